What follows belongs to an exercise in optimizing a design on an open flow for small area and a short achievable clock period; a production flow would make more cautious choices.
At most, simulation tests tie the RTL to the original design; equivalence was not proved.
Runs are listed by start time; runs that overlapped did not see each other's results, and the first one shown may already differ from the original design.
Not every run is shown, and edits may drop behaviour that the tests do not exercise.
For runs 2, 6 and 7, only the layout was checked, not whether the RTL still works.
No activity file was given, so power comes from the tool's default toggle rates.

==> flow/design.v <==
`default_nettype none
package isa_pkg;
  localparam int word_width = 32;
  localparam int reg_addr_width = 5;
  localparam int num_regs = 32;
  localparam int link_register = 31;
  localparam int opcode_lsb = 26;
  localparam int opcode_width = 6;
  localparam int rs_lsb = 21;
  localparam int rt_lsb = 16;
  localparam int rd_lsb = 11;
  localparam int shamt_lsb = 6;
  localparam int shamt_width = 5;
  localparam int funct_width = 6;
  localparam int jump_index_width = 26;
  typedef logic [word_width-1:0] word_t;
  typedef logic [reg_addr_width-1:0] reg_addr_t;
  typedef enum logic [opcode_width-1:0] {
    op_special = 6'h00, op_regimm = 6'h01, op_j     = 6'h02, op_jal   = 6'h03,
    op_beq     = 6'h04, op_bne    = 6'h05, op_blez  = 6'h06, op_bgtz  = 6'h07,
    op_addi    = 6'h08, op_addiu  = 6'h09, op_slti  = 6'h0a, op_sltiu = 6'h0b,
    op_andi    = 6'h0c, op_ori    = 6'h0d, op_xori  = 6'h0e, op_lui   = 6'h0f,
    op_lb      = 6'h20, op_lh     = 6'h21, op_lw    = 6'h23, op_lbu   = 6'h24,
    op_lhu     = 6'h25, op_sb     = 6'h28, op_sh    = 6'h29, op_sw    = 6'h2b
  } opcode_t;
  typedef enum logic [funct_width-1:0] {
    fn_sll  = 6'h00, fn_srl  = 6'h02, fn_sra  = 6'h03, fn_sllv = 6'h04,
    fn_srlv = 6'h06, fn_srav = 6'h07, fn_jr   = 6'h08, fn_jalr = 6'h09,
    fn_add  = 6'h20, fn_addu = 6'h21, fn_sub  = 6'h22, fn_subu = 6'h23,
    fn_and  = 6'h24, fn_or   = 6'h25, fn_xor  = 6'h26, fn_nor  = 6'h27,
    fn_slt  = 6'h2a, fn_sltu = 6'h2b
  } funct_t;
  typedef enum logic [reg_addr_width-1:0] {
    ri_bltz   = 5'h00,
    ri_bgez   = 5'h01,
    ri_bltzal = 5'h10,
    ri_bgezal = 5'h11
  } regimm_t;
endpackage
`default_nettype wire
`default_nettype none
package decode_pkg;
  localparam int imm_width = 16;
  typedef enum logic [3:0] {
    alu_none,
    alu_add,
    alu_sub,
    alu_slt,
    alu_sltu,
    alu_and,
    alu_nor,
    alu_or,
    alu_xor,
    alu_sll,
    alu_srl,
    alu_sra,
    alu_lui
  } alu_op_t;
  typedef enum logic [1:0] {
    mem_none,
    mem_byte,
    mem_half,
    mem_word
  } mem_size_t;
  localparam int branch_kind_width = 4;
  localparam int branch_eq_bit = 0;
  localparam int branch_ne_bit = 1;
  localparam int branch_sign_bit = 2;
  localparam int branch_jump_bit = 3;
  localparam int branch_cond_width = 2;
endpackage
`default_nettype wire
`default_nettype none
module decode_latch (
  input  logic      clock,
  input  logic      reset,
  input  logic      if_valid,
  input  isa_pkg::word_t     if_instruction,
  input  isa_pkg::word_t     if_pc,
  input  logic      ex_allow_in,
  input  logic      ex_write_valid,
  input  isa_pkg::reg_addr_t ex_write_register,
  input  isa_pkg::reg_addr_t rs,
  input  isa_pkg::reg_addr_t rt,
  input  logic      rs_used,
  input  logic      rt_used,
  output logic      allow_in,
  output logic      ex_valid,
  output isa_pkg::word_t     instruction,
  output isa_pkg::word_t     pc
);
  logic valid;
  logic hazard;
  logic ready;
  assign hazard = ex_write_valid && (ex_write_register != '0) &&
                  ((rs_used && ex_write_register == rs) ||
                   (rt_used && ex_write_register == rt));
  assign ready = !hazard;
  assign allow_in = !valid || (ready && ex_allow_in);
  assign ex_valid = valid && ready;
  always_ff @(posedge clock) begin
    if (reset) begin
      valid <= 1'b0;
    end else if (allow_in) begin
      valid <= if_valid;
    end
  end
  always_ff @(posedge clock) begin
    if (if_valid && allow_in) begin
      instruction <= if_instruction;
      pc <= if_pc;
    end
  end
endmodule
`default_nettype wire
`default_nettype none
module instr_decoder (
  input  isa_pkg::word_t                        instruction,
  output isa_pkg::reg_addr_t                    rs,
  output isa_pkg::reg_addr_t                    rt,
  output logic                         rs_used,
  output logic                         rt_used,
  output logic [decode_pkg::imm_width-1:0]         immediate,
  output isa_pkg::reg_addr_t                    write_register,
  output logic                         register_write,
  output decode_pkg::alu_op_t                      alu_op,
  output logic                         src1_is_shamt,
  output logic                         src1_is_pc,
  output logic                         src2_is_imm,
  output logic                         src2_is_unsigned,
  output logic                         src2_is_8,
  output logic                         mem_write,
  output logic                         is_load,
  output decode_pkg::mem_size_t                    mem_size,
  output logic                         mem_unsigned,
  output logic [decode_pkg::branch_kind_width-1:0] branch_kind,
  output logic [decode_pkg::branch_cond_width-1:0] branch_cond,
  output logic                         target_from_rs
);
  isa_pkg::opcode_t opcode;
  isa_pkg::funct_t funct;
  isa_pkg::reg_addr_t rd;
  logic [isa_pkg::shamt_width-1:0] shamt;
  decode_pkg::alu_op_t special_op;
  logic shift_by_shamt;
  logic link_dest;
  logic rt_dest;
  function automatic logic [3:0] special_alu_op(logic [5:0] f);
    case (f)
      isa_pkg::fn_add, isa_pkg::fn_addu: special_alu_op = decode_pkg::alu_add;
      isa_pkg::fn_sub, isa_pkg::fn_subu: special_alu_op = decode_pkg::alu_sub;
      isa_pkg::fn_slt: special_alu_op = decode_pkg::alu_slt;
      isa_pkg::fn_sltu: special_alu_op = decode_pkg::alu_sltu;
      isa_pkg::fn_and: special_alu_op = decode_pkg::alu_and;
      isa_pkg::fn_nor: special_alu_op = decode_pkg::alu_nor;
      isa_pkg::fn_or: special_alu_op = decode_pkg::alu_or;
      isa_pkg::fn_xor: special_alu_op = decode_pkg::alu_xor;
      isa_pkg::fn_sll, isa_pkg::fn_sllv: special_alu_op = decode_pkg::alu_sll;
      isa_pkg::fn_srl, isa_pkg::fn_srlv: special_alu_op = decode_pkg::alu_srl;
      isa_pkg::fn_sra, isa_pkg::fn_srav: special_alu_op = decode_pkg::alu_sra;
      default: special_alu_op = decode_pkg::alu_none;
    endcase
  endfunction
  function automatic logic [1:0] access_size(logic [5:0] op);
    case (op)
      isa_pkg::op_lb, isa_pkg::op_lbu, isa_pkg::op_sb: access_size = decode_pkg::mem_byte;
      isa_pkg::op_lh, isa_pkg::op_lhu, isa_pkg::op_sh: access_size = decode_pkg::mem_half;
      default: access_size = decode_pkg::mem_word;
    endcase
  endfunction
  assign opcode = isa_pkg::opcode_t'(instruction[isa_pkg::opcode_lsb +: isa_pkg::opcode_width]);
  assign funct = isa_pkg::funct_t'(instruction[isa_pkg::funct_width-1:0]);
  assign rs = instruction[isa_pkg::rs_lsb +: isa_pkg::reg_addr_width];
  assign rt = instruction[isa_pkg::rt_lsb +: isa_pkg::reg_addr_width];
  assign rd = instruction[isa_pkg::rd_lsb +: isa_pkg::reg_addr_width];
  assign shamt = instruction[isa_pkg::shamt_lsb +: isa_pkg::shamt_width];
  assign immediate = instruction[decode_pkg::imm_width-1:0];
  assign special_op = decode_pkg::alu_op_t'(special_alu_op(funct));
  assign shift_by_shamt = (funct == isa_pkg::fn_sll || funct == isa_pkg::fn_srl || funct == isa_pkg::fn_sra);
  always_comb begin
    alu_op = decode_pkg::alu_none;
    rs_used = 1'b0;
    rt_used = 1'b0;
    register_write = 1'b0;
    link_dest = 1'b0;
    rt_dest = 1'b0;
    src1_is_shamt = 1'b0;
    src1_is_pc = 1'b0;
    src2_is_imm = 1'b0;
    src2_is_unsigned = 1'b0;
    src2_is_8 = 1'b0;
    mem_write = 1'b0;
    is_load = 1'b0;
    mem_size = decode_pkg::mem_none;
    mem_unsigned = 1'b0;
    branch_kind = '0;
    branch_cond = '0;
    target_from_rs = 1'b0;
    case (opcode)
      isa_pkg::op_special: begin
        if (funct == isa_pkg::fn_jr || funct == isa_pkg::fn_jalr) begin
          if (rt == '0 && shamt == '0 && (funct == isa_pkg::fn_jalr || rd == '0)) begin
            rs_used = 1'b1;
            target_from_rs = 1'b1;
            branch_kind[decode_pkg::branch_jump_bit] = 1'b1;
            link_dest = (funct == isa_pkg::fn_jalr);
          end
        end else if (special_op != decode_pkg::alu_none && (shift_by_shamt ? rs == '0 : shamt == '0)) begin
          alu_op = special_op;
          register_write = 1'b1;
          rs_used = !shift_by_shamt;
          rt_used = 1'b1;
          src1_is_shamt = shift_by_shamt;
        end
      end
      isa_pkg::op_regimm: begin
        if ((rt == isa_pkg::ri_bltz || rt == isa_pkg::ri_bgez || rt == isa_pkg::ri_bltzal || rt == isa_pkg::ri_bgezal)) begin
          rs_used = 1'b1;
          branch_kind[decode_pkg::branch_sign_bit] = 1'b1;
          branch_cond = {1'b0, rt == isa_pkg::ri_bgez || rt == isa_pkg::ri_bgezal};
          link_dest = (rt == isa_pkg::ri_bltzal || rt == isa_pkg::ri_bgezal);
        end
      end
      isa_pkg::op_j, isa_pkg::op_jal: begin
        branch_kind[decode_pkg::branch_jump_bit] = 1'b1;
        link_dest = (opcode == isa_pkg::op_jal);
      end
      isa_pkg::op_beq, isa_pkg::op_bne: begin
        rs_used = 1'b1;
        rt_used = 1'b1;
        branch_kind[decode_pkg::branch_eq_bit] = (opcode == isa_pkg::op_beq);
        branch_kind[decode_pkg::branch_ne_bit] = (opcode == isa_pkg::op_bne);
      end
      isa_pkg::op_blez, isa_pkg::op_bgtz: begin
        if (rt == '0) begin
          rs_used = 1'b1;
          branch_kind[decode_pkg::branch_sign_bit] = 1'b1;
          branch_cond = {1'b1, opcode == isa_pkg::op_bgtz};
        end
      end
      isa_pkg::op_addi, isa_pkg::op_addiu, isa_pkg::op_slti, isa_pkg::op_sltiu, isa_pkg::op_andi, isa_pkg::op_ori, isa_pkg::op_xori: begin
        rs_used = 1'b1;
        src2_is_imm = 1'b1;
        register_write = 1'b1;
        rt_dest = 1'b1;
        src2_is_unsigned = (opcode == isa_pkg::op_andi || opcode == isa_pkg::op_ori || opcode == isa_pkg::op_xori);
        case (opcode)
          isa_pkg::op_addi, isa_pkg::op_addiu: alu_op = decode_pkg::alu_add;
          isa_pkg::op_slti: alu_op = decode_pkg::alu_slt;
          isa_pkg::op_sltiu: alu_op = decode_pkg::alu_sltu;
          isa_pkg::op_andi: alu_op = decode_pkg::alu_and;
          isa_pkg::op_ori: alu_op = decode_pkg::alu_or;
          default: alu_op = decode_pkg::alu_xor;
        endcase
      end
      isa_pkg::op_lui: begin
        if (rs == '0) begin
          alu_op = decode_pkg::alu_lui;
          src2_is_imm = 1'b1;
          register_write = 1'b1;
          rt_dest = 1'b1;
        end
      end
      isa_pkg::op_lb, isa_pkg::op_lbu, isa_pkg::op_lh, isa_pkg::op_lhu, isa_pkg::op_lw: begin
        alu_op = decode_pkg::alu_add;
        rs_used = 1'b1;
        src2_is_imm = 1'b1;
        register_write = 1'b1;
        rt_dest = 1'b1;
        is_load = 1'b1;
        mem_size = decode_pkg::mem_size_t'(access_size(opcode));
        mem_unsigned = (opcode == isa_pkg::op_lbu || opcode == isa_pkg::op_lhu);
      end
      isa_pkg::op_sb, isa_pkg::op_sh, isa_pkg::op_sw: begin
        alu_op = decode_pkg::alu_add;
        rs_used = 1'b1;
        rt_used = 1'b1;
        src2_is_imm = 1'b1;
        mem_write = 1'b1;
        mem_size = decode_pkg::mem_size_t'(access_size(opcode));
      end
      default: begin
      end
    endcase
    if (link_dest) begin
      alu_op = decode_pkg::alu_add;
      register_write = 1'b1;
      src1_is_pc = 1'b1;
      src2_is_8 = 1'b1;
    end
  end
  assign write_register = link_dest ? isa_pkg::reg_addr_t'(isa_pkg::link_register) : rt_dest ? rt : rd;
endmodule
`default_nettype wire
`default_nettype none
module register_file (
  input  logic      clock,
  input  isa_pkg::reg_addr_t read_address_1,
  input  isa_pkg::reg_addr_t read_address_2,
  output isa_pkg::word_t     read_data_1,
  output isa_pkg::word_t     read_data_2,
  input  logic      write_enable,
  input  isa_pkg::reg_addr_t write_address,
  input  isa_pkg::word_t     write_data
);
  isa_pkg::word_t registers [isa_pkg::num_regs];
  always_ff @(posedge clock) begin
    if (write_enable && write_address != '0) begin
      registers[write_address] <= write_data;
    end
  end
  assign read_data_1 = (read_address_1 == '0) ? '0 : registers[read_address_1];
  assign read_data_2 = (read_address_2 == '0) ? '0 : registers[read_address_2];
endmodule
`default_nettype wire
`default_nettype none
module operand_read (
  input  logic      clock,
  input  isa_pkg::reg_addr_t rs,
  input  isa_pkg::reg_addr_t rt,
  input  logic      wb_write_enable,
  input  isa_pkg::reg_addr_t wb_write_register,
  input  isa_pkg::word_t     wb_write_data,
  output isa_pkg::word_t     rs_value,
  output isa_pkg::word_t     rt_value
);
  isa_pkg::word_t rs_array_value;
  isa_pkg::word_t rt_array_value;
  logic rs_forward;
  logic rt_forward;
  register_file register_file_i (
    .clock          (clock),
    .read_address_1 (rs),
    .read_address_2 (rt),
    .read_data_1    (rs_array_value),
    .read_data_2    (rt_array_value),
    .write_enable   (wb_write_enable),
    .write_address  (wb_write_register),
    .write_data     (wb_write_data)
  );
  assign rs_forward = wb_write_enable && wb_write_register != '0 && wb_write_register == rs;
  assign rt_forward = wb_write_enable && wb_write_register != '0 && wb_write_register == rt;
  assign rs_value = rs_forward ? wb_write_data : rs_array_value;
  assign rt_value = rt_forward ? wb_write_data : rt_array_value;
endmodule
`default_nettype wire
`default_nettype none
module branch_unit (
  input  logic                         valid,
  input  isa_pkg::word_t                        pc,
  input  isa_pkg::word_t                        rs_value,
  input  isa_pkg::word_t                        rt_value,
  input  logic [decode_pkg::imm_width-1:0]         immediate,
  input  logic [isa_pkg::jump_index_width-1:0]  jump_index,
  input  logic [decode_pkg::branch_kind_width-1:0] branch_kind,
  input  logic [decode_pkg::branch_cond_width-1:0] branch_cond,
  input  logic                         target_from_rs,
  output logic                         taken,
  output isa_pkg::word_t                        target
);
  isa_pkg::word_t pc_plus_4;
  isa_pkg::word_t offset;
  logic equal;
  logic negative;
  logic positive;
  logic sign_met;
  assign pc_plus_4 = pc + isa_pkg::word_t'(4);
  assign offset = {{(isa_pkg::word_width - decode_pkg::imm_width - 2){immediate[decode_pkg::imm_width-1]}}, immediate, 2'b00};
  assign equal = (rs_value == rt_value);
  assign negative = rs_value[isa_pkg::word_width-1];
  assign positive = !negative && (rs_value != '0);
  always_comb begin
    if (branch_cond[1]) begin
      sign_met = branch_cond[0] ? positive : !positive;
    end else begin
      sign_met = branch_cond[0] ? !negative : negative;
    end
  end
  assign taken = valid && ((branch_kind[decode_pkg::branch_eq_bit] && equal) ||
                           (branch_kind[decode_pkg::branch_ne_bit] && !equal) ||
                           (branch_kind[decode_pkg::branch_sign_bit] && sign_met) ||
                           branch_kind[decode_pkg::branch_jump_bit]);
  assign target = target_from_rs ? rs_value :
                  branch_kind[decode_pkg::branch_jump_bit] ?
                    {pc_plus_4[isa_pkg::word_width-1 -: 4], jump_index, 2'b00} :
                  pc_plus_4 + offset;
endmodule
`default_nettype wire
`default_nettype none
module decode_stage (
  input  logic                 clock,
  input  logic                 reset,
  input  logic                 if_valid,
  input  isa_pkg::word_t                if_instruction,
  input  isa_pkg::word_t                if_pc,
  input  logic                 ex_allow_in,
  input  logic                 ex_write_valid,
  input  isa_pkg::reg_addr_t            ex_write_register,
  input  logic                 wb_write_enable,
  input  isa_pkg::reg_addr_t            wb_write_register,
  input  isa_pkg::word_t                wb_write_data,
  output logic                 allow_in,
  output logic                 branch_taken,
  output isa_pkg::word_t                branch_target,
  output logic                 ex_valid,
  output isa_pkg::word_t                ex_pc,
  output isa_pkg::word_t                ex_rs_value,
  output isa_pkg::word_t                ex_rt_value,
  output logic [decode_pkg::imm_width-1:0] ex_immediate,
  output isa_pkg::reg_addr_t            ex_dest_register,
  output logic                 ex_register_write,
  output decode_pkg::alu_op_t              ex_alu_op,
  output logic                 ex_src1_is_shamt,
  output logic                 ex_src1_is_pc,
  output logic                 ex_src2_is_imm,
  output logic                 ex_src2_is_unsigned,
  output logic                 ex_src2_is_8,
  output logic                 ex_mem_write,
  output logic                 ex_is_load,
  output decode_pkg::mem_size_t            ex_mem_size,
  output logic                 ex_mem_unsigned
);
  isa_pkg::word_t instruction;
  isa_pkg::reg_addr_t rs;
  isa_pkg::reg_addr_t rt;
  logic rs_used;
  logic rt_used;
  logic [decode_pkg::branch_kind_width-1:0] branch_kind;
  logic [decode_pkg::branch_cond_width-1:0] branch_cond;
  logic target_from_rs;
  decode_latch decode_latch_i (
    .clock             (clock),
    .reset             (reset),
    .if_valid          (if_valid),
    .if_instruction    (if_instruction),
    .if_pc             (if_pc),
    .ex_allow_in       (ex_allow_in),
    .ex_write_valid    (ex_write_valid),
    .ex_write_register (ex_write_register),
    .rs                (rs),
    .rt                (rt),
    .rs_used           (rs_used),
    .rt_used           (rt_used),
    .allow_in          (allow_in),
    .ex_valid          (ex_valid),
    .instruction       (instruction),
    .pc                (ex_pc)
  );
  instr_decoder instr_decoder_i (
    .instruction      (instruction),
    .rs               (rs),
    .rt               (rt),
    .rs_used          (rs_used),
    .rt_used          (rt_used),
    .immediate        (ex_immediate),
    .write_register   (ex_dest_register),
    .register_write   (ex_register_write),
    .alu_op           (ex_alu_op),
    .src1_is_shamt    (ex_src1_is_shamt),
    .src1_is_pc       (ex_src1_is_pc),
    .src2_is_imm      (ex_src2_is_imm),
    .src2_is_unsigned (ex_src2_is_unsigned),
    .src2_is_8        (ex_src2_is_8),
    .mem_write        (ex_mem_write),
    .is_load          (ex_is_load),
    .mem_size         (ex_mem_size),
    .mem_unsigned     (ex_mem_unsigned),
    .branch_kind      (branch_kind),
    .branch_cond      (branch_cond),
    .target_from_rs   (target_from_rs)
  );
  operand_read operand_read_i (
    .clock             (clock),
    .rs                (rs),
    .rt                (rt),
    .wb_write_enable   (wb_write_enable),
    .wb_write_register (wb_write_register),
    .wb_write_data     (wb_write_data),
    .rs_value          (ex_rs_value),
    .rt_value          (ex_rt_value)
  );
  branch_unit branch_unit_i (
    .valid          (ex_valid),
    .pc             (ex_pc),
    .rs_value       (ex_rs_value),
    .rt_value       (ex_rt_value),
    .immediate      (ex_immediate),
    .jump_index     (instruction[isa_pkg::jump_index_width-1:0]),
    .branch_kind    (branch_kind),
    .branch_cond    (branch_cond),
    .target_from_rs (target_from_rs),
    .taken          (branch_taken),
    .target         (branch_target)
  );
endmodule
`default_nettype wire
==> flow/run.sh <==
#!/bin/bash
# synth_recipe.tcl (not shown) runs the flow's synth.tcl, then flattens the netlist and writes it again
# the make line also repeats each setting of config.mk as NAME=value (left out here)
make -C /OpenROAD-flow-scripts/flow DESIGN_CONFIG=/design/flow/config.mk WORK_HOME=/design/flow/orfs CLKGATE_MAP_FILE= SYNTH_SCRIPT=/design/flow/synth_recipe.tcl finish
==> flow/config.mk <==
export PLATFORM = sky130hd
export DESIGN_NAME = decode_stage
export DESIGN_NICKNAME = decode_stage
export VERILOG_FILES = /design/flow/design.v
export SDC_FILE = /design/flow/constraint.sdc
export NUM_CORES = 4
export LEC_CHECK = 0
export CAP_MARGIN = 20
export CORE_MARGIN = 2
export CORE_UTILIZATION = 40
export SETUP_SLACK_MARGIN = 0.3
export SLEW_MARGIN = 20
==> flow/constraint.sdc <==
create_clock -name core_clock -period 7.5 [get_ports {clock}]
set_input_delay 1.5000 -clock core_clock [delete_from_list [all_inputs] [get_ports {clock}]]
set_output_delay 1.5000 -clock core_clock [all_outputs]
set_load 0.01 [all_outputs]
==> impl_metrics.ini, run 1 <==
[synth]
synth_seq_area_share_pct = 60.8
yosysTopAreaCell = edfxtp_1
async_reset_ff_share_pct = 0
yosysWarnings = 4
synth.most_common_cell = edfxtp_1
synthFlopType = edfxtp_1
synth.avg_cell_area_sq_um = 17.0
synth_area_sq_um = 54200
synth_cell_types = 81
netlist_top_cells_count = 1088 x edfxtp_1, 461 x mux4_2, 157 x mux2i_1
ys_ff_latch = 1103
yosys-top-cells-area = edfxtp_1 60%, mux4_2 19%, mux2i_1 2.9%
synthCells = 3192
synth_edf_count = 1088
synth_top_area_share_pct = 60.3

[cts]
clkLatencyLatePin_ns = 0.75
clkSlewWorstSetupHoldPaths_ns = 0.06
tritoncts = done
clock-sinks = 1103
clock_tree.buffer_depth = 3
hold_buffers = 0
numCtsBuffers = 113
root_buffer = clkbuf_16
htreeDepth = 3

[routing]
viasPerCell = 6.66
drc = 0
wl_um = 208000
dr.pass1.iters = 6
drtIter0Drc = 6039
wl_per_cell_um = 37.5
postRouteAntennaNets = 0
num_vias = 36828

[setup_path]
crit_fanout = 9
critPathBufInv = 7
crit_required_ns = 6.00
cp_top_family = buffers and inverters
cp_slowest_stage_delay_ns = 0.52
end_kind = primary output
cp_slowest_cell = clkdlybuf4s50_1
worstPathCellList = clkdlybuf4s50_1 -> buf_4 -> xnor2_1 -> nand4_1 -> buf_4 -> o211ai_1 -> buf_4 -> buf_12 -> buf_6 -> a311oi_1 -> a221oi_1 -> xor2_1 -> nand4_1 -> or4_4 -> or3b_1 -> nand3_1 -> dlymetal6s2s_1
arrival_ns = 5.49
cpMostUsedCell = buf_4
start_kind = primary input
critical_path_class = in2out

[cells_and_area]
syn2layout_area_growth_pct = 20.1
drive_gt1_share_pct = 27.5
fin_area_sq_um = 65100
layout.nets = 3801
fill_cells = 11274

[grt]
grt_max_degree = 58
grt_usage_pct = 29.5
grt-busiest-layer = met2
grtUsageMet3_pct = 7.86
grt_util_met1_pct = 38.1
grt_pass1_vias = 35605
antenna_found_initial = 7
grt_overflow = 0
grtUsageMet2_pct = 45.8
grt_pass1_wl_um = 283000

[floorplanning]
rows = 135
io_pins = 279
core-area_sq_um = 135000
start_util_pct = 40.2
die_area_sq_um = 139000
die_height_um = 372
die_w_um = 372

[placed_design]
dpl-instance-area_sq_um = 60800
hpwl_um = 138000
dp_worst_setup_slack_ns = -0.0904
io_buffers = 278
place_congestion = 0.972

[worst_hold_path]
min_path_type = reg2reg

[sta]
hold_viol_final = 0
finalCritPeriodShare_pct = 93.2
finalWorstSetupSlack_ns = 0.514
relSlewSlack_pct = 21.0
fmax_mhz = 143
worst_clock_skew_ns = 0.0147
layout_min_cycle_time_ns = 6.99
tightest_slew_ns = 1.18
rsz0062_at_grt = false
setup_viol = 0
drv_slew = 0

[power]
power.total_mw = 16.2
vdd_drop_max_mv = 0.204
p_leak_nw = 21.4
powerDensity_nw_per_um2 = 248

[run_status]
status = no timing/DRC/antenna violations

[run]
maxCapViolations = 0
## kinds of logic (layout without fill, tap and decap cells)
| family | count (synthesis) | count (layout) | share of synthesized area (%) |
|---|---|---|---|
| xor+xnor | 103 | 103 | 1.66 |
| other cells | 1 | 33 | 0.00692 |
| simple gates | 481 | 481 | 4.40 |
| fa+ha+maj | 35 | 35 | 0.822 |
| mux | 622 | 622 | 22.1 |
| buf+inv | 300 | 827 | 2.72 |
| compound gates | 547 | 547 | 7.45 |
| flops | 1103 | 1103 | 60.8 |
## state kept, by name, indices dropped and copies added, names as in the netlist, named ones only
| signal | count |
|---|---|
| decode_latch_i.pc | 32 |
| decode_latch_i.valid | 1 |
| operand_read_i.register_file_i.registers | 1024 |
| decode_latch_i.instruction | 32 |
| instr_decoder_i.special_op | 4 |
## cell type report
cell class	instances	area, sq um	share of cell area, %
flip-flops and latches	1103	33000	50.7
multi-input cells	1820	20400	31.4
repair buffers	563	5350	8.22
clock buffers	125	2890	4.44
well taps	1781	2230	3.42
clock inverters	86	1000	1.54
inverters	53	199	0.306
diodes	1	2.50	0.00384
## what timing repair did
item | in CTS | in global routing
setup endpoints to repair | 4 | 6
resized for setup | 26 | 19
pin swaps | 4 | 4
setup buffers | 8 | 8
hold endpoints to repair | 0 | 0
gates cloned | 0 | 1
## cell usage in the layout, fill, tap and decap left out, types with 35 or more instances in the layout
| cell type | netlist | final |
|---|---|---|
| buf_4 | 44 | 249 |
| nand3_1 | 57 | 57 |
| clkbuf_16 | 0 | 115 |
| xnor2_1 | 68 | 68 |
| mux2i_1 | 157 | 157 |
| nor2_1 | 89 | 56 |
| inv_1 | 52 | 50 |
| clkdlybuf4s50_1 | 0 | 277 |
| nor3_1 | 36 | 35 |
| edfxtp_1 | 1088 | 1088 |
| o22ai_1 | 38 | 38 |
| a22oi_1 | 71 | 71 |
| a221oi_1 | 82 | 67 |
| o21ai_0 | 53 | 51 |
| a21oi_1 | 75 | 74 |
| nand2_1 | 142 | 141 |
| mux4_2 | 461 | 461 |
| xor2_1 | 35 | 35 |
## path summary, 6_finish.rpt
| check | slack [ns] | to | startpoint | depth (start not counted) |
|---|---|---|---|---|
| setup / recovery | 0.51 | branch_taken | wb_write_register[4] | 17 |
| hold / removal | 0.79 | decode_latch_i.valid$_SDFFE_PP0N_ | decode_latch_i.valid$_SDFFE_PP0N_ | 3 |
| setup reg to reg | 2.60 | instr_decoder_i.special_op[3]$_DFF_P_ | decode_latch_i.instruction[7]$_DFFE_PN_ | 13 |
| hold reg to reg | 0.79 | decode_latch_i.valid$_SDFFE_PP0N_ | decode_latch_i.valid$_SDFFE_PP0N_ | 3 |
## per-layer routing
layer	routed length, um	vias up
met5	52	-
met4	12100	8
met3	26200	556
met2	94300	2763
met1	74900	19117
li1	-	14384
## per-stage QoR
| stage | hold slack [ns] | instances | setup TNS (ns) | utilization (%) |
|---|---|---|---|---|
| 2_1_floorplan | 0.546 | 3223 | 0 | - |
| 3_3_place_gp | 0.738 | 5301 | -0.0542 | 45.0 |
| 3_5_place_dp | 0.750 | 5303 | -0.0904 | 45.1 |
| 4_1_cts | 0.788 | 5522 | 0 | 48.1 |
| 5_1_grt | 0.809 | 5531 | 0 | 48.2 |
| 6_report | 0.788 | 5532 | 0 | 48.2 |
## where the power goes
group          internal, mW  total [mW]  switching, mW
combinational          1.34        3.16           1.82
sequential             6.89        7.03          0.135
clock                  3.45        5.98           2.53
total                  11.7        16.2           4.49
## worst register-to-register path, delay by kind of cell, from the launching register on
kind / cells / cell delay, ns
AND/OR/NAND/NOR: 7 / 2.91
AO/OA/AOI/OAI: 3 / 0.63
buffers and inverters: 2 / 0.57
flip-flops: 1 / 0.56
adder cells (fa/ha/maj): 1 / 0.17
==> run 2: changes to the inputs <==
--- a/flow/design.v
+++ b/flow/design.v
@@ -304,5 +304,5 @@
   input  isa_pkg::word_t     write_data
 );
-  isa_pkg::word_t registers [isa_pkg::num_regs];
+  isa_pkg::word_t registers [1:isa_pkg::num_regs-1];
   always_ff @(posedge clock) begin
     if (write_enable && write_address != '0) begin
@@ -310,6 +310,12 @@
     end
   end
-  assign read_data_1 = (read_address_1 == '0) ? '0 : registers[read_address_1];
-  assign read_data_2 = (read_address_2 == '0) ? '0 : registers[read_address_2];
+  always_comb begin
+    read_data_1 = '0;
+    read_data_2 = '0;
+    for (int i = 1; i < isa_pkg::num_regs; i++) begin
+      read_data_1 = read_data_1 | (registers[i] & {isa_pkg::word_width{read_address_1 == 5'(i)}});
+      read_data_2 = read_data_2 | (registers[i] & {isa_pkg::word_width{read_address_2 == 5'(i)}});
+    end
+  end
 endmodule
 `default_nettype wire
@@ -323,5 +329,8 @@
   input  isa_pkg::word_t     wb_write_data,
   output isa_pkg::word_t     rs_value,
-  output isa_pkg::word_t     rt_value
+  output isa_pkg::word_t     rt_value,
+  output logic      equal,
+  output logic      negative,
+  output logic      nonzero
 );
   isa_pkg::word_t rs_array_value;
@@ -329,4 +338,7 @@
   logic rs_forward;
   logic rt_forward;
+  logic eq_array;
+  logic eq_rs_wb;
+  logic eq_wb_rt;
   register_file register_file_i (
     .clock          (clock),
@@ -343,4 +355,10 @@
   assign rs_value = rs_forward ? wb_write_data : rs_array_value;
   assign rt_value = rt_forward ? wb_write_data : rt_array_value;
+  assign eq_array = (rs_array_value == rt_array_value);
+  assign eq_rs_wb = (rs_array_value == wb_write_data);
+  assign eq_wb_rt = (wb_write_data == rt_array_value);
+  assign equal = rs_forward ? (rt_forward || eq_wb_rt) : (rt_forward ? eq_rs_wb : eq_array);
+  assign negative = rs_forward ? wb_write_data[isa_pkg::word_width-1] : rs_array_value[isa_pkg::word_width-1];
+  assign nonzero = rs_forward ? (wb_write_data != '0) : (rs_array_value != '0);
 endmodule
 `default_nettype wire
@@ -350,5 +368,7 @@
   input  isa_pkg::word_t                        pc,
   input  isa_pkg::word_t                        rs_value,
-  input  isa_pkg::word_t                        rt_value,
+  input  logic                         equal,
+  input  logic                         negative,
+  input  logic                         nonzero,
   input  logic [decode_pkg::imm_width-1:0]         immediate,
   input  logic [isa_pkg::jump_index_width-1:0]  jump_index,
@@ -361,13 +381,9 @@
   isa_pkg::word_t pc_plus_4;
   isa_pkg::word_t offset;
-  logic equal;
-  logic negative;
   logic positive;
   logic sign_met;
   assign pc_plus_4 = pc + isa_pkg::word_t'(4);
   assign offset = {{(isa_pkg::word_width - decode_pkg::imm_width - 2){immediate[decode_pkg::imm_width-1]}}, immediate, 2'b00};
-  assign equal = (rs_value == rt_value);
-  assign negative = rs_value[isa_pkg::word_width-1];
-  assign positive = !negative && (rs_value != '0);
+  assign positive = !negative && nonzero;
   always_comb begin
     if (branch_cond[1]) begin
@@ -429,4 +445,7 @@
   logic [decode_pkg::branch_cond_width-1:0] branch_cond;
   logic target_from_rs;
+  logic equal;
+  logic negative;
+  logic nonzero;
   decode_latch decode_latch_i (
     .clock             (clock),
@@ -478,5 +497,8 @@
     .wb_write_data     (wb_write_data),
     .rs_value          (ex_rs_value),
-    .rt_value          (ex_rt_value)
+    .rt_value          (ex_rt_value),
+    .equal             (equal),
+    .negative          (negative),
+    .nonzero           (nonzero)
   );
   branch_unit branch_unit_i (
@@ -484,5 +506,7 @@
     .pc             (ex_pc),
     .rs_value       (ex_rs_value),
-    .rt_value       (ex_rt_value),
+    .equal          (equal),
+    .negative       (negative),
+    .nonzero        (nonzero),
     .immediate      (ex_immediate),
     .jump_index     (instruction[isa_pkg::jump_index_width-1:0]),
--- a/flow/config.mk
+++ b/flow/config.mk
@@ -8,5 +8,5 @@
 export CAP_MARGIN = 20
 export CORE_MARGIN = 2
-export CORE_UTILIZATION = 40
-export SETUP_SLACK_MARGIN = 0.3
+export CORE_UTILIZATION = 55
+export SETUP_SLACK_MARGIN = 2.5
 export SLEW_MARGIN = 20
==> run 2 against run 1 <==
Net effect:
- the flow now stops in global routing
- area after synthesis fell by 4.5%
- synthesized cell count rose by 31%
==> impl_metrics.ini, run 2 <==
[grt]
grt_usage_pct = 69.2
grt_overflow = 1
grt_max_degree = 75

[floorplanning]
die_w_um = 311
start_util_pct = 55.5
io_pins = 279
rows = 112
die_height_um = 311

[placed_design]
place_congestion = 1.13
io_buffers = 278
hpwl_um = 190000

[cts]
root_buffer = clkbuf_16
numCtsBuffers = 107
htreeDepth = 3
clock_tree.buffer_depth = 3
hold_buffers = 0
clock-sinks = 1061

[synth]
synthCells = 4167
synth_top_area_share_pct = 61.2
synth_edf_count = 1056
yosysTopAreaCell = edfxtp_1
yosys-top-cells-area = edfxtp_1 61%, and3_1 8.7%, a22oi_1 6.3%
ys_ff_latch = 1061
synth_area_sq_um = 51800
synth_seq_area_share_pct = 61.4
netlist_top_cells_count = 1056 x edfxtp_1, 720 x and3_1, 437 x a22oi_1
synth_cell_types = 87
synthFlopType = edfxtp_1
synth.most_common_cell = edfxtp_1
async_reset_ff_share_pct = 0
yosysWarnings = 4
synth.avg_cell_area_sq_um = 12.4

[run_status]
stop_stage = global routing
status = aborted with a tool error
first-error = [ERROR GRT-0232] Routing congestion too high. Check the congestion heatmap in the GUI.
## run 2: cell count changes after synthesis, sizes merged, moves of 151 or more
cell and change:
and3 +697, mux4 -461, a22oi +366, clkbuf +151, nor2 +170, a2111oi +204
## run 2: metrics by stage
step           area, sq um  total power, mW  instances  worst slack, ns
2_1_floorplan        51800             7.59       4167             1.69
3_3_place_gp         58600             8.85       5743            0.172
3_5_place_dp         58700             8.85       5747            0.289
4_1_cts              65300             14.4       6161            0.909
## run 2: cells by family after synthesis
group	share of synthesized area, %
AO/OA/AOI/OAI	13.8
XOR/XNOR	2.15
adder cells (fa/ha/maj)	0.860
buffers and inverters	2.95
flip-flops	61.4
multiplexers	0.672
AND/OR/NAND/NOR	18.2
## run 2: timing repair
| action | CTS |
|---|---|
| setup endpoints to repair | 114 |
| resized for setup | 290 |
| endpoints found under the hold margin | 0 |
| pin swaps | 75 |
| setup buffers | 196 |
| gates cloned | 19 |
## run 2: power by group through the flow
stage,Clock (mW),Sequential [mW],Combinational [mW]
after CTS,5.48,6.69,2.26
after detailed placement,0,6.82,2.03
after global placement,0,6.82,2.03
after floorplan,0,6.79,0.801
## run 2: worst max-delay path by stage
stage	from	endpoint	slack, ns	depth (start not counted)
floorplan	wb_write_register[3]	branch_taken	1.69	14
CTS	decode_latch_i.instruction[25]$_DFFE_PP_	branch_taken	0.91	14
global placement	wb_write_register[3]	branch_taken	0.17	15
detailed placement	wb_write_register[3]	branch_taken	0.29	15
## run 2: per-layer routing
metal,GRT usage (%),overflow
met1,74.2,0
met2,82.3,0
met3,54.9,0
met4,60.9,1
met5,30.0,0
==> run 3: changes to the inputs <==
--- a/flow/design.v
+++ b/flow/design.v
@@ -72,47 +72,4 @@
 `default_nettype wire
 `default_nettype none
-module decode_latch (
-  input  logic      clock,
-  input  logic      reset,
-  input  logic      if_valid,
-  input  isa_pkg::word_t     if_instruction,
-  input  isa_pkg::word_t     if_pc,
-  input  logic      ex_allow_in,
-  input  logic      ex_write_valid,
-  input  isa_pkg::reg_addr_t ex_write_register,
-  input  isa_pkg::reg_addr_t rs,
-  input  isa_pkg::reg_addr_t rt,
-  input  logic      rs_used,
-  input  logic      rt_used,
-  output logic      allow_in,
-  output logic      ex_valid,
-  output isa_pkg::word_t     instruction,
-  output isa_pkg::word_t     pc
-);
-  logic valid;
-  logic hazard;
-  logic ready;
-  assign hazard = ex_write_valid && (ex_write_register != '0) &&
-                  ((rs_used && ex_write_register == rs) ||
-                   (rt_used && ex_write_register == rt));
-  assign ready = !hazard;
-  assign allow_in = !valid || (ready && ex_allow_in);
-  assign ex_valid = valid && ready;
-  always_ff @(posedge clock) begin
-    if (reset) begin
-      valid <= 1'b0;
-    end else if (allow_in) begin
-      valid <= if_valid;
-    end
-  end
-  always_ff @(posedge clock) begin
-    if (if_valid && allow_in) begin
-      instruction <= if_instruction;
-      pc <= if_pc;
-    end
-  end
-endmodule
-`default_nettype wire
-`default_nettype none
 module instr_decoder (
   input  isa_pkg::word_t                        instruction,
@@ -294,114 +251,107 @@
 `default_nettype wire
 `default_nettype none
-module register_file (
-  input  logic      clock,
-  input  isa_pkg::reg_addr_t read_address_1,
-  input  isa_pkg::reg_addr_t read_address_2,
-  output isa_pkg::word_t     read_data_1,
-  output isa_pkg::word_t     read_data_2,
-  input  logic      write_enable,
-  input  isa_pkg::reg_addr_t write_address,
-  input  isa_pkg::word_t     write_data
+module rf_aoi222 (
+  input  logic a0, s0, a1, s1, a2, s2,
+  output logic y
 );
-  isa_pkg::word_t registers [1:isa_pkg::num_regs-1];
-  always_ff @(posedge clock) begin
-    if (write_enable && write_address != '0) begin
-      registers[write_address] <= write_data;
-    end
-  end
-  always_comb begin
-    read_data_1 = '0;
-    read_data_2 = '0;
-    for (int i = 1; i < isa_pkg::num_regs; i++) begin
-      read_data_1 = read_data_1 | (registers[i] & {isa_pkg::word_width{read_address_1 == 5'(i)}});
-      read_data_2 = read_data_2 | (registers[i] & {isa_pkg::word_width{read_address_2 == 5'(i)}});
-    end
+  assign y = !((a0 && s0) || (a1 && s1) || (a2 && s2));
+endmodule
+module rf_read_bit (
+  input  logic [31:1] d,
+  input  logic [31:1] s,
+  output logic        y
+);
+  logic [10:0] t;
+  for (genvar g = 0; g < 10; g++) begin : g_aoi
+    rf_aoi222 aoi_i (
+      .a0(d[3*g+1]), .s0(s[3*g+1]),
+      .a1(d[3*g+2]), .s1(s[3*g+2]),
+      .a2(d[3*g+3]), .s2(s[3*g+3]),
+      .y (t[g])
+    );
   end
+  assign t[10] = !(d[31] && s[31]);
+  assign y = !(&t);
 endmodule
-`default_nettype wire
-`default_nettype none
-module operand_read (
-  input  logic      clock,
-  input  isa_pkg::reg_addr_t rs,
-  input  isa_pkg::reg_addr_t rt,
-  input  logic      wb_write_enable,
-  input  isa_pkg::reg_addr_t wb_write_register,
-  input  isa_pkg::word_t     wb_write_data,
-  output isa_pkg::word_t     rs_value,
-  output isa_pkg::word_t     rt_value,
-  output logic      equal,
-  output logic      negative,
-  output logic      nonzero
+module eq32 (
+  input  isa_pkg::word_t a,
+  input  isa_pkg::word_t b,
+  output logic           y
 );
-  isa_pkg::word_t rs_array_value;
-  isa_pkg::word_t rt_array_value;
-  logic rs_forward;
-  logic rt_forward;
-  logic eq_array;
-  logic eq_rs_wb;
-  logic eq_wb_rt;
-  register_file register_file_i (
-    .clock          (clock),
-    .read_address_1 (rs),
-    .read_address_2 (rt),
-    .read_data_1    (rs_array_value),
-    .read_data_2    (rt_array_value),
-    .write_enable   (wb_write_enable),
-    .write_address  (wb_write_register),
-    .write_data     (wb_write_data)
-  );
-  assign rs_forward = wb_write_enable && wb_write_register != '0 && wb_write_register == rs;
-  assign rt_forward = wb_write_enable && wb_write_register != '0 && wb_write_register == rt;
-  assign rs_value = rs_forward ? wb_write_data : rs_array_value;
-  assign rt_value = rt_forward ? wb_write_data : rt_array_value;
-  assign eq_array = (rs_array_value == rt_array_value);
-  assign eq_rs_wb = (rs_array_value == wb_write_data);
-  assign eq_wb_rt = (wb_write_data == rt_array_value);
-  assign equal = rs_forward ? (rt_forward || eq_wb_rt) : (rt_forward ? eq_rs_wb : eq_array);
-  assign negative = rs_forward ? wb_write_data[isa_pkg::word_width-1] : rs_array_value[isa_pkg::word_width-1];
-  assign nonzero = rs_forward ? (wb_write_data != '0) : (rs_array_value != '0);
+  assign y = (a == b);
 endmodule
-`default_nettype wire
-`default_nettype none
-module branch_unit (
-  input  logic                         valid,
-  input  isa_pkg::word_t                        pc,
-  input  isa_pkg::word_t                        rs_value,
-  input  logic                         equal,
-  input  logic                         negative,
-  input  logic                         nonzero,
-  input  logic [decode_pkg::imm_width-1:0]         immediate,
-  input  logic [isa_pkg::jump_index_width-1:0]  jump_index,
-  input  logic [decode_pkg::branch_kind_width-1:0] branch_kind,
-  input  logic [decode_pkg::branch_cond_width-1:0] branch_cond,
-  input  logic                         target_from_rs,
-  output logic                         taken,
-  output isa_pkg::word_t                        target
+module forward_match (
+  input  logic               write_enable,
+  input  isa_pkg::reg_addr_t write_register,
+  input  isa_pkg::reg_addr_t read_register,
+  output logic               y
 );
-  isa_pkg::word_t pc_plus_4;
-  isa_pkg::word_t offset;
-  logic positive;
-  logic sign_met;
-  assign pc_plus_4 = pc + isa_pkg::word_t'(4);
-  assign offset = {{(isa_pkg::word_width - decode_pkg::imm_width - 2){immediate[decode_pkg::imm_width-1]}}, immediate, 2'b00};
-  assign positive = !negative && nonzero;
-  always_comb begin
-    if (branch_cond[1]) begin
-      sign_met = branch_cond[0] ? positive : !positive;
-    end else begin
-      sign_met = branch_cond[0] ? !negative : negative;
-    end
-  end
-  assign taken = valid && ((branch_kind[decode_pkg::branch_eq_bit] && equal) ||
-                           (branch_kind[decode_pkg::branch_ne_bit] && !equal) ||
-                           (branch_kind[decode_pkg::branch_sign_bit] && sign_met) ||
-                           branch_kind[decode_pkg::branch_jump_bit]);
-  assign target = target_from_rs ? rs_value :
-                  branch_kind[decode_pkg::branch_jump_bit] ?
-                    {pc_plus_4[isa_pkg::word_width-1 -: 4], jump_index, 2'b00} :
-                  pc_plus_4 + offset;
+  assign y = write_enable && write_register != '0 && write_register == read_register;
+endmodule
+module branch_early (
+  input  logic [decode_pkg::branch_kind_width-1:0] kind,
+  input  logic [decode_pkg::branch_cond_width-1:0] cond,
+  input  logic rs_negative,
+  input  logic rs_nonzero,
+  input  logic wb_negative,
+  output logic eq_kind,
+  output logic ne_kind,
+  output logic blez_kind,
+  output logic bgtz_positive,
+  output logic rs_outcome,
+  output logic wb_outcome
+);
+  logic jump;
+  logic bltz;
+  logic bgez;
+  logic bgtz;
+  assign jump = kind[decode_pkg::branch_jump_bit];
+  assign eq_kind = kind[decode_pkg::branch_eq_bit];
+  assign ne_kind = kind[decode_pkg::branch_ne_bit];
+  assign bltz = kind[decode_pkg::branch_sign_bit] && cond == 2'b00;
+  assign bgez = kind[decode_pkg::branch_sign_bit] && cond == 2'b01;
+  assign blez_kind = kind[decode_pkg::branch_sign_bit] && cond == 2'b10;
+  assign bgtz = kind[decode_pkg::branch_sign_bit] && cond == 2'b11;
+  assign rs_outcome = jump || (bltz && rs_negative) || (bgez && !rs_negative) ||
+                      (blez_kind && (rs_negative || !rs_nonzero)) ||
+                      (bgtz && !rs_negative && rs_nonzero);
+  assign wb_outcome = jump || (bltz && wb_negative) || (bgez && !wb_negative) ||
+                      (blez_kind && wb_negative);
+  assign bgtz_positive = bgtz && !wb_negative;
+endmodule
+module branch_late (
+  input  logic valid,
+  input  logic rs_forward,
+  input  logic rt_forward,
+  input  logic eq_array,
+  input  logic eq_rs_wb,
+  input  logic eq_wb_rt,
+  input  logic wb_nonzero,
+  input  logic eq_kind,
+  input  logic ne_kind,
+  input  logic blez_kind,
+  input  logic bgtz_positive,
+  input  logic rs_outcome,
+  input  logic wb_outcome,
+  output logic taken
+);
+  logic c00;
+  logic c01;
+  logic c10;
+  logic c11;
+  assign c00 = !rs_forward && !rt_forward;
+  assign c01 = !rs_forward && rt_forward;
+  assign c10 = rs_forward && !rt_forward;
+  assign c11 = rs_forward && rt_forward;
+  assign taken = valid && (
+      (!rs_forward && rs_outcome) ||
+      (c00 && eq_kind && eq_array) || (c00 && ne_kind && !eq_array) ||
+      (c01 && eq_kind && eq_rs_wb) || (c01 && ne_kind && !eq_rs_wb) ||
+      (rs_forward && wb_outcome) ||
+      (rs_forward && bgtz_positive && wb_nonzero) ||
+      (rs_forward && blez_kind && !wb_nonzero) ||
+      (c10 && eq_kind && eq_wb_rt) || (c10 && ne_kind && !eq_wb_rt) ||
+      (c11 && eq_kind));
 endmodule
-`default_nettype wire
-`default_nettype none
 module decode_stage (
   input  logic                 clock,
@@ -437,84 +387,201 @@
   output logic                 ex_mem_unsigned
 );
-  isa_pkg::word_t instruction;
+  logic valid;
+  logic load;
   isa_pkg::reg_addr_t rs;
   isa_pkg::reg_addr_t rt;
   logic rs_used;
   logic rt_used;
+  logic hazard;
   logic [decode_pkg::branch_kind_width-1:0] branch_kind;
   logic [decode_pkg::branch_cond_width-1:0] branch_cond;
   logic target_from_rs;
-  logic equal;
-  logic negative;
-  logic nonzero;
-  decode_latch decode_latch_i (
-    .clock             (clock),
-    .reset             (reset),
-    .if_valid          (if_valid),
-    .if_instruction    (if_instruction),
-    .if_pc             (if_pc),
-    .ex_allow_in       (ex_allow_in),
-    .ex_write_valid    (ex_write_valid),
-    .ex_write_register (ex_write_register),
-    .rs                (rs),
-    .rt                (rt),
-    .rs_used           (rs_used),
-    .rt_used           (rt_used),
-    .allow_in          (allow_in),
-    .ex_valid          (ex_valid),
-    .instruction       (instruction),
-    .pc                (ex_pc)
-  );
+  isa_pkg::word_t static_target;
+  isa_pkg::reg_addr_t if_rs;
+  isa_pkg::reg_addr_t if_rt;
+  logic if_rs_used;
+  logic if_rt_used;
+  logic [15:0] if_immediate;
+  isa_pkg::reg_addr_t if_dest_register;
+  logic if_register_write;
+  decode_pkg::alu_op_t if_alu_op;
+  logic if_src1_is_shamt;
+  logic if_src1_is_pc;
+  logic if_src2_is_imm;
+  logic if_src2_is_unsigned;
+  logic if_src2_is_8;
+  logic if_mem_write;
+  logic if_is_load;
+  decode_pkg::mem_size_t if_mem_size;
+  logic if_mem_unsigned;
+  logic [decode_pkg::branch_kind_width-1:0] if_branch_kind;
+  logic [decode_pkg::branch_cond_width-1:0] if_branch_cond;
+  logic if_target_from_rs;
+  isa_pkg::word_t if_static_target;
   instr_decoder instr_decoder_i (
-    .instruction      (instruction),
-    .rs               (rs),
-    .rt               (rt),
-    .rs_used          (rs_used),
-    .rt_used          (rt_used),
-    .immediate        (ex_immediate),
-    .write_register   (ex_dest_register),
-    .register_write   (ex_register_write),
-    .alu_op           (ex_alu_op),
-    .src1_is_shamt    (ex_src1_is_shamt),
-    .src1_is_pc       (ex_src1_is_pc),
-    .src2_is_imm      (ex_src2_is_imm),
-    .src2_is_unsigned (ex_src2_is_unsigned),
-    .src2_is_8        (ex_src2_is_8),
-    .mem_write        (ex_mem_write),
-    .is_load          (ex_is_load),
-    .mem_size         (ex_mem_size),
-    .mem_unsigned     (ex_mem_unsigned),
-    .branch_kind      (branch_kind),
-    .branch_cond      (branch_cond),
-    .target_from_rs   (target_from_rs)
-  );
-  operand_read operand_read_i (
-    .clock             (clock),
-    .rs                (rs),
-    .rt                (rt),
-    .wb_write_enable   (wb_write_enable),
-    .wb_write_register (wb_write_register),
-    .wb_write_data     (wb_write_data),
-    .rs_value          (ex_rs_value),
-    .rt_value          (ex_rt_value),
-    .equal             (equal),
-    .negative          (negative),
-    .nonzero           (nonzero)
-  );
-  branch_unit branch_unit_i (
-    .valid          (ex_valid),
-    .pc             (ex_pc),
-    .rs_value       (ex_rs_value),
-    .equal          (equal),
-    .negative       (negative),
-    .nonzero        (nonzero),
-    .immediate      (ex_immediate),
-    .jump_index     (instruction[isa_pkg::jump_index_width-1:0]),
-    .branch_kind    (branch_kind),
-    .branch_cond    (branch_cond),
-    .target_from_rs (target_from_rs),
-    .taken          (branch_taken),
-    .target         (branch_target)
+    .instruction      (if_instruction),
+    .rs               (if_rs),
+    .rt               (if_rt),
+    .rs_used          (if_rs_used),
+    .rt_used          (if_rt_used),
+    .immediate        (if_immediate),
+    .write_register   (if_dest_register),
+    .register_write   (if_register_write),
+    .alu_op           (if_alu_op),
+    .src1_is_shamt    (if_src1_is_shamt),
+    .src1_is_pc       (if_src1_is_pc),
+    .src2_is_imm      (if_src2_is_imm),
+    .src2_is_unsigned (if_src2_is_unsigned),
+    .src2_is_8        (if_src2_is_8),
+    .mem_write        (if_mem_write),
+    .is_load          (if_is_load),
+    .mem_size         (if_mem_size),
+    .mem_unsigned     (if_mem_unsigned),
+    .branch_kind      (if_branch_kind),
+    .branch_cond      (if_branch_cond),
+    .target_from_rs   (if_target_from_rs)
   );
+  logic [30:0] if_branch_sum;
+  logic [3:0] if_jump_region;
+  assign if_branch_sum = {if_pc[31:2], 1'b1} + {{14{if_instruction[15]}}, if_instruction[15:0], 1'b1};
+  assign if_jump_region = if_pc[31:28] + 4'(&if_pc[27:2]);
+  assign if_static_target = (if_instruction[31:27] == 5'b00001) ?
+                              {if_jump_region, if_instruction[25:0], 2'b00} :
+                              {if_branch_sum[30:1], if_pc[1:0]};
+  assign hazard = ex_write_valid &&
+                  ((rs_used && ex_write_register == rs) ||
+                   (rt_used && ex_write_register == rt));
+  assign allow_in = !valid || (!hazard && ex_allow_in);
+  assign ex_valid = valid && !hazard;
+  assign load = if_valid && allow_in;
+  always_ff @(posedge clock) begin
+    if (reset) begin
+      valid <= 1'b0;
+    end else if (allow_in) begin
+      valid <= if_valid;
+    end
+  end
+  always_ff @(posedge clock) begin
+    if (load) begin
+      ex_pc <= if_pc;
+      rs <= if_rs;
+      rt <= if_rt;
+      rs_used <= if_rs_used && if_rs != '0;
+      rt_used <= if_rt_used && if_rt != '0;
+      ex_immediate <= if_immediate;
+      ex_dest_register <= if_dest_register;
+      ex_register_write <= if_register_write;
+      ex_alu_op <= if_alu_op;
+      ex_src1_is_shamt <= if_src1_is_shamt;
+      ex_src1_is_pc <= if_src1_is_pc;
+      ex_src2_is_imm <= if_src2_is_imm;
+      ex_src2_is_unsigned <= if_src2_is_unsigned;
+      ex_src2_is_8 <= if_src2_is_8;
+      ex_mem_write <= if_mem_write;
+      ex_is_load <= if_is_load;
+      ex_mem_size <= if_mem_size;
+      ex_mem_unsigned <= if_mem_unsigned;
+      branch_kind <= if_branch_kind;
+      branch_cond <= if_branch_cond;
+      target_from_rs <= if_target_from_rs;
+      static_target <= if_static_target;
+    end
+  end
+  isa_pkg::word_t registers [1:31];
+  logic [31:1] write_select;
+  logic [31:1] if_rs_select;
+  logic [31:1] if_rt_select;
+  for (genvar r = 1; r < 32; r++) begin : g_reg
+    assign write_select[r] = wb_write_enable && (wb_write_register == 5'(r));
+    assign if_rs_select[r] = (if_rs == 5'(r));
+    assign if_rt_select[r] = (if_rt == 5'(r));
+    always_ff @(posedge clock) begin
+      if (write_select[r]) begin
+        registers[r] <= wb_write_data;
+      end
+    end
+  end
+  isa_pkg::word_t if_rs_array_value;
+  isa_pkg::word_t if_rt_array_value;
+  for (genvar b = 0; b < 32; b++) begin : g_read
+    logic [31:1] column;
+    for (genvar r = 1; r < 32; r++) begin : g_col
+      assign column[r] = registers[r][b];
+    end
+    rf_read_bit rs_bit_i (.d(column), .s(if_rs_select), .y(if_rs_array_value[b]));
+    rf_read_bit rt_bit_i (.d(column), .s(if_rt_select), .y(if_rt_array_value[b]));
+  end
+  logic wb_nonzero;
+  logic if_rs_forward;
+  logic if_rt_forward;
+  logic rs_forward;
+  logic rt_forward;
+  assign wb_nonzero = wb_write_enable && wb_write_register != '0;
+  assign if_rs_forward = wb_nonzero && wb_write_register == if_rs;
+  assign if_rt_forward = wb_nonzero && wb_write_register == if_rt;
+  forward_match rs_forward_i (.write_enable(wb_write_enable), .write_register(wb_write_register),
+                              .read_register(rs), .y(rs_forward));
+  forward_match rt_forward_i (.write_enable(wb_write_enable), .write_register(wb_write_register),
+                              .read_register(rt), .y(rt_forward));
+  isa_pkg::word_t rs_array_value;
+  isa_pkg::word_t rt_array_value;
+  logic hold_rs_forward;
+  logic hold_rt_forward;
+  forward_match hold_rs_forward_i (.write_enable(wb_write_enable), .write_register(wb_write_register),
+                                   .read_register(rs), .y(hold_rs_forward));
+  forward_match hold_rt_forward_i (.write_enable(wb_write_enable), .write_register(wb_write_register),
+                                   .read_register(rt), .y(hold_rt_forward));
+  always_ff @(posedge clock) begin
+    if (load) begin
+      rs_array_value <= if_rs_forward ? wb_write_data : if_rs_array_value;
+      rt_array_value <= if_rt_forward ? wb_write_data : if_rt_array_value;
+    end else begin
+      if (hold_rs_forward) rs_array_value <= wb_write_data;
+      if (hold_rt_forward) rt_array_value <= wb_write_data;
+    end
+  end
+  assign ex_rs_value = rs_forward ? wb_write_data : rs_array_value;
+  assign ex_rt_value = rt_forward ? wb_write_data : rt_array_value;
+  logic eq_array;
+  logic eq_rs_wb;
+  logic eq_wb_rt;
+  logic rs_nonzero;
+  logic wb_data_nonzero;
+  logic branch_rs_forward;
+  logic branch_rt_forward;
+  eq32 eq_array_i (.a(rs_array_value), .b(rt_array_value), .y(eq_array));
+  eq32 eq_rs_wb_i (.a(rs_array_value), .b(wb_write_data), .y(eq_rs_wb));
+  eq32 eq_wb_rt_i (.a(wb_write_data), .b(rt_array_value), .y(eq_wb_rt));
+  assign rs_nonzero = (rs_array_value != '0);
+  assign wb_data_nonzero = (wb_write_data != '0);
+  forward_match branch_rs_forward_i (.write_enable(wb_write_enable), .write_register(wb_write_register),
+                                     .read_register(rs), .y(branch_rs_forward));
+  forward_match branch_rt_forward_i (.write_enable(wb_write_enable), .write_register(wb_write_register),
+                                     .read_register(rt), .y(branch_rt_forward));
+  logic eq_kind;
+  logic ne_kind;
+  logic blez_kind;
+  logic bgtz_positive;
+  logic rs_outcome;
+  logic wb_outcome;
+  branch_early branch_early_i (
+    .kind(branch_kind), .cond(branch_cond),
+    .rs_negative(rs_array_value[31]), .rs_nonzero(rs_nonzero),
+    .wb_negative(wb_write_data[31]),
+    .eq_kind(eq_kind), .ne_kind(ne_kind), .blez_kind(blez_kind),
+    .bgtz_positive(bgtz_positive), .rs_outcome(rs_outcome), .wb_outcome(wb_outcome));
+  branch_late branch_late_i (
+    .valid(ex_valid),
+    .rs_forward(branch_rs_forward), .rt_forward(branch_rt_forward),
+    .eq_array(eq_array), .eq_rs_wb(eq_rs_wb), .eq_wb_rt(eq_wb_rt),
+    .wb_nonzero(wb_data_nonzero),
+    .eq_kind(eq_kind), .ne_kind(ne_kind), .blez_kind(blez_kind),
+    .bgtz_positive(bgtz_positive), .rs_outcome(rs_outcome), .wb_outcome(wb_outcome),
+    .taken(branch_taken));
+  logic target_rs_forward;
+  forward_match target_rs_forward_i (.write_enable(wb_write_enable), .write_register(wb_write_register),
+                                     .read_register(rs), .y(target_rs_forward));
+  assign branch_target = !target_from_rs ? static_target :
+                         target_rs_forward ? wb_write_data : rs_array_value;
 endmodule
 `default_nettype wire
==> flow/flow/run.sh (new file) <==
#!/bin/bash
# Standard layout with two changes: input/output ports get the smallest
# buffer (buf_1) instead of clkdlybuf4s50_1, and CTS adds no dummy loads.
# Every tool's output goes to ORFS's own per-step logs under orfs/logs;
# make's output goes to flow_make.log here.
set -euo pipefail
export BUFFER_PORTS_ARGS="-buffer_cell sky130_fd_sc_hd__buf_1"
export CTS_ARGS="-sink_clustering_enable -repair_clock_nets -sink_clustering_size 24 -sink_clustering_max_diameter 50 -dont_use_dummy_load"
bash standard.sh > flow_make.log 2>&1
==> flow/standard.sh (new file) <==
#!/bin/bash
# synth_recipe.tcl (not shown) runs the flow's synth.tcl, then flattens the netlist and writes it again
# the make line also repeats each setting of config.mk as NAME=value (left out here)
make -C /OpenROAD-flow-scripts/flow DESIGN_CONFIG=/design/flow/config.mk WORK_HOME=/design/flow/orfs CLKGATE_MAP_FILE= SYNTH_SCRIPT=/design/flow/synth_recipe.tcl "${@:-finish}"
--- a/flow/config.mk
+++ b/flow/config.mk
@@ -6,7 +6,8 @@
 export NUM_CORES = 4
 export LEC_CHECK = 0
-export CAP_MARGIN = 20
+export CAP_MARGIN = 0
 export CORE_MARGIN = 2
-export CORE_UTILIZATION = 55
-export SETUP_SLACK_MARGIN = 2.5
-export SLEW_MARGIN = 20
+export CORE_UTILIZATION = 35
+export SETUP_SLACK_MARGIN = 2.8
+export SLEW_MARGIN = 0
+export SYNTH_HIERARCHICAL = 1
removed: flow/run.sh
==> run 3 against run 2 <==
Net effect:
- synthesized cell count shrank 23%
- area after synthesis shrank 0.16%
- the layout now fails its checks (max-capacitance violations, max-slew violations)
==> impl_metrics.ini, run 3 <==
[routing]
dr.pass1.iters = 12
wl_um = 226000
wl_per_cell_um = 39.8
num_vias = 40390
viasPerCell = 7.10
postRouteAntennaNets = 0
drtIter0Drc = 9415
drc = 0

[power]
powerDensity_nw_per_um2 = 232
clkPwrFrac_pct = 35.4
p_leak_nw = 20.1
switching_share_pct = 25.1
internal_power_mw = 10.7
power_frac_comb_pct = 11.2
netSwitchingPower_mw = 3.59
power.total_mw = 14.3
vdd_drop_max_mv = 0.215
pwr-share-seq_pct = 53.4

[setup_path]
startpoint = wb_write_data[18]
arrival_ns = 3.43
critPathBufInv = 3
r2r_start = rs[0]$_DFFE_PP_
cpMostUsedCell = nor2_1
cp_slowest_cell = nor4_1
critical_path_class = in2out
endpoint = branch_taken
cp_top_family = simple AND/OR/NAND/NOR gates
r2r_cells = 8
reg2reg_to = ex_pc[30]$_DFFE_PP_
crit_fanout = 20
worstPathCellList = clkbuf_16 -> buf_12 -> xor2_1 -> nor4_1 -> nand4_1 -> nor2_1 -> nor2_1 -> mux2i_1 -> a221oi_2 -> buf_4
crit_required_ns = 6.00
r2r_slack_ns = 3.67
cp_slowest_stage_delay_ns = 0.31
crit_cells = 10
start_kind = primary input
end_kind = primary output

[cells_and_area]
final_cell_mix = 1175 x edfxtp_1, 640 x a222oi_1, 172 x buf_4, 158 x nand4_1, 153 x buf_1
syn2layout_area_growth_pct = 19.3
multi_input_area_sq_um = 16900
fill_cells = 13248
layout.nets = 3902
seqCellArea_sq_um = 35300
drive_gt1_share_pct = 20.9
largest_reg_flops = 992
top_register = registers
final_common_cell = edfxtp_1

[floorplanning]
io_pins = 279
rows = 141
die_height_um = 388
die_area_sq_um = 151000
start_util_pct = 35.1
core-area_sq_um = 147000
die_w_um = 388

[cts]
root_buffer = clkbuf_16
tritoncts = done
clock_tree.buffer_depth = 3
numCtsBuffers = 117
htreeDepth = 3
clkSlewWorstSetupHoldPaths_ns = 0.08
clock-sinks = 1176
clkLatencyLatePin_ns = 0.73

[sta]
setup_tns_ns = 0
worst_clock_skew_ns = 0.0731
fmax_mhz = 203
hold_viol_final = 0
rsz0062_at_grt = true
relSlewSlack_pct = -0.534
setup_viol = 0
finalCritPeriodShare_pct = 65.7
tightest_slew_ns = 1.51
layout_min_cycle_time_ns = 4.93
drv_slew = 17

[placed_design]
place_congestion = 0.971
hpwl_um = 138000
io_buffers = 278

[synth]
ys_ff_latch = 1176
netlist_top_cells_count = 1175 x edfxtp_1, 640 x a222oi_1, 181 x nor2_1
synth_edf_count = 1175
synthCells = 3224
synth_cell_types = 88
synth.most_common_cell = edfxtp_1
synthFlopType = edfxtp_1
synth.avg_cell_area_sq_um = 16.0
yosysTopAreaCell = edfxtp_1
async_reset_ff_share_pct = 0
synth_area_sq_um = 51700
synth_seq_area_share_pct = 68.3
yosysWarnings = 9
synth_top_area_share_pct = 68.3
yosys-top-cells-area = edfxtp_1 68%, a222oi_1 12%, mux2_2 2.8%

[grt]
grt_overflow = 0
antenna_found_initial = 27
grt_max_degree = 84
grt_pass1_wl_um = 306000
grt_usage_pct = 28.8
grt_pass1_vias = 38017

[worst_hold_path]
min_path_type = reg2reg

[run]
maxCapViolations = 1

[run_status]
status = failed layout checks
violations = max-capacitance violations, max-slew violations
run 3: area by class of cell:
class	count	share of cell area, %
well taps	1930	3.92
multi-input cells	1939	27.4
clock buffers	117	4.75
inverters	17	0.110
repair buffers	501	6.53
diodes	8	0.0325
flip-flops and latches	1176	57.3
run 3: metal layers:
metal | share of wire [%] | routed length (um) | global-route usage, %
met5 | 0.048 | 109 | 0
met2 | 44 | 98500 | 43.5
met1 | 35 | 79000 | 36.8
met3 | 17 | 37400 | 11.3
met4 | 5.0 | 11200 | 11.6
run 3: how the worst min path moves through the flow:
stage	from	slack [ns]	endpoint	depth (start not counted)
6_report	registers[31][3]$_DFFE_PP_	0.70	rt_array_value[3]$_DFFE_PP_	2
5_1_grt	valid$_SDFFE_PP0P_	0.73	valid$_SDFFE_PP0P_	2
4_1_cts	registers[31][3]$_DFFE_PP_	0.70	rt_array_value[3]$_DFFE_PP_	2
3_5_place_dp	valid$_SDFFE_PP0P_	0.68	valid$_SDFFE_PP0P_	2
3_3_place_gp	registers[31][4]$_DFFE_PP_	0.68	rt_array_value[4]$_DFFE_PP_	2
2_1_floorplan	valid$_SDFFE_PP0P_	0.61	valid$_SDFFE_PP0P_	2
run 3: stage by stage:
stage	area [sq um]	hold slack, ns	worst slack (ns)	util, %	std cells
after global routing	61600	0.732	2.55	41.9	5681
after CTS	60900	0.696	2.61	41.4	5653
after global placement	56300	0.685	1.77	38.3	5487
after detailed placement	56300	0.683	1.73	38.3	5487
final	61700	0.699	2.57	41.9	5688
after floorplan	51700	0.610	2.91	-	3224
run 3: power by group through the flow:
stage	Sequential [mW]	Combinational (mW)	Clock, mW
after global placement	7.75	1.34	0
final	7.63	1.60	5.06
after global routing	7.63	1.65	5.29
after detailed placement	7.75	1.34	0
after floorplan	7.65	0.670	0
after CTS	7.62	1.47	5.05
run 3: cell families (layout without fill, tap and decap cells):
kind of cell	count (synthesis)	count (layout)	synth area share (%)
mux	173	173	3.71
compound gates	905	905	16.4
flops	1176	1176	68.3
other cells	0	8	0
simple gates	645	650	6.48
fa+ha+maj	38	38	0.934
buf+inv	114	635	1.20
xor+xnor	173	173	2.93
run 3: worst reg2reg max path: stages (launching register included):
cell and delay (ns):
edfxtp_1 0.61, xnor2_1 0.24, nand4_1 0.10, o22ai_1 0.25, nand2_1 0.11, a21bo_2 0.26
nand2_1 0.28, clkinvlp_4 0.75, buf_4 0.73
run 3: timing repair:
action	CTS	global route
pin swaps	32	42
gates cloned	11	4
gates resized for setup	256	181
endpoints found under the setup margin	97	90
hold buffers	0	0
setup buffers	38	23
run 3: Yosys stat by module, one instance, submodules excluded:
module,copies in the design,cells,area [sq um],flops+latches
decode_stage,1,1944,40600,1176
instr_decoder,1,164,1150,0
eq32,3,43,347,0
branch_early,1,12,86.3,0
forward_match,7,10,76.3,0
branch_late,1,9,75.1,0
rf_read_bit,64,4,27.5,0
rf_aoi222,640,1,10.0,0
==> run 4: changes to the inputs <==
--- a/flow/config.mk
+++ b/flow/config.mk
@@ -9,5 +9,5 @@
 export CORE_MARGIN = 2
 export CORE_UTILIZATION = 35
-export SETUP_SLACK_MARGIN = 2.8
+export SETUP_SLACK_MARGIN = 3.2
 export SLEW_MARGIN = 0
 export SYNTH_HIERARCHICAL = 1
==> run 4 against run 3 <==
Net effect:
- cell area increased by 0.96%
- largest cell class unchanged
- total power about the same
- now clean on timing, DRC and antenna
- maximum frequency increased by 1.9%
- critical endpoint unchanged
- area after synthesis unchanged
==> impl_metrics.ini, run 4 <==
[run_status]
status = no timing/DRC/antenna violations

[cts]
clock_tree.buffer_depth = 3
tritoncts = done
htreeDepth = 3
root_buffer = clkbuf_16
numCtsBuffers = 116
clock-sinks = 1176
clkLatencyLatePin_ns = 0.74
clkSlewWorstSetupHoldPaths_ns = 0.06

[placed_design]
dpl-instance-area_sq_um = 56400
hpwl_um = 140000
io_buffers = 278
place_congestion = 0.962

[floorplanning]
core-area_sq_um = 147000
rows = 141
io_pins = 279
start_util_pct = 35.1
die_area_sq_um = 151000
die_w_um = 388
die_height_um = 388

[routing]
wl_met3_um = 37400
drtIter0Drc = 9335
wl_um = 226000
drc = 0
wl_per_cell_um = 39.7
num_vias = 40105
dr.pass1.iters = 13
wl_met1_um = 78500
postRouteAntennaNets = 0
met2WireLength_um = 97600
viasPerCell = 7.04
highest_layer = met5

[cells_and_area]
syn2layout_area_growth_pct = 20.4
seqCellArea_sq_um = 35300
top_register = registers
largest_reg_flops = 992
layout.nets = 3914
fin_area_sq_um = 62300
final_cell_mix = 1175 x edfxtp_1, 640 x a222oi_1, 178 x buf_4, 158 x nand4_1, 138 x buf_1
final_common_cell = edfxtp_1
drive_gt1_share_pct = 21.9
fill_cells = 13185
multi_input_area_sq_um = 17000

[power]
powerDensity_nw_per_um2 = 229
vdd_drop_max_mv = 0.185
p_leak_nw = 20.4

[sta]
relSlewSlack_pct = 8.26
layout_min_cycle_time_ns = 4.84
tightest_slew_ns = 1.37
fmax_mhz = 207
rsz0062_at_grt = true
setup_viol = 0
worst_clock_skew_ns = 0.0813
finalCritPeriodShare_pct = 64.5
hold_viol_final = 0
setup_tns_ns = 0
drv_slew = 0

[synth]
async_reset_ff_share_pct = 0
synth_edf_count = 1175
yosys-top-cells-area = edfxtp_1 68%, a222oi_1 12%, mux2_2 2.8%
synthCells = 3224
yosysWarnings = 9
synthFlopType = edfxtp_1
netlist_top_cells_count = 1175 x edfxtp_1, 640 x a222oi_1, 181 x nor2_1
yosysTopAreaCell = edfxtp_1
ys_ff_latch = 1176
synth_area_sq_um = 51700
synth.most_common_cell = edfxtp_1
synth.avg_cell_area_sq_um = 16.0
synth_seq_area_share_pct = 68.3
synth_cell_types = 88
synth_top_area_share_pct = 68.3

[setup_path]
crit_fanout = 4
crit_required_ns = 6.00
end_kind = primary output
critical_path_class = in2out
arrival_ns = 3.34
start_kind = primary input

[grt]
grt_usage_pct = 28.5
grt_pass1_wl_um = 302000
antenna_found_initial = 12
grt_pass1_vias = 37270
grt_max_degree = 67
grt_overflow = 0

[run]
maxCapViolations = 0

[worst_hold_path]
min_path_type = reg2reg
[run 4: cell counts after synthesis]
No cell type changed its count.
[run 4: final cells by class]
cell class              instances  area share (%)
flip-flops and latches       1176            56.7
repair buffers                516            7.26
inverters                      17           0.109
diodes                          3          0.0121
well taps                    1930            3.88
multi-input cells            1937            27.4
clock buffers                 116            4.66
[run 4: critical path, stage by stage]
cell      delay, ns
clkbuf_8       0.16
buf_12         0.16
nor4_2         0.27
nand4_1        0.19
or2_4          0.33
mux2_2         0.28
nor3b_2        0.18
a221oi_2       0.08
buf_4          0.16
[run 4: final timing paths]
check / startpoint / to / slack (ns) / cells past startpoint
worst max register to register: rs[0]$_DFFE_PP_ / ex_pc[28]$_DFFE_PP_ / 4.05 / 9
worst min register to register: registers[31][5]$_DFFE_PP_ / rt_array_value[5]$_DFFE_PP_ / 0.68 / 2
worst min-delay path: registers[31][5]$_DFFE_PP_ / rt_array_value[5]$_DFFE_PP_ / 0.68 / 2
worst max-delay path: wb_write_data[30] / branch_taken / 2.66 / 9
[run 4: cells by family after synthesis]
| kind of cell | count (synthesis) | synth area share, % |
|---|---|---|
| simple gates | 645 | 6.48 |
| flops | 1176 | 68.3 |
| mux | 173 | 3.71 |
| buf+inv | 114 | 1.20 |
| compound gates | 905 | 16.4 |
| xor+xnor | 173 | 2.93 |
| fa+ha+maj | 38 | 0.934 |
[run 4: what timing repair did]
item / CTS / global route
endpoints found under the hold margin: 0 / 0
gates resized for setup: 266 / 278
pin swaps: 46 / 28
setup endpoints to repair: 131 / 112
hold buffers: 0 / 0
setup buffers: 41 / 17
cloned: 16 / 5
[run 4: layer usage]
layer | vias up | GRT usage, %
met5 | - | 0
met3 | 549 | 10.4
met2 | 3810 | 43.0
li1 | 15697 | -
met1 | 20037 | 36.9
met4 | 12 | 12.2
[run 4: per-module statistics from Yosys, one instance, submodules excluded, a selection]
module | cells | flops+latches | cell area (sq um)
rf_read_bit | 4 | 0 | 27.5
branch_early | 12 | 0 | 86.3
eq32 | 43 | 0 | 347
forward_match | 10 | 0 | 76.3
decode_stage | 1944 | 1176 | 40600
instr_decoder | 164 | 0 | 1150
[run 4: per-stage QoR]
| stage | hold WS [ns] | instances | total power, mW | utilization, % | setup WS [ns] |
|---|---|---|---|---|---|
| floorplan | 0.642 | 3224 | 8.32 | - | 3.10 |
| global placement | 0.680 | 5497 | 9.10 | 38.3 | 1.63 |
| detailed placement | 0.686 | 5497 | 9.10 | 38.3 | 1.62 |
| CTS | 0.687 | 5670 | 14.1 | 41.6 | 2.71 |
| global route | 0.715 | 5692 | 14.6 | 42.3 | 2.62 |
| finish | 0.685 | 5695 | 14.3 | 42.3 | 2.66 |
[run 4: power breakdown]
| part | internal, mW | switching (mW) | total (mW) |
|---|---|---|---|
| combinational | 0.599 | 1.06 | 1.66 |
| clock | 2.68 | 2.30 | 4.98 |
| sequential | 7.43 | 0.206 | 7.63 |
==> run 5: changes to the inputs <==
--- a/flow/flow/run.sh
+++ b/flow/flow/run.sh
@@ -6,4 +6,4 @@
 set -euo pipefail
 export BUFFER_PORTS_ARGS="-buffer_cell sky130_fd_sc_hd__buf_1"
-export CTS_ARGS="-sink_clustering_enable -repair_clock_nets -sink_clustering_size 24 -sink_clustering_max_diameter 50 -dont_use_dummy_load"
+export CTS_ARGS="-sink_clustering_enable -repair_clock_nets -sink_clustering_size 20 -sink_clustering_max_diameter 80 -dont_use_dummy_load"
 bash standard.sh > flow_make.log 2>&1
--- a/flow/config.mk
+++ b/flow/config.mk
@@ -6,8 +6,8 @@
 export NUM_CORES = 4
 export LEC_CHECK = 0
-export CAP_MARGIN = 0
+export CAP_MARGIN = 10
 export CORE_MARGIN = 2
 export CORE_UTILIZATION = 35
-export SETUP_SLACK_MARGIN = 3.2
-export SLEW_MARGIN = 0
+export SETUP_SLACK_MARGIN = 3.0
+export SLEW_MARGIN = 10
 export SYNTH_HIERARCHICAL = 1
==> run 5 against run 4 <==
Net effect:
- still clean on timing, DRC and antenna
- worst hold slack better by 0.025 ns
- area after synthesis stayed put
- clock power is 22% lower
- critical path type unchanged
- critical endpoint unchanged
- highest routed layer unchanged
==> impl_metrics.ini, run 5 <==
[synth]
yosysWarnings = 9
synth.most_common_cell = edfxtp_1
synth.avg_cell_area_sq_um = 16.0
synth_top_area_share_pct = 68.3
yosys-top-cells-area = edfxtp_1 68%, a222oi_1 12%, mux2_2 2.8%
async_reset_ff_share_pct = 0
synthFlopType = edfxtp_1
synth_area_sq_um = 51700
synth_cell_types = 88
ys_ff_latch = 1176
synthCells = 3224
synth_edf_count = 1175
netlist_top_cells_count = 1175 x edfxtp_1, 640 x a222oi_1, 181 x nor2_1
synth_seq_area_share_pct = 68.3
yosysTopAreaCell = edfxtp_1

[power]
vdd_drop_max_mv = 0.160
clkPwrFrac_pct = 29.5
power_frac_comb_pct = 12.5
switching_share_pct = 25.8
pwr-share-seq_pct = 58.1
internal_power_mw = 9.73
powerDensity_nw_per_um2 = 215
p_leak_nw = 19.8
netSwitchingPower_mw = 3.38

[setup_path]
start_kind = primary input
end_kind = primary output
startpoint = wb_write_data[0]
critical_path_class = in2out
critPathBufInv = 2
cp_slowest_stage_delay_ns = 0.34
cp_top_family = simple AND/OR/NAND/NOR gates
arrival_ns = 3.46
r2r_start = rs[2]$_DFFE_PP_
cp_slowest_cell = nor4_1
crit_required_ns = 6.00
crit_fanout = 18
worstPathCellList = clkbuf_4 -> nor4_1 -> nand4_1 -> or2_4 -> mux2_2 -> nor3b_2 -> a221oi_2 -> buf_4

[floorplanning]
rows = 141
io_pins = 279
die_w_um = 388
start_util_pct = 35.1
core-area_sq_um = 147000
die_area_sq_um = 151000
die_height_um = 388

[placed_design]
place_congestion = 0.981
placed_cells = 5488
io_buffers = 278
hpwl_um = 141000
dp_worst_setup_slack_ns = 1.72

[cells_and_area]
drive_gt1_share_pct = 20.5
final_cell_mix = 1175 x edfxtp_1, 640 x a222oi_1, 168 x buf_4, 158 x nand4_1, 147 x buf_1
seqCellArea_sq_um = 35300
fin_util_pct = 41.5
largest_reg_flops = 992
top_register = registers
syn2layout_area_growth_pct = 18.1
layout.cells.non_filler = 5649
layout.nets = 3863
multi_input_area_sq_um = 17000
final_common_cell = edfxtp_1
fill_cells = 13443

[routing]
drtIter0Drc = 9740
wl_per_cell_um = 41.0
wl_um = 232000
postRouteAntennaNets = 0
viasPerCell = 7.12
drc = 0
dr.pass1.iters = 15
num_vias = 40205

[cts]
clkLatencyLatePin_ns = 0.70
root_buffer = clkbuf_16
numCtsBuffers = 73
hold_buffers = 0
tritoncts = done
clock-sinks = 1176
clock_tree.buffer_depth = 3
clkSlewWorstSetupHoldPaths_ns = 0.08
htreeDepth = 3

[sta]
setup_viol = 0
fmax_mhz = 202
relSlewSlack_pct = 3.26
layout_min_cycle_time_ns = 4.96
rsz0062_at_grt = true
worst_clock_skew_ns = 0.0723
hold_viol_final = 0
finalWorstSetupSlack_ns = 2.54
drv_slew = 0
finalCritPeriodShare_pct = 66.1
setup_tns_ns = 0
tightest_slew_ns = 1.45

[run]
maxCapViolations = 0

[run_status]
status = no timing/DRC/antenna violations

[worst_hold_path]
hp-start = registers[31][8]$_DFFE_PP_
min_path_type = reg2reg

[grt]
grt_pass1_wl_um = 307000
antenna_found_initial = 19
grt_usage_pct = 29.2
grt_overflow = 0
grt_max_degree = 120
grt_pass1_vias = 37710
## run 5: cell counts after synthesis
No cell type changed its count.
## run 5: path summary, 6_finish.rpt
check | to | slack, ns | depth (start not counted)
worst min-delay path | rt_array_value[8]$_DFFE_PP_ | 0.71 | 2
worst max register to register | rs_array_value[23]$_DFFE_PP_ | 4.39 | 8
worst min register to register | rt_array_value[8]$_DFFE_PP_ | 0.71 | 2
worst max-delay path | branch_taken | 2.54 | 8
## run 5: logic make-up after synthesis
family | after synthesis | synth area share, %
buffers and inverters | 114 | 1.20
adder cells (fa/ha/maj) | 38 | 0.934
XOR/XNOR | 173 | 2.93
multiplexers | 173 | 3.71
AND/OR/NAND/NOR | 645 | 6.48
flip-flops | 1176 | 68.3
AO/OA/AOI/OAI | 905 | 16.4
## run 5: per-layer routing
metal,wire length [um],track usage [%]
met2,99000,43.1
met4,14500,15.3
met3,38400,11.4
met5,290,0.989
met1,79600,36.8
## run 5: per-module statistics from Yosys, one instance, submodules excluded
module	flip-flops and latches	cells	copies in the design
decode_stage	1176	1944	1
branch_early	0	12	1
eq32	0	43	3
branch_late	0	9	1
instr_decoder	0	164	1
rf_aoi222	0	1	640
rf_read_bit	0	4	64
forward_match	0	10	7
## run 5: power groups by stage
stage	clock network, mW	logic [mW]	registers [mW]
after detailed placement	0	1.35	7.75
after global routing	4.07	1.68	7.62
after floorplan	0	0.670	7.65
final	3.86	1.63	7.62
after global placement	0	1.35	7.75
after CTS	3.87	1.48	7.60
## run 5: metrics by stage
step	hold slack [ns]	power [mW]	cell area (sq um)
2_1_floorplan	0.621	8.32	51700
3_3_place_gp	0.677	9.09	56300
3_5_place_dp	0.685	9.10	56300
4_1_cts	0.710	13.0	60000
5_1_grt	0.736	13.4	61000
6_report	0.709	13.1	61100
## run 5: worst register-to-register path, cell delays in order (launching register included)
cell	delay, ns
edfxtp_1	0.57
xnor2_1	0.22
nand4_1	0.10
o22ai_1	0.22
nand2_1	0.09
a21bo_2	0.27
nand2_2	0.20
a31o_4	0.65
mux2_2	0.53
## run 5: cell type report
class	count	share of cell area (%)
Sequential cell	1176	57.8
Tap cell	1930	3.95
Multi-Input combinational cell	1937	27.8
Antenna cell	8	0.0328
Timing Repair Buffer	508	7.33
Clock buffer	73	2.99
Inverter	17	0.111
## run 5: timing repair
action / CTS / global route
pin swaps: 48 / 22
endpoints found under the setup margin: 98 / 107
gates cloned: 15 / 9
resized for setup: 258 / 240
setup buffers: 34 / 22
==> run 6: changes to the inputs <==
--- a/flow/design.v
+++ b/flow/design.v
@@ -274,4 +274,22 @@
   assign y = !(&t);
 endmodule
+module gate_xor2 (input logic a, input logic b, output logic y);
+  assign y = a ^ b;
+endmodule
+module gate_xnor2 (input logic a, input logic b, output logic y);
+  assign y = !(a ^ b);
+endmodule
+module gate_nand2 (input logic a, input logic b, output logic y);
+  assign y = !(a && b);
+endmodule
+module gate_nor2 (input logic a, input logic b, output logic y);
+  assign y = !(a || b);
+endmodule
+module gate_nand3 (input logic a, input logic b, input logic c, output logic y);
+  assign y = !(a && b && c);
+endmodule
+module gate_nand4 (input logic a, input logic b, input logic c, input logic d, output logic y);
+  assign y = !(a && b && c && d);
+endmodule
 module eq32 (
   input  isa_pkg::word_t a,
@@ -279,5 +297,47 @@
   output logic           y
 );
-  assign y = (a == b);
+  logic [31:0] d;
+  logic [15:0] e1;
+  logic [7:0] d2;
+  logic [3:0] e3;
+  logic [1:0] d4;
+  for (genvar k = 0; k < 32; k++) begin : g_x
+    gate_xor2 x_i (.a(a[k]), .b(b[k]), .y(d[k]));
+  end
+  for (genvar k = 0; k < 16; k++) begin : g_1
+    gate_nor2 n_i (.a(d[2*k]), .b(d[2*k+1]), .y(e1[k]));
+  end
+  for (genvar k = 0; k < 8; k++) begin : g_2
+    gate_nand2 n_i (.a(e1[2*k]), .b(e1[2*k+1]), .y(d2[k]));
+  end
+  for (genvar k = 0; k < 4; k++) begin : g_3
+    gate_nor2 n_i (.a(d2[2*k]), .b(d2[2*k+1]), .y(e3[k]));
+  end
+  for (genvar k = 0; k < 2; k++) begin : g_4
+    gate_nand2 n_i (.a(e3[2*k]), .b(e3[2*k+1]), .y(d4[k]));
+  end
+  gate_nor2 n5_i (.a(d4[0]), .b(d4[1]), .y(y));
+endmodule
+module zero32 (
+  input  isa_pkg::word_t a,
+  output logic           y
+);
+  logic [15:0] z1;
+  logic [7:0] n2;
+  logic [3:0] z3;
+  logic [1:0] n4;
+  for (genvar k = 0; k < 16; k++) begin : g_1
+    gate_nor2 n_i (.a(a[2*k]), .b(a[2*k+1]), .y(z1[k]));
+  end
+  for (genvar k = 0; k < 8; k++) begin : g_2
+    gate_nand2 n_i (.a(z1[2*k]), .b(z1[2*k+1]), .y(n2[k]));
+  end
+  for (genvar k = 0; k < 4; k++) begin : g_3
+    gate_nor2 n_i (.a(n2[2*k]), .b(n2[2*k+1]), .y(z3[k]));
+  end
+  for (genvar k = 0; k < 2; k++) begin : g_4
+    gate_nand2 n_i (.a(z3[2*k]), .b(z3[2*k+1]), .y(n4[k]));
+  end
+  gate_nor2 n5_i (.a(n4[0]), .b(n4[1]), .y(y));
 endmodule
 module forward_match (
@@ -285,13 +345,35 @@
   input  isa_pkg::reg_addr_t write_register,
   input  isa_pkg::reg_addr_t read_register,
+  input  logic               read_nonzero,
   output logic               y
 );
-  assign y = write_enable && write_register != '0 && write_register == read_register;
+  logic [4:0] same;
+  logic low_differs;
+  logic high_differs;
+  for (genvar k = 0; k < 5; k++) begin : g_x
+    gate_xnor2 x_i (.a(write_register[k]), .b(read_register[k]), .y(same[k]));
+  end
+  gate_nand3 low_i (.a(same[0]), .b(same[1]), .c(same[2]), .y(low_differs));
+  gate_nand4 high_i (.a(same[3]), .b(same[4]), .c(write_enable), .d(read_nonzero), .y(high_differs));
+  gate_nor2 y_i (.a(low_differs), .b(high_differs), .y(y));
+endmodule
+module sign_outcome (
+  input  logic [decode_pkg::branch_kind_width-1:0] kind,
+  input  logic [decode_pkg::branch_cond_width-1:0] cond,
+  input  logic negative,
+  input  logic nonzero,
+  output logic outcome
+);
+  logic sign;
+  assign sign = kind[decode_pkg::branch_sign_bit];
+  assign outcome = kind[decode_pkg::branch_jump_bit] ||
+                   (sign && cond == 2'b00 && negative) ||
+                   (sign && cond == 2'b01 && !negative) ||
+                   (sign && cond == 2'b10 && (negative || !nonzero)) ||
+                   (sign && cond == 2'b11 && !negative && nonzero);
 endmodule
 module branch_early (
   input  logic [decode_pkg::branch_kind_width-1:0] kind,
   input  logic [decode_pkg::branch_cond_width-1:0] cond,
-  input  logic rs_negative,
-  input  logic rs_nonzero,
   input  logic wb_negative,
   output logic eq_kind,
@@ -299,5 +381,4 @@
   output logic blez_kind,
   output logic bgtz_positive,
-  output logic rs_outcome,
   output logic wb_outcome
 );
@@ -313,19 +394,14 @@
   assign blez_kind = kind[decode_pkg::branch_sign_bit] && cond == 2'b10;
   assign bgtz = kind[decode_pkg::branch_sign_bit] && cond == 2'b11;
-  assign rs_outcome = jump || (bltz && rs_negative) || (bgez && !rs_negative) ||
-                      (blez_kind && (rs_negative || !rs_nonzero)) ||
-                      (bgtz && !rs_negative && rs_nonzero);
   assign wb_outcome = jump || (bltz && wb_negative) || (bgez && !wb_negative) ||
                       (blez_kind && wb_negative);
   assign bgtz_positive = bgtz && !wb_negative;
 endmodule
-module branch_late (
-  input  logic valid,
+module gate_mux2i (input logic s, input logic a0, input logic a1, output logic y);
+  assign y = !(s ? a1 : a0);
+endmodule
+module branch_mid (
   input  logic rs_forward,
   input  logic rt_forward,
-  input  logic eq_array,
-  input  logic eq_rs_wb,
-  input  logic eq_wb_rt,
-  input  logic wb_nonzero,
   input  logic eq_kind,
   input  logic ne_kind,
@@ -334,5 +410,12 @@
   input  logic rs_outcome,
   input  logic wb_outcome,
-  output logic taken
+  output logic array_equal,
+  output logic array_unequal,
+  output logic rs_wb_equal,
+  output logic rs_wb_unequal,
+  output logic wb_rt_equal,
+  output logic wb_rt_unequal,
+  output logic wb_zero,
+  output logic wb_nonzero
 );
   logic c00;
@@ -340,17 +423,46 @@
   logic c10;
   logic c11;
+  logic base;
   assign c00 = !rs_forward && !rt_forward;
   assign c01 = !rs_forward && rt_forward;
   assign c10 = rs_forward && !rt_forward;
   assign c11 = rs_forward && rt_forward;
-  assign taken = valid && (
-      (!rs_forward && rs_outcome) ||
-      (c00 && eq_kind && eq_array) || (c00 && ne_kind && !eq_array) ||
-      (c01 && eq_kind && eq_rs_wb) || (c01 && ne_kind && !eq_rs_wb) ||
-      (rs_forward && wb_outcome) ||
-      (rs_forward && bgtz_positive && wb_nonzero) ||
-      (rs_forward && blez_kind && !wb_nonzero) ||
-      (c10 && eq_kind && eq_wb_rt) || (c10 && ne_kind && !eq_wb_rt) ||
-      (c11 && eq_kind));
+  assign base = (!rs_forward && rs_outcome) || (rs_forward && wb_outcome) || (c11 && eq_kind);
+  assign array_equal = (base || (c00 && eq_kind));
+  assign array_unequal = (base || (c00 && ne_kind));
+  assign rs_wb_equal = (base || (c01 && eq_kind));
+  assign rs_wb_unequal = (base || (c01 && ne_kind));
+  assign wb_rt_equal = (base || (c10 && eq_kind));
+  assign wb_rt_unequal = (base || (c10 && ne_kind));
+  assign wb_zero = (base || (rs_forward && blez_kind));
+  assign wb_nonzero = (base || (rs_forward && bgtz_positive));
+endmodule
+module gate_a41oi (input logic a1, input logic a2, input logic a3, input logic a4, input logic b1,
+                   output logic y);
+  assign y = !((a1 && a2 && a3 && a4) || b1);
+endmodule
+module branch_late (
+  input  logic invalid,
+  input  logic eq_array,
+  input  logic eq_rs_wb,
+  input  logic eq_wb_rt,
+  input  logic wb_data_zero,
+  input  logic array_equal,
+  input  logic array_unequal,
+  input  logic rs_wb_equal,
+  input  logic rs_wb_unequal,
+  input  logic wb_rt_equal,
+  input  logic wb_rt_unequal,
+  input  logic wb_zero,
+  input  logic wb_nonzero,
+  output logic taken
+);
+  logic [3:0] not_taken;
+  gate_mux2i array_i (.s(eq_array), .a0(array_unequal), .a1(array_equal), .y(not_taken[0]));
+  gate_mux2i rs_wb_i (.s(eq_rs_wb), .a0(rs_wb_unequal), .a1(rs_wb_equal), .y(not_taken[1]));
+  gate_mux2i wb_rt_i (.s(eq_wb_rt), .a0(wb_rt_unequal), .a1(wb_rt_equal), .y(not_taken[2]));
+  gate_mux2i zero_i (.s(wb_data_zero), .a0(wb_nonzero), .a1(wb_zero), .y(not_taken[3]));
+  gate_a41oi taken_i (.a1(not_taken[0]), .a2(not_taken[1]), .a3(not_taken[2]), .a4(not_taken[3]),
+                     .b1(invalid), .y(taken));
 endmodule
 module decode_stage (
@@ -449,7 +561,11 @@
                               {if_jump_region, if_instruction[25:0], 2'b00} :
                               {if_branch_sum[30:1], if_pc[1:0]};
-  assign hazard = ex_write_valid &&
-                  ((rs_used && ex_write_register == rs) ||
-                   (rt_used && ex_write_register == rt));
+  logic rs_hazard;
+  logic rt_hazard;
+  forward_match rs_hazard_i (.write_enable(ex_write_valid), .write_register(ex_write_register),
+                             .read_register(rs), .read_nonzero(rs_used), .y(rs_hazard));
+  forward_match rt_hazard_i (.write_enable(ex_write_valid), .write_register(ex_write_register),
+                             .read_register(rt), .read_nonzero(rt_used), .y(rt_hazard));
+  assign hazard = rs_hazard || rt_hazard;
   assign allow_in = !valid || (!hazard && ex_allow_in);
   assign ex_valid = valid && !hazard;
@@ -513,4 +629,8 @@
   end
   logic wb_nonzero;
+  logic rs_field_nonzero;
+  logic rt_field_nonzero;
+  assign rs_field_nonzero = (rs != '0);
+  assign rt_field_nonzero = (rt != '0);
   logic if_rs_forward;
   logic if_rt_forward;
@@ -521,7 +641,7 @@
   assign if_rt_forward = wb_nonzero && wb_write_register == if_rt;
   forward_match rs_forward_i (.write_enable(wb_write_enable), .write_register(wb_write_register),
-                              .read_register(rs), .y(rs_forward));
+                              .read_register(rs), .read_nonzero(rs_field_nonzero), .y(rs_forward));
   forward_match rt_forward_i (.write_enable(wb_write_enable), .write_register(wb_write_register),
-                              .read_register(rt), .y(rt_forward));
+                              .read_register(rt), .read_nonzero(rt_field_nonzero), .y(rt_forward));
   isa_pkg::word_t rs_array_value;
   isa_pkg::word_t rt_array_value;
@@ -529,16 +649,31 @@
   logic hold_rt_forward;
   forward_match hold_rs_forward_i (.write_enable(wb_write_enable), .write_register(wb_write_register),
-                                   .read_register(rs), .y(hold_rs_forward));
+                                   .read_register(rs), .read_nonzero(rs_field_nonzero), .y(hold_rs_forward));
   forward_match hold_rt_forward_i (.write_enable(wb_write_enable), .write_register(wb_write_register),
-                                   .read_register(rt), .y(hold_rt_forward));
-  always_ff @(posedge clock) begin
+                                   .read_register(rt), .read_nonzero(rt_field_nonzero), .y(hold_rt_forward));
+  isa_pkg::word_t rs_next;
+  isa_pkg::word_t rt_next;
+  logic if_rs_zero;
+  logic rs_zero_next;
+  logic rs_zero;
+  logic wb_data_zero;
+  zero32 if_rs_zero_i (.a(if_rs_array_value), .y(if_rs_zero));
+  zero32 wb_data_zero_i (.a(wb_write_data), .y(wb_data_zero));
+  always_comb begin
     if (load) begin
-      rs_array_value <= if_rs_forward ? wb_write_data : if_rs_array_value;
-      rt_array_value <= if_rt_forward ? wb_write_data : if_rt_array_value;
+      rs_next = if_rs_forward ? wb_write_data : if_rs_array_value;
+      rt_next = if_rt_forward ? wb_write_data : if_rt_array_value;
+      rs_zero_next = if_rs_forward ? wb_data_zero : if_rs_zero;
     end else begin
-      if (hold_rs_forward) rs_array_value <= wb_write_data;
-      if (hold_rt_forward) rt_array_value <= wb_write_data;
+      rs_next = hold_rs_forward ? wb_write_data : rs_array_value;
+      rt_next = hold_rt_forward ? wb_write_data : rt_array_value;
+      rs_zero_next = hold_rs_forward ? wb_data_zero : rs_zero;
     end
   end
+  always_ff @(posedge clock) begin
+    rs_array_value <= rs_next;
+    rt_array_value <= rt_next;
+    rs_zero <= rs_zero_next;
+  end
   assign ex_rs_value = rs_forward ? wb_write_data : rs_array_value;
   assign ex_rt_value = rt_forward ? wb_write_data : rt_array_value;
@@ -546,6 +681,4 @@
   logic eq_rs_wb;
   logic eq_wb_rt;
-  logic rs_nonzero;
-  logic wb_data_nonzero;
   logic branch_rs_forward;
   logic branch_rt_forward;
@@ -553,33 +686,50 @@
   eq32 eq_rs_wb_i (.a(rs_array_value), .b(wb_write_data), .y(eq_rs_wb));
   eq32 eq_wb_rt_i (.a(wb_write_data), .b(rt_array_value), .y(eq_wb_rt));
-  assign rs_nonzero = (rs_array_value != '0);
-  assign wb_data_nonzero = (wb_write_data != '0);
   forward_match branch_rs_forward_i (.write_enable(wb_write_enable), .write_register(wb_write_register),
-                                     .read_register(rs), .y(branch_rs_forward));
+                                     .read_register(rs), .read_nonzero(rs_field_nonzero), .y(branch_rs_forward));
   forward_match branch_rt_forward_i (.write_enable(wb_write_enable), .write_register(wb_write_register),
-                                     .read_register(rt), .y(branch_rt_forward));
+                                     .read_register(rt), .read_nonzero(rt_field_nonzero), .y(branch_rt_forward));
   logic eq_kind;
   logic ne_kind;
   logic blez_kind;
   logic bgtz_positive;
-  logic rs_outcome;
   logic wb_outcome;
+  logic rs_outcome;
+  sign_outcome rs_outcome_i (
+    .kind(branch_kind), .cond(branch_cond),
+    .negative(rs_array_value[31]), .nonzero(!rs_zero), .outcome(rs_outcome));
   branch_early branch_early_i (
     .kind(branch_kind), .cond(branch_cond),
-    .rs_negative(rs_array_value[31]), .rs_nonzero(rs_nonzero),
     .wb_negative(wb_write_data[31]),
     .eq_kind(eq_kind), .ne_kind(ne_kind), .blez_kind(blez_kind),
-    .bgtz_positive(bgtz_positive), .rs_outcome(rs_outcome), .wb_outcome(wb_outcome));
-  branch_late branch_late_i (
-    .valid(ex_valid),
+    .bgtz_positive(bgtz_positive), .wb_outcome(wb_outcome));
+  logic array_equal;
+  logic array_unequal;
+  logic rs_wb_equal;
+  logic rs_wb_unequal;
+  logic wb_rt_equal;
+  logic wb_rt_unequal;
+  logic wb_zero;
+  logic wb_nonzero_taken;
+  branch_mid branch_mid_i (
     .rs_forward(branch_rs_forward), .rt_forward(branch_rt_forward),
-    .eq_array(eq_array), .eq_rs_wb(eq_rs_wb), .eq_wb_rt(eq_wb_rt),
-    .wb_nonzero(wb_data_nonzero),
     .eq_kind(eq_kind), .ne_kind(ne_kind), .blez_kind(blez_kind),
     .bgtz_positive(bgtz_positive), .rs_outcome(rs_outcome), .wb_outcome(wb_outcome),
+    .array_equal(array_equal), .array_unequal(array_unequal),
+    .rs_wb_equal(rs_wb_equal), .rs_wb_unequal(rs_wb_unequal),
+    .wb_rt_equal(wb_rt_equal), .wb_rt_unequal(wb_rt_unequal),
+    .wb_zero(wb_zero), .wb_nonzero(wb_nonzero_taken));
+  branch_late branch_late_i (
+    .invalid(!ex_valid),
+    .eq_array(eq_array), .eq_rs_wb(eq_rs_wb), .eq_wb_rt(eq_wb_rt),
+    .wb_data_zero(wb_data_zero),
+    .array_equal(array_equal), .array_unequal(array_unequal),
+    .rs_wb_equal(rs_wb_equal), .rs_wb_unequal(rs_wb_unequal),
+    .wb_rt_equal(wb_rt_equal), .wb_rt_unequal(wb_rt_unequal),
+    .wb_zero(wb_zero), .wb_nonzero(wb_nonzero_taken),
     .taken(branch_taken));
   logic target_rs_forward;
   forward_match target_rs_forward_i (.write_enable(wb_write_enable), .write_register(wb_write_register),
-                                     .read_register(rs), .y(target_rs_forward));
+                                     .read_register(rs), .read_nonzero(rs_field_nonzero), .y(target_rs_forward));
   assign branch_target = !target_from_rs ? static_target :
                          target_rs_forward ? wb_write_data : rs_array_value;
==> run 6 against run 5 <==
Net effect:
- largest power group unchanged
- still clean on timing, DRC and antenna
- combinational power about the same
- sequential share of layout area is 0.22 points lower
- core utilization increased by 0.098 points
- global-route usage fell by 1.9 points
==> impl_metrics.ini, run 6 <==
[sta]
rsz0062_at_grt = true
setup_tns_ns = 0
fmax_mhz = 214
hold_viol_final = 0
finalCritPeriodShare_pct = 62.2
drv_slew = 0
relSlewSlack_pct = 25.6
holdWs_ns = 0.546
setup_viol = 0
worst_clock_skew_ns = 0.0629
tightest_slew_ns = 1.12
layout_min_cycle_time_ns = 4.67

[cts]
clock-sinks = 1177
root_buffer = clkbuf_16
clock_tree.buffer_depth = 3
clkSlewWorstSetupHoldPaths_ns = 0.06
clkLatencyLatePin_ns = 0.67
htreeDepth = 3
tritoncts = done
numCtsBuffers = 72
hold_buffers = 0

[routing]
dr.pass1.iters = 12
wl_um = 214000
wl_per_cell_um = 37.1
drc = 0
viasPerCell = 6.88
drtIter0Drc = 9310
postRouteAntennaNets = 0
num_vias = 39825

[run_status]
status = no timing/DRC/antenna violations

[synth]
synth.most_common_cell = edfxtp_1
yosys-top-cells-area = edfxtp_1 68%, a222oi_1 12%, nor2_1 2.0%
synthFlopType = edfxtp_1
yosysWarnings = 9
ys_ff_latch = 1177
synth_cell_types = 86
synth_seq_area_share_pct = 68.1
synth_edf_count = 1176
yosysTopAreaCell = edfxtp_1
synthCells = 3334
netlist_top_cells_count = 1176 x edfxtp_1, 640 x a222oi_1, 275 x nor2_1
synth.avg_cell_area_sq_um = 15.6
synth_area_sq_um = 51900
synth_top_area_share_pct = 68.1
async_reset_ff_share_pct = 0

[worst_hold_path]
min_path_type = reg2reg

[cells_and_area]
largest_reg_flops = 992
drive_gt1_share_pct = 19.7
top_register = registers
syn2layout_area_growth_pct = 18.3
fin_area_sq_um = 61400
final_common_cell = edfxtp_1
layout.nets = 4003
layout.cells.non_filler = 5785
final_cell_mix = 1176 x edfxtp_1, 640 x a222oi_1, 204 x buf_4, 187 x nand2_1, 164 x nor2_1

[power]
power.total_mw = 13.0
p_leak_nw = 20.0
vdd_drop_max_mv = 0.219
powerDensity_nw_per_um2 = 212

[setup_path]
crit_fanout = 7
crit_required_ns = 6.00
end_kind = primary output
critical_path_class = in2out
arrival_ns = 3.17
start_kind = primary input

[floorplanning]
rows = 141
start_util_pct = 35.2
die_w_um = 389
die_area_sq_um = 151000
io_pins = 279
die_height_um = 389
core-area_sq_um = 147000

[placed_design]
io_buffers = 278
placed_cells = 5622
dpl-instance-area_sq_um = 56800
place_congestion = 0.908
hpwl_um = 130000

[run]
maxCapViolations = 0

[grt]
grt_usage_pct = 27.2
grt_max_degree = 68
grt_pass1_wl_um = 294000
grt_pass1_vias = 37929
grt_overflow = 0
antenna_found_initial = 11
run 6: changes by cell type after synthesis, sizes merged, moves of 8 or more:
cell,previous run,this run
o21ai,35,55
xnor2,36,63
a21o,18,10
inv,17,28
nand3,14,25
and4,11,0
nand2,138,194
nor2,181,276
nor4,62,6
xor2,137,114
run 6: final timing paths:
check                                           from                            to  slack (ns)  cells past startpoint
worst max-delay path            wb_write_register[2]             branch_target[22]        2.83                     11
worst min-delay path              valid$_SDFFE_PP0N_            valid$_SDFFE_PP0N_        0.55                      2
worst max register to register       rs[0]$_DFFE_PP_  rt_array_value[27]$_DFFE_PP_        4.04                     10
worst min register to register    valid$_SDFFE_PP0N_            valid$_SDFFE_PP0N_        0.55                      2
run 6: critical path, stage by stage:
cell and delay (ns):
buf_1 0.09, buf_6 0.15, xnor2_2 0.12, nand3_1 0.13
nor2_4 0.15, buf_12 0.17, buf_12 0.11, buf_16 0.12
mux2i_2 0.29, a21oi_2 0.12, buf_2 0.20
run 6: what timing repair did:
| action | in CTS | in global routing |
|---|---|---|
| pin swaps | 45 | 25 |
| hold endpoints to repair | 0 | 0 |
| endpoints found under the setup margin | 98 | 105 |
| gates resized for setup | 294 | 191 |
| gates cloned | 20 | 1 |
| setup buffers | 50 | 16 |
run 6: area by class of cell:
class / instances / area, sq um
inverters: 28 / 105
clock buffers: 72 / 1800
repair buffers: 530 / 4460
flip-flops and latches: 1177 / 35300
fillers: 13388 / 86100
diodes: 4 / 10.0
well taps: 1930 / 2410
multi-input cells: 2044 / 17200
run 6: through the flow:
step / util, % / setup slack [ns]
floorplan: - / 2.15
global placement: 38.5 / 1.52
detailed placement: 38.5 / 1.52
CTS: 41.1 / 2.87
global route: 41.6 / 2.80
finish: 41.6 / 2.83
run 6: cells by family after synthesis:
| family | count (synthesis) | share of synthesized area [%] |
|---|---|---|
| AO/OA/AOI/OAI | 906 | 16.4 |
| XOR/XNOR | 177 | 2.99 |
| adder cells (fa/ha/maj) | 38 | 0.931 |
| buffers and inverters | 118 | 1.12 |
| flip-flops | 1177 | 68.1 |
| multiplexers | 177 | 3.74 |
| AND/OR/NAND/NOR | 741 | 6.72 |
run 6: routing by layer:
layer / track usage, % / share of wire, % / up-vias
met5: 0 / 0.030 / -
met4: 13.5 / 5.7 / 10
met3: 8.41 / 15 / 567
met2: 42.7 / 45 / 3508
met1: 34.2 / 35 / 19905
li1: - / - / 15835
run 6: report_power, final:
part           leakage, nW  internal, mW  switching, mW
Clock                0.887          1.71           2.14
Combinational         8.37         0.583           1.04
Sequential            10.7          7.42          0.137
Total                 20.0          9.71           3.31
run 6: modules after synthesis (local to each module, per instance), excerpt:
module / copies in the design / flip-flops and latches / cells
branch_mid: 1 / 0 / 20
branch_early: 1 / 0 / 8
sign_outcome: 1 / 0 / 4
gate_a41oi: 1 / 0 / 1
gate_mux2i: 4 / 0 / 1
gate_xor2: 96 / 0 / 1
gate_xnor2: 45 / 0 / 1
gate_nand4: 9 / 0 / 1
gate_nand3: 9 / 0 / 1
gate_nor2: 114 / 0 / 1
gate_nand2: 50 / 0 / 1
==> run 7: changes to the inputs <==
--- a/flow/config.mk
+++ b/flow/config.mk
@@ -8,5 +8,5 @@
 export CAP_MARGIN = 10
 export CORE_MARGIN = 2
-export CORE_UTILIZATION = 35
+export CORE_UTILIZATION = 40
 export SETUP_SLACK_MARGIN = 3.0
 export SLEW_MARGIN = 10
==> run 7 against run 6 <==
Net effect:
- combinational power about the same
- sequential share of layout area rose by 0.67 points
- cell count is 3.7% lower
- die area decreased by 12%
- cell area fell by 1.2%
- setup slack improved by 0.013 ns
- total power decreased by 0.89%
- count of clock-buffer cells in the layout fell by 1
- critical path type unchanged
- largest cell class unchanged
==> impl_metrics.ini, run 7 <==
[sta]
setup_tns_ns = 0
setup_viol = 0
tightest_slew_ns = 1.23
relSlewSlack_pct = 18.3
worst_clock_skew_ns = 0.0666
hold_viol_final = 0
finalWorstSetupSlack_ns = 2.85
fmax_mhz = 215
layout_min_cycle_time_ns = 4.65
finalCritPeriodShare_pct = 62.0
rsz0062_at_grt = true
drv_slew = 0

[setup_path]
start_kind = primary input
crit_fanout = 8
arrival_ns = 3.15
cp_top_family = simple AND/OR/NAND/NOR gates
end_kind = primary output
cp_slowest_stage_delay_ns = 0.23
cp_slowest_cell = mux2i_1
crit_required_ns = 6.00
worstPathCellList = buf_4 -> xor2_1 -> nor2_1 -> nand2_1 -> nor2_4 -> nand2_4 -> nor2_4 -> mux2i_1 -> a41oi_2 -> buf_4
critPathBufInv = 2
critical_path_class = in2out

[synth]
synth_area_sq_um = 51900
synth_cell_types = 86
synth.avg_cell_area_sq_um = 15.6
async_reset_ff_share_pct = 0
synth_edf_count = 1176
netlist_top_cells_count = 1176 x edfxtp_1, 640 x a222oi_1, 275 x nor2_1
ys_ff_latch = 1177
synth.most_common_cell = edfxtp_1
synth_top_area_share_pct = 68.1
yosysWarnings = 9
yosys-top-cells-area = edfxtp_1 68%, a222oi_1 12%, nor2_1 2.0%
synthCells = 3334
synth_seq_area_share_pct = 68.1
yosysTopAreaCell = edfxtp_1
synthFlopType = edfxtp_1

[run_status]
status = no timing/DRC/antenna violations

[cts]
tritoncts = done
hold_buffers = 0
clock-sinks = 1177
clkLatencyLatePin_ns = 0.67
clkSlewWorstSetupHoldPaths_ns = 0.07
root_buffer = clkbuf_16
clock_tree.buffer_depth = 3
numCtsBuffers = 71
htreeDepth = 3

[grt]
grt_pass1_wl_um = 279000
grt_overflow = 0
grt_pass1_vias = 36945
grt_usage_pct = 29.6
antenna_found_initial = 6
grt_max_degree = 65

[power]
vdd_drop_max_mv = 0.185
p_leak_nw = 19.7
powerDensity_nw_per_um2 = 213

[run]
maxCapViolations = 0

[cells_and_area]
final_common_cell = edfxtp_1
layout.nets = 3977
syn2layout_area_growth_pct = 17.0
top_register = registers
largest_reg_flops = 992
multi_input_area_sq_um = 17000
fill_cells = 11254
drive_gt1_share_pct = 17.0
seqCellArea_sq_um = 35300
fin_area_sq_um = 60600
final_cell_mix = 1176 x edfxtp_1, 640 x a222oi_1, 202 x buf_1, 187 x nand2_1, 164 x buf_4

[placed_design]
place_congestion = 0.926
io_buffers = 278
dpl-instance-area_sq_um = 56400
hpwl_um = 128000
dp_worst_setup_slack_ns = 1.75

[floorplanning]
die_w_um = 364
core-area_sq_um = 129000
io_pins = 279
rows = 132
start_util_pct = 40.1
die_height_um = 364
die_area_sq_um = 133000

[routing]
num_vias = 39228
postRouteAntennaNets = 0
wl_per_cell_um = 36.8
viasPerCell = 7.04
drtIter0Drc = 9147
drc = 0
dr.pass1.iters = 14
wl_um = 205000

[worst_hold_path]
min_path_type = reg2reg
run 7: cell types whose count changed in the layout (fill, tap and decap cells not counted), sizes merged:
cell and delta:
bufbuf +8, clkbuf -16, buf -17, nor2 -1
run 7: power by group:
group | internal [mW] | leakage (nW) | total (mW) | switching, mW
logic | 0.557 | 8.06 | 1.59 | 1.03
registers | 7.42 | 10.7 | 7.55 | 0.128
clock network | 1.69 | 0.875 | 3.77 | 2.09
run 7: per-layer routing:
layer | track usage (%) | wire length (um) | up-vias
met5 | 0 | 0 | -
met4 | 11.9 | 9540 | 0
met3 | 8.84 | 29300 | 452
met2 | 46.6 | 92900 | 3309
met1 | 38.4 | 73400 | 19674
li1 | - | - | 15793
run 7: layout make-up:
cell class | instances | area share [%]
Sequential cell | 1177 | 58.3
Multi-Input combinational cell | 2043 | 28.0
Timing Repair Buffer | 506 | 7.07
Tap cell | 1742 | 3.59
Clock buffer | 71 | 2.93
Inverter | 28 | 0.173
Antenna cell | 4 | 0.0165
run 7: through the flow:
stage               instances  hold WS [ns]  total power, mW  util [%]
finish                   5571         0.531             12.9      47.0
global route             5568         0.562             13.2      46.9
CTS                      5543         0.535             12.8      46.4
detailed placement       5416         0.525             9.05      43.7
global placement         5416         0.512             9.05      43.7
floorplan                3334         0.564             8.36         -
run 7: final timing paths:
check / from / end / slack (ns) / depth (start not counted)
setup / recovery: wb_write_data[18] / branch_taken / 2.85 / 10
hold / removal: valid$_SDFFE_PP0N_ / valid$_SDFFE_PP0N_ / 0.53 / 2
setup reg to reg: rs[3]$_DFFE_PP_ / static_target[25]$_DFFE_PP_ / 3.92 / 8
hold reg to reg: valid$_SDFFE_PP0N_ / valid$_SDFFE_PP0N_ / 0.53 / 2
run 7: Yosys stat by module (local to each module, per instance), excerpt:
module | times used | area (sq um) | flops+latches
instr_decoder | 1 | 1110 | 0
gate_nor2 | 114 | 3.75 | 0
rf_read_bit | 64 | 27.5 | 0
gate_mux2i | 4 | 10.0 | 0
branch_mid | 1 | 105 | 0
branch_early | 1 | 52.6 | 0
sign_outcome | 1 | 33.8 | 0
gate_a41oi | 1 | 16.3 | 0
gate_nand4 | 9 | 6.26 | 0
gate_nand3 | 9 | 5.00 | 0
gate_xor2 | 96 | 8.76 | 0
gate_nand2 | 50 | 3.75 | 0
decode_stage | 1 | 40400 | 1177
run 7: kinds of logic after synthesis:
group | Yosys count | share of synthesized area, %
flip-flops | 1177 | 68.1
adder cells (fa/ha/maj) | 38 | 0.931
buffers and inverters | 118 | 1.12
AO/OA/AOI/OAI | 906 | 16.4
AND/OR/NAND/NOR | 741 | 6.72
XOR/XNOR | 177 | 2.99
multiplexers | 177 | 3.74
run 7: what timing repair did:
item / in CTS / in global routing
setup buffers: 38 / 17
cloned: 18 / 7
resized for setup: 221 / 140
setup endpoints to repair: 98 / 69
pin swaps: 28 / 43
run 7: worst reg2reg max path, delay by kind of cell, from the launching register on:
family                 cells  cell delay, ns
AND/OR/NAND/NOR            4            0.43
XOR/XNOR                   1            0.21
AO/OA/AOI/OAI              1            0.50
buffers and inverters      2            1.43
flip-flops                 1            0.57
==> run 8: changes to the inputs <==
--- a/flow/design.v
+++ b/flow/design.v
@@ -593,5 +593,4 @@
       ex_src2_is_imm <= if_src2_is_imm;
       ex_src2_is_unsigned <= if_src2_is_unsigned;
-      ex_src2_is_8 <= if_src2_is_8;
       ex_mem_write <= if_mem_write;
       ex_is_load <= if_is_load;
@@ -601,7 +600,9 @@
       branch_cond <= if_branch_cond;
       target_from_rs <= if_target_from_rs;
-      static_target <= if_static_target;
+      static_target[31:2] <= if_static_target[31:2];
     end
   end
+  assign ex_src2_is_8 = ex_src1_is_pc;
+  assign static_target[1:0] = branch_kind[decode_pkg::branch_jump_bit] ? 2'b00 : ex_pc[1:0];
   isa_pkg::word_t registers [1:31];
   logic [31:1] write_select;
--- a/flow/flow/run.sh
+++ b/flow/flow/run.sh
@@ -6,4 +6,4 @@
 set -euo pipefail
 export BUFFER_PORTS_ARGS="-buffer_cell sky130_fd_sc_hd__buf_1"
-export CTS_ARGS="-sink_clustering_enable -repair_clock_nets -sink_clustering_size 20 -sink_clustering_max_diameter 80 -dont_use_dummy_load"
+export CTS_ARGS="-sink_clustering_enable -repair_clock_nets -sink_clustering_size 24 -sink_clustering_max_diameter 100 -dont_use_dummy_load"
 bash standard.sh > flow_make.log 2>&1
--- a/flow/config.mk
+++ b/flow/config.mk
@@ -8,5 +8,5 @@
 export CAP_MARGIN = 10
 export CORE_MARGIN = 2
-export CORE_UTILIZATION = 40
+export CORE_UTILIZATION = 35
 export SETUP_SLACK_MARGIN = 3.0
 export SLEW_MARGIN = 10
==> run 8 against run 7 <==
Net effect:
- still clean
- area after synthesis barely moved
- register-to-register slack got worse by 0.14 ns
- cell area rose by 0.82%
- sequential power barely moved
- setup slack got worse by 0.089 ns
- worst hold slack improved by 0.013 ns
- first-iteration DRC count rose by 9.0%
==> impl_metrics.ini, run 8 <==
[setup_path]
cp_slowest_cell = mux2i_1
r2r_start = rs[3]$_DFFE_PP_
crit_required_ns = 6.00
critPathBufInv = 4
r2r_slack_ns = 3.78
crit_fanout = 15
crit_cells = 11
arrival_ns = 3.24
reg2reg_to = static_target[15]$_DFFE_PP_
cp_top_family = simple AND/OR/NAND/NOR gates
cp_slowest_stage_delay_ns = 0.27
critical_path_class = in2out
worstPathCellList = clkbuf_16 -> buf_12 -> buf_8 -> nor2_1 -> nand2_1 -> nor2_2 -> nand2_2 -> nor2_4 -> mux2i_1 -> a41oi_2 -> buf_6
end_kind = primary output
start_kind = primary input
r2r_cells = 8

[sta]
fmax_mhz = 211
setup_tns_ns = 0
tightest_slew_ns = 1.22
hold_viol_final = 0
layout_min_cycle_time_ns = 4.74
setup_viol = 0
finalCritPeriodShare_pct = 63.2
drv_slew = 0
relSlewSlack_pct = 18.4
holdWs_ns = 0.544
rsz0062_at_grt = true
finalWorstSetupSlack_ns = 2.76
worst_clock_skew_ns = 0.0637

[grt]
grt_pass1_wl_um = 284000
grt_overflow = 0
grt_usage_pct = 26.2
grt_max_degree = 65
antenna_found_initial = 9
grt_pass1_vias = 36887

[synth]
synth_area_sq_um = 51800
synth.avg_cell_area_sq_um = 15.5
synthCells = 3339
yosysWarnings = 10

[power]
vdd_drop_max_mv = 0.186
powerDensity_nw_per_um2 = 206
power.total_mw = 12.6
p_leak_nw = 20.0

[routing]
drtIter0Drc = 9971
num_vias = 39421
drc = 0
wl_um = 210000
wl_per_cell_um = 36.4
viasPerCell = 6.84
dr.pass1.iters = 14
postRouteAntennaNets = 0

[worst_hold_path]
min_path_type = reg2reg
worstHoldEndpoint = valid$_SDFFE_PP0N_
holdPathStages = 2
hp-start = valid$_SDFFE_PP0N_

[cells_and_area]
fin_util_pct = 41.5
final_cell_mix = 1173 x edfxtp_1, 640 x a222oi_1, 183 x nor2_1, 175 x buf_4, 168 x nand2_1
fill_cells = 13314
largest_reg_flops = 992
syn2layout_area_growth_pct = 18.0
layout.cells.non_filler = 5763
top_register = registers
final_common_cell = edfxtp_1
fin_area_sq_um = 61100
layout.nets = 3981
drive_gt1_share_pct = 18.8

[cts]
htreeDepth = 2
clkSlewWorstSetupHoldPaths_ns = 0.09
tritoncts = done
numCtsBuffers = 56
clkLatencyLatePin_ns = 0.72
root_buffer = clkbuf_16
clock-sinks = 1174
clock_tree.buffer_depth = 3

[floorplanning]
start_util_pct = 35.2
io_pins = 279
core-area_sq_um = 147000
die_area_sq_um = 151000
rows = 141
die_height_um = 389
die_w_um = 389

[placed_design]
placed_cells = 5614
io_buffers = 278
hpwl_um = 131000
dp_worst_setup_slack_ns = 1.84
dpl-instance-area_sq_um = 56700
place_congestion = 0.944

[run_status]
status = no timing/DRC/antenna violations

[run]
maxCapViolations = 0
==> run 8: cell type report <==
type | count | area (sq um) | area share [%]
antenna | 4 | 10.0 | 0.0164
clock buffer | 56 | 1400 | 2.29
inverter | 24 | 90.1 | 0.147
multi-input combinational | 2051 | 17300 | 28.3
sequential | 1174 | 35200 | 57.6
tap | 1930 | 2410 | 3.95
timing repair buffer | 524 | 4690 | 7.68
==> run 8: worst reg2reg max path: cells and delay by family, from the launching register on <==
| family | cells | cell delay, ns |
|---|---|---|
| AO/OA/AOI/OAI | 1 | 0.62 |
| XOR/XNOR | 1 | 0.20 |
| flip-flops | 1 | 0.56 |
| buffers and inverters | 2 | 1.38 |
| AND/OR/NAND/NOR | 4 | 0.46 |
==> run 8: worst max path at each step <==
stage                         start                            to  slack [ns]
2_1_floorplan  ex_write_register[3]  rs_array_value[10]$_DFFE_PP_        2.19
3_3_place_gp   wb_write_register[2]               ex_rs_value[10]        1.85
3_5_place_dp   wb_write_register[2]               ex_rs_value[10]        1.84
4_1_cts           wb_write_data[18]                  branch_taken        2.83
5_1_grt        wb_write_register[4]             branch_target[16]        2.73
6_report          wb_write_data[19]                  branch_taken        2.76
==> run 8: per-layer routing <==
metal  track usage, %  wire length (um)  share of wire, %
met1             35.1             76700                37
met3             6.78             30000                14
met2             41.3             93600                45
met5                0                47             0.022
met4             9.17              9620               4.6
==> run 8: where the power goes <==
part	leakage [nW]	switching (mW)	total [mW]	internal, mW
Sequential	10.7	0.156	7.56	7.40
Combinational	8.62	1.05	1.67	0.623
Clock	0.690	2.03	3.36	1.33
Total	20.0	3.23	12.6	9.35
==> run 8: what timing repair did <==
item                                    4_1_cts  5_1_grt
resized for setup                           303      219
pin swaps                                    38       40
hold buffers                                  0        0
cloned                                       14        7
setup buffers                                47       21
endpoints found under the setup margin      108      108
==> run 9: changes to the inputs <==
--- a/flow/design.v
+++ b/flow/design.v
@@ -636,13 +636,7 @@
   logic if_rs_forward;
   logic if_rt_forward;
-  logic rs_forward;
-  logic rt_forward;
   assign wb_nonzero = wb_write_enable && wb_write_register != '0;
   assign if_rs_forward = wb_nonzero && wb_write_register == if_rs;
   assign if_rt_forward = wb_nonzero && wb_write_register == if_rt;
-  forward_match rs_forward_i (.write_enable(wb_write_enable), .write_register(wb_write_register),
-                              .read_register(rs), .read_nonzero(rs_field_nonzero), .y(rs_forward));
-  forward_match rt_forward_i (.write_enable(wb_write_enable), .write_register(wb_write_register),
-                              .read_register(rt), .read_nonzero(rt_field_nonzero), .y(rt_forward));
   isa_pkg::word_t rs_array_value;
   isa_pkg::word_t rt_array_value;
@@ -677,6 +671,19 @@
     rs_zero <= rs_zero_next;
   end
-  assign ex_rs_value = rs_forward ? wb_write_data : rs_array_value;
-  assign ex_rt_value = rt_forward ? wb_write_data : rt_array_value;
+  logic [3:0] rs_forward_byte;
+  logic [3:0] rt_forward_byte;
+  logic [3:0] target_forward_byte;
+  for (genvar k = 0; k < 4; k++) begin : g_byte
+    forward_match rs_byte_i (.write_enable(wb_write_enable), .write_register(wb_write_register),
+                             .read_register(rs), .read_nonzero(rs_field_nonzero), .y(rs_forward_byte[k]));
+    forward_match rt_byte_i (.write_enable(wb_write_enable), .write_register(wb_write_register),
+                             .read_register(rt), .read_nonzero(rt_field_nonzero), .y(rt_forward_byte[k]));
+    forward_match target_byte_i (.write_enable(wb_write_enable), .write_register(wb_write_register),
+                                 .read_register(rs), .read_nonzero(rs_field_nonzero), .y(target_forward_byte[k]));
+    assign ex_rs_value[8*k +: 8] = rs_forward_byte[k] ? wb_write_data[8*k +: 8] : rs_array_value[8*k +: 8];
+    assign ex_rt_value[8*k +: 8] = rt_forward_byte[k] ? wb_write_data[8*k +: 8] : rt_array_value[8*k +: 8];
+    assign branch_target[8*k +: 8] = !target_from_rs ? static_target[8*k +: 8] :
+                                     target_forward_byte[k] ? wb_write_data[8*k +: 8] : rs_array_value[8*k +: 8];
+  end
   logic eq_array;
   logic eq_rs_wb;
@@ -730,9 +737,4 @@
     .wb_zero(wb_zero), .wb_nonzero(wb_nonzero_taken),
     .taken(branch_taken));
-  logic target_rs_forward;
-  forward_match target_rs_forward_i (.write_enable(wb_write_enable), .write_register(wb_write_register),
-                                     .read_register(rs), .read_nonzero(rs_field_nonzero), .y(target_rs_forward));
-  assign branch_target = !target_from_rs ? static_target :
-                         target_rs_forward ? wb_write_data : rs_array_value;
 endmodule
 `default_nettype wire
--- a/flow/config.mk
+++ b/flow/config.mk
@@ -8,5 +8,5 @@
 export CAP_MARGIN = 10
 export CORE_MARGIN = 2
-export CORE_UTILIZATION = 35
+export CORE_UTILIZATION = 40
 export SETUP_SLACK_MARGIN = 3.0
 export SLEW_MARGIN = 10
==> run 9 against run 8 <==
Net effect:
- clock power about the same
- critical path depth unchanged
- setup slack better by 0.066 ns
- maximum frequency up 1.4%
- wire length down 4.0%
- total power down 0.73%
- largest cell class unchanged
==> impl_metrics.ini, run 9 <==
[setup_path]
start_kind = primary input
end_kind = primary output
cp_slowest_cell = mux2i_2
arrival_ns = 3.18
crit_fanout = 6
cp_slowest_stage_delay_ns = 0.25
critical_path_class = in2out
crit_required_ns = 6.00
cpMostUsedCell = nor2_4
worstPathCellList = clkbuf_16 -> buf_12 -> buf_4 -> nor2_4 -> nand2_2 -> nor2_4 -> nand2_2 -> nor2_4 -> mux2i_2 -> a41oi_2 -> buf_2

[grt]
grt_overflow = 0
grt_usage_pct = 28.7
grt_pass1_vias = 37563
antenna_found_initial = 22
grt_pass1_wl_um = 280000
grt_max_degree = 121

[cts]
clkSlewWorstSetupHoldPaths_ns = 0.10
clock-sinks = 1174
tritoncts = done
htreeDepth = 2
clock_tree.buffer_depth = 3
clkLatencyLatePin_ns = 0.70
numCtsBuffers = 57
root_buffer = clkbuf_16

[sta]
setup_tns_ns = 0
rsz0062_at_grt = true
relSlewSlack_pct = 10.4
finalCritPeriodShare_pct = 62.3
tightest_slew_ns = 1.34
worst_clock_skew_ns = 0.0504
hold_viol_final = 0
layout_min_cycle_time_ns = 4.68
holdWs_ns = 0.557
setup_viol = 0
fmax_mhz = 214
drv_slew = 0

[power]
vdd_drop_max_mv = 0.228
powerDensity_nw_per_um2 = 208
p_leak_nw = 19.2

[floorplanning]
die_area_sq_um = 134000
start_util_pct = 40.4
core-area_sq_um = 130000
die_w_um = 366
die_height_um = 366
rows = 132
io_pins = 279

[cells_and_area]
final_cell_mix = 1173 x edfxtp_1, 640 x a222oi_1, 215 x buf_1, 174 x nor2_1, 173 x nand2_1
layout.nets = 4013
final_common_cell = edfxtp_1
syn2layout_area_growth_pct = 14.7
top_register = registers
fill_cells = 11414
largest_reg_flops = 992
drive_gt1_share_pct = 17.4

[synth]
synthCells = 3420
synth_area_sq_um = 52500
synth.avg_cell_area_sq_um = 15.3
yosysWarnings = 10

[run]
maxCapViolations = 0

[routing]
wl_um = 201000
viasPerCell = 7.03
drc = 0
drtIter0Drc = 9288
dr.pass1.iters = 14
postRouteAntennaNets = 0
wl_per_cell_um = 35.9
num_vias = 39476

[run_status]
status = no timing/DRC/antenna violations

[worst_hold_path]
min_path_type = reg2reg

[placed_design]
io_buffers = 278
hpwl_um = 129000
place_congestion = 0.919
==> run 9: path summary, 6_finish.rpt <==
path | start | end | slack (ns) | cells past startpoint
setup / recovery | wb_write_data[18] | branch_taken | 2.82 | 11
hold / removal | valid$_SDFFE_PP0N_ | valid$_SDFFE_PP0N_ | 0.56 | 2
setup reg to reg | rs[3]$_DFFE_PP_ | rs_array_value[19]$_DFFE_PP_ | 3.96 | 10
hold reg to reg | valid$_SDFFE_PP0N_ | valid$_SDFFE_PP0N_ | 0.56 | 2
==> run 9: final cells by class <==
| type | instances | area [sq um] | area share (%) |
|---|---|---|---|
| inverter | 27 | 101 | 0.168 |
| timing repair buffer | 480 | 3470 | 5.77 |
| antenna | 9 | 22.5 | 0.0374 |
| sequential | 1174 | 35200 | 58.5 |
| tap | 1742 | 2180 | 3.62 |
| clock buffer | 57 | 1430 | 2.37 |
| multi-input combinational | 2123 | 17800 | 29.5 |
==> run 9: metal layers <==
| layer | GRT usage, % | vias to the layer above | routed length (um) |
|---|---|---|---|
| met2 | 45.4 | 3244 | 91700 |
| met5 | 0 | - | 90 |
| met3 | 7.37 | 502 | 26700 |
| met1 | 38.1 | 19726 | 73500 |
| met4 | 11.0 | 14 | 9560 |
| li1 | - | 15990 | - |
==> run 9: worst max-delay path, delay by kind of cell <==
| family | cells | cell delay [ns] |
|---|---|---|
| buf+inv | 4 | 0.58 |
| simple gates | 5 | 0.67 |
| compound gates | 1 | 0.16 |
| mux | 1 | 0.25 |
==> run 9: repair_timing <==
item / 4_1_cts / 5_1_grt
pin swaps: 28 / 44
setup buffers: 39 / 7
hold buffers: 0 / 0
endpoints found under the setup margin: 98 / 70
cloned: 6 / 5
resized for setup: 202 / 104
==> run 9: where the power goes <==
part / total [mW] / leakage [nW] / internal (mW) / switching (mW)
registers: 7.54 / 10.7 / 7.40 / 0.135
clock network: 3.39 / 0.702 / 1.35 / 2.03
logic: 1.57 / 7.82 / 0.548 / 1.02
total: 12.5 / 19.2 / 9.30 / 3.19
==> run 9: through the flow <==
| stage | power, mW | setup slack (ns) | utilization, % | instances | cell area (sq um) |
|---|---|---|---|---|---|
| 2_1_floorplan | 8.39 | 2.27 | - | 3420 | 52500 |
| 3_3_place_gp | 9.08 | 1.80 | 43.8 | 5489 | 56900 |
| 3_5_place_dp | 9.08 | 1.80 | 43.8 | 5489 | 56900 |
| 4_1_cts | 12.4 | 2.85 | 46.0 | 5591 | 59700 |
| 5_1_grt | 12.8 | 2.75 | 46.4 | 5607 | 60200 |
| 6_report | 12.5 | 2.82 | 46.4 | 5612 | 60200 |
==> run 10: changes to the inputs <==
--- a/flow/design.v
+++ b/flow/design.v
@@ -274,7 +274,4 @@
   assign y = !(&t);
 endmodule
-module gate_xor2 (input logic a, input logic b, output logic y);
-  assign y = a ^ b;
-endmodule
 module gate_xnor2 (input logic a, input logic b, output logic y);
   assign y = !(a ^ b);
@@ -292,30 +289,38 @@
   assign y = !(a && b && c && d);
 endmodule
+module gate_and2 (input logic a, input logic b, output logic y);
+  assign y = a && b;
+endmodule
+module gate_a22oi (input logic a1, input logic a2, input logic b1, input logic b2, output logic y);
+  assign y = !((a1 && a2) || (b1 && b2));
+endmodule
 module eq32 (
   input  isa_pkg::word_t a,
   input  isa_pkg::word_t b,
-  output logic           y
+  output logic           y,
+  output logic           n
 );
-  logic [31:0] d;
-  logic [15:0] e1;
-  logic [7:0] d2;
-  logic [3:0] e3;
-  logic [1:0] d4;
+  logic [31:0] e;
+  logic [15:0] d1;
+  logic [7:0] e2;
+  logic [3:0] d3;
+  logic [1:0] e4;
   for (genvar k = 0; k < 32; k++) begin : g_x
-    gate_xor2 x_i (.a(a[k]), .b(b[k]), .y(d[k]));
+    gate_xnor2 x_i (.a(a[k]), .b(b[k]), .y(e[k]));
   end
   for (genvar k = 0; k < 16; k++) begin : g_1
-    gate_nor2 n_i (.a(d[2*k]), .b(d[2*k+1]), .y(e1[k]));
+    gate_nand2 n_i (.a(e[2*k]), .b(e[2*k+1]), .y(d1[k]));
   end
   for (genvar k = 0; k < 8; k++) begin : g_2
-    gate_nand2 n_i (.a(e1[2*k]), .b(e1[2*k+1]), .y(d2[k]));
+    gate_nor2 n_i (.a(d1[2*k]), .b(d1[2*k+1]), .y(e2[k]));
   end
   for (genvar k = 0; k < 4; k++) begin : g_3
-    gate_nor2 n_i (.a(d2[2*k]), .b(d2[2*k+1]), .y(e3[k]));
+    gate_nand2 n_i (.a(e2[2*k]), .b(e2[2*k+1]), .y(d3[k]));
   end
   for (genvar k = 0; k < 2; k++) begin : g_4
-    gate_nand2 n_i (.a(e3[2*k]), .b(e3[2*k+1]), .y(d4[k]));
+    gate_nor2 n_i (.a(d3[2*k]), .b(d3[2*k+1]), .y(e4[k]));
   end
-  gate_nor2 n5_i (.a(d4[0]), .b(d4[1]), .y(y));
+  gate_and2 y_i (.a(e4[0]), .b(e4[1]), .y(y));
+  gate_nand2 n_i (.a(e4[0]), .b(e4[1]), .y(n));
 endmodule
 module zero32 (
@@ -447,4 +452,7 @@
   input  logic eq_rs_wb,
   input  logic eq_wb_rt,
+  input  logic ne_array,
+  input  logic ne_rs_wb,
+  input  logic ne_wb_rt,
   input  logic wb_data_zero,
   input  logic array_equal,
@@ -459,7 +467,7 @@
 );
   logic [3:0] not_taken;
-  gate_mux2i array_i (.s(eq_array), .a0(array_unequal), .a1(array_equal), .y(not_taken[0]));
-  gate_mux2i rs_wb_i (.s(eq_rs_wb), .a0(rs_wb_unequal), .a1(rs_wb_equal), .y(not_taken[1]));
-  gate_mux2i wb_rt_i (.s(eq_wb_rt), .a0(wb_rt_unequal), .a1(wb_rt_equal), .y(not_taken[2]));
+  gate_a22oi array_i (.a1(eq_array), .a2(array_equal), .b1(ne_array), .b2(array_unequal), .y(not_taken[0]));
+  gate_a22oi rs_wb_i (.a1(eq_rs_wb), .a2(rs_wb_equal), .b1(ne_rs_wb), .b2(rs_wb_unequal), .y(not_taken[1]));
+  gate_a22oi wb_rt_i (.a1(eq_wb_rt), .a2(wb_rt_equal), .b1(ne_wb_rt), .b2(wb_rt_unequal), .y(not_taken[2]));
   gate_mux2i zero_i (.s(wb_data_zero), .a0(wb_nonzero), .a1(wb_zero), .y(not_taken[3]));
   gate_a41oi taken_i (.a1(not_taken[0]), .a2(not_taken[1]), .a3(not_taken[2]), .a4(not_taken[3]),
@@ -691,7 +699,10 @@
   logic branch_rs_forward;
   logic branch_rt_forward;
-  eq32 eq_array_i (.a(rs_array_value), .b(rt_array_value), .y(eq_array));
-  eq32 eq_rs_wb_i (.a(rs_array_value), .b(wb_write_data), .y(eq_rs_wb));
-  eq32 eq_wb_rt_i (.a(wb_write_data), .b(rt_array_value), .y(eq_wb_rt));
+  logic ne_array;
+  logic ne_rs_wb;
+  logic ne_wb_rt;
+  eq32 eq_array_i (.a(rs_array_value), .b(rt_array_value), .y(eq_array), .n(ne_array));
+  eq32 eq_rs_wb_i (.a(rs_array_value), .b(wb_write_data), .y(eq_rs_wb), .n(ne_rs_wb));
+  eq32 eq_wb_rt_i (.a(wb_write_data), .b(rt_array_value), .y(eq_wb_rt), .n(ne_wb_rt));
   forward_match branch_rs_forward_i (.write_enable(wb_write_enable), .write_register(wb_write_register),
                                      .read_register(rs), .read_nonzero(rs_field_nonzero), .y(branch_rs_forward));
@@ -731,4 +742,5 @@
     .invalid(!ex_valid),
     .eq_array(eq_array), .eq_rs_wb(eq_rs_wb), .eq_wb_rt(eq_wb_rt),
+    .ne_array(ne_array), .ne_rs_wb(ne_rs_wb), .ne_wb_rt(ne_wb_rt),
     .wb_data_zero(wb_data_zero),
     .array_equal(array_equal), .array_unequal(array_unequal),
==> run 10 against run 9 <==
Net effect:
- still clean on timing, DRC and antenna
- first-iteration DRC count up 2.3%
- cell area increased by 0.38%
- synthesized cell count barely moved
- via count is 1.4% higher
- worst hold slack worse by 0.021 ns
- die area about the same
- wire length grew 2.8%
- sequential power is essentially flat
- largest power group unchanged
==> impl_metrics.ini, run 10 <==
[run_status]
status = no timing/DRC/antenna violations

[sta]
relSlewSlack_pct = 15.6
finalCritPeriodShare_pct = 61.7
tightest_slew_ns = 1.26
rsz0062_at_grt = true
setup_viol = 0
drv_slew = 0
worst_clock_skew_ns = 0.0520
hold_viol_final = 0
setup_tns_ns = 0
layout_min_cycle_time_ns = 4.63
fmax_mhz = 216

[worst_hold_path]
holdPathStages = 2
worstHoldEndpoint = valid$_SDFFE_PP0N_
min_path_type = reg2reg
hp-start = valid$_SDFFE_PP0N_

[power]
clkPwrFrac_pct = 26.6
power.total_mw = 12.5
power_frac_comb_pct = 13.1
switching_share_pct = 25.7
powerDensity_nw_per_um2 = 207
p_leak_nw = 19.2
netSwitchingPower_mw = 3.22
vdd_drop_max_mv = 0.191
internal_power_mw = 9.29
pwr-share-seq_pct = 60.3

[cells_and_area]
layout.cells.non_filler = 5635
fill_cells = 11388
layout.nets = 4042
top_register = registers
final_common_cell = edfxtp_1
final_cell_mix = 1173 x edfxtp_1, 640 x a222oi_1, 214 x buf_1, 209 x nand2_1, 190 x xnor2_1
drive_gt1_share_pct = 17.4
syn2layout_area_growth_pct = 15.1
largest_reg_flops = 992
fin_util_pct = 46.6

[cts]
htreeDepth = 2
numCtsBuffers = 55
tritoncts = done
clock_tree.buffer_depth = 3
clkLatencyLatePin_ns = 0.70
clock-sinks = 1174
hold_buffers = 0
root_buffer = clkbuf_16
clkSlewWorstSetupHoldPaths_ns = 0.09

[synth]
synth.avg_cell_area_sq_um = 15.3
synth_area_sq_um = 52500
yosysWarnings = 10
synthCells = 3423

[routing]
wl_um = 207000
num_vias = 40027
postRouteAntennaNets = 0
viasPerCell = 7.10
highest_layer = met5
wl_met1_um = 73200
drtIter0Drc = 9505
dr.pass1.iters = 14
wl_per_cell_um = 36.7
wl_met3_um = 29400
met2WireLength_um = 94100
drc = 0

[placed_design]
io_buffers = 278
placed_cells = 5509
hpwl_um = 134000
place_congestion = 0.933

[floorplanning]
core-area_sq_um = 130000
start_util_pct = 40.4
die_w_um = 366
io_pins = 279
rows = 132
die_area_sq_um = 134000
die_height_um = 366

[setup_path]
reg2reg_to = rs_array_value[31]$_DFFE_PP_
start_kind = primary input
r2r_start = rt[2]$_DFFE_PP_
crit_fanout = 18
arrival_ns = 3.13
critical_path_class = in2out
r2r_slack_ns = 3.90
end_kind = primary output
crit_required_ns = 6.00
r2r_cells = 7

[grt]
grt_pass1_wl_um = 285000
grt_pass1_vias = 38075
antenna_found_initial = 14
grt_usage_pct = 29.3
grt_overflow = 0
grt_max_degree = 68

[run]
maxCapViolations = 0
[run 10: what timing repair did]
action | 4_1_cts | 5_1_grt
pin swaps | 28 | 22
resized for setup | 201 | 84
setup buffers | 29 | 18
gates cloned | 13 | 8
setup endpoints to repair | 106 | 76
[run 10: power by group through the flow]
stage	registers [mW]	clock network [mW]	logic, mW
after CTS	7.53	3.34	1.55
after detailed placement	7.68	0	1.45
final	7.54	3.33	1.64
after global routing	7.55	3.55	1.71
after global placement	7.68	0	1.44
after floorplan	7.64	0	0.765
[run 10: how the worst max path moves through the flow]
stage	depth (start not counted)	from	end	slack, ns
final	10	wb_write_data[25]	branch_taken	2.87
after global routing	10	wb_write_register[3]	branch_taken	2.82
after CTS	11	wb_write_register[1]	branch_taken	2.92
after detailed placement	7	wb_write_register[0]	ex_rt_value[19]	1.79
after global placement	7	wb_write_register[0]	ex_rt_value[22]	1.88
after floorplan	9	ex_write_register[3]	rs_array_value[10]$_DFFE_PP_	2.27
[run 10: worst max-delay path, cell delays in order]
cell and delay [ns]:
buf_4 0.18, buf_12 0.18, nor2_1 0.13, nand2_1 0.11, nor2_2 0.16, nand2_4 0.11, nor2_4 0.19, mux2i_2 0.26
a41oi_2 0.12, buf_4 0.17
[run 10: cell type report]
class	instances	area, sq um	share of cell area [%]
Antenna cell	3	7.51	0.0124
Clock buffer	55	1380	2.28
Inverter	27	101	0.168
Multi-Input combinational cell	2130	17600	29.2
Sequential cell	1174	35200	58.3
Tap cell	1742	2180	3.61
Timing Repair Buffer	504	3910	6.46
[run 10: stage by stage]
stage               area [sq um]  hold slack [ns]  setup slack [ns]
global route               60400            0.574              2.82
floorplan                  52500            0.564              2.27
detailed placement         57000            0.523              1.79
CTS                        59800            0.537              2.92
global placement           57000            0.511              1.88
finish                     60400            0.536              2.87
[run 10: per-layer routing]
metal / vias to the layer above / GRT usage, %
li1: 16078 / -
met1: 19993 / 37.6
met2: 3447 / 46.6
met3: 503 / 8.02
met4: 6 / 12.5
met5: - / 0
==> run 11: changes to the inputs <==
--- a/flow/design.v
+++ b/flow/design.v
@@ -326,23 +326,21 @@
 module zero32 (
   input  isa_pkg::word_t a,
-  output logic           y
+  output logic           y,
+  output logic           n
 );
   logic [15:0] z1;
-  logic [7:0] n2;
-  logic [3:0] z3;
-  logic [1:0] n4;
+  logic [3:0] n2;
+  logic [1:0] z3;
   for (genvar k = 0; k < 16; k++) begin : g_1
     gate_nor2 n_i (.a(a[2*k]), .b(a[2*k+1]), .y(z1[k]));
   end
-  for (genvar k = 0; k < 8; k++) begin : g_2
-    gate_nand2 n_i (.a(z1[2*k]), .b(z1[2*k+1]), .y(n2[k]));
+  for (genvar k = 0; k < 4; k++) begin : g_2
+    gate_nand4 n_i (.a(z1[4*k]), .b(z1[4*k+1]), .c(z1[4*k+2]), .d(z1[4*k+3]), .y(n2[k]));
   end
-  for (genvar k = 0; k < 4; k++) begin : g_3
+  for (genvar k = 0; k < 2; k++) begin : g_3
     gate_nor2 n_i (.a(n2[2*k]), .b(n2[2*k+1]), .y(z3[k]));
   end
-  for (genvar k = 0; k < 2; k++) begin : g_4
-    gate_nand2 n_i (.a(z3[2*k]), .b(z3[2*k+1]), .y(n4[k]));
-  end
-  gate_nor2 n5_i (.a(n4[0]), .b(n4[1]), .y(y));
+  gate_and2 y_i (.a(z3[0]), .b(z3[1]), .y(y));
+  gate_nand2 n_i (.a(z3[0]), .b(z3[1]), .y(n));
 endmodule
 module forward_match (
@@ -403,7 +401,4 @@
   assign bgtz_positive = bgtz && !wb_negative;
 endmodule
-module gate_mux2i (input logic s, input logic a0, input logic a1, output logic y);
-  assign y = !(s ? a1 : a0);
-endmodule
 module branch_mid (
   input  logic rs_forward,
@@ -456,4 +451,5 @@
   input  logic ne_wb_rt,
   input  logic wb_data_zero,
+  input  logic wb_data_nonzero,
   input  logic array_equal,
   input  logic array_unequal,
@@ -470,5 +466,5 @@
   gate_a22oi rs_wb_i (.a1(eq_rs_wb), .a2(rs_wb_equal), .b1(ne_rs_wb), .b2(rs_wb_unequal), .y(not_taken[1]));
   gate_a22oi wb_rt_i (.a1(eq_wb_rt), .a2(wb_rt_equal), .b1(ne_wb_rt), .b2(wb_rt_unequal), .y(not_taken[2]));
-  gate_mux2i zero_i (.s(wb_data_zero), .a0(wb_nonzero), .a1(wb_zero), .y(not_taken[3]));
+  gate_a22oi zero_i (.a1(wb_data_zero), .a2(wb_zero), .b1(wb_data_nonzero), .b2(wb_nonzero), .y(not_taken[3]));
   gate_a41oi taken_i (.a1(not_taken[0]), .a2(not_taken[1]), .a3(not_taken[2]), .a4(not_taken[3]),
                      .b1(invalid), .y(taken));
@@ -661,6 +657,7 @@
   logic rs_zero;
   logic wb_data_zero;
-  zero32 if_rs_zero_i (.a(if_rs_array_value), .y(if_rs_zero));
-  zero32 wb_data_zero_i (.a(wb_write_data), .y(wb_data_zero));
+  logic wb_data_nonzero;
+  zero32 if_rs_zero_i (.a(if_rs_array_value), .y(if_rs_zero), .n());
+  zero32 wb_data_zero_i (.a(wb_write_data), .y(wb_data_zero), .n(wb_data_nonzero));
   always_comb begin
     if (load) begin
@@ -743,5 +740,5 @@
     .eq_array(eq_array), .eq_rs_wb(eq_rs_wb), .eq_wb_rt(eq_wb_rt),
     .ne_array(ne_array), .ne_rs_wb(ne_rs_wb), .ne_wb_rt(ne_wb_rt),
-    .wb_data_zero(wb_data_zero),
+    .wb_data_zero(wb_data_zero), .wb_data_nonzero(wb_data_nonzero),
     .array_equal(array_equal), .array_unequal(array_unequal),
     .rs_wb_equal(rs_wb_equal), .rs_wb_unequal(rs_wb_unequal),
==> run 11 against run 10 <==
Net effect:
- register-to-register slack got worse by 0.29 ns
- clock power about the same
- count of clock-buffer cells in the layout unchanged
- flip-flop and latch count unchanged
- synthesized cell count decreased by 0.44%
- sequential power about the same
- maximum frequency increased by 0.77%
==> impl_metrics.ini, run 11 <==
[setup_path]
crit_fanout = 5
crit_required_ns = 6.00
cpMostUsedCell = nand2_1
start_kind = primary input
cp_slowest_stage_delay_ns = 0.22
cp_top_family = simple AND/OR/NAND/NOR gates
arrival_ns = 3.09
critical_path_class = in2out
end_kind = primary output
cp_slowest_cell = nor2_4
worstPathCellList = clkbuf_8 -> buf_12 -> xnor2_2 -> nand2_1 -> nor2_1 -> nand2_1 -> nor2_4 -> and2_4 -> a22oi_2 -> a41oi_2 -> buf_4
critPathBufInv = 3

[placed_design]
hpwl_um = 130000
io_buffers = 278
place_congestion = 0.934
placed_cells = 5487

[cts]
clock_tree.buffer_depth = 3
htreeDepth = 2
clkLatencyLatePin_ns = 0.71
tritoncts = done
numCtsBuffers = 55
clock-sinks = 1174
clkSlewWorstSetupHoldPaths_ns = 0.07
root_buffer = clkbuf_16

[synth]
synthCells = 3408
synth.avg_cell_area_sq_um = 15.4
synth_area_sq_um = 52500
yosysWarnings = 10

[routing]
wl_um = 206000
viasPerCell = 7.09
wl_per_cell_um = 36.6
dr.pass1.iters = 15
drtIter0Drc = 9709
postRouteAntennaNets = 0
drc = 0
num_vias = 39888

[grt]
grt_pass1_wl_um = 283000
grtUsageMet3_pct = 7.81
antenna_found_initial = 20
grtUsageMet2_pct = 47.0
grt_pass1_vias = 37355
grt-busiest-layer = met2
grt_overflow = 0
grt_max_degree = 65
grt_util_met1_pct = 38.1
grt_usage_pct = 29.1

[cells_and_area]
largest_reg_flops = 992
final_cell_mix = 1173 x edfxtp_1, 640 x a222oi_1, 233 x buf_1, 195 x xnor2_1, 187 x nand2_1
syn2layout_area_growth_pct = 14.7
drive_gt1_share_pct = 16.8
final_common_cell = edfxtp_1
layout.nets = 4028
layout.cells.non_filler = 5622
fill_cells = 11431
top_register = registers

[run]
maxCapViolations = 0

[sta]
hold_viol_final = 0
layout_min_cycle_time_ns = 4.59
relSlewSlack_pct = 9.37
tightest_slew_ns = 1.36
fmax_mhz = 218
drv_slew = 0
holdWs_ns = 0.538
setup_viol = 0
rsz0062_at_grt = true
worst_clock_skew_ns = 0.0574
setup_tns_ns = 0
finalCritPeriodShare_pct = 61.2

[worst_hold_path]
min_path_type = reg2reg

[floorplanning]
die_height_um = 366
die_w_um = 366
start_util_pct = 40.4
io_pins = 279
die_area_sq_um = 134000
rows = 132
core-area_sq_um = 130000

[power]
vdd_drop_max_mv = 0.189
powerDensity_nw_per_um2 = 208
p_leak_nw = 19.0

[run_status]
status = no timing/DRC/antenna violations
[run 11: cell type report]
type / count / area, sq um / share of cell area, %
diodes: 4 / 10.0 / 0.0166
multi-input cells: 2120 / 17600 / 29.2
well taps: 1742 / 2180 / 3.62
flip-flops and latches: 1174 / 35200 / 58.6
clock buffers: 55 / 1380 / 2.29
inverters: 27 / 101 / 0.168
repair buffers: 500 / 3700 / 6.15
[run 11: worst paths after layout]
path	startpoint	endpoint	slack [ns]	cells after the start
setup / recovery	wb_write_data[25]	branch_taken	2.91	11
hold reg to reg	valid$_SDFFE_PP0N_	valid$_SDFFE_PP0N_	0.54	2
hold / removal	valid$_SDFFE_PP0N_	valid$_SDFFE_PP0N_	0.54	2
setup reg to reg	rs[2]$_DFFE_PP_	rs_array_value[4]$_DFFE_PP_	3.61	9
[run 11: repair_timing]
action	in CTS	in global routing
pin swaps	28	19
hold buffers	0	0
setup buffers	38	13
endpoints found under the setup margin	98	39
cloned	17	8
gates resized for setup	160	75
[run 11: per-layer routing]
| layer | vias to the layer above | share of wire (%) |
|---|---|---|
| met5 | - | 0.044 |
| met4 | 16 | 4.0 |
| met3 | 483 | 14 |
| met2 | 3376 | 46 |
| met1 | 19954 | 36 |
| li1 | 16059 | - |
[run 11: power by group]
group,leakage [nW],internal [mW],switching [mW],total (mW)
clock network,0.678,1.31,2.04,3.35
logic,7.62,0.562,1.05,1.62
registers,10.7,7.40,0.133,7.53
[run 11: per-stage QoR]
step           area, sq um  worst slack, ns  util, %  power (mW)
2_1_floorplan        52500             2.27        -        8.41
4_1_cts              59600             2.91     46.0        12.4
6_report             60200             2.91     46.4        12.5
3_3_place_gp         56900             1.90     43.9        9.11
5_1_grt              60200             2.88     46.4        12.8
3_5_place_dp         56900             1.89     43.9        9.12
[run 11: tightest hold or removal path, delay by kind of cell, from the launching register on]
family | cells | cell delay, ns
simple gates | 1 | 0.09
compound gates | 1 | 0.06
flops | 1 | 0.35

## static timing again, ports no longer ideal
How much do the figures lean on ideal ports? The routed layouts below were timed once more, with nothing changed but the port constraints. Step 1 assumes that a clkbuf_16 drives the clock port and a buf_2 every other input. Step 2, shift: input delay + t, output delay - t, t = (earliest + latest rising clock arrival at the registers) / 2. This alone moves slack from input paths to output paths. a / b / c = ideal / step 1 / step 2; a / b = the first two.
run | shift t [ns] | slack for setup (ns) | worst setup path at the end | worst register clock-pin slew, ns | cell pins on the clock port's net
run 1 | 0.817 | 0.514 / 0.454 / 0.489 | input to output | 0.07 / 0.07 | 1
run 3 | 0.771 | 2.572 / 2.456 / 2.140 | input to register | 0.08 / 0.08 | 1
run 4 | 0.774 | 2.664 / 2.501 / 2.424 | input to register | 0.08 / 0.08 | 1
run 5 | 0.739 | 2.544 / 2.366 / 2.236 | input to register | 0.09 / 0.09 | 1
run 6 | 0.730 | 2.834 / 2.713 / 2.167 | input to register | 0.09 / 0.09 | 1
run 7 | 0.724 | 2.847 / 2.692 / 2.371 | input to register | 0.09 / 0.09 | 1
run 8 | 0.761 | 2.758 / 2.652 / 2.321 | input to register | 0.11 / 0.11 | 1
run 9 | 0.752 | 2.824 / 2.705 / 2.197 | input to register | 0.10 / 0.10 | 1
run 10 | 0.752 | 2.874 / 2.718 / 2.238 | input to register | 0.10 / 0.10 | 1
run 11 | 0.766 | 2.909 / 2.630 / 2.371 | input to register | 0.11 / 0.11 | 1
The setup slack of run 6, which loses most, moves by -0.121 ns with the drivers and by -0.667 ns with both steps.
